What follows belongs to an exercise in optimizing a design on an open flow for small area, a short achievable clock period and few clock cycles per item; a production flow would make more cautious choices.
Where RTL was checked, it was by simulation tests only, not by an equivalence proof against the original.
Runs are listed by start time; runs that overlapped did not see each other's results, and the first one shown may already differ from the original design.
Some runs may be left out. An edit can pass the tests and still lose a function that they never use.
No functional check of the RTL was part of runs 2 to 5 and 17.

--- design/flow/run.sh ---
#!/bin/bash
# synth_recipe.tcl (not shown) runs the flow's synth.tcl, then flattens the netlist and writes it again
# the make line also repeats each setting of config.mk as NAME=value (left out here)
make -C /OpenROAD-flow-scripts/flow DESIGN_CONFIG=/design/flow/config.mk WORK_HOME=/design/flow/orfs CLKGATE_MAP_FILE= SYNTH_SCRIPT=/design/flow/synth_recipe.tcl finish
--- design/flow/config.mk ---
export PLATFORM = sky130hd
export DESIGN_NAME = aes128_iter_core
export DESIGN_NICKNAME = aes128_iter_core
export VERILOG_FILES = /design/flow/design.v
export SDC_FILE = /design/flow/constraint.sdc
export NUM_CORES = 4
export LEC_CHECK = 0
export CAP_MARGIN = 20
export CORE_MARGIN = 2
export CORE_UTILIZATION = 40
export PLACE_DENSITY = 0.6
export SLEW_MARGIN = 20
export SYNTH_HIERARCHICAL = 1
--- design/flow/constraint.sdc ---
create_clock -name core_clock -period 6.5 [get_ports {clk}]
set_input_delay 1.3000 -clock core_clock [delete_from_list [all_inputs] [get_ports {clk}]]
set_output_delay 1.3000 -clock core_clock [all_outputs]
set_load 0.01 [all_outputs]
--- design/flow/design.v ---
package aes_pkg;
    typedef logic [127:0] aes_state_t;
    typedef enum logic [1:0] {
        IDLE = 2'd0,
        RUN  = 2'd1,
        DONE = 2'd2
    } fsm_state_e;
    function automatic logic [7:0] rcon_of(input logic [3:0] r);
        case (r)
            4'd1:    rcon_of = 8'h01;
            4'd2:    rcon_of = 8'h02;
            4'd3:    rcon_of = 8'h04;
            4'd4:    rcon_of = 8'h08;
            4'd5:    rcon_of = 8'h10;
            4'd6:    rcon_of = 8'h20;
            4'd7:    rcon_of = 8'h40;
            4'd8:    rcon_of = 8'h80;
            4'd9:    rcon_of = 8'h1b;
            4'd10:   rcon_of = 8'h36;
            default: rcon_of = 8'h00;
        endcase
    endfunction
    localparam logic [2047:0] SBOX_TBL = {
        128'h637c777bf26b6fc53001672bfed7ab76,
        128'hca82c97dfa5947f0add4a2af9ca472c0,
        128'hb7fd9326363ff7cc34a5e5f171d83115,
        128'h04c723c31896059a071280e2eb27b275,
        128'h09832c1a1b6e5aa0523bd6b329e32f84,
        128'h53d100ed20fcb15b6acbbe394a4c58cf,
        128'hd0efaafb434d338545f9027f503c9fa8,
        128'h51a3408f929d38f5bcb6da2110fff3d2,
        128'hcd0c13ec5f974417c4a77e3d645d1973,
        128'h60814fdc222a908846eeb814de5e0bdb,
        128'he0323a0a4906245cc2d3ac629195e479,
        128'he7c8376d8dd54ea96c56f4ea657aae08,
        128'hba78252e1ca6b4c6e8dd741f4bbd8b8a,
        128'h703eb5664803f60e613557b986c11d9e,
        128'he1f8981169d98e949b1e87e9ce5528df,
        128'h8ca1890dbfe6426841992d0fb054bb16
    };
    function automatic logic [7:0] sbox(input logic [7:0] b);
        sbox = SBOX_TBL[{~b, 3'b000} +: 8];
    endfunction
    function automatic logic [7:0] xtime(input logic [7:0] b);
        xtime = {b[6:0], 1'b0} ^ (b[7] ? 8'h1b : 8'h00);
    endfunction
endpackage
module aes_g_xor2 (input logic a, input logic b, output logic y);
  assign y = a ^ b;
endmodule
module aes_g_xnor2 (input logic a, input logic b, output logic y);
  assign y = ~(a ^ b);
endmodule
module aes_g_nand2 (input logic a, input logic b, output logic y);
  assign y = ~(a & b);
endmodule
module aes_g_nor2 (input logic a, input logic b, output logic y);
  assign y = ~(a | b);
endmodule
module aes_sbox_top (
    input  logic [7:0] x,
    output logic [3:0] m
);
  logic U0, U1, U2, U3, U4, U5, U6, U7;
  assign {U0, U1, U2, U3, U4, U5, U6, U7} = x;
  logic T7, T18, T19, M4, T3, T4, T13, T1, T5, T6, M1, M5;
  logic T2, T10, T24, M17, M14, T11, T15, M11, M15, M21, T20, T9;
  logic T12, T16, T17, M9, M6, M10, M19, T25, M23, T26, M8, T21;
  logic T22, M7, M18, T27, M12, M13, M22, T14, M3, T23, T8, M2;
  logic M16, M20, M25, M28, M27, M29, M31, M32, M33, M26, M24, M30;
  logic M34, M35, M36;
  aes_g_xnor2 g0 (.a(U1), .b(U2), .y(T7));
  aes_g_xnor2 g1 (.a(U3), .b(U7), .y(T18));
  aes_g_xor2 g2 (.a(T7), .b(T18), .y(T19));
  aes_g_nand2 g3 (.a(T19), .b(U7), .y(M4));
  aes_g_xor2 g4 (.a(U0), .b(U6), .y(T3));
  aes_g_xor2 g5 (.a(U3), .b(U5), .y(T4));
  aes_g_xor2 g6 (.a(T3), .b(T4), .y(T13));
  aes_g_xor2 g7 (.a(U0), .b(U3), .y(T1));
  aes_g_xor2 g8 (.a(U4), .b(U6), .y(T5));
  aes_g_xor2 g9 (.a(T1), .b(T5), .y(T6));
  aes_g_nand2 g10 (.a(T13), .b(T6), .y(M1));
  aes_g_xor2 g11 (.a(M4), .b(M1), .y(M5));
  aes_g_xor2 g12 (.a(U0), .b(U5), .y(T2));
  aes_g_xnor2 g13 (.a(T6), .b(T7), .y(T10));
  aes_g_xor2 g14 (.a(T2), .b(T10), .y(T24));
  aes_g_xor2 g15 (.a(M5), .b(T24), .y(M17));
  aes_g_nand2 g16 (.a(T2), .b(T10), .y(M14));
  aes_g_xor2 g17 (.a(U1), .b(U5), .y(T11));
  aes_g_xor2 g18 (.a(T5), .b(T11), .y(T15));
  aes_g_nand2 g19 (.a(T1), .b(T15), .y(M11));
  aes_g_xnor2 g20 (.a(M14), .b(M11), .y(M15));
  aes_g_xnor2 g21 (.a(M17), .b(M15), .y(M21));
  aes_g_xor2 g22 (.a(T1), .b(T19), .y(T20));
  aes_g_xnor2 g23 (.a(U7), .b(T7), .y(T9));
  aes_g_xor2 g24 (.a(U2), .b(U5), .y(T12));
  aes_g_xor2 g25 (.a(T5), .b(T12), .y(T16));
  aes_g_xor2 g26 (.a(T9), .b(T16), .y(T17));
  aes_g_nand2 g27 (.a(T20), .b(T17), .y(M9));
  aes_g_nand2 g28 (.a(T3), .b(T16), .y(M6));
  aes_g_xor2 g29 (.a(M9), .b(M6), .y(M10));
  aes_g_xnor2 g30 (.a(M10), .b(M15), .y(M19));
  aes_g_xnor2 g31 (.a(T20), .b(T17), .y(T25));
  aes_g_xnor2 g32 (.a(M19), .b(T25), .y(M23));
  aes_g_xnor2 g33 (.a(T3), .b(T16), .y(T26));
  aes_g_xnor2 g34 (.a(T26), .b(M6), .y(M8));
  aes_g_xnor2 g35 (.a(U6), .b(U7), .y(T21));
  aes_g_xor2 g36 (.a(T7), .b(T21), .y(T22));
  aes_g_nand2 g37 (.a(T22), .b(T9), .y(M7));
  aes_g_xor2 g38 (.a(M8), .b(M7), .y(M18));
  aes_g_xor2 g39 (.a(T1), .b(T12), .y(T27));
  aes_g_nand2 g40 (.a(T4), .b(T27), .y(M12));
  aes_g_xor2 g41 (.a(M12), .b(M11), .y(M13));
  aes_g_xor2 g42 (.a(M18), .b(M13), .y(M22));
  aes_g_xor2 g43 (.a(T6), .b(T11), .y(T14));
  aes_g_xnor2 g44 (.a(T14), .b(M1), .y(M3));
  aes_g_xor2 g45 (.a(T2), .b(T22), .y(T23));
  aes_g_xor2 g46 (.a(U7), .b(T6), .y(T8));
  aes_g_nand2 g47 (.a(T23), .b(T8), .y(M2));
  aes_g_xnor2 g48 (.a(M3), .b(M2), .y(M16));
  aes_g_xor2 g49 (.a(M16), .b(M13), .y(M20));
  aes_g_nand2 g50 (.a(M22), .b(M20), .y(M25));
  aes_g_xor2 g51 (.a(M23), .b(M25), .y(M28));
  aes_g_xnor2 g52 (.a(M20), .b(M21), .y(M27));
  aes_g_nor2 g53 (.a(M28), .b(M27), .y(M29));
  aes_g_xor2 g54 (.a(M21), .b(M29), .y(m[3]));
  aes_g_nand2 g55 (.a(M20), .b(M23), .y(M31));
  aes_g_nor2 g56 (.a(M27), .b(M31), .y(M32));
  aes_g_xor2 g57 (.a(M27), .b(M25), .y(M33));
  aes_g_xor2 g58 (.a(M32), .b(M33), .y(m[2]));
  aes_g_xor2 g59 (.a(M21), .b(M25), .y(M26));
  aes_g_xnor2 g60 (.a(M22), .b(M23), .y(M24));
  aes_g_nor2 g61 (.a(M26), .b(M24), .y(M30));
  aes_g_xor2 g62 (.a(M23), .b(M30), .y(m[1]));
  aes_g_nand2 g63 (.a(M21), .b(M22), .y(M34));
  aes_g_nor2 g64 (.a(M24), .b(M34), .y(M35));
  aes_g_xnor2 g65 (.a(M24), .b(M25), .y(M36));
  aes_g_xnor2 g66 (.a(M35), .b(M36), .y(m[0]));
endmodule
module aes_sbox_bot (
    input  logic [7:0] x,
    input  logic [3:0] m,
    output logic [7:0] y
);
  logic U0, U1, U2, U3, U4, U5, U6, U7;
  assign {U0, U1, U2, U3, U4, U5, U6, U7} = x;
  logic M37, M38, M39, M40;
  assign {M37, M38, M39, M40} = m;
  logic T7, T9, M50, M42, T1, M61, M41, M45, T4, M62, L0, L13;
  logic T2, T21, T22, T23, M56, L16, M63, T5, T6, T10, M54, M43;
  logic T3, M58, L4, L19, L1, L20, M44, M46, T8, M47, T13, M55;
  logic L3, L7, L21, M48, T12, T16, T17, M51, L12, L22, M59, L8;
  logic L18, L2, L23, L15, T11, T15, M52, T27, M53, L9, L24, M49;
  logic L5, L6, L10, L25, L26, L27, T18, T19, T20, M60, L11, L14;
  logic L28, M57, L17, L29;
  aes_g_xnor2 g0 (.a(U1), .b(U2), .y(T7));
  aes_g_xnor2 g1 (.a(U7), .b(T7), .y(T9));
  aes_g_nand2 g2 (.a(M38), .b(T9), .y(M50));
  aes_g_xor2 g3 (.a(M37), .b(M39), .y(M42));
  aes_g_xor2 g4 (.a(U0), .b(U3), .y(T1));
  aes_g_nand2 g5 (.a(M42), .b(T1), .y(M61));
  aes_g_xor2 g6 (.a(M38), .b(M40), .y(M41));
  aes_g_xor2 g7 (.a(M42), .b(M41), .y(M45));
  aes_g_xor2 g8 (.a(U3), .b(U5), .y(T4));
  aes_g_nand2 g9 (.a(M45), .b(T4), .y(M62));
  aes_g_xor2 g10 (.a(M61), .b(M62), .y(L0));
  aes_g_xor2 g11 (.a(M50), .b(L0), .y(L13));
  aes_g_xor2 g12 (.a(U0), .b(U5), .y(T2));
  aes_g_xnor2 g13 (.a(U6), .b(U7), .y(T21));
  aes_g_xor2 g14 (.a(T7), .b(T21), .y(T22));
  aes_g_xor2 g15 (.a(T2), .b(T22), .y(T23));
  aes_g_nand2 g16 (.a(M40), .b(T23), .y(M56));
  aes_g_xor2 g17 (.a(M56), .b(L0), .y(L16));
  aes_g_nand2 g18 (.a(M41), .b(T2), .y(M63));
  aes_g_xor2 g19 (.a(U4), .b(U6), .y(T5));
  aes_g_xor2 g20 (.a(T1), .b(T5), .y(T6));
  aes_g_xnor2 g21 (.a(T6), .b(T7), .y(T10));
  aes_g_nand2 g22 (.a(M41), .b(T10), .y(M54));
  aes_g_xor2 g23 (.a(M37), .b(M38), .y(M43));
  aes_g_xor2 g24 (.a(U0), .b(U6), .y(T3));
  aes_g_nand2 g25 (.a(M43), .b(T3), .y(M58));
  aes_g_xor2 g26 (.a(M54), .b(M58), .y(L4));
  aes_g_xor2 g27 (.a(M63), .b(L4), .y(L19));
  aes_g_xnor2 g28 (.a(M50), .b(M56), .y(L1));
  aes_g_xor2 g29 (.a(L0), .b(L1), .y(L20));
  aes_g_xor2 g30 (.a(M39), .b(M40), .y(M44));
  aes_g_nand2 g31 (.a(M44), .b(T6), .y(M46));
  aes_g_xor2 g32 (.a(U7), .b(T6), .y(T8));
  aes_g_nand2 g33 (.a(M40), .b(T8), .y(M47));
  aes_g_xor2 g34 (.a(T3), .b(T4), .y(T13));
  aes_g_nand2 g35 (.a(M44), .b(T13), .y(M55));
  aes_g_xnor2 g36 (.a(M47), .b(M55), .y(L3));
  aes_g_xnor2 g37 (.a(M46), .b(L3), .y(L7));
  aes_g_xnor2 g38 (.a(L1), .b(L7), .y(L21));
  aes_g_nand2 g39 (.a(M39), .b(U7), .y(M48));
  aes_g_xor2 g40 (.a(U2), .b(U5), .y(T12));
  aes_g_xor2 g41 (.a(T5), .b(T12), .y(T16));
  aes_g_xor2 g42 (.a(T9), .b(T16), .y(T17));
  aes_g_nand2 g43 (.a(M37), .b(T17), .y(M51));
  aes_g_xnor2 g44 (.a(M48), .b(M51), .y(L12));
  aes_g_xnor2 g45 (.a(L3), .b(L12), .y(L22));
  aes_g_nand2 g46 (.a(M38), .b(T22), .y(M59));
  aes_g_xnor2 g47 (.a(M51), .b(M59), .y(L8));
  aes_g_xnor2 g48 (.a(M58), .b(L8), .y(L18));
  aes_g_xnor2 g49 (.a(M46), .b(M48), .y(L2));
  aes_g_xor2 g50 (.a(L18), .b(L2), .y(L23));
  aes_g_xnor2 g51 (.a(M55), .b(L1), .y(L15));
  aes_g_xor2 g52 (.a(U1), .b(U5), .y(T11));
  aes_g_xor2 g53 (.a(T5), .b(T11), .y(T15));
  aes_g_nand2 g54 (.a(M42), .b(T15), .y(M52));
  aes_g_xor2 g55 (.a(T1), .b(T12), .y(T27));
  aes_g_nand2 g56 (.a(M45), .b(T27), .y(M53));
  aes_g_xnor2 g57 (.a(M52), .b(M53), .y(L9));
  aes_g_xnor2 g58 (.a(L15), .b(L9), .y(L24));
  aes_g_nand2 g59 (.a(M43), .b(T16), .y(M49));
  aes_g_xor2 g60 (.a(M49), .b(M61), .y(L5));
  aes_g_xnor2 g61 (.a(M62), .b(L5), .y(L6));
  aes_g_xor2 g62 (.a(M53), .b(L4), .y(L10));
  aes_g_xnor2 g63 (.a(L6), .b(L10), .y(L25));
  aes_g_xnor2 g64 (.a(L7), .b(L9), .y(L26));
  aes_g_xor2 g65 (.a(L8), .b(L10), .y(L27));
  aes_g_xnor2 g66 (.a(U3), .b(U7), .y(T18));
  aes_g_xor2 g67 (.a(T7), .b(T18), .y(T19));
  aes_g_xor2 g68 (.a(T1), .b(T19), .y(T20));
  aes_g_nand2 g69 (.a(M37), .b(T20), .y(M60));
  aes_g_xnor2 g70 (.a(M60), .b(L2), .y(L11));
  aes_g_xnor2 g71 (.a(M52), .b(M61), .y(L14));
  aes_g_xnor2 g72 (.a(L11), .b(L14), .y(L28));
  aes_g_nand2 g73 (.a(M39), .b(T19), .y(M57));
  aes_g_xor2 g74 (.a(M57), .b(L1), .y(L17));
  aes_g_xor2 g75 (.a(L11), .b(L17), .y(L29));
  aes_g_xnor2 g76 (.a(L6), .b(L23), .y(y[0]));
  aes_g_xor2 g77 (.a(L13), .b(L27), .y(y[1]));
  aes_g_xnor2 g78 (.a(L25), .b(L29), .y(y[2]));
  aes_g_xor2 g79 (.a(L20), .b(L22), .y(y[3]));
  aes_g_xnor2 g80 (.a(L6), .b(L21), .y(y[4]));
  aes_g_xnor2 g81 (.a(L19), .b(L28), .y(y[5]));
  aes_g_xnor2 g82 (.a(L16), .b(L26), .y(y[6]));
  aes_g_xnor2 g83 (.a(L6), .b(L24), .y(y[7]));
endmodule
module aes_mixcol (
    input  logic [31:0] col,
    output logic [31:0] res
);
  logic [7:0] a [4];
  logic [7:0] d [4];
  logic [7:0] s [4];
  logic [7:0] r [4];
  logic [7:0] b [4];
  assign a[0] = col[31 -: 8];
  assign res[31 -: 8] = b[0];
  assign a[1] = col[23 -: 8];
  assign res[23 -: 8] = b[1];
  assign a[2] = col[15 -: 8];
  assign res[15 -: 8] = b[2];
  assign a[3] = col[7 -: 8];
  assign res[7 -: 8] = b[3];
  aes_g_xor2 g0 (.a(a[0][0]), .b(a[1][0]), .y(d[0][0]));
  aes_g_xor2 g1 (.a(a[0][1]), .b(a[1][1]), .y(d[0][1]));
  aes_g_xor2 g2 (.a(a[0][2]), .b(a[1][2]), .y(d[0][2]));
  aes_g_xor2 g3 (.a(a[0][3]), .b(a[1][3]), .y(d[0][3]));
  aes_g_xor2 g4 (.a(a[0][4]), .b(a[1][4]), .y(d[0][4]));
  aes_g_xor2 g5 (.a(a[0][5]), .b(a[1][5]), .y(d[0][5]));
  aes_g_xor2 g6 (.a(a[0][6]), .b(a[1][6]), .y(d[0][6]));
  aes_g_xor2 g7 (.a(a[0][7]), .b(a[1][7]), .y(d[0][7]));
  aes_g_xor2 g8 (.a(a[1][0]), .b(a[2][0]), .y(d[1][0]));
  aes_g_xor2 g9 (.a(a[1][1]), .b(a[2][1]), .y(d[1][1]));
  aes_g_xor2 g10 (.a(a[1][2]), .b(a[2][2]), .y(d[1][2]));
  aes_g_xor2 g11 (.a(a[1][3]), .b(a[2][3]), .y(d[1][3]));
  aes_g_xor2 g12 (.a(a[1][4]), .b(a[2][4]), .y(d[1][4]));
  aes_g_xor2 g13 (.a(a[1][5]), .b(a[2][5]), .y(d[1][5]));
  aes_g_xor2 g14 (.a(a[1][6]), .b(a[2][6]), .y(d[1][6]));
  aes_g_xor2 g15 (.a(a[1][7]), .b(a[2][7]), .y(d[1][7]));
  aes_g_xor2 g16 (.a(a[2][0]), .b(a[3][0]), .y(d[2][0]));
  aes_g_xor2 g17 (.a(a[2][1]), .b(a[3][1]), .y(d[2][1]));
  aes_g_xor2 g18 (.a(a[2][2]), .b(a[3][2]), .y(d[2][2]));
  aes_g_xor2 g19 (.a(a[2][3]), .b(a[3][3]), .y(d[2][3]));
  aes_g_xor2 g20 (.a(a[2][4]), .b(a[3][4]), .y(d[2][4]));
  aes_g_xor2 g21 (.a(a[2][5]), .b(a[3][5]), .y(d[2][5]));
  aes_g_xor2 g22 (.a(a[2][6]), .b(a[3][6]), .y(d[2][6]));
  aes_g_xor2 g23 (.a(a[2][7]), .b(a[3][7]), .y(d[2][7]));
  aes_g_xor2 g24 (.a(a[3][0]), .b(a[0][0]), .y(d[3][0]));
  aes_g_xor2 g25 (.a(a[3][1]), .b(a[0][1]), .y(d[3][1]));
  aes_g_xor2 g26 (.a(a[3][2]), .b(a[0][2]), .y(d[3][2]));
  aes_g_xor2 g27 (.a(a[3][3]), .b(a[0][3]), .y(d[3][3]));
  aes_g_xor2 g28 (.a(a[3][4]), .b(a[0][4]), .y(d[3][4]));
  aes_g_xor2 g29 (.a(a[3][5]), .b(a[0][5]), .y(d[3][5]));
  aes_g_xor2 g30 (.a(a[3][6]), .b(a[0][6]), .y(d[3][6]));
  aes_g_xor2 g31 (.a(a[3][7]), .b(a[0][7]), .y(d[3][7]));
  aes_g_xor2 g32 (.a(a[1][0]), .b(d[2][0]), .y(s[0][0]));
  aes_g_xor2 g33 (.a(a[1][1]), .b(d[2][1]), .y(s[0][1]));
  aes_g_xor2 g34 (.a(a[1][2]), .b(d[2][2]), .y(s[0][2]));
  aes_g_xor2 g35 (.a(a[1][3]), .b(d[2][3]), .y(s[0][3]));
  aes_g_xor2 g36 (.a(a[1][4]), .b(d[2][4]), .y(s[0][4]));
  aes_g_xor2 g37 (.a(a[1][5]), .b(d[2][5]), .y(s[0][5]));
  aes_g_xor2 g38 (.a(a[1][6]), .b(d[2][6]), .y(s[0][6]));
  aes_g_xor2 g39 (.a(a[1][7]), .b(d[2][7]), .y(s[0][7]));
  aes_g_xor2 g40 (.a(a[2][0]), .b(d[3][0]), .y(s[1][0]));
  aes_g_xor2 g41 (.a(a[2][1]), .b(d[3][1]), .y(s[1][1]));
  aes_g_xor2 g42 (.a(a[2][2]), .b(d[3][2]), .y(s[1][2]));
  aes_g_xor2 g43 (.a(a[2][3]), .b(d[3][3]), .y(s[1][3]));
  aes_g_xor2 g44 (.a(a[2][4]), .b(d[3][4]), .y(s[1][4]));
  aes_g_xor2 g45 (.a(a[2][5]), .b(d[3][5]), .y(s[1][5]));
  aes_g_xor2 g46 (.a(a[2][6]), .b(d[3][6]), .y(s[1][6]));
  aes_g_xor2 g47 (.a(a[2][7]), .b(d[3][7]), .y(s[1][7]));
  aes_g_xor2 g48 (.a(a[3][0]), .b(d[0][0]), .y(s[2][0]));
  aes_g_xor2 g49 (.a(a[3][1]), .b(d[0][1]), .y(s[2][1]));
  aes_g_xor2 g50 (.a(a[3][2]), .b(d[0][2]), .y(s[2][2]));
  aes_g_xor2 g51 (.a(a[3][3]), .b(d[0][3]), .y(s[2][3]));
  aes_g_xor2 g52 (.a(a[3][4]), .b(d[0][4]), .y(s[2][4]));
  aes_g_xor2 g53 (.a(a[3][5]), .b(d[0][5]), .y(s[2][5]));
  aes_g_xor2 g54 (.a(a[3][6]), .b(d[0][6]), .y(s[2][6]));
  aes_g_xor2 g55 (.a(a[3][7]), .b(d[0][7]), .y(s[2][7]));
  aes_g_xor2 g56 (.a(a[0][0]), .b(d[1][0]), .y(s[3][0]));
  aes_g_xor2 g57 (.a(a[0][1]), .b(d[1][1]), .y(s[3][1]));
  aes_g_xor2 g58 (.a(a[0][2]), .b(d[1][2]), .y(s[3][2]));
  aes_g_xor2 g59 (.a(a[0][3]), .b(d[1][3]), .y(s[3][3]));
  aes_g_xor2 g60 (.a(a[0][4]), .b(d[1][4]), .y(s[3][4]));
  aes_g_xor2 g61 (.a(a[0][5]), .b(d[1][5]), .y(s[3][5]));
  aes_g_xor2 g62 (.a(a[0][6]), .b(d[1][6]), .y(s[3][6]));
  aes_g_xor2 g63 (.a(a[0][7]), .b(d[1][7]), .y(s[3][7]));
  assign r[0][0] = d[0][7];
  aes_g_xor2 g64 (.a(d[0][0]), .b(d[0][7]), .y(r[0][1]));
  assign r[0][2] = d[0][1];
  aes_g_xor2 g65 (.a(d[0][2]), .b(d[0][7]), .y(r[0][3]));
  aes_g_xor2 g66 (.a(d[0][3]), .b(d[0][7]), .y(r[0][4]));
  assign r[0][5] = d[0][4];
  assign r[0][6] = d[0][5];
  assign r[0][7] = d[0][6];
  assign r[1][0] = d[1][7];
  aes_g_xor2 g67 (.a(d[1][0]), .b(d[1][7]), .y(r[1][1]));
  assign r[1][2] = d[1][1];
  aes_g_xor2 g68 (.a(d[1][2]), .b(d[1][7]), .y(r[1][3]));
  aes_g_xor2 g69 (.a(d[1][3]), .b(d[1][7]), .y(r[1][4]));
  assign r[1][5] = d[1][4];
  assign r[1][6] = d[1][5];
  assign r[1][7] = d[1][6];
  assign r[2][0] = d[2][7];
  aes_g_xor2 g70 (.a(d[2][0]), .b(d[2][7]), .y(r[2][1]));
  assign r[2][2] = d[2][1];
  aes_g_xor2 g71 (.a(d[2][2]), .b(d[2][7]), .y(r[2][3]));
  aes_g_xor2 g72 (.a(d[2][3]), .b(d[2][7]), .y(r[2][4]));
  assign r[2][5] = d[2][4];
  assign r[2][6] = d[2][5];
  assign r[2][7] = d[2][6];
  assign r[3][0] = d[3][7];
  aes_g_xor2 g73 (.a(d[3][0]), .b(d[3][7]), .y(r[3][1]));
  assign r[3][2] = d[3][1];
  aes_g_xor2 g74 (.a(d[3][2]), .b(d[3][7]), .y(r[3][3]));
  aes_g_xor2 g75 (.a(d[3][3]), .b(d[3][7]), .y(r[3][4]));
  assign r[3][5] = d[3][4];
  assign r[3][6] = d[3][5];
  assign r[3][7] = d[3][6];
  aes_g_xor2 g76 (.a(s[0][0]), .b(r[0][0]), .y(b[0][0]));
  aes_g_xor2 g77 (.a(s[0][1]), .b(r[0][1]), .y(b[0][1]));
  aes_g_xor2 g78 (.a(s[0][2]), .b(r[0][2]), .y(b[0][2]));
  aes_g_xor2 g79 (.a(s[0][3]), .b(r[0][3]), .y(b[0][3]));
  aes_g_xor2 g80 (.a(s[0][4]), .b(r[0][4]), .y(b[0][4]));
  aes_g_xor2 g81 (.a(s[0][5]), .b(r[0][5]), .y(b[0][5]));
  aes_g_xor2 g82 (.a(s[0][6]), .b(r[0][6]), .y(b[0][6]));
  aes_g_xor2 g83 (.a(s[0][7]), .b(r[0][7]), .y(b[0][7]));
  aes_g_xor2 g84 (.a(s[1][0]), .b(r[1][0]), .y(b[1][0]));
  aes_g_xor2 g85 (.a(s[1][1]), .b(r[1][1]), .y(b[1][1]));
  aes_g_xor2 g86 (.a(s[1][2]), .b(r[1][2]), .y(b[1][2]));
  aes_g_xor2 g87 (.a(s[1][3]), .b(r[1][3]), .y(b[1][3]));
  aes_g_xor2 g88 (.a(s[1][4]), .b(r[1][4]), .y(b[1][4]));
  aes_g_xor2 g89 (.a(s[1][5]), .b(r[1][5]), .y(b[1][5]));
  aes_g_xor2 g90 (.a(s[1][6]), .b(r[1][6]), .y(b[1][6]));
  aes_g_xor2 g91 (.a(s[1][7]), .b(r[1][7]), .y(b[1][7]));
  aes_g_xor2 g92 (.a(s[2][0]), .b(r[2][0]), .y(b[2][0]));
  aes_g_xor2 g93 (.a(s[2][1]), .b(r[2][1]), .y(b[2][1]));
  aes_g_xor2 g94 (.a(s[2][2]), .b(r[2][2]), .y(b[2][2]));
  aes_g_xor2 g95 (.a(s[2][3]), .b(r[2][3]), .y(b[2][3]));
  aes_g_xor2 g96 (.a(s[2][4]), .b(r[2][4]), .y(b[2][4]));
  aes_g_xor2 g97 (.a(s[2][5]), .b(r[2][5]), .y(b[2][5]));
  aes_g_xor2 g98 (.a(s[2][6]), .b(r[2][6]), .y(b[2][6]));
  aes_g_xor2 g99 (.a(s[2][7]), .b(r[2][7]), .y(b[2][7]));
  aes_g_xor2 g100 (.a(s[3][0]), .b(r[3][0]), .y(b[3][0]));
  aes_g_xor2 g101 (.a(s[3][1]), .b(r[3][1]), .y(b[3][1]));
  aes_g_xor2 g102 (.a(s[3][2]), .b(r[3][2]), .y(b[3][2]));
  aes_g_xor2 g103 (.a(s[3][3]), .b(r[3][3]), .y(b[3][3]));
  aes_g_xor2 g104 (.a(s[3][4]), .b(r[3][4]), .y(b[3][4]));
  aes_g_xor2 g105 (.a(s[3][5]), .b(r[3][5]), .y(b[3][5]));
  aes_g_xor2 g106 (.a(s[3][6]), .b(r[3][6]), .y(b[3][6]));
  aes_g_xor2 g107 (.a(s[3][7]), .b(r[3][7]), .y(b[3][7]));
endmodule
module aes_xor_bank #(
    parameter int unsigned W = 128
) (
    input  logic [W-1:0] a,
    input  logic [W-1:0] b,
    output logic [W-1:0] y
);
  for (genvar i = 0; i < W; i++) begin : g_bit
    aes_g_xor2 u_x (.a(a[i]), .b(b[i]), .y(y[i]));
  end
endmodule
module aes128_iter_core #(
    parameter int unsigned ROUNDS_PER_CYCLE = 1
) (
    input  logic         clk,
    input  logic         rst_n,
    input  logic         in_valid,
    output logic         in_ready,
    input  logic [127:0] plaintext,
    input  logic [127:0] key,
    output logic         out_valid,
    input  logic         out_ready,
    output logic [127:0] ciphertext
);
    logic [127:0] a_s, a_k;         
    logic [127:0] b_u, b_k;         
    logic [63:0]  b_m;              
    logic [15:0]  b_km;             
    logic [127:0] o_ct;             
    logic         o_v;
    logic         ph;               
    logic [1:0]   v, par;           
    logic [3:0]   rnd [2];          
    logic         first;            
    logic [127:0] u;
    logic [63:0]  m;
    logic [15:0]  km;
    logic [31:0]  w3a;
    aes_xor_bank #(.W(128)) u_ark (.a(a_s), .b(a_k), .y(u));
    for (genvar j = 0; j < 16; j++) begin : g_top
        aes_sbox_top u_st (.x(u[8*j +: 8]), .m(m[4*j +: 4]));
    end
    assign w3a = {a_k[23:0], a_k[31:24]};
    for (genvar j = 0; j < 4; j++) begin : g_ktop
        aes_sbox_top u_kt (.x(w3a[8*j +: 8]), .m(km[4*j +: 4]));
    end
    always_ff @(posedge clk) begin
        b_u  <= u;
        b_m  <= m;
        b_k  <= a_k;
        b_km <= km;
    end
    logic [127:0] sub, shf, mc, kn, fin_ct;
    logic [31:0]  w3b, subrot;
    logic [31:0]  w0, w1, w2, w3, p0, p1, p2, p3;
    logic [7:0]   rcon;
    for (genvar j = 0; j < 16; j++) begin : g_bot
        aes_sbox_bot u_sb (.x(b_u[8*j +: 8]), .m(b_m[4*j +: 4]), .y(sub[8*j +: 8]));
    end
    always_comb begin
        for (int c = 0; c < 4; c++) begin
            for (int r = 0; r < 4; r++) begin
                shf[127-8*(4*c+r) -: 8] = sub[127-8*(4*((c+r)%4)+r) -: 8];
            end
        end
    end
    for (genvar c = 0; c < 4; c++) begin : g_mc
        aes_mixcol u_mc (.col(shf[127-32*c -: 32]), .res(mc[127-32*c -: 32]));
    end
    assign w3b = {b_k[23:0], b_k[31:24]};
    for (genvar j = 0; j < 4; j++) begin : g_kbot
        aes_sbox_bot u_kb (.x(w3b[8*j +: 8]), .m(b_km[4*j +: 4]), .y(subrot[8*j +: 8]));
    end
    logic [3:0] rb;
    assign rb = ph ? rnd[0] : rnd[1];
    always_comb begin
        case (rb)
            4'd0:    rcon = 8'h01;
            4'd1:    rcon = 8'h02;
            4'd2:    rcon = 8'h04;
            4'd3:    rcon = 8'h08;
            4'd4:    rcon = 8'h10;
            4'd5:    rcon = 8'h20;
            4'd6:    rcon = 8'h40;
            4'd7:    rcon = 8'h80;
            4'd8:    rcon = 8'h1b;
            4'd9:    rcon = 8'h36;
            default: rcon = 8'h00;
        endcase
    end
    assign {w0, w1, w2, w3} = b_k;
    assign p0 = w0 ^ {rcon, 24'h0};
    assign p1 = p0 ^ w1;
    assign p2 = p1 ^ w2;
    assign p3 = p2 ^ w3;
    aes_xor_bank #(.W(128)) u_kx (.a({p0, p1, p2, p3}), .b({4{subrot}}), .y(kn));
    aes_xor_bank #(.W(128)) u_fin (.a(shf), .b(kn), .y(fin_ct));
    logic sb, vb, pb, last, o_free, fin, wt, nrm;
    assign sb     = ~ph;                     
    assign vb     = v[sb];
    assign pb     = par[sb];
    assign last   = vb && (rb == 4'd9);
    assign o_free = !o_v || out_ready;
    assign fin    = last && !pb && (first == sb) && o_free;
    assign wt     = last && !fin;
    assign nrm    = vb && !last;
    assign in_ready = !vb || fin;
    always_ff @(posedge clk) begin
        if (in_ready) begin
            a_s <= plaintext;
            a_k <= key;
        end else if (wt) begin
            a_s <= b_u;
            a_k <= b_k;
        end else begin
            a_s <= mc;
            a_k <= kn;
        end
    end
    logic acc, va_n, vb_n;
    assign acc  = in_valid && in_ready;
    assign va_n = v[ph];
    assign vb_n = acc || (vb && !fin);
    always_ff @(posedge clk) begin
        if (!rst_n) begin
            v     <= 2'b00;
            o_v   <= 1'b0;
            ph    <= 1'b0;
            first <= 1'b0;
        end else begin
            ph     <= ~ph;
            v[sb]  <= vb_n;
            if (va_n && vb_n) begin
                if (acc) first <= ph;
            end else if (va_n) begin
                first <= ph;
            end else begin
                first <= sb;
            end
            if (fin) begin
                o_v <= 1'b1;
            end else if (out_ready) begin
                o_v <= 1'b0;
            end
        end
    end
    always_ff @(posedge clk) begin
        if (acc) begin
            rnd[sb] <= 4'd0;
            par[sb] <= 1'b0;
        end else begin
            if (nrm) rnd[sb] <= rb + 4'd1;
            if (wt)  par[sb] <= ~pb;
        end
        if (fin) o_ct <= fin_ct;
    end
    assign out_valid  = o_v;
    assign ciphertext = o_ct;
endmodule
==> results.yml, run 1 <==
floorplanning:
  core_um2: 133000
  start_util: 0.403
  pin_count: 390
  dieArea_um2: 137000
  num_rows: 134
  fp.dieH_um: 371
  die_w_um: 371
sta:
  finalClockSkew_ns: 0.0341
  tns_ns: 0
  slew_headroom: 0.181
  whs_ns: 0.363
  timing.final.crit_share: 0.780
  drv_slew: 0
  grt_setup_unrepaired: "false"
  hold_viol_final: 0
  fmax_ghz: 0.197
  fin_crit_ns: 5.07
  setup_viol: 0
  tightest_slew_ns: 1.22
clock_tree:
  cts_tree: "done"
  ctsResizeCount: 0
  cts.sinks: 735
  post_cts_buffers: 0
  holdBufCountCts: 0
  cts_buffers: 86
  cts_root_buf: "clkbuf_16"
  htreeDepth: 3
  clk_latency_ns: 0.70
  path_clk_slew_ns: 0.06
  clk_path_buf_depth: 3
placed_design:
  port_buffers: 389
  gp_congestion: 0.965
  place_hpwl_um: 150000
drt:
  drcViolationCount: 0
  vias: 38400
  viasPerCell: 5.03
  finalWirelength_um: 187000
  final_antenna_net_count: 0
  drt-pass1-iter-count: 5
  wire_per_inst_um: 24.4
  drt_iter0_drc: 2992
global_route:
  grt-ovfl-total: 0
  track_usage: 0.266
  grt_pass1_wl_um: 266000
  grt_max_degree: 124
  first_global_vias: 38700
  grt_antenna_before_repair: 4
synthesis:
  synth_edf_count: 138
  yosys_warnings: 15
  synth-async-reset-ratio: 0
  synth_fp_nets: 5659
  netlist_instances: 5393
  ys_seq_elements: 735
  syn_area_um2: 53800
  synthDistinctLibCells: 43
  seq_area_frac_synth: 0.299
  syn_avg_cell_area_um2: 9.97
  synth_ff_type: "dfxtp_1"
critical_path:
  cp.arrival_ns: 3.77
  cp_max_fo: 66
  cp-start-kind: "flop"
  crit_type: "flop to output port"
  crit_path_end_kind: "output port"
  required_ns: 5.20
layout:
  nets: 6068
  ff_latch_area_um2: 16100
  diodes: 0
  drive_gt1_frac: 0.0703
  fill_cells: 12700
  multi_input_area_um2: 37100
  final_cell_mix: "2304 x xor2_1, 940 x xnor2_1, 615 x nand2_1"
  mostFrequentLayoutCell: "xor2_1"
  areaGrowthSynthToFinish_pct: 16.7
status:
  outcome: "timing/DRC/antenna clean"
min_path:
  worstHoldPathType: "flop to flop"
job:
  maxCapViolCount: 0
[cells by family after synthesis]
group	after synthesis	synth area share
xor gates and xnor gates	3270	0.535
DFF	735	0.299
and+or+nand+nor	719	0.0512
AOI/OAI and AO/OA	533	0.0976
buffers and inverters	124	0.0142
muxes	6	0.00158
adders and majority gates	6	0.00140
[final timing paths]
| check | from | end | slack [ns] | cells past startpoint |
|---|---|---|---|---|
| worst min register to register | a_k[56]$_DFF_P_ | b_k[56]$_DFF_P_ | 0.36 | 0 |
| worst max-delay path | ph$_SDFF_PN0_ | in_ready | 1.43 | 9 |
| worst min-delay path | a_k[56]$_DFF_P_ | b_k[56]$_DFF_P_ | 0.36 | 0 |
| worst max register to register | b_u[69]$_DFF_P_ | a_s[36]$_DFF_P_ | 1.76 | 13 |
[sequential cells by signal, summed over array words and instances (netlist names), named ones only]
name and flops:
b_km 16, o_ct 128, a_k 128, b_m 64
ph 1, b_u 128, b_k 128, rnd 8
first 1, a_s 128, o_v 1
[Yosys stat by module (local to each module, per instance), excerpt]
module | area (µm²) | flops+latches | cells
aes_g_xnor2 | 8.76 | 0 | 1
aes_g_nor2 | 3.75 | 0 | 1
aes128_iter_core | 23600 | 735 | 1557
aes_g_xor2 | 8.76 | 0 | 1
aes_g_nand2 | 3.75 | 0 | 1
[cells in the mapped netlist (all sizes together) (2+ instances only)]
cell / n / area share
ha: 6 / 0.0014
xnor2: 956 / 0.16
a21oi: 5 / 0.00047
clkbuf: 53 / 0.0037
mux2i: 6 / 0.0016
xor2: 2307 / 0.38
a22oi: 2 / 0.00028
xnor3: 4 / 0.0017
o22ai: 258 / 0.030
inv: 8 / 0.00056
nor2: 89 / 0.0062
dfxtp: 597 / 0.22
nor3b: 3 / 0.00063
nand2: 616 / 0.043
xor3: 3 / 0.0013
a2bb2oi: 256 / 0.065
buf: 63 / 0.0099
and2: 3 / 0.00035
nor2b: 3 / 0.00035
edfxtp: 138 / 0.077
o21ai: 4 / 0.00037
o21a: 3 / 0.00042
[area by class of cell]
class,count,area share
tap,1768,0.0352
timing repair buffer,437,0.0693
inverter,8,0.000478
sequential,735,0.256
clock inverter,32,0.00702
clock buffer,129,0.0408
multi-input combinational,4534,0.591
[per-stage QoR]
stage               utilization  std cells  area (µm²)  setup slack, ns
finish                    0.470       7643       62800             1.43
global placement          0.447       7479       59700             1.85
detailed placement        0.448       7481       59700             1.92
global route              0.470       7643       62800             1.16
CTS                       0.470       7642       62700             1.36
floorplan                     -       5393       53800            0.876
[per-layer routing]
layer | part of all wire | GRT usage | vias up | wire length [µm]
met5 | 0.000048 | 0 | - | 9
met4 | 0.046 | 0.113 | 2 | 8540
met3 | 0.059 | 0.0348 | 247 | 11000
met2 | 0.45 | 0.424 | 1186 | 83800
met1 | 0.45 | 0.360 | 18700 | 83300
li1 | - | - | 18300 | -
[critical path: stages (launching register included)]
cell,delay (ns)
dfxtp_1,0.34
buf_4,0.31
mux2i_1,0.21
inv_1,0.14
ha_1,0.25
o21a_4,0.73
nand2b_1,0.16
and2_4,0.29
inv_1,0.12
clkdlybuf4s50_1,0.55
Testbench counts, summed over its fixed seeds: cycles 16,024, items 1,600.
Power of run 1 is not shown: default switching activity piles up to over one toggle a cycle in this logic, so the estimate is an artifact.
==> run 2: changes to the inputs <==
--- a/design/flow/design.v
+++ b/design/flow/design.v
@@ -59,2 +59,8 @@
 endmodule
+module aes_g_a22oi (input logic a1, input logic a2, input logic b1, input logic b2, output logic y);
+  assign y = ~((a1 & a2) | (b1 & b2));
+endmodule
+module aes_g_o21ai (input logic a1, input logic a2, input logic b1, output logic y);
+  assign y = ~((a1 | a2) & b1);
+endmodule
 module aes_sbox_top (
@@ -242,3 +248,3 @@
     input  logic [31:0] col,
-    output logic [31:0] res
+    output logic [31:0] res_n
 );
@@ -250,9 +256,9 @@
   assign a[0] = col[31 -: 8];
-  assign res[31 -: 8] = b[0];
+  assign res_n[31 -: 8] = b[0];
   assign a[1] = col[23 -: 8];
-  assign res[23 -: 8] = b[1];
+  assign res_n[23 -: 8] = b[1];
   assign a[2] = col[15 -: 8];
-  assign res[15 -: 8] = b[2];
+  assign res_n[15 -: 8] = b[2];
   assign a[3] = col[7 -: 8];
-  assign res[7 -: 8] = b[3];
+  assign res_n[7 -: 8] = b[3];
   aes_g_xor2 g0 (.a(a[0][0]), .b(a[1][0]), .y(d[0][0]));
@@ -353,34 +359,62 @@
   assign r[3][7] = d[3][6];
-  aes_g_xor2 g76 (.a(s[0][0]), .b(r[0][0]), .y(b[0][0]));
-  aes_g_xor2 g77 (.a(s[0][1]), .b(r[0][1]), .y(b[0][1]));
-  aes_g_xor2 g78 (.a(s[0][2]), .b(r[0][2]), .y(b[0][2]));
-  aes_g_xor2 g79 (.a(s[0][3]), .b(r[0][3]), .y(b[0][3]));
-  aes_g_xor2 g80 (.a(s[0][4]), .b(r[0][4]), .y(b[0][4]));
-  aes_g_xor2 g81 (.a(s[0][5]), .b(r[0][5]), .y(b[0][5]));
-  aes_g_xor2 g82 (.a(s[0][6]), .b(r[0][6]), .y(b[0][6]));
-  aes_g_xor2 g83 (.a(s[0][7]), .b(r[0][7]), .y(b[0][7]));
-  aes_g_xor2 g84 (.a(s[1][0]), .b(r[1][0]), .y(b[1][0]));
-  aes_g_xor2 g85 (.a(s[1][1]), .b(r[1][1]), .y(b[1][1]));
-  aes_g_xor2 g86 (.a(s[1][2]), .b(r[1][2]), .y(b[1][2]));
-  aes_g_xor2 g87 (.a(s[1][3]), .b(r[1][3]), .y(b[1][3]));
-  aes_g_xor2 g88 (.a(s[1][4]), .b(r[1][4]), .y(b[1][4]));
-  aes_g_xor2 g89 (.a(s[1][5]), .b(r[1][5]), .y(b[1][5]));
-  aes_g_xor2 g90 (.a(s[1][6]), .b(r[1][6]), .y(b[1][6]));
-  aes_g_xor2 g91 (.a(s[1][7]), .b(r[1][7]), .y(b[1][7]));
-  aes_g_xor2 g92 (.a(s[2][0]), .b(r[2][0]), .y(b[2][0]));
-  aes_g_xor2 g93 (.a(s[2][1]), .b(r[2][1]), .y(b[2][1]));
-  aes_g_xor2 g94 (.a(s[2][2]), .b(r[2][2]), .y(b[2][2]));
-  aes_g_xor2 g95 (.a(s[2][3]), .b(r[2][3]), .y(b[2][3]));
-  aes_g_xor2 g96 (.a(s[2][4]), .b(r[2][4]), .y(b[2][4]));
-  aes_g_xor2 g97 (.a(s[2][5]), .b(r[2][5]), .y(b[2][5]));
-  aes_g_xor2 g98 (.a(s[2][6]), .b(r[2][6]), .y(b[2][6]));
-  aes_g_xor2 g99 (.a(s[2][7]), .b(r[2][7]), .y(b[2][7]));
-  aes_g_xor2 g100 (.a(s[3][0]), .b(r[3][0]), .y(b[3][0]));
-  aes_g_xor2 g101 (.a(s[3][1]), .b(r[3][1]), .y(b[3][1]));
-  aes_g_xor2 g102 (.a(s[3][2]), .b(r[3][2]), .y(b[3][2]));
-  aes_g_xor2 g103 (.a(s[3][3]), .b(r[3][3]), .y(b[3][3]));
-  aes_g_xor2 g104 (.a(s[3][4]), .b(r[3][4]), .y(b[3][4]));
-  aes_g_xor2 g105 (.a(s[3][5]), .b(r[3][5]), .y(b[3][5]));
-  aes_g_xor2 g106 (.a(s[3][6]), .b(r[3][6]), .y(b[3][6]));
-  aes_g_xor2 g107 (.a(s[3][7]), .b(r[3][7]), .y(b[3][7]));
+  aes_g_xnor2 g76 (.a(s[0][0]), .b(r[0][0]), .y(b[0][0]));
+  aes_g_xnor2 g77 (.a(s[0][1]), .b(r[0][1]), .y(b[0][1]));
+  aes_g_xnor2 g78 (.a(s[0][2]), .b(r[0][2]), .y(b[0][2]));
+  aes_g_xnor2 g79 (.a(s[0][3]), .b(r[0][3]), .y(b[0][3]));
+  aes_g_xnor2 g80 (.a(s[0][4]), .b(r[0][4]), .y(b[0][4]));
+  aes_g_xnor2 g81 (.a(s[0][5]), .b(r[0][5]), .y(b[0][5]));
+  aes_g_xnor2 g82 (.a(s[0][6]), .b(r[0][6]), .y(b[0][6]));
+  aes_g_xnor2 g83 (.a(s[0][7]), .b(r[0][7]), .y(b[0][7]));
+  aes_g_xnor2 g84 (.a(s[1][0]), .b(r[1][0]), .y(b[1][0]));
+  aes_g_xnor2 g85 (.a(s[1][1]), .b(r[1][1]), .y(b[1][1]));
+  aes_g_xnor2 g86 (.a(s[1][2]), .b(r[1][2]), .y(b[1][2]));
+  aes_g_xnor2 g87 (.a(s[1][3]), .b(r[1][3]), .y(b[1][3]));
+  aes_g_xnor2 g88 (.a(s[1][4]), .b(r[1][4]), .y(b[1][4]));
+  aes_g_xnor2 g89 (.a(s[1][5]), .b(r[1][5]), .y(b[1][5]));
+  aes_g_xnor2 g90 (.a(s[1][6]), .b(r[1][6]), .y(b[1][6]));
+  aes_g_xnor2 g91 (.a(s[1][7]), .b(r[1][7]), .y(b[1][7]));
+  aes_g_xnor2 g92 (.a(s[2][0]), .b(r[2][0]), .y(b[2][0]));
+  aes_g_xnor2 g93 (.a(s[2][1]), .b(r[2][1]), .y(b[2][1]));
+  aes_g_xnor2 g94 (.a(s[2][2]), .b(r[2][2]), .y(b[2][2]));
+  aes_g_xnor2 g95 (.a(s[2][3]), .b(r[2][3]), .y(b[2][3]));
+  aes_g_xnor2 g96 (.a(s[2][4]), .b(r[2][4]), .y(b[2][4]));
+  aes_g_xnor2 g97 (.a(s[2][5]), .b(r[2][5]), .y(b[2][5]));
+  aes_g_xnor2 g98 (.a(s[2][6]), .b(r[2][6]), .y(b[2][6]));
+  aes_g_xnor2 g99 (.a(s[2][7]), .b(r[2][7]), .y(b[2][7]));
+  aes_g_xnor2 g100 (.a(s[3][0]), .b(r[3][0]), .y(b[3][0]));
+  aes_g_xnor2 g101 (.a(s[3][1]), .b(r[3][1]), .y(b[3][1]));
+  aes_g_xnor2 g102 (.a(s[3][2]), .b(r[3][2]), .y(b[3][2]));
+  aes_g_xnor2 g103 (.a(s[3][3]), .b(r[3][3]), .y(b[3][3]));
+  aes_g_xnor2 g104 (.a(s[3][4]), .b(r[3][4]), .y(b[3][4]));
+  aes_g_xnor2 g105 (.a(s[3][5]), .b(r[3][5]), .y(b[3][5]));
+  aes_g_xnor2 g106 (.a(s[3][6]), .b(r[3][6]), .y(b[3][6]));
+  aes_g_xnor2 g107 (.a(s[3][7]), .b(r[3][7]), .y(b[3][7]));
+endmodule
+module aes_xnor_bank #(
+    parameter int unsigned W = 128
+) (
+    input  logic [W-1:0] a,
+    input  logic [W-1:0] b,
+    output logic [W-1:0] y
+);
+  for (genvar i = 0; i < W; i++) begin : g_bit
+    aes_g_xnor2 u_x (.a(a[i]), .b(b[i]), .y(y[i]));
+  end
+endmodule
+module aes_sel3_bank #(
+    parameter int unsigned W = 128
+) (
+    input  logic         s0,
+    input  logic         s1,
+    input  logic         s01,
+    input  logic [W-1:0] a,
+    input  logic [W-1:0] b,
+    input  logic [W-1:0] c_n,
+    output logic [W-1:0] y
+);
+  for (genvar i = 0; i < W; i++) begin : g_bit
+    logic x;
+    aes_g_a22oi u_p (.a1(s0), .a2(a[i]), .b1(s1), .b2(b[i]), .y(x));
+    aes_g_o21ai u_o (.a1(s01), .a2(c_n[i]), .b1(x), .y(y[i]));
+  end
 endmodule
@@ -416,6 +450,8 @@
     logic         o_v;
-    logic         ph;               
-    logic [1:0]   v, par;           
-    logic [3:0]   rnd [2];          
-    logic         first;            
+    logic         va, pa;           
+    logic [3:0]   ra;               
+    logic         vb, pb, lb;       
+    logic [3:0]   rb;               
+    logic         fa;               
+    logic         fp;               
     logic [127:0] u;
@@ -438,3 +474,3 @@
     end
-    logic [127:0] sub, shf, mc, kn, fin_ct;
+    logic [127:0] sub, shf, mc_n, kn_n, fin_ct;
     logic [31:0]  w3b, subrot;
@@ -453,3 +489,3 @@
     for (genvar c = 0; c < 4; c++) begin : g_mc
-        aes_mixcol u_mc (.col(shf[127-32*c -: 32]), .res(mc[127-32*c -: 32]));
+        aes_mixcol u_mc (.col(shf[127-32*c -: 32]), .res_n(mc_n[127-32*c -: 32]));
     end
@@ -459,4 +495,2 @@
     end
-    logic [3:0] rb;
-    assign rb = ph ? rnd[0] : rnd[1];
     always_comb begin
@@ -481,46 +515,55 @@
     assign p3 = p2 ^ w3;
-    aes_xor_bank #(.W(128)) u_kx (.a({p0, p1, p2, p3}), .b({4{subrot}}), .y(kn));
-    aes_xor_bank #(.W(128)) u_fin (.a(shf), .b(kn), .y(fin_ct));
-    logic sb, vb, pb, last, o_free, fin, wt, nrm;
-    assign sb     = ~ph;                     
-    assign vb     = v[sb];
-    assign pb     = par[sb];
-    assign last   = vb && (rb == 4'd9);
-    assign o_free = !o_v || out_ready;
-    assign fin    = last && !pb && (first == sb) && o_free;
-    assign wt     = last && !fin;
-    assign nrm    = vb && !last;
+    aes_xnor_bank #(.W(128)) u_kx (.a({p0, p1, p2, p3}), .b({4{subrot}}), .y(kn_n));
+    aes_xnor_bank #(.W(128)) u_fin (.a(shf), .b(kn_n), .y(fin_ct));
+    logic o_free, fin, wt, acc;
+    logic va_n, pa_n, fa_n;
+    logic [3:0] ra_n;
+    assign o_free   = !o_v || out_ready;
+    assign fin      = fp && o_free;
+    assign wt       = lb && !fin;
     assign in_ready = !vb || fin;
+    assign acc      = in_valid && in_ready;
+    logic         sel_hold;
+    logic [127:0] a_s_d, a_k_d;
+    assign sel_hold = in_ready || wt;
+    aes_sel3_bank #(.W(128)) u_sels (.s0(in_ready), .s1(wt), .s01(sel_hold),
+                                     .a(plaintext), .b(b_u), .c_n(mc_n), .y(a_s_d));
+    aes_sel3_bank #(.W(128)) u_selk (.s0(in_ready), .s1(wt), .s01(sel_hold),
+                                     .a(key), .b(b_k), .c_n(kn_n), .y(a_k_d));
     always_ff @(posedge clk) begin
-        if (in_ready) begin
-            a_s <= plaintext;
-            a_k <= key;
+        a_s <= a_s_d;
+        a_k <= a_k_d;
+        if (fin) o_ct <= fin_ct;
+    end
+    always_comb begin
+        va_n = vb && !fin;
+        pa_n = pb;
+        ra_n = rb + 4'd1;
+        if (acc) begin
+            va_n = 1'b1;
+            pa_n = 1'b0;
+            ra_n = 4'd0;
         end else if (wt) begin
-            a_s <= b_u;
-            a_k <= b_k;
-        end else begin
-            a_s <= mc;
-            a_k <= kn;
+            pa_n = ~pb;
+            ra_n = rb;
         end
     end
-    logic acc, va_n, vb_n;
-    assign acc  = in_valid && in_ready;
-    assign va_n = v[ph];
-    assign vb_n = acc || (vb && !fin);
+    assign fa_n = !acc && !fa;
     always_ff @(posedge clk) begin
+        ra <= ra_n;
+        pa <= pa_n;
+        rb <= ra;
+        pb <= pa;
+        fa <= fa_n;
         if (!rst_n) begin
-            v     <= 2'b00;
-            o_v   <= 1'b0;
-            ph    <= 1'b0;
-            first <= 1'b0;
+            va  <= 1'b0;
+            vb  <= 1'b0;
+            lb  <= 1'b0;
+            fp  <= 1'b0;
+            o_v <= 1'b0;
         end else begin
-            ph     <= ~ph;
-            v[sb]  <= vb_n;
-            if (va_n && vb_n) begin
-                if (acc) first <= ph;
-            end else if (va_n) begin
-                first <= ph;
-            end else begin
-                first <= sb;
-            end
+            va <= va_n;
+            vb <= va;
+            lb <= va && (ra == 4'd9);
+            fp <= va && (ra == 4'd9) && !pa && (!va_n || !fa_n);
             if (fin) begin
@@ -532,12 +575,2 @@
     end
-    always_ff @(posedge clk) begin
-        if (acc) begin
-            rnd[sb] <= 4'd0;
-            par[sb] <= 1'b0;
-        end else begin
-            if (nrm) rnd[sb] <= rb + 4'd1;
-            if (wt)  par[sb] <= ~pb;
-        end
-        if (fin) o_ct <= fin_ct;
-    end
     assign out_valid  = o_v;
--- a/design/flow/config.mk
+++ b/design/flow/config.mk
@@ -11,2 +11,3 @@
 export PLACE_DENSITY = 0.6
+export SETUP_SLACK_MARGIN = 3.2
 export SLEW_MARGIN = 20
==> results.yml, run 2 <==
clock_tree:
  cts.sinks: 744
  cts_root_buf: "clkbuf_16"
  clk_latency_ns: 0.68
  clk_path_buf_depth: 3
  path_clk_slew_ns: 0.06
  htreeDepth: 3
  cts_tree: "done"
  holdBufCountCts: 0
  cts_buffers: 88
critical_path:
  critPathMaxStageDelay_ns: 0.39
  cp_max_fo: 6
  critPathSlowestCell: "dfxtp_4"
  crit_buf_inv: 2
  cp.arrival_ns: 3.87
  cp_top_family: "XOR/XNOR gates"
  crit_path_end_kind: "flop"
  cp-start-kind: "flop"
  cp_num_cells: 14
  worst_path_most_repeated_cell: "xnor2_2"
  reg2reg_depth: 14
  crit_type: "flop to flop"
  required_ns: 7.04
  crit_path_start: "b_u[112]$_DFF_P_"
  worstPathCellList: "xnor2_2 -> xor2_2 -> xor2_1 -> nand2_2 -> xnor2_2 -> buf_4 -> xnor2_2 -> xnor2_2 -> xnor2_4 -> buf_12 -> xor2_4 -> xor2_1 -> xnor2_1 -> o21ai_1"
  reg2reg_from: "b_u[112]$_DFF_P_"
sta:
  whs_ns: 0.358
  hold_viol_final: 0
  timing.final.crit_share: 0.512
  finalClockSkew_ns: 0.0389
  fin_ws_ns: 3.17
  fmax_ghz: 0.301
  drv_slew: 0
  setup_viol: 0
  grt_setup_unrepaired: "true"
  fin_crit_ns: 3.33
  slew_headroom: 0.279
  tightest_slew_ns: 1.08
floorplanning:
  num_rows: 132
  fp.dieH_um: 365
  dieArea_um2: 133000
  start_util: 0.403
  die_w_um: 365
  pin_count: 390
  core_um2: 129000
synthesis:
  yosysMostFrequentCell: "xor2_1"
  yosys_warnings: 15
  synth_top_area_frac: 0.326
  synthDistinctLibCells: 31
  synth-async-reset-ratio: 0
  synth_ff_type: "dfxtp_1"
  ys_seq_elements: 744
  seq_area_frac_synth: 0.311
  syn_avg_cell_area_um2: 9.93
  ys_top_cells_by_count: "1937 x xor2_1, 1325 x xnor2_1, 616 x dfxtp_1, 601 x nand2_1"
  netlist_instances: 5247
  syn_area_um2: 52100
  synth_area_leaders: "xor2_1 33%, dfxtp_1 24%, xnor2_1 22%, edfxtp_1 7.4%, a22oi_2 6.2%"
  synth_edf_count: 128
  synth_top_cell_by_area: "xor2_1"
  synth_fp_nets: 5508
drt:
  drt-pass1-iter-count: 5
  final_antenna_net_count: 0
  vias: 39200
  drt_iter0_drc: 3061
  drcViolationCount: 0
  finalWirelength_um: 191000
  wire_per_inst_um: 23.8
  viasPerCell: 4.90
layout:
  utilization: 0.570
  final_cell_mix: "1499 x xor2_1, 940 x xnor2_1, 591 x nand2_1"
  finalNonFillerCells: 8007
  drive_gt1_frac: 0.296
  areaGrowthSynthToFinish_pct: 41.6
  nets: 6449
  mostFrequentLayoutCell: "xor2_1"
job:
  maxCapViolCount: 0
placed_design:
  gp_congestion: 0.945
  placedCellCount: 7419
  place_hpwl_um: 146000
  port_buffers: 389
  pre_cts_ws_ns: 2.10
min_path:
  hp-start: "pa$_SDFF_PP0_"
  worstHoldPathType: "flop to flop"
  hold_depth: 0
global_route:
  grt_antenna_before_repair: 5
  grt-ovfl-total: 0
  track_usage: 0.273
  first_global_vias: 39200
  grt_pass1_wl_um: 265000
  grt_max_degree: 103
status:
  outcome: "timing/DRC/antenna clean"
[run 2: stage by stage]
stage                     setup TNS, ns  cell area [µm²]
after floorplan                 -232.13            52100
after global placement                0            58600
after detailed placement              0            58600
after CTS                             0            67900
after global routing                  0            73700
final                                 0            73700
[run 2: final timing paths]
| check | to | slack, ns |
|---|---|---|
| worst max-delay path | a_s[27]$_DFF_P_ | 3.17 |
| worst min-delay path | pb$_DFF_P_ | 0.36 |
| worst max register to register | a_s[27]$_DFF_P_ | 3.17 |
| worst min register to register | pb$_DFF_P_ | 0.36 |
[run 2: area by class of cell]
type / instances / area [µm²]
multi-input combinational: 4497 / 44100
inverter: 3 / 11.3
antenna: 3 / 7.51
clock inverter: 45 / 604
tap: 1742 / 2180
sequential: 744 / 16400
clock buffer: 119 / 2530
timing repair buffer: 854 / 7890
fill: 10700 / 55600
[run 2: layer usage]
metal  GRT usage  wire, µm  vias up  share of wire
met3      0.0358     10700      328          0.056
met1       0.365     82100    19300           0.43
li1            -         -    18400              -
met4       0.126      9770        0          0.051
met2       0.436     87900     1219           0.46
met5           0         0        -              0
[run 2: worst register-to-register path: stages (launching register included)]
cell and delay (ns):
dfxtp_4 0.39, xnor2_2 0.22, xor2_2 0.23, xor2_1 0.20
nand2_2 0.11, xnor2_2 0.16, buf_4 0.15, xnor2_2 0.16
xnor2_2 0.32, xnor2_4 0.18, buf_12 0.17, xor2_4 0.30
xor2_1 0.14, xnor2_1 0.34, o21ai_1 0.13
[run 2: what timing repair did]
| item | CTS | global route |
|---|---|---|
| pin swaps | 171 | 213 |
| setup buffers | 235 | 186 |
| endpoints found under the setup margin | 374 | 328 |
| gates resized for setup | 566 | 616 |
[run 2: cells by family (layout without fill, tap and decap cells)]
family,after synthesis,after routing,synth area share
other,0,3,0
AO/OA/AOI/OAI,524,524,0.0876
XOR/XNOR,3262,3262,0.549
AND/OR/NAND/NOR,709,709,0.0523
buffers and inverters,6,1021,0.000432
multiplexers,1,1,0.000192
adder cells (fa/ha/maj),1,1,0.000240
flip-flops,744,744,0.311
[run 2: modules after synthesis, one instance, submodules excluded, excerpt]
module | flops+latches | cells | area, µm² | copies in the design
aes128_iter_core | 744 | 899 | 17400 | 1
aes_g_a22oi | 0 | 1 | 12.5 | 256
aes_g_nand2 | 0 | 1 | 3.75 | 600
aes_g_nor2 | 0 | 1 | 3.75 | 80
aes_g_o21ai | 0 | 1 | 5.00 | 256
aes_g_xnor2 | 0 | 1 | 8.76 | 1324
aes_g_xor2 | 0 | 1 | 8.76 | 1832
Power of run 2 is left out for the same reason.
==> run 3: changes to the inputs <==
--- a/design/flow/config.mk
+++ b/design/flow/config.mk
@@ -11,3 +11,3 @@
 export PLACE_DENSITY = 0.6
-export SETUP_SLACK_MARGIN = 3.2
+export SETUP_SLACK_MARGIN = 2.5
 export SLEW_MARGIN = 20
==> results.yml, run 3 <==
status:
  outcome: "timing/DRC/antenna clean"
sta:
  fmax_ghz: 0.252
  slew_headroom: 0.241
  whs_ns: 0.350
  tightest_slew_ns: 1.14
  drv_slew: 0
  tns_ns: 0
  timing.final.crit_share: 0.610
  hold_viol_final: 0
  fin_crit_ns: 3.96
  grt_setup_unrepaired: "true"
  finalClockSkew_ns: 0.0353
  setup_viol: 0
critical_path:
  cp.arrival_ns: 4.51
  reg2reg_from: "b_u[81]$_DFF_P_"
  cp_max_fo: 4
  cp-start-kind: "flop"
  required_ns: 7.04
  crit_type: "flop to flop"
  crit_path_start: "b_u[81]$_DFF_P_"
  crit_path_end_kind: "flop"
clock_tree:
  cts_buffers: 88
  holdBufCountCts: 0
  cts_root_buf: "clkbuf_16"
  clk_latency_ns: 0.68
  htreeDepth: 3
  cts_tree: "done"
  clk_path_buf_depth: 3
  path_clk_slew_ns: 0.06
  cts.sinks: 744
global_route:
  grt_max_degree: 103
  grt_pass1_wl_um: 256000
  grt_antenna_before_repair: 4
  first_global_vias: 37400
  track_usage: 0.264
  grt-ovfl-total: 0
layout:
  final_cell_mix: "1893 x xor2_1, 1223 x xnor2_1, 616 x dfxtp_1"
  fill_cells: 12000
  mostFrequentLayoutCell: "xor2_1"
  utilization: 0.488
  nets: 6047
  areaGrowthSynthToFinish_pct: 21.1
  final_area_um2: 63100
  drive_gt1_frac: 0.105
drt:
  finalWirelength_um: 180000
  drt_iter0_drc: 2759
  final_antenna_net_count: 0
  drt-pass1-iter-count: 5
  vias: 37300
  drcViolationCount: 0
  wire_per_inst_um: 23.6
  viasPerCell: 4.90
floorplanning:
  dieArea_um2: 133000
  start_util: 0.403
  die_w_um: 365
  core_um2: 129000
  fp.dieH_um: 365
  num_rows: 132
  pin_count: 390
synthesis:
  yosys_warnings: 15
  synth_edf_count: 128
  synth_ff_type: "dfxtp_1"
  ys_top_cells_by_count: "1937 x xor2_1, 1325 x xnor2_1, 616 x dfxtp_1, 601 x nand2_1"
  synthDistinctLibCells: 31
  seq_area_frac_synth: 0.311
  synth_top_area_frac: 0.326
  syn_avg_cell_area_um2: 9.93
  synth_top_cell_by_area: "xor2_1"
  synth_fp_nets: 5508
  synth-async-reset-ratio: 0
  ys_seq_elements: 744
  netlist_instances: 5247
  synth_area_leaders: "xor2_1 33%, dfxtp_1 24%, xnor2_1 22%, edfxtp_1 7.4%, a22oi_2 6.2%"
  syn_area_um2: 52100
  yosysMostFrequentCell: "xor2_1"
job:
  maxCapViolCount: 0
min_path:
  hp-start: "a_k[33]$_DFF_P_"
  worstHoldPathType: "flop to flop"
placed_design:
  place_area_um2: 58600
  place_hpwl_um: 146000
  gp_congestion: 0.945
  port_buffers: 389
[run 3: changes by cell type in the layout (fill, tap and decap cells not counted), sizes merged]
cell	previous run	this run
buf	467	63
diode	3	1
clkdlybuf4s50	387	388
dlygate4sd2	0	1
[run 3: kinds of logic after synthesis]
group | count (synthesis) | share of synthesized area
DFF | 744 | 0.311
adders and majority gates | 1 | 0.000240
and+or+nand+nor | 709 | 0.0523
muxes | 1 | 0.000192
buffers and inverters | 6 | 0.000432
xor gates and xnor gates | 3262 | 0.549
AOI/OAI and AO/OA | 524 | 0.0876
[run 3: worst paths after layout]
path | end | cells past startpoint | slack, ns
setup reg to reg | a_s[113]$_DFF_P_ | 12 | 2.54
setup / recovery | a_s[113]$_DFF_P_ | 12 | 2.54
hold reg to reg | b_k[33]$_DFF_P_ | 0 | 0.35
hold / removal | b_k[33]$_DFF_P_ | 0 | 0.35
[run 3: area by class of cell]
class,instances,area (µm²),area share
clock inverters,45,604,0.00958
inverters,3,11.3,0.000179
well taps,1742,2180,0.0346
diodes,1,2.50,0.0000397
clock buffers,119,2530,0.0401
flip-flops and latches,744,16200,0.256
repair buffers,452,4450,0.0706
multi-input cells,4497,37100,0.588
[run 3: per-stage QoR]
step	cells	setup slack [ns]
floorplan	5247	-1.36
global placement	7419	1.77
detailed placement	7419	2.10
CTS	7583	2.33
global route	7602	2.36
finish	7603	2.54
[run 3: worst max-delay path, cell delays in order, from the launching register on]
cell	delay [ns]
dfxtp_1	0.45
xor2_1	0.35
xor2_1	0.28
xor2_1	0.17
nand2_1	0.11
xnor2_1	0.29
xnor2_1	0.14
xor2_1	0.16
xnor2_1	0.80
xor2_1	0.24
xor2_1	0.22
xnor2_1	0.49
o21ai_1	0.13
[run 3: per-layer routing]
layer	global-route usage	vias up	routed length [µm]
met5	0	-	9
met4	0.105	2	7830
met3	0.0355	253	10800
met2	0.425	1144	81400
met1	0.356	18000	79800
li1	-	17900	-
[run 3: what timing repair did]
action / CTS / global route
gates resized for setup: 48 / 105
pin swaps: 0 / 11
setup endpoints to repair: 85 / 127
setup buffers: 0 / 19
[run 3: Yosys stat by module, one instance, submodules excluded, a selection]
module,flip-flops and latches,cells
aes_g_xor2,0,1
aes_g_o21ai,0,1
aes_g_a22oi,0,1
aes_g_nor2,0,1
aes_g_nand2,0,1
aes_g_xnor2,0,1
aes128_iter_core,744,899
Power of run 3 is left out for the same reason.
==> run 4: changes to the inputs <==
--- a/design/flow/config.mk
+++ b/design/flow/config.mk
@@ -9,5 +9,5 @@
 export CORE_MARGIN = 2
-export CORE_UTILIZATION = 40
-export PLACE_DENSITY = 0.6
-export SETUP_SLACK_MARGIN = 2.5
+export CORE_UTILIZATION = 55
+export PLACE_DENSITY = 0.75
+export SETUP_SLACK_MARGIN = 3.2
 export SLEW_MARGIN = 20
==> results.yml, run 4 <==
critical_path:
  worst_path_most_repeated_cell: "xor2_1"
  cp.arrival_ns: 4.08
  worstPathCellList: "xnor2_4 -> xor2_1 -> xor2_1 -> nand2_1 -> xnor2_4 -> xor2_1 -> xor2_2 -> buf_4 -> xor2_1 -> xor2_1 -> xnor2_1 -> o21ai_1"
  reg2reg_from: "b_u[125]$_DFF_P_"
  required_ns: 7.02
  r2r_end: "a_s[124]$_DFF_P_"
  crit_type: "flop to flop"
  reg2reg_depth: 12
  r2r_slack_ns: 2.94
  cp_max_fo: 4
  critPathSlowestCell: "xor2_1"
  cp-start-kind: "flop"
  crit_path_start: "b_u[125]$_DFF_P_"
  crit_path_end: "a_s[124]$_DFF_P_"
  crit_path_end_kind: "flop"
  critPathMaxStageDelay_ns: 0.38
synthesis:
  ys_seq_elements: 744
  synth_top_cell_by_area: "xor2_1"
  synth_fp_nets: 5508
  yosys_warnings: 15
  syn_area_um2: 52100
  synth_area_leaders: "xor2_1 33%, dfxtp_1 24%, xnor2_1 22%, edfxtp_1 7.4%, a22oi_2 6.2%"
  syn_avg_cell_area_um2: 9.93
  synthDistinctLibCells: 31
  synth_top_area_frac: 0.326
  netlist_instances: 5247
  yosysMostFrequentCell: "xor2_1"
  seq_area_frac_synth: 0.311
  synth-async-reset-ratio: 0
  synth_edf_count: 128
  ys_top_cells_by_count: "1937 x xor2_1, 1325 x xnor2_1, 616 x dfxtp_1, 601 x nand2_1"
  synth_ff_type: "dfxtp_1"
drt:
  final_antenna_net_count: 0
  drt-pass1-iter-count: 5
  drt_iter0_drc: 3880
  finalWirelength_um: 185000
  vias: 41300
  drcViolationCount: 0
  wire_per_inst_um: 24.8
  viasPerCell: 5.52
sta:
  grt_setup_unrepaired: "true"
  hold_viol_final: 0
  drv_slew: 0
  timing.final.crit_share: 0.547
  fmax_ghz: 0.281
  fin_crit_ns: 3.56
  slew_headroom: 0.201
  tightest_slew_ns: 1.20
  finalClockSkew_ns: 0.0269
  fin_ws_ns: 2.94
  setup_viol: 0
global_route:
  grt_max_degree: 135
  track_usage: 0.344
  grt_antenna_before_repair: 6
  grt-ovfl-total: 0
  first_global_vias: 39800
  grt_pass1_wl_um: 251000
clock_tree:
  holdBufCountCts: 0
  path_clk_slew_ns: 0.06
  clk_latency_ns: 0.68
  cts_buffers: 85
  cts_tree: "done"
  cts_root_buf: "clkbuf_16"
  cts.sinks: 744
  clk_path_buf_depth: 3
  htreeDepth: 3
layout:
  areaGrowthSynthToFinish_pct: 38.0
  drive_gt1_frac: 0.286
  nets: 6412
  mostFrequentLayoutCell: "xor2_1"
  final_cell_mix: "1517 x xor2_1, 975 x xnor2_1, 588 x nand2_1"
  utilization: 0.768
  diodes: 0
placed_design:
  pre_cts_ws_ns: 1.99
  place_hpwl_um: 130000
  port_buffers: 389
  gp_congestion: 1.02
floorplanning:
  dieArea_um2: 97200
  die_w_um: 312
  pin_count: 390
  core_um2: 93600
  start_util: 0.556
  num_rows: 112
  fp.dieH_um: 312
min_path:
  worstHoldPathType: "flop to flop"
status:
  outcome: "timing/DRC/antenna clean"
job:
  maxCapViolCount: 0
## run 4: cell counts after synthesis
No cell type changed its count.
## run 4: modules after synthesis (local to each module, per instance), excerpt
module	flip-flops and latches	cell area, µm²
aes_g_nor2	0	3.75
aes_g_xnor2	0	8.76
aes_g_a22oi	0	12.5
aes_g_o21ai	0	5.00
aes128_iter_core	744	17400
aes_g_xor2	0	8.76
aes_g_nand2	0	3.75
## run 4: worst max-delay path, delay by kind of cell (launching register included)
family	cells	cell delay [ns]
buf+inv	1	0.19
simple gates	1	0.21
xor+xnor	9	2.54
flops	1	0.37
compound gates	1	0.11
## run 4: repair_timing
item	in CTS	in global routing
pin swaps	153	211
setup buffers	215	168
gates resized for setup	528	600
gates cloned	1	1
setup endpoints to repair	419	342
## run 4: per-stage QoR
step | hold slack (ns) | cell area [µm²] | cells | TNS, ns
6_report | 0.358 | 71900 | 7478 | 0
5_1_grt | 0.361 | 71900 | 7478 | 0
4_1_cts | 0.356 | 66500 | 7309 | 0
3_5_place_dp | 0.351 | 58000 | 6933 | 0
3_3_place_gp | 0.338 | 58000 | 6933 | 0
2_1_floorplan | 0.329 | 52100 | 5247 | -232.13
## run 4: worst min-delay path by stage
stage	from	to	slack [ns]	cells after the start
global placement	pa$_SDFF_PP0_	pb$_DFF_P_	0.34	0
floorplan	ra[1]$_SDFF_PP0_	rb[1]$_DFF_P_	0.33	0
global route	pa$_SDFF_PP0_	pb$_DFF_P_	0.36	0
CTS	pa$_SDFF_PP0_	pb$_DFF_P_	0.36	0
finish	pa$_SDFF_PP0_	pb$_DFF_P_	0.36	0
detailed placement	pa$_SDFF_PP0_	pb$_DFF_P_	0.35	0
## run 4: per-layer routing
metal | part of all wire | vias to the layer above | wire length (µm) | GRT usage
li1 | - | 18300 | - | -
met1 | 0.38 | 20300 | 71100 | 0.446
met2 | 0.46 | 2099 | 85900 | 0.548
met3 | 0.086 | 532 | 16000 | 0.0586
met4 | 0.067 | 6 | 12500 | 0.184
met5 | 0.00022 | - | 41 | 0
## run 4: area by class of cell
type,count,area [µm²]
clock buffers,114,2460
clock inverters,46,409
fillers,5804,21700
inverters,3,11.3
multi-input cells,4499,43400
flip-flops and latches,744,16400
well taps,1254,1570
repair buffers,818,7600
## run 4: cell families (layout without fill, tap and decap cells)
| logic type | count (synthesis) | after routing | synth area share |
|---|---|---|---|
| buf+inv | 6 | 981 | 0.000432 |
| mux | 1 | 1 | 0.000192 |
| fa+ha+maj | 1 | 1 | 0.000240 |
| xor+xnor | 3262 | 3262 | 0.549 |
| simple gates | 709 | 711 | 0.0523 |
| flops | 744 | 744 | 0.311 |
| compound gates | 524 | 524 | 0.0876 |
Power of run 4 is left out for the same reason.
==> run 5: changes to the inputs <==
--- a/design/flow/config.mk
+++ b/design/flow/config.mk
@@ -11,3 +11,3 @@
 export PLACE_DENSITY = 0.75
-export SETUP_SLACK_MARGIN = 3.2
+export SETUP_SLACK_MARGIN = 2.8
 export SLEW_MARGIN = 20
==> results.yml, run 5 <==
floorplanning:
  num_rows: 112
  die_w_um: 312
  start_util: 0.556
  fp.dieH_um: 312
  core_um2: 93600
  dieArea_um2: 97200
  pin_count: 390
min_path:
  min_to: "pb$_DFF_P_"
  hp-start: "pa$_SDFF_PP0_"
  worstHoldPathType: "flop to flop"
  hold_depth: 0
critical_path:
  cp_max_fo: 4
  worstPathCellList: "xor2_2 -> xor2_1 -> xor2_1 -> nand2_1 -> xnor2_1 -> xnor2_1 -> xor2_1 -> xnor2_2 -> xor2_1 -> xor2_1 -> xnor2_1 -> o21ai_1"
  crit_path_end_kind: "flop"
  cp_top_family: "XOR/XNOR gates"
  crit_buf_inv: 0
  cp-start-kind: "flop"
  r2r_slack_ns: 2.77
  reg2reg_depth: 12
  required_ns: 7.03
  cp.arrival_ns: 4.26
  worst_path_most_repeated_cell: "xor2_1"
  r2r_end: "a_s[113]$_DFF_P_"
  critPathMaxStageDelay_ns: 0.49
  reg2reg_from: "b_u[81]$_DFF_P_"
  crit_type: "flop to flop"
  critPathSlowestCell: "dfxtp_1"
synthesis:
  yosys_warnings: 15
  synth_area_leaders: "xor2_1 33%, dfxtp_1 24%, xnor2_1 22%, edfxtp_1 7.4%, a22oi_2 6.2%"
  netlist_instances: 5247
  ys_top_cells_by_count: "1937 x xor2_1, 1325 x xnor2_1, 616 x dfxtp_1, 601 x nand2_1"
  synth_ff_type: "dfxtp_1"
  synth_top_cell_by_area: "xor2_1"
  yosysMostFrequentCell: "xor2_1"
  syn_area_um2: 52100
  seq_area_frac_synth: 0.311
  synthDistinctLibCells: 31
  synth_fp_nets: 5508
  synth-async-reset-ratio: 0
  synth_edf_count: 128
  syn_avg_cell_area_um2: 9.93
  synth_top_area_frac: 0.326
  ys_seq_elements: 744
clock_tree:
  path_clk_slew_ns: 0.06
  cts_tree: "done"
  cts_buffers: 85
  cts.sinks: 744
  clk_latency_ns: 0.67
  htreeDepth: 3
  clk_path_buf_depth: 3
  cts_root_buf: "clkbuf_16"
layout:
  final_cell_mix: "1816 x xor2_1, 1146 x xnor2_1, 614 x dfxtp_1"
  diodes: 0
  utilization: 0.687
  fill_cells: 7271
  areaGrowthSynthToFinish_pct: 23.4
  drive_gt1_frac: 0.145
  nets: 6136
  mostFrequentLayoutCell: "xor2_1"
  final_area_um2: 64300
global_route:
  grt_antenna_before_repair: 2
  track_usage: 0.329
  grt_max_degree: 135
  grt_pass1_wl_um: 240000
  grt-ovfl-total: 0
  first_global_vias: 37900
sta:
  drv_slew: 0
  fmax_ghz: 0.268
  fin_crit_ns: 3.73
  grt_setup_unrepaired: "true"
  setup_viol: 0
  finalClockSkew_ns: 0.0261
  tightest_slew_ns: 1.15
  hold_viol_final: 0
  slew_headroom: 0.232
  timing.final.crit_share: 0.574
placed_design:
  gp_congestion: 1.02
  place_area_um2: 58000
  place_hpwl_um: 130000
  port_buffers: 389
drt:
  drt_iter0_drc: 3080
  drcViolationCount: 0
  viasPerCell: 5.33
  wire_per_inst_um: 23.1
  vias: 38400
  drt-pass1-iter-count: 7
  final_antenna_net_count: 0
  finalWirelength_um: 167000
status:
  outcome: "timing/DRC/antenna clean"
job:
  maxCapViolCount: 0
run 5: cell type report:
type                       count  area [µm²]  share of cell area
clock buffer                 114        2460              0.0382
clock inverter                46         409             0.00637
inverter                       3        11.3            0.000175
multi-input combinational   4498       38400               0.598
sequential                   744       16200               0.252
tap                         1254        1570              0.0244
timing repair buffer         543        5210              0.0810
run 5: through the flow:
| stage | setup slack, ns | hold slack [ns] | setup TNS [ns] | cells |
|---|---|---|---|---|
| final | 2.77 | 0.357 | 0 | 7202 |
| after global routing | 2.60 | 0.362 | 0 | 7202 |
| after detailed placement | 1.99 | 0.351 | 0 | 6933 |
| after floorplan | -1.36 | 0.329 | -232.13 | 5247 |
| after CTS | 2.69 | 0.356 | 0 | 7114 |
| after global placement | 2.01 | 0.338 | 0 | 6933 |
run 5: how the worst max path moves through the flow:
stage / startpoint / end / depth (start not counted)
detailed placement: out_ready / a_s[87]$_DFF_P_ / 7
global route: b_u[108]$_DFF_P_ / a_s[33]$_DFF_P_ / 12
global placement: out_ready / a_s[95]$_DFF_P_ / 7
floorplan: out_ready / ra[1]$_SDFF_PP0_ / 4
finish: b_u[81]$_DFF_P_ / a_s[113]$_DFF_P_ / 12
CTS: b_u[7]$_DFF_P_ / a_s[113]$_DFF_P_ / 12
run 5: cells by family (layout without fill, tap and decap cells):
| logic type | after synthesis | count (layout) | share of synthesized area |
|---|---|---|---|
| adders and majority gates | 1 | 1 | 0.000240 |
| xor gates and xnor gates | 3262 | 3262 | 0.549 |
| and+or+nand+nor | 709 | 710 | 0.0523 |
| DFF | 744 | 744 | 0.311 |
| buffers and inverters | 6 | 706 | 0.000432 |
| muxes | 1 | 1 | 0.000192 |
| AOI/OAI and AO/OA | 524 | 524 | 0.0876 |
run 5: per-module statistics from Yosys, one instance, submodules excluded, a selection:
| module | cells inside | flip-flops and latches | cell area, µm² | copies in the design |
|---|---|---|---|---|
| aes_g_xnor2 | 1 | 0 | 8.76 | 1324 |
| aes_g_xor2 | 1 | 0 | 8.76 | 1832 |
| aes_g_a22oi | 1 | 0 | 12.5 | 256 |
| aes_g_nor2 | 1 | 0 | 3.75 | 80 |
| aes_g_nand2 | 1 | 0 | 3.75 | 600 |
| aes128_iter_core | 899 | 744 | 17400 | 1 |
| aes_g_o21ai | 1 | 0 | 5.00 | 256 |
run 5: metal layers:
metal | GRT usage | routed length [µm] | up-vias
li1 | - | - | 18000
met1 | 0.434 | 69300 | 18600
met2 | 0.523 | 75400 | 1456
met3 | 0.0518 | 12800 | 328
met4 | 0.166 | 9160 | 0
met5 | 0 | 0 | -
run 5: what timing repair did:
action	4_1_cts	5_1_grt
hold buffers	0	0
gates cloned	1	0
pin swaps	19	52
setup endpoints to repair	241	214
gates resized for setup	154	177
setup buffers	20	88
run 5: worst reg2reg max path, stage by stage (launching register included):
cell and delay (ns):
dfxtp_1 0.49, xor2_2 0.36, xor2_1 0.26, xor2_1 0.16, nand2_1 0.11, xnor2_1 0.40
xnor2_1 0.17, xor2_1 0.20, xnor2_2 0.45, xor2_1 0.36, xor2_1 0.15, xnor2_1 0.37
o21ai_1 0.12
Power of run 5 is left out for the same reason.
==> run 6: changes to the inputs <==
--- a/design/flow/design.v
+++ b/design/flow/design.v
@@ -67,3 +67,3 @@
     input  logic [7:0] x,
-    output logic [3:0] m
+    output logic [6:0] m
 );
@@ -71,8 +71,7 @@
   assign {U0, U1, U2, U3, U4, U5, U6, U7} = x;
-  logic T7, T18, T19, M4, T3, T4, T13, T1, T5, T6, M1, M5;
-  logic T2, T10, T24, M17, M14, T11, T15, M11, M15, M21, T20, T9;
-  logic T12, T16, T17, M9, M6, M10, M19, T25, M23, T26, M8, T21;
-  logic T22, M7, M18, T27, M12, M13, M22, T14, M3, T23, T8, M2;
-  logic M16, M20, M25, M28, M27, M29, M31, M32, M33, M26, M24, M30;
-  logic M34, M35, M36;
+  logic T7, T18, T19, M4, T3, T4, T13, T1, T5, M1, M5, T2;
+  logic T10, T24, M17, M14, T11, T15, M11, M15, M21, T20, T9, T12;
+  logic T16, M9, M6, M10, M19, T25, M23, T26, M8, T21, M7, M18;
+  logic T27, M12, M13, M22, T14, M3, T23, T8, M2, M16, M20, M25;
+  logic M28, M27, M29, M31, M32, M33, M26, M24, M30, M34, M35, M36;
   aes_g_xnor2 g0 (.a(U1), .b(U2), .y(T7));
@@ -86,7 +85,7 @@
   aes_g_xor2 g8 (.a(U4), .b(U6), .y(T5));
-  aes_g_xor2 g9 (.a(T1), .b(T5), .y(T6));
-  aes_g_nand2 g10 (.a(T13), .b(T6), .y(M1));
+  aes_g_xor2 g9 (.a(T1), .b(T5), .y(m[2]));
+  aes_g_nand2 g10 (.a(T13), .b(m[2]), .y(M1));
   aes_g_xor2 g11 (.a(M4), .b(M1), .y(M5));
   aes_g_xor2 g12 (.a(U0), .b(U5), .y(T2));
-  aes_g_xnor2 g13 (.a(T6), .b(T7), .y(T10));
+  aes_g_xnor2 g13 (.a(m[2]), .b(T7), .y(T10));
   aes_g_xor2 g14 (.a(T2), .b(T10), .y(T24));
@@ -103,4 +102,4 @@
   aes_g_xor2 g25 (.a(T5), .b(T12), .y(T16));
-  aes_g_xor2 g26 (.a(T9), .b(T16), .y(T17));
-  aes_g_nand2 g27 (.a(T20), .b(T17), .y(M9));
+  aes_g_xor2 g26 (.a(T9), .b(T16), .y(m[1]));
+  aes_g_nand2 g27 (.a(T20), .b(m[1]), .y(M9));
   aes_g_nand2 g28 (.a(T3), .b(T16), .y(M6));
@@ -108,3 +107,3 @@
   aes_g_xnor2 g30 (.a(M10), .b(M15), .y(M19));
-  aes_g_xnor2 g31 (.a(T20), .b(T17), .y(T25));
+  aes_g_xnor2 g31 (.a(T20), .b(m[1]), .y(T25));
   aes_g_xnor2 g32 (.a(M19), .b(T25), .y(M23));
@@ -113,4 +112,4 @@
   aes_g_xnor2 g35 (.a(U6), .b(U7), .y(T21));
-  aes_g_xor2 g36 (.a(T7), .b(T21), .y(T22));
-  aes_g_nand2 g37 (.a(T22), .b(T9), .y(M7));
+  aes_g_xor2 g36 (.a(T7), .b(T21), .y(m[0]));
+  aes_g_nand2 g37 (.a(m[0]), .b(T9), .y(M7));
   aes_g_xor2 g38 (.a(M8), .b(M7), .y(M18));
@@ -120,6 +119,6 @@
   aes_g_xor2 g42 (.a(M18), .b(M13), .y(M22));
-  aes_g_xor2 g43 (.a(T6), .b(T11), .y(T14));
+  aes_g_xor2 g43 (.a(m[2]), .b(T11), .y(T14));
   aes_g_xnor2 g44 (.a(T14), .b(M1), .y(M3));
-  aes_g_xor2 g45 (.a(T2), .b(T22), .y(T23));
-  aes_g_xor2 g46 (.a(U7), .b(T6), .y(T8));
+  aes_g_xor2 g45 (.a(T2), .b(m[0]), .y(T23));
+  aes_g_xor2 g46 (.a(U7), .b(m[2]), .y(T8));
   aes_g_nand2 g47 (.a(T23), .b(T8), .y(M2));
@@ -131,3 +130,3 @@
   aes_g_nor2 g53 (.a(M28), .b(M27), .y(M29));
-  aes_g_xor2 g54 (.a(M21), .b(M29), .y(m[3]));
+  aes_g_xor2 g54 (.a(M21), .b(M29), .y(m[6]));
   aes_g_nand2 g55 (.a(M20), .b(M23), .y(M31));
@@ -135,3 +134,3 @@
   aes_g_xor2 g57 (.a(M27), .b(M25), .y(M33));
-  aes_g_xor2 g58 (.a(M32), .b(M33), .y(m[2]));
+  aes_g_xor2 g58 (.a(M32), .b(M33), .y(m[5]));
   aes_g_xor2 g59 (.a(M21), .b(M25), .y(M26));
@@ -139,3 +138,3 @@
   aes_g_nor2 g61 (.a(M26), .b(M24), .y(M30));
-  aes_g_xor2 g62 (.a(M23), .b(M30), .y(m[1]));
+  aes_g_xor2 g62 (.a(M23), .b(M30), .y(m[4]));
   aes_g_nand2 g63 (.a(M21), .b(M22), .y(M34));
@@ -143,3 +142,3 @@
   aes_g_xnor2 g65 (.a(M24), .b(M25), .y(M36));
-  aes_g_xnor2 g66 (.a(M35), .b(M36), .y(m[0]));
+  aes_g_xnor2 g66 (.a(M35), .b(M36), .y(m[3]));
 endmodule
@@ -246,2 +245,98 @@
 endmodule
+module aes_sbox_bot7 (
+    input  logic [7:0] x,
+    input  logic [6:0] m,
+    output logic [7:0] y
+);
+  logic U0, U1, U2, U3, U4, U5, U6, U7;
+  assign {U0, U1, U2, U3, U4, U5, U6, U7} = x;
+  logic M37, M38, M39, M40, T6, T17, T22;
+  assign {M37, M38, M39, M40, T6, T17, T22} = m;
+  logic T7, T9, M50, M42, T1, M61, M41, M45, T4, M62, L0, L13;
+  logic T2, T23, M56, L16, M63, T10, M54, M43, T3, M58, L4, L19;
+  logic L1, L20, M44, M46, T8, M47, T13, M55, L3, L7, L21, M48;
+  logic M51, L12, L22, M59, L8, L18, L2, L23, L15, T5, T11, T15;
+  logic M52, T12, T27, M53, L9, L24, T16, M49, L5, L6, L10, L25;
+  logic L26, L27, T18, T19, T20, M60, L11, L14, L28, M57, L17, L29;
+  aes_g_xnor2 g0 (.a(U1), .b(U2), .y(T7));
+  aes_g_xnor2 g1 (.a(U7), .b(T7), .y(T9));
+  aes_g_nand2 g2 (.a(M38), .b(T9), .y(M50));
+  aes_g_xor2 g3 (.a(M37), .b(M39), .y(M42));
+  aes_g_xor2 g4 (.a(U0), .b(U3), .y(T1));
+  aes_g_nand2 g5 (.a(M42), .b(T1), .y(M61));
+  aes_g_xor2 g6 (.a(M38), .b(M40), .y(M41));
+  aes_g_xor2 g7 (.a(M42), .b(M41), .y(M45));
+  aes_g_xor2 g8 (.a(U3), .b(U5), .y(T4));
+  aes_g_nand2 g9 (.a(M45), .b(T4), .y(M62));
+  aes_g_xor2 g10 (.a(M61), .b(M62), .y(L0));
+  aes_g_xor2 g11 (.a(M50), .b(L0), .y(L13));
+  aes_g_xor2 g12 (.a(U0), .b(U5), .y(T2));
+  aes_g_xor2 g13 (.a(T2), .b(T22), .y(T23));
+  aes_g_nand2 g14 (.a(M40), .b(T23), .y(M56));
+  aes_g_xor2 g15 (.a(M56), .b(L0), .y(L16));
+  aes_g_nand2 g16 (.a(M41), .b(T2), .y(M63));
+  aes_g_xnor2 g17 (.a(T6), .b(T7), .y(T10));
+  aes_g_nand2 g18 (.a(M41), .b(T10), .y(M54));
+  aes_g_xor2 g19 (.a(M37), .b(M38), .y(M43));
+  aes_g_xor2 g20 (.a(U0), .b(U6), .y(T3));
+  aes_g_nand2 g21 (.a(M43), .b(T3), .y(M58));
+  aes_g_xor2 g22 (.a(M54), .b(M58), .y(L4));
+  aes_g_xor2 g23 (.a(M63), .b(L4), .y(L19));
+  aes_g_xnor2 g24 (.a(M50), .b(M56), .y(L1));
+  aes_g_xor2 g25 (.a(L0), .b(L1), .y(L20));
+  aes_g_xor2 g26 (.a(M39), .b(M40), .y(M44));
+  aes_g_nand2 g27 (.a(M44), .b(T6), .y(M46));
+  aes_g_xor2 g28 (.a(U7), .b(T6), .y(T8));
+  aes_g_nand2 g29 (.a(M40), .b(T8), .y(M47));
+  aes_g_xor2 g30 (.a(T3), .b(T4), .y(T13));
+  aes_g_nand2 g31 (.a(M44), .b(T13), .y(M55));
+  aes_g_xnor2 g32 (.a(M47), .b(M55), .y(L3));
+  aes_g_xnor2 g33 (.a(M46), .b(L3), .y(L7));
+  aes_g_xnor2 g34 (.a(L1), .b(L7), .y(L21));
+  aes_g_nand2 g35 (.a(M39), .b(U7), .y(M48));
+  aes_g_nand2 g36 (.a(M37), .b(T17), .y(M51));
+  aes_g_xnor2 g37 (.a(M48), .b(M51), .y(L12));
+  aes_g_xnor2 g38 (.a(L3), .b(L12), .y(L22));
+  aes_g_nand2 g39 (.a(M38), .b(T22), .y(M59));
+  aes_g_xnor2 g40 (.a(M51), .b(M59), .y(L8));
+  aes_g_xnor2 g41 (.a(M58), .b(L8), .y(L18));
+  aes_g_xnor2 g42 (.a(M46), .b(M48), .y(L2));
+  aes_g_xor2 g43 (.a(L18), .b(L2), .y(L23));
+  aes_g_xnor2 g44 (.a(M55), .b(L1), .y(L15));
+  aes_g_xor2 g45 (.a(U4), .b(U6), .y(T5));
+  aes_g_xor2 g46 (.a(U1), .b(U5), .y(T11));
+  aes_g_xor2 g47 (.a(T5), .b(T11), .y(T15));
+  aes_g_nand2 g48 (.a(M42), .b(T15), .y(M52));
+  aes_g_xor2 g49 (.a(U2), .b(U5), .y(T12));
+  aes_g_xor2 g50 (.a(T1), .b(T12), .y(T27));
+  aes_g_nand2 g51 (.a(M45), .b(T27), .y(M53));
+  aes_g_xnor2 g52 (.a(M52), .b(M53), .y(L9));
+  aes_g_xnor2 g53 (.a(L15), .b(L9), .y(L24));
+  aes_g_xor2 g54 (.a(T5), .b(T12), .y(T16));
+  aes_g_nand2 g55 (.a(M43), .b(T16), .y(M49));
+  aes_g_xor2 g56 (.a(M49), .b(M61), .y(L5));
+  aes_g_xnor2 g57 (.a(M62), .b(L5), .y(L6));
+  aes_g_xor2 g58 (.a(M53), .b(L4), .y(L10));
+  aes_g_xnor2 g59 (.a(L6), .b(L10), .y(L25));
+  aes_g_xnor2 g60 (.a(L7), .b(L9), .y(L26));
+  aes_g_xor2 g61 (.a(L8), .b(L10), .y(L27));
+  aes_g_xnor2 g62 (.a(U3), .b(U7), .y(T18));
+  aes_g_xor2 g63 (.a(T7), .b(T18), .y(T19));
+  aes_g_xor2 g64 (.a(T1), .b(T19), .y(T20));
+  aes_g_nand2 g65 (.a(M37), .b(T20), .y(M60));
+  aes_g_xnor2 g66 (.a(M60), .b(L2), .y(L11));
+  aes_g_xnor2 g67 (.a(M52), .b(M61), .y(L14));
+  aes_g_xnor2 g68 (.a(L11), .b(L14), .y(L28));
+  aes_g_nand2 g69 (.a(M39), .b(T19), .y(M57));
+  aes_g_xor2 g70 (.a(M57), .b(L1), .y(L17));
+  aes_g_xor2 g71 (.a(L11), .b(L17), .y(L29));
+  aes_g_xnor2 g72 (.a(L6), .b(L23), .y(y[0]));
+  aes_g_xor2 g73 (.a(L13), .b(L27), .y(y[1]));
+  aes_g_xnor2 g74 (.a(L25), .b(L29), .y(y[2]));
+  aes_g_xor2 g75 (.a(L20), .b(L22), .y(y[3]));
+  aes_g_xnor2 g76 (.a(L6), .b(L21), .y(y[4]));
+  aes_g_xnor2 g77 (.a(L19), .b(L28), .y(y[5]));
+  aes_g_xnor2 g78 (.a(L16), .b(L26), .y(y[6]));
+  aes_g_xnor2 g79 (.a(L6), .b(L24), .y(y[7]));
+endmodule
 module aes_mixcol (
@@ -446,3 +541,3 @@
     logic [127:0] b_u, b_k;         
-    logic [63:0]  b_m;              
+    logic [111:0] b_m;              
     logic [15:0]  b_km;             
@@ -457,4 +552,4 @@
     logic [127:0] u;
-    logic [63:0]  m;
-    logic [15:0]  km;
+    logic [111:0] m;
+    logic [27:0]  km;
     logic [31:0]  w3a;
@@ -462,3 +557,3 @@
     for (genvar j = 0; j < 16; j++) begin : g_top
-        aes_sbox_top u_st (.x(u[8*j +: 8]), .m(m[4*j +: 4]));
+        aes_sbox_top u_st (.x(u[8*j +: 8]), .m(m[7*j +: 7]));
     end
@@ -466,3 +561,3 @@
     for (genvar j = 0; j < 4; j++) begin : g_ktop
-        aes_sbox_top u_kt (.x(w3a[8*j +: 8]), .m(km[4*j +: 4]));
+        aes_sbox_top u_kt (.x(w3a[8*j +: 8]), .m(km[7*j +: 7]));
     end
@@ -472,3 +567,3 @@
         b_k  <= a_k;
-        b_km <= km;
+        for (int j = 0; j < 4; j++) b_km[4*j +: 4] <= km[7*j + 3 +: 4];
     end
@@ -479,3 +574,3 @@
     for (genvar j = 0; j < 16; j++) begin : g_bot
-        aes_sbox_bot u_sb (.x(b_u[8*j +: 8]), .m(b_m[4*j +: 4]), .y(sub[8*j +: 8]));
+        aes_sbox_bot7 u_sb (.x(b_u[8*j +: 8]), .m(b_m[7*j +: 7]), .y(sub[8*j +: 8]));
     end
==> results.yml, run 6 <==
sta:
  drv_slew: 0
  finalClockSkew_ns: 0.0385
  fin_ws_ns: 2.82
  fmax_ghz: 0.272
  setup_viol: 0
  whs_ns: 0.348
  timing.final.crit_share: 0.566
  tightest_slew_ns: 1.23
  grt_setup_unrepaired: "true"
  hold_viol_final: 0
  fin_crit_ns: 3.68
  slew_headroom: 0.180
synthesis:
  yosys_warnings: 15
  synth_edf_count: 128
  seq_area_frac_synth: 0.327
  synth_area_leaders: "xor2_1 32%, dfxtp_1 25%, xnor2_1 22%, edfxtp_1 7.3%, a22oi_2 6.1%"
  netlist_instances: 5231
  synth_fp_nets: 5492
  ys_seq_elements: 792
  synth_top_area_frac: 0.315
  synthDistinctLibCells: 31
  syn_area_um2: 52500
  yosysMostFrequentCell: "xor2_1"
  synth-async-reset-ratio: 0
  ys_top_cells_by_count: "1889 x xor2_1, 1309 x xnor2_1, 664 x dfxtp_1, 601 x nand2_1"
  syn_avg_cell_area_um2: 10.0
  synth_ff_type: "dfxtp_1"
  synth_top_cell_by_area: "xor2_1"
critical_path:
  crit_path_end: "o_ct[63]$_DFFE_PP_"
  crit_path_end_kind: "flop"
  cp_max_fo: 4
  reg2reg_from: "b_k[21]$_DFF_P_"
  cp-start-kind: "flop"
  cp.arrival_ns: 4.11
  crit_path_start: "b_k[21]$_DFF_P_"
  crit_type: "flop to flop"
  reg2reg_depth: 10
  required_ns: 6.93
  r2r_slack_ns: 2.82
  r2r_end: "o_ct[63]$_DFFE_PP_"
drt:
  drcViolationCount: 0
  final_antenna_net_count: 0
  finalWirelength_um: 166000
  vias: 37600
  wire_per_inst_um: 23.5
  drt_iter0_drc: 2817
  drt-pass1-iter-count: 5
  viasPerCell: 5.30
clock_tree:
  holdBufCountCts: 0
  clk_path_buf_depth: 3
  clk_latency_ns: 0.68
  path_clk_slew_ns: 0.06
  cts.sinks: 792
  cts_root_buf: "clkbuf_16"
  cts_buffers: 89
  cts_tree: "done"
  htreeDepth: 3
global_route:
  grt_antenna_before_repair: 1
  grt_max_degree: 124
  track_usage: 0.332
  first_global_vias: 37700
  grt_pass1_wl_um: 241000
  grt-ovfl-total: 0
placed_design:
  port_buffers: 389
  gp_congestion: 0.994
  place_hpwl_um: 134000
  placedCellCount: 6919
  pre_cts_ws_ns: 2.39
job:
  maxCapViolCount: 0
floorplanning:
  dieArea_um2: 97900
  core_um2: 94700
  num_rows: 113
  fp.dieH_um: 313
  pin_count: 390
  start_util: 0.554
  die_w_um: 313
layout:
  finalNonFillerCells: 7094
  drive_gt1_frac: 0.107
  areaGrowthSynthToFinish_pct: 19.9
  final_cell_mix: "1812 x xor2_1, 1212 x xnor2_1, 664 x dfxtp_1"
  nets: 6015
  mostFrequentLayoutCell: "xor2_1"
  diodes: 0
status:
  outcome: "timing/DRC/antenna clean"
min_path:
  worstHoldPathType: "flop to flop"
## run 6: cell types whose count changed after synthesis
| cell | before | now |
|---|---|---|
| dfxtp_1 | 616 | 664 |
| xnor2_1 | 1325 | 1309 |
| xor2_1 | 1937 | 1889 |
## run 6: worst min-delay path by stage
stage,startpoint,endpoint,slack (ns),cells past startpoint
after floorplan,ra[1]$_SDFF_PP0_,rb[1]$_DFF_P_,0.33,0
after global placement,pa$_SDFF_PP0_,pb$_DFF_P_,0.34,0
after detailed placement,pa$_SDFF_PP0_,pb$_DFF_P_,0.35,0
after CTS,a_k[81]$_DFF_P_,b_k[81]$_DFF_P_,0.35,0
after global routing,a_k[127]$_DFF_P_,b_k[127]$_DFF_P_,0.36,0
final,a_k[81]$_DFF_P_,b_k[81]$_DFF_P_,0.35,0
## run 6: cells by family (layout without fill, tap and decap cells)
family / after synthesis / count (layout) / synth area share
XOR/XNOR: 3198 / 3198 / 0.534
flip-flops: 792 / 792 / 0.327
AND/OR/NAND/NOR: 709 / 709 / 0.0519
AO/OA/AOI/OAI: 524 / 524 / 0.0870
buffers and inverters: 6 / 604 / 0.000429
adder cells (fa/ha/maj): 1 / 1 / 0.000238
multiplexers: 1 / 1 / 0.000191
## run 6: final cells by class
| class | count | area (µm²) |
|---|---|---|
| Sequential cell | 792 | 17100 |
| Fill cell | 7610 | 31800 |
| Multi-Input combinational cell | 4433 | 36800 |
| Inverter | 3 | 11.3 |
| Tap cell | 1265 | 1580 |
| Clock inverter | 42 | 537 |
| Clock buffer | 124 | 2530 |
| Timing Repair Buffer | 435 | 4310 |
## run 6: repair_timing
action	CTS	global route
gates resized for setup	62	127
pin swaps	4	12
hold endpoints to repair	0	0
setup endpoints to repair	148	207
setup buffers	1	8
cloned	0	0
## run 6: through the flow
stage	TNS [ns]	utilization	area, µm²
after floorplan	-232.13	-	52500
after global placement	0	0.616	58300
after detailed placement	0	0.616	58400
after CTS	0	0.653	61900
after global routing	0	0.664	62900
final	0	0.664	62900
## run 6: layer usage
layer | share of wire | global-route usage | routed length [µm]
met1 | 0.42 | 0.427 | 69200
met2 | 0.45 | 0.535 | 75400
met3 | 0.077 | 0.0644 | 12800
met4 | 0.054 | 0.159 | 8940
met5 | 0 | 0 | 0
## run 6: per-module statistics from Yosys, one instance, submodules excluded, a selection
module	flip-flops and latches	copies in the design
aes_g_a22oi	0	256
aes_g_nand2	0	600
aes_g_o21ai	0	256
aes128_iter_core	792	1
aes_g_xor2	0	1784
aes_g_xnor2	0	1308
aes_g_nor2	0	80
## run 6: worst max-delay path: stages (launching register included)
cell and delay [ns]:
dfxtp_1 0.37, xnor2_1 0.51, xor2_1 0.26, xor2_1 0.16
nand2_1 0.11, xnor2_1 0.48, xnor2_1 0.16, xnor2_1 0.18
xnor2_2 0.56, xnor2_1 0.25, xnor2_1 0.39
Testbench counts for the RTL of run 6, summed over its fixed seeds: cycles 16,024, items 1,600.
Power of run 6 is left out for the same reason.
==> run 7: changes to the inputs <==
==> design/flow/flow/run.sh (new file) <==
#!/bin/bash
# Layout flow: the standard ORFS flow (standard.sh, unchanged synthesis), with the
# port buffers that placement inserts on every input and output made buf_2 cells
# instead of the default pick, and ORFS settings passed as make variables.
set -euo pipefail
cd "$(dirname "$0")/.."
bash standard.sh "BUFFER_PORTS_ARGS=-buffer_cell sky130_fd_sc_hd__buf_2" finish > standard_flow.log 2>&1
test -f out/final.def
==> design/flow/standard.sh (new file) <==
#!/bin/bash
# synth_recipe.tcl (not shown) runs the flow's synth.tcl, then flattens the netlist and writes it again
# the make line also repeats each setting of config.mk as NAME=value (left out here)
make -C /OpenROAD-flow-scripts/flow DESIGN_CONFIG=/design/flow/config.mk WORK_HOME=/design/flow/orfs CLKGATE_MAP_FILE= SYNTH_SCRIPT=/design/flow/synth_recipe.tcl "${@:-finish}"
removed: design/flow/run.sh
==> results.yml, run 7 <==
sta:
  grt_setup_unrepaired: "true"
  fmax_ghz: 0.272
  setup_viol: 0
  finalClockSkew_ns: 0.0283
  tightest_slew_ns: 1.19
  fin_crit_ns: 3.68
  slew_headroom: 0.203
  timing.final.crit_share: 0.566
  drv_slew: 0
  hold_viol_final: 0
clock_tree:
  cts_buffers: 89
  cts.sinks: 792
  clk_path_buf_depth: 3
  htreeDepth: 3
  clk_latency_ns: 0.68
  holdBufCountCts: 0
  path_clk_slew_ns: 0.06
  cts_root_buf: "clkbuf_16"
  cts_tree: "done"
synthesis:
  synth_area_leaders: "xor2_1 32%, dfxtp_1 25%, xnor2_1 22%, edfxtp_1 7.3%, a22oi_2 6.1%"
  syn_avg_cell_area_um2: 10.0
  yosysMostFrequentCell: "xor2_1"
  synth_top_area_frac: 0.315
  synth-async-reset-ratio: 0
  synth_ff_type: "dfxtp_1"
  ys_top_cells_by_count: "1889 x xor2_1, 1309 x xnor2_1, 664 x dfxtp_1, 601 x nand2_1"
  netlist_instances: 5231
  synth_fp_nets: 5492
  seq_area_frac_synth: 0.327
  syn_area_um2: 52500
  ys_seq_elements: 792
  synthDistinctLibCells: 31
  synth_edf_count: 128
  yosys_warnings: 15
  synth_top_cell_by_area: "xor2_1"
critical_path:
  required_ns: 7.03
  worst_path_most_repeated_cell: "xor2_1"
  crit_path_end_kind: "flop"
  critPathMaxStageDelay_ns: 0.53
  cp.arrival_ns: 4.20
  critPathSlowestCell: "xnor2_1"
  crit_buf_inv: 0
  crit_type: "flop to flop"
  cp_top_family: "XOR/XNOR gates"
  worstPathCellList: "xnor2_1 -> xnor2_1 -> nand2_1 -> xor2_1 -> xor2_1 -> xor2_1 -> xor2_2 -> xor2_1 -> xor2_1 -> xnor2_1 -> o21ai_1"
  cp_max_fo: 4
  cp-start-kind: "flop"
global_route:
  grt_max_degree: 114
  track_usage: 0.333
  first_global_vias: 37700
  grt-ovfl-total: 0
  grt_pass1_wl_um: 242000
  grt_antenna_before_repair: 7
drt:
  finalWirelength_um: 169000
  vias: 38300
  viasPerCell: 5.39
  wire_per_inst_um: 23.7
  drt_iter0_drc: 3081
  drt-pass1-iter-count: 5
  final_antenna_net_count: 0
  drcViolationCount: 0
placed_design:
  placedCellCount: 6917
  port_buffers: 389
  gp_congestion: 0.995
  place_hpwl_um: 134000
job:
  maxCapViolCount: 0
floorplanning:
  dieArea_um2: 97900
  pin_count: 390
  core_um2: 94700
  num_rows: 113
  die_w_um: 313
  start_util: 0.554
  fp.dieH_um: 313
layout:
  areaGrowthSynthToFinish_pct: 16.2
  drive_gt1_frac: 0.176
  fill_cells: 7859
  finalNonFillerCells: 7102
  nets: 6019
  mostFrequentLayoutCell: "xor2_1"
  final_cell_mix: "1802 x xor2_1, 1220 x xnor2_1, 664 x dfxtp_1"
  ff_latch_area_um2: 17100
  multi_input_area_um2: 36700
status:
  outcome: "timing/DRC/antenna clean"
min_path:
  worstHoldPathType: "flop to flop"
[run 7: layout make-up]
| cell class | instances | share of cell area |
|---|---|---|
| clock buffers | 120 | 0.0426 |
| clock inverters | 47 | 0.00780 |
| well taps | 1265 | 0.0260 |
| flip-flops and latches | 792 | 0.281 |
| diodes | 3 | 0.000123 |
| multi-input cells | 4435 | 0.603 |
| repair buffers | 437 | 0.0395 |
| inverters | 3 | 0.000185 |
[run 7: path summary, 6_finish.rpt]
| kind | startpoint | to | slack (ns) | cells after the start |
|---|---|---|---|---|
| max | b_u[69]$_DFF_P_ | a_s[57]$_DFF_P_ | 2.82 | 11 |
| max reg2reg | b_u[69]$_DFF_P_ | a_s[57]$_DFF_P_ | 2.82 | 11 |
| min reg2reg | a_k[54]$_DFF_P_ | b_k[54]$_DFF_P_ | 0.36 | 0 |
| min | a_k[54]$_DFF_P_ | b_k[54]$_DFF_P_ | 0.36 | 0 |
[run 7: metal layers]
metal,routed length (µm),vias up,GRT usage
li1,-,17800,-
met5,39,-,0
met3,13400,352,0.0548
met1,69800,18500,0.439
met2,76300,1569,0.530
met4,9090,6,0.165
[run 7: modules after synthesis (local to each module, per instance), a selection]
module / cells / flops+latches / copies in the design / area (µm²)
aes128_iter_core: 947 / 792 / 1 / 18400
aes_g_a22oi: 1 / 0 / 256 / 12.5
aes_g_xnor2: 1 / 0 / 1308 / 8.76
aes_g_xor2: 1 / 0 / 1784 / 8.76
aes_g_o21ai: 1 / 0 / 256 / 5.00
aes_g_nand2: 1 / 0 / 600 / 3.75
aes_g_nor2: 1 / 0 / 80 / 3.75
[run 7: metrics by stage]
step	TNS [ns]	setup WS, ns	hold slack, ns	area [µm²]	utilization
2_1_floorplan	-232.13	-1.36	0.329	52500	-
3_3_place_gp	0	2.39	0.352	56400	0.595
3_5_place_dp	0	2.45	0.355	56400	0.595
4_1_cts	0	2.61	0.356	59900	0.632
5_1_grt	0	2.65	0.362	61000	0.643
6_report	0	2.82	0.361	61000	0.643
[run 7: timing repair]
action,4_1_cts,5_1_grt
gates resized for setup,55,123
gates cloned,2,0
setup endpoints to repair,130,188
hold endpoints to repair,0,0
pin swaps,3,5
setup buffers,2,11
[run 7: kinds of logic after synthesis]
logic type / share of synthesized area
muxes: 0.000191
AOI/OAI and AO/OA: 0.0870
and+or+nand+nor: 0.0519
adders and majority gates: 0.000238
DFF: 0.327
xor gates and xnor gates: 0.534
buffers and inverters: 0.000429
Power of run 7 is left out for the same reason.
==> run 8: changes to the inputs <==
--- a/design/flow/config.mk
+++ b/design/flow/config.mk
@@ -10,2 +10,3 @@
 export CORE_UTILIZATION = 55
+export CTS_BUF_LIST = sky130_fd_sc_hd__clkbuf_4 sky130_fd_sc_hd__clkbuf_8
 export PLACE_DENSITY = 0.75
==> results.yml, run 8 <==
placed_design:
  pre_cts_ws_ns: 2.45
  placedCellCount: 6917
  place_hpwl_um: 134000
  port_buffers: 389
  gp_congestion: 0.995
drt:
  final_antenna_net_count: 0
  vias: 38400
  drcViolationCount: 0
  wire_per_inst_um: 23.5
  viasPerCell: 5.34
  finalWirelength_um: 169000
  drt_iter0_drc: 3310
  drt-pass1-iter-count: 5
sta:
  setup_viol: 0
  tightest_slew_ns: 1.20
  timing.final.crit_share: 0.575
  slew_headroom: 0.194
  fin_ws_ns: 2.77
  fin_crit_ns: 3.73
  fmax_ghz: 0.268
  grt_setup_unrepaired: "true"
  hold_viol_final: 0
  finalClockSkew_ns: 0.0436
  drv_slew: 0
critical_path:
  critPathMaxStageDelay_ns: 0.59
  reg2reg_depth: 9
  worst_path_most_repeated_cell: "xnor2_1"
  crit_path_end_kind: "flop"
  critPathSlowestCell: "xnor2_1"
  required_ns: 7.06
  reg2reg_from: "b_k[1]$_DFF_P_"
  cp-start-kind: "flop"
  worstPathCellList: "xor2_2 -> xor2_1 -> nand2_1 -> xnor2_1 -> xnor2_1 -> xnor2_1 -> xnor2_2 -> xnor2_1 -> xnor2_1"
  r2r_end: "o_ct[45]$_DFFE_PP_"
  crit_path_start: "b_k[1]$_DFF_P_"
  cp.arrival_ns: 4.29
  crit_type: "flop to flop"
  r2r_slack_ns: 2.77
  cp_max_fo: 5
clock_tree:
  htreeDepth: 4
  cts_tree: "done"
  cts_root_buf: "clkbuf_8"
  cts_buffers: 140
  path_clk_slew_ns: 0.06
  holdBufCountCts: 0
  clk_latency_ns: 0.85
  cts.sinks: 792
  clk_path_buf_depth: 3
layout:
  drive_gt1_frac: 0.192
  areaGrowthSynthToFinish_pct: 16.6
  fill_cells: 7820
  mostFrequentLayoutCell: "xor2_1"
  nets: 6069
  finalNonFillerCells: 7196
  final_cell_mix: "1802 x xor2_1, 1216 x xnor2_1, 664 x dfxtp_1"
min_path:
  min_to: "b_k[92]$_DFF_P_"
  worstHoldPathType: "flop to flop"
  hold_depth: 0
  hp-start: "a_k[92]$_DFF_P_"
global_route:
  first_global_vias: 38200
  grt-ovfl-total: 0
  grt_max_degree: 114
  grt_pass1_wl_um: 243000
  grt_antenna_before_repair: 5
  track_usage: 0.335
floorplanning:
  core_um2: 94700
  start_util: 0.554
  num_rows: 113
  die_w_um: 313
  fp.dieH_um: 313
  pin_count: 390
  dieArea_um2: 97900
synthesis:
  yosys_warnings: 15
  syn_area_um2: 52500
  synth_top_area_frac: 0.315
  ys_seq_elements: 792
  yosysMostFrequentCell: "xor2_1"
  ys_top_cells_by_count: "1889 x xor2_1, 1309 x xnor2_1, 664 x dfxtp_1, 601 x nand2_1"
  synth_area_leaders: "xor2_1 32%, dfxtp_1 25%, xnor2_1 22%, edfxtp_1 7.3%, a22oi_2 6.1%"
  synth_edf_count: 128
  syn_avg_cell_area_um2: 10.0
  synth_ff_type: "dfxtp_1"
  seq_area_frac_synth: 0.327
  synth-async-reset-ratio: 0
  synth_fp_nets: 5492
  synth_top_cell_by_area: "xor2_1"
  synthDistinctLibCells: 31
  netlist_instances: 5231
job:
  maxCapViolCount: 0
status:
  outcome: "timing/DRC/antenna clean"
run 8: cell counts after synthesis:
Identical to the previous run, type by type.
run 8: critical path, delay by kind of cell, from the launching register on:
family / cells / cell delay, ns
xor gates and xnor gates: 8 / 2.72
DFF: 1 / 0.55
and+or+nand+nor: 1 / 0.18
run 8: kinds of logic after synthesis:
family,after synthesis,share of synthesized area
AO/OA/AOI/OAI,524,0.0870
AND/OR/NAND/NOR,709,0.0519
XOR/XNOR,3198,0.534
multiplexers,1,0.000191
adder cells (fa/ha/maj),1,0.000238
buffers and inverters,6,0.000429
flip-flops,792,0.327
run 8: final cells by class:
class                           instances  area (µm²)  share of cell area
Antenna cell                            6        15.0            0.000245
Clock buffer                          216        2720              0.0444
Clock inverter                         43         505             0.00826
Inverter                                3        11.3            0.000184
Multi-Input combinational cell       4435       36800               0.602
Sequential cell                       792       17100               0.280
Tap cell                             1265        1580              0.0259
Timing Repair Buffer                  436        2390              0.0390
run 8: through the flow:
stage	instance area [µm²]	utilization	hold slack [ns]	setup TNS [ns]
2_1_floorplan	52500	-	0.329	-232.13
3_3_place_gp	56400	0.595	0.352	0
3_5_place_dp	56400	0.595	0.355	0
4_1_cts	60000	0.633	0.352	0
5_1_grt	61200	0.646	0.359	0
6_report	61200	0.646	0.348	0
run 8: per-module statistics from Yosys, one instance, submodules excluded, a selection:
module,times used,flops+latches,cells inside,area [µm²]
aes128_iter_core,1,792,947,18400
aes_g_a22oi,256,0,1,12.5
aes_g_nand2,600,0,1,3.75
aes_g_nor2,80,0,1,3.75
aes_g_o21ai,256,0,1,5.00
aes_g_xnor2,1308,0,1,8.76
aes_g_xor2,1784,0,1,8.76
run 8: metal layers:
layer	wire, µm	part of all wire	GRT usage
met4	9690	0.057	0.177
met1	69800	0.41	0.439
met3	13800	0.081	0.0591
met5	22	0.00013	0
met2	75900	0.45	0.527
run 8: worst max-delay path by stage:
stage / end / cells past startpoint
3_3_place_gp: a_s[35]$_DFF_P_ / 11
4_1_cts: o_ct[74]$_DFFE_PP_ / 9
5_1_grt: a_s[127]$_DFF_P_ / 11
3_5_place_dp: a_s[35]$_DFF_P_ / 11
6_report: o_ct[45]$_DFFE_PP_ / 9
2_1_floorplan: ra[1]$_SDFF_PP0_ / 4
run 8: repair_timing:
action                                  CTS  global route
endpoints found under the setup margin  124           192
setup buffers                             2            10
pin swaps                                 3             9
endpoints found under the hold margin     0             0
resized for setup                        48           139
cloned                                    2             0
Power of run 8 is left out for the same reason.
==> run 9: changes to the inputs <==
--- a/design/flow/design.v
+++ b/design/flow/design.v
@@ -65,2 +65,5 @@
 endmodule
+module aes_g_a21o (input logic a1, input logic a2, input logic b1, output logic y);
+  assign y = (a1 & a2) | b1;
+endmodule
 module aes_sbox_top (
@@ -515,2 +518,16 @@
 endmodule
+module aes_hold_bank #(
+    parameter int unsigned W = 128
+) (
+    input  logic         ld_n,
+    input  logic [W-1:0] d_n,
+    input  logic [W-1:0] q,
+    output logic [W-1:0] y
+);
+  for (genvar i = 0; i < W; i++) begin : g_bit
+    logic x;
+    aes_g_nand2 u_h (.a(ld_n), .b(q[i]), .y(x));
+    aes_g_o21ai u_o (.a1(ld_n), .a2(d_n[i]), .b1(x), .y(y[i]));
+  end
+endmodule
 module aes_xor_bank #(
@@ -569,3 +586,3 @@
     end
-    logic [127:0] sub, shf, mc_n, kn_n, fin_ct;
+    logic [127:0] sub, shf, mc_n, kn_n, fin_ct_n;
     logic [31:0]  w3b, subrot;
@@ -611,3 +628,3 @@
     aes_xnor_bank #(.W(128)) u_kx (.a({p0, p1, p2, p3}), .b({4{subrot}}), .y(kn_n));
-    aes_xnor_bank #(.W(128)) u_fin (.a(shf), .b(kn_n), .y(fin_ct));
+    aes_xor_bank #(.W(128)) u_fin (.a(shf), .b(kn_n), .y(fin_ct_n));
     logic o_free, fin, wt, acc;
@@ -615,6 +632,9 @@
     logic [3:0] ra_n;
+    logic ir_a, fin_n;
     assign o_free   = !o_v || out_ready;
     assign fin      = fp && o_free;
+    assign fin_n    = !fin;
     assign wt       = lb && !fin;
-    assign in_ready = !vb || fin;
+    assign ir_a     = !vb || (fp && !o_v);
+    aes_g_a21o u_ir (.a1(fp), .a2(out_ready), .b1(ir_a), .y(in_ready));
     assign acc      = in_valid && in_ready;
@@ -622,3 +642,3 @@
     logic [127:0] a_s_d, a_k_d;
-    assign sel_hold = in_ready || wt;
+    assign sel_hold = !vb || lb;         
     aes_sel3_bank #(.W(128)) u_sels (.s0(in_ready), .s1(wt), .s01(sel_hold),
@@ -627,2 +647,4 @@
                                      .a(key), .b(b_k), .c_n(kn_n), .y(a_k_d));
+    logic [127:0] o_ct_d;
+    aes_hold_bank #(.W(128)) u_oh (.ld_n(fin_n), .d_n(fin_ct_n), .q(o_ct), .y(o_ct_d));
     always_ff @(posedge clk) begin
@@ -630,3 +652,3 @@
         a_k <= a_k_d;
-        if (fin) o_ct <= fin_ct;
+        o_ct <= o_ct_d;
     end
--- a/design/flow/config.mk
+++ b/design/flow/config.mk
@@ -9,5 +9,4 @@
 export CORE_MARGIN = 2
-export CORE_UTILIZATION = 55
-export CTS_BUF_LIST = sky130_fd_sc_hd__clkbuf_4 sky130_fd_sc_hd__clkbuf_8
-export PLACE_DENSITY = 0.75
+export CORE_UTILIZATION = 65
+export PLACE_DENSITY = 0.85
 export SETUP_SLACK_MARGIN = 2.8
==> results.yml, run 9 <==
status:
  outcome: "timing/DRC/antenna clean"
drt:
  wire_per_inst_um: 23.7
  finalWirelength_um: 170000
  final_antenna_net_count: 0
  drcViolationCount: 0
  viasPerCell: 5.67
  vias: 40500
  drt-pass1-iter-count: 5
  drt_iter0_drc: 3841
floorplanning:
  fp.dieH_um: 288
  die_w_um: 288
  start_util: 0.653
  pin_count: 390
  num_rows: 104
  core_um2: 80200
  dieArea_um2: 82800
synthesis:
  synth_edf_count: 0
  seq_area_frac_synth: 0.303
  yosysMostFrequentCell: "xor2_1"
  synth_fp_nets: 5749
  synth-async-reset-ratio: 0
  syn_avg_cell_area_um2: 9.53
  synth_top_area_frac: 0.338
  ys_seq_elements: 792
  synthDistinctLibCells: 29
  synth_ff_type: "dfxtp_1"
  synth_top_cell_by_area: "xor2_1"
  synth_area_leaders: "xor2_1 34%, dfxtp_1 30%, xnor2_1 20%, a22oi_2 6.1%, nand2_1 5.2%"
  syn_area_um2: 52300
  yosys_warnings: 15
  ys_top_cells_by_count: "2017 x xor2_1, 1181 x xnor2_1, 792 x dfxtp_1, 730 x nand2_1, 384 x o21ai_1"
  netlist_instances: 5488
job:
  maxCapViolCount: 0
sta:
  setup_viol: 0
  grt_setup_unrepaired: "true"
  tightest_slew_ns: 1.16
  finalClockSkew_ns: 0.0329
  hold_viol_final: 0
  whs_ns: 0.360
  timing.final.crit_share: 0.582
  fmax_ghz: 0.264
  fin_crit_ns: 3.78
  slew_headroom: 0.222
  drv_slew: 0
critical_path:
  reg2reg_from: "b_m[76]$_DFF_P_"
  reg2reg_depth: 10
  required_ns: 7.02
  cp_max_fo: 4
  crit_path_end_kind: "flop"
  cp.arrival_ns: 4.30
  r2r_slack_ns: 2.72
  crit_type: "flop to flop"
  cp-start-kind: "flop"
  r2r_end: "a_s[116]$_DFF_P_"
clock_tree:
  path_clk_slew_ns: 0.06
  holdBufCountCts: 0
  clk_path_buf_depth: 3
  clk_latency_ns: 0.65
  cts_root_buf: "clkbuf_16"
  cts_buffers: 87
  cts_tree: "done"
  cts.sinks: 792
  htreeDepth: 3
global_route:
  track_usage: 0.393
  grt_antenna_before_repair: 2
  grt-ovfl-total: 0
  grt_pass1_wl_um: 244000
  grt_max_degree: 159
  first_global_vias: 40000
placed_design:
  gp_congestion: 1.06
  place_hpwl_um: 133000
  port_buffers: 389
layout:
  nets: 6280
  final_cell_mix: "1939 x xor2_1, 1097 x xnor2_1, 792 x dfxtp_1"
  areaGrowthSynthToFinish_pct: 15.5
  drive_gt1_frac: 0.167
  mostFrequentLayoutCell: "xor2_1"
min_path:
  hp-start: "a_k[71]$_DFF_P_"
  hold_depth: 0
  worstHoldPathType: "flop to flop"
  min_to: "b_k[71]$_DFF_P_"
==> run 9: changes by cell type after synthesis, sizes merged, moves of 2 or more <==
cell	delta
dfxtp	+128
xor2	+128
xnor2	-128
a21o	+2
edfxtp	-128
o21ai	+129
nand2	+129
==> run 9: worst max path at each step <==
| stage | startpoint | slack, ns | cells past startpoint | endpoint |
|---|---|---|---|---|
| 2_1_floorplan | out_ready | -1.35 | 4 | ra[1]$_SDFF_PP0_ |
| 3_3_place_gp | b_u[82]$_DFF_P_ | 2.56 | 11 | a_s[116]$_DFF_P_ |
| 3_5_place_dp | b_u[85]$_DFF_P_ | 2.55 | 11 | a_s[116]$_DFF_P_ |
| 4_1_cts | b_u[116]$_DFF_P_ | 2.75 | 10 | a_s[10]$_DFF_P_ |
| 5_1_grt | b_m[76]$_DFF_P_ | 2.65 | 10 | a_s[116]$_DFF_P_ |
| 6_report | b_m[76]$_DFF_P_ | 2.72 | 10 | a_s[116]$_DFF_P_ |
==> run 9: kinds of logic after synthesis <==
family	count (synthesis)	share of synthesized area
and+or+nand+nor	838	0.0614
buffers and inverters	5	0.000359
adders and majority gates	1	0.000239
muxes	1	0.000191
DFF	792	0.303
xor gates and xnor gates	3198	0.535
AOI/OAI and AO/OA	653	0.0995
==> run 9: critical path, stage by stage (launching register included) <==
cell	delay [ns]
dfxtp_1	0.46
xor2_1	0.29
xor2_1	0.23
nand2_1	0.15
xor2_1	0.39
xor2_1	0.25
xor2_1	0.81
xor2_1	0.24
xor2_1	0.23
xnor2_1	0.46
o21ai_1	0.13
==> run 9: modules after synthesis (local to each module, per instance), a selection <==
module            cells  flip-flops and latches  area [µm²]  times used
aes_g_xnor2           1                       0        8.76        1180
aes_g_xor2            1                       0        8.76        1912
aes_g_nand2           1                       0        3.75         728
aes_g_a22oi           1                       0        12.5         256
aes_g_nor2            1                       0        3.75          80
aes128_iter_core    947                     792       17100           1
aes_g_a21o            1                       0        7.51           1
aes_g_o21ai           1                       0        5.00         384
==> run 9: layout make-up <==
| cell class | instances | area [µm²] |
|---|---|---|
| inverter | 2 | 7.51 |
| clock inverter | 37 | 532 |
| antenna | 2 | 5.00 |
| tap | 1060 | 1330 |
| timing repair buffer | 445 | 2440 |
| multi-input combinational | 4691 | 37700 |
| clock buffer | 116 | 2500 |
| fill | 5617 | 19700 |
| sequential | 792 | 15900 |
==> run 9: metrics by stage <==
step | setup slack, ns | TNS (ns) | utilization | instances | area (µm²)
2_1_floorplan | -1.35 | -245.89 | - | 5488 | 52300
3_3_place_gp | 2.56 | 0 | 0.699 | 6981 | 56100
3_5_place_dp | 2.55 | 0 | 0.699 | 6981 | 56100
4_1_cts | 2.75 | 0 | 0.740 | 7134 | 59300
5_1_grt | 2.65 | 0 | 0.754 | 7143 | 60400
6_report | 2.72 | 0 | 0.754 | 7145 | 60400
==> run 9: timing repair <==
action                     CTS  global route
setup buffers                0             9
pin swaps                    0             7
setup endpoints to repair   81           199
resized for setup           35           130
==> run 9: layer usage <==
| metal | vias to the layer above | routed length, µm | GRT usage |
|---|---|---|---|
| li1 | 18600 | - | - |
| met1 | 19300 | 65800 | 0.493 |
| met2 | 2054 | 74900 | 0.617 |
| met3 | 518 | 16200 | 0.0794 |
| met4 | 4 | 12700 | 0.251 |
| met5 | - | 33 | 0 |
Testbench counts for the RTL of run 9, summed over its fixed seeds: cycles 16,024, items 1,600.
Power of run 9 is left out for the same reason.
==> run 10: changes to the inputs <==
--- a/design/flow/config.mk
+++ b/design/flow/config.mk
@@ -9,5 +9,5 @@
 export CORE_MARGIN = 2
-export CORE_UTILIZATION = 65
-export PLACE_DENSITY = 0.85
-export SETUP_SLACK_MARGIN = 2.8
+export CORE_UTILIZATION = 55
+export PLACE_DENSITY = 0.75
+export SETUP_SLACK_MARGIN = 3.1
 export SLEW_MARGIN = 20
==> results.yml, run 10 <==
synthesis:
  netlist_instances: 5488
  synth_xor_area_frac: 0.535
  synth_comb_area_leader: "XOR/XNOR gates"
  synthDistinctLibCells: 29
  muxShareOfSynthArea: 0.000191
  seq_area_frac_synth: 0.303
  synth_fp_nets: 5749
  synth_compound_area_frac: 0.0995
  synth_top_cell_by_area: "xor2_1"
  synth_top_area_frac: 0.338
  synth_ff_type: "dfxtp_1"
  yosysMostFrequentCell: "xor2_1"
  synth_edf_count: 0
  yosys.area_share.simple: 0.0614
  syn_area_um2: 52300
  ys_top_cells_by_count: "2017 x xor2_1, 1181 x xnor2_1, 792 x dfxtp_1, 730 x nand2_1, 384 x o21ai_1"
  yosys_warnings: 15
  synth-async-reset-ratio: 0
  synthAdderAreaFrac: 0.000239
  synth_area_leaders: "xor2_1 34%, dfxtp_1 30%, xnor2_1 20%, a22oi_2 6.1%, nand2_1 5.2%"
  ys_seq_elements: 792
  syn_avg_cell_area_um2: 9.53
critical_path:
  cp-start-kind: "flop"
  worstPathCellList: "xor2_1 -> xor2_1 -> nand2_1 -> xor2_1 -> xor2_1 -> xor2_4 -> xor2_1 -> xor2_1 -> xnor2_2 -> o21ai_1"
  worst_path_most_repeated_cell: "xor2_1"
  r2r_slack_ns: 3.00
  required_ns: 7.02
  r2r_end: "a_s[116]$_DFF_P_"
  crit_path_end_kind: "flop"
  critPathSlowestCell: "dfxtp_1"
  crit_type: "flop to flop"
  cp.arrival_ns: 4.01
  cp_max_fo: 4
  cp_top_family: "XOR/XNOR gates"
  cp_num_cells: 10
  reg2reg_from: "b_m[74]$_DFF_P_"
  crit_buf_inv: 0
  reg2reg_depth: 10
  critPathMaxStageDelay_ns: 0.43
layout:
  drive_gt1_frac: 0.228
  final_area_um2: 64600
  mostFrequentLayoutCell: "xor2_1"
  multi_input_area_um2: 40600
  nets: 6384
  fill_cells: 7095
  final_cell_mix: "1806 x xor2_1, 956 x xnor2_1, 765 x dfxtp_1"
  areaGrowthSynthToFinish_pct: 23.5
  ff_latch_area_um2: 15900
placed_design:
  place_area_um2: 56300
  pre_cts_ws_ns: 2.44
  gp_congestion: 1.03
  place_hpwl_um: 136000
  port_buffers: 389
global_route:
  grt-ovfl-total: 0
  grt_antenna_before_repair: 6
  track_usage: 0.344
  grt_pass1_wl_um: 252000
  grt_max_degree: 131
  first_global_vias: 39900
sta:
  whs_ns: 0.353
  fin_ws_ns: 3.00
  hold_viol_final: 0
  grt_setup_unrepaired: "true"
  fmax_ghz: 0.286
  finalClockSkew_ns: 0.0350
  tns_ns: 0
  timing.final.crit_share: 0.538
  setup_viol: 0
  slew_headroom: 0.230
  tightest_slew_ns: 1.16
  fin_crit_ns: 3.50
  drv_slew: 0
clock_tree:
  cts_buffers: 91
  htreeDepth: 3
  cts_tree: "done"
  clk_latency_ns: 0.68
  clk_path_buf_depth: 3
  cts_root_buf: "clkbuf_16"
  holdBufCountCts: 0
  cts.sinks: 792
  path_clk_slew_ns: 0.06
floorplanning:
  dieArea_um2: 97600
  num_rows: 113
  die_w_um: 312
  start_util: 0.553
  fp.dieH_um: 312
  pin_count: 390
  core_um2: 94600
min_path:
  hold_depth: 0
  min_to: "pb$_DFF_P_"
  worstHoldPathType: "flop to flop"
  hp-start: "pa$_SDFF_PP0_"
drt:
  final_antenna_net_count: 0
  finalWirelength_um: 176000
  drt-pass1-iter-count: 6
  viasPerCell: 5.44
  wire_per_inst_um: 23.6
  drcViolationCount: 0
  drt_iter0_drc: 3909
  vias: 40600
status:
  outcome: "timing/DRC/antenna clean"
job:
  maxCapViolCount: 0
[run 10: cell counts after synthesis]
Identical to the previous run, type by type.
[run 10: stage by stage]
step / utilization / std cells
floorplan: - / 5488
global placement: 0.595 / 7179
detailed placement: 0.595 / 7179
CTS: 0.650 / 7371
global route: 0.683 / 7464
finish: 0.683 / 7468
[run 10: worst max-delay path by stage]
stage,endpoint,startpoint,slack (ns)
6_report,a_s[116]$_DFF_P_,b_m[74]$_DFF_P_,3.00
4_1_cts,o_ct[88]$_DFF_P_,b_k[17]$_DFF_P_,2.97
3_5_place_dp,a_s[15]$_DFF_P_,b_u[114]$_DFF_P_,2.44
5_1_grt,a_s[116]$_DFF_P_,b_m[73]$_DFF_P_,2.94
2_1_floorplan,ra[1]$_SDFF_PP0_,out_ready,-1.35
3_3_place_gp,o_ct[1]$_DFF_P_,b_k[28]$_DFF_P_,2.43
[run 10: repair_timing]
item | in CTS | in global routing
pin swaps | 22 | 80
gates resized for setup | 229 | 302
endpoints found under the setup margin | 346 | 342
cloned | 0 | 0
setup buffers | 23 | 93
[run 10: kinds of logic after synthesis]
kind of cell	after synthesis
buf+inv	5
mux	1
simple gates	838
xor+xnor	3198
fa+ha+maj	1
flops	792
compound gates	653
[run 10: metal layers]
layer | vias to the layer above | global-route usage | share of wire | wire [µm]
li1 | 18800 | - | - | -
met1 | 19700 | 0.446 | 0.40 | 70200
met2 | 1776 | 0.547 | 0.45 | 79600
met3 | 423 | 0.0554 | 0.084 | 14800
met4 | 2 | 0.191 | 0.065 | 11400
met5 | - | 0 | 0.000074 | 13
[run 10: layout make-up]
cell class                 instances  share of cell area
inverter                           2            0.000116
clock buffer                     133              0.0407
timing repair buffer             545              0.0517
multi-input combinational       4691               0.629
clock inverter                    36             0.00819
sequential                       792               0.246
tap                             1265              0.0245
antenna                            4            0.000155
[run 10: modules after synthesis (local to each module, per instance), a selection]
module | cells inside | cell area, µm² | times used
aes_g_a22oi | 1 | 12.5 | 256
aes128_iter_core | 947 | 17100 | 1
aes_g_xnor2 | 1 | 8.76 | 1180
aes_g_o21ai | 1 | 5.00 | 384
aes_g_xor2 | 1 | 8.76 | 1912
aes_g_nand2 | 1 | 3.75 | 728
aes_g_a21o | 1 | 7.51 | 1
aes_g_nor2 | 1 | 3.75 | 80
Power of run 10 is left out for the same reason.
==> run 11: changes to the inputs <==
--- a/design/flow/config.mk
+++ b/design/flow/config.mk
@@ -11,3 +11,3 @@
 export PLACE_DENSITY = 0.75
-export SETUP_SLACK_MARGIN = 3.1
+export SETUP_SLACK_MARGIN = 2.5
 export SLEW_MARGIN = 20
==> results.yml, run 11 <==
layout:
  areaGrowthSynthToFinish_pct: 14.1
  mostFrequentLayoutCell: "xor2_1"
  drive_gt1_frac: 0.144
  final_cell_mix: "2008 x xor2_1, 1150 x xnor2_1, 792 x dfxtp_1"
  utilization: 0.631
  finalNonFillerCells: 7349
  nets: 6268
drt:
  wire_per_inst_um: 23.1
  final_antenna_net_count: 0
  drcViolationCount: 0
  viasPerCell: 5.38
  finalWirelength_um: 170000
  vias: 39600
  drt-pass1-iter-count: 5
  drt_iter0_drc: 3197
floorplanning:
  start_util: 0.553
  fp.dieH_um: 312
  core_um2: 94600
  num_rows: 113
  pin_count: 390
  die_w_um: 312
  dieArea_um2: 97600
synthesis:
  synth_edf_count: 0
  synthDistinctLibCells: 29
  yosysMostFrequentCell: "xor2_1"
  synth_top_cell_by_area: "xor2_1"
  synth_ff_type: "dfxtp_1"
  syn_avg_cell_area_um2: 9.53
  syn_area_um2: 52300
  synth_area_leaders: "xor2_1 34%, dfxtp_1 30%, xnor2_1 20%, a22oi_2 6.1%, nand2_1 5.2%"
  synth_fp_nets: 5749
  netlist_instances: 5488
  ys_seq_elements: 792
  synth_top_area_frac: 0.338
  yosys_warnings: 15
  seq_area_frac_synth: 0.303
  synth-async-reset-ratio: 0
  ys_top_cells_by_count: "2017 x xor2_1, 1181 x xnor2_1, 792 x dfxtp_1, 730 x nand2_1, 384 x o21ai_1"
clock_tree:
  cts_buffers: 91
  clk_path_buf_depth: 3
  htreeDepth: 3
  post_cts_buffers: 0
  cts_root_buf: "clkbuf_16"
  cts.sinks: 792
  clk_latency_ns: 0.68
  path_clk_slew_ns: 0.06
  cts_tree: "done"
critical_path:
  cp_top_family: "XOR/XNOR gates"
  crit_buf_inv: 0
  reg2reg_depth: 11
  cp_num_cells: 11
  worst_path_most_repeated_cell: "xor2_1"
  critPathMaxStageDelay_ns: 0.68
  reg2reg_from: "b_u[114]$_DFF_P_"
  required_ns: 7.02
  worstPathCellList: "xor2_1 -> xor2_1 -> nand2_1 -> xnor2_1 -> xor2_1 -> xor2_1 -> xnor2_1 -> xor2_1 -> xor2_1 -> xnor2_1 -> o21ai_1"
  critPathSlowestCell: "xnor2_1"
  r2r_slack_ns: 2.60
  r2r_end: "a_s[10]$_DFF_P_"
  crit_path_start: "b_u[114]$_DFF_P_"
  cp-start-kind: "flop"
  crit_path_end: "a_s[10]$_DFF_P_"
  cp.arrival_ns: 4.41
  cp_max_fo: 5
  crit_type: "flop to flop"
  crit_path_end_kind: "flop"
placed_design:
  port_buffers: 389
  gp_congestion: 1.03
  placedCellCount: 7179
  place_hpwl_um: 136000
  pre_cts_ws_ns: 2.44
global_route:
  grt-ovfl-total: 0
  grt_pass1_wl_um: 248000
  first_global_vias: 39400
  track_usage: 0.339
  grt_antenna_before_repair: 3
  grt_max_degree: 131
sta:
  hold_viol_final: 0
  tightest_slew_ns: 1.29
  setup_viol: 0
  fin_crit_ns: 3.90
  whs_ns: 0.352
  fin_ws_ns: 2.60
  fmax_ghz: 0.257
  finalClockSkew_ns: 0.0339
  drv_slew: 0
  timing.final.crit_share: 0.599
  slew_headroom: 0.131
  grt_setup_unrepaired: "true"
job:
  maxCapViolCount: 0
status:
  outcome: "timing/DRC/antenna clean"
min_path:
  worstHoldPathType: "flop to flop"
[run 11: cell types whose count changed in the layout (fill, tap and decap cells not counted), moves of 12 or more]
cell,previous run,this run
xnor2_2,190,30
dfxtp_1,765,792
xnor2_4,35,1
buf_12,18,6
buf_4,138,34
xnor2_1,956,1150
xor2_1,1806,2008
xor2_4,41,0
dfxtp_2,27,0
xor2_2,170,9
[run 11: worst min-delay path by stage]
stage	from	end	depth (start not counted)	slack [ns]
6_report	pa$_SDFF_PP0_	pb$_DFF_P_	0	0.35
5_1_grt	pa$_SDFF_PP0_	pb$_DFF_P_	0	0.37
4_1_cts	pa$_SDFF_PP0_	pb$_DFF_P_	0	0.36
3_5_place_dp	pa$_SDFF_PP0_	pb$_DFF_P_	0	0.35
3_3_place_gp	pa$_SDFF_PP0_	pb$_DFF_P_	0	0.34
2_1_floorplan	pa$_SDFF_PP0_	pb$_DFF_P_	0	0.32
[run 11: metrics by stage]
step / setup TNS (ns) / area (µm²)
floorplan: -245.89 / 52300
global placement: 0 / 56300
detailed placement: 0 / 56300
CTS: 0 / 59500
global route: 0 / 59700
finish: 0 / 59700
[run 11: routing by layer]
metal	up-vias	track usage	routed length, µm
met1	19000	0.441	71000
met2	1526	0.535	75500
met5	-	0	16
met4	2	0.192	10800
li1	18700	-	-
met3	392	0.0534	12400
[run 11: kinds of logic (layout without fill, tap and decap cells)]
kind of cell,Yosys count,count (layout),synth area share
compound gates,653,653,0.0995
other cells,0,1,0
simple gates,838,838,0.0614
fa+ha+maj,1,1,0.000239
mux,1,1,0.000191
buf+inv,5,600,0.000359
xor+xnor,3198,3198,0.535
flops,792,792,0.303
[run 11: layout make-up]
| cell class | instances | area (µm²) |
|---|---|---|
| inverter | 2 | 7.51 |
| antenna | 1 | 2.50 |
| fill | 7897 | 34900 |
| sequential | 792 | 15900 |
| timing repair buffer | 429 | 2320 |
| clock inverter | 36 | 529 |
| clock buffer | 133 | 2630 |
| tap | 1265 | 1580 |
| multi-input combinational | 4691 | 36800 |
[run 11: Yosys stat by module, one instance, submodules excluded, excerpt]
module	cells	copies in the design
aes128_iter_core	947	1
aes_g_nand2	1	728
aes_g_a22oi	1	256
aes_g_nor2	1	80
aes_g_a21o	1	1
aes_g_o21ai	1	384
aes_g_xnor2	1	1180
aes_g_xor2	1	1912
[run 11: timing repair]
action,in CTS,in global routing
setup endpoints to repair,5,55
hold buffers,0,0
resized for setup,3,30
[run 11: worst register-to-register path: stages, from the launching register on]
cell,delay [ns]
dfxtp_1,0.48
xor2_1,0.29
xor2_1,0.21
nand2_1,0.12
xnor2_1,0.48
xor2_1,0.16
xor2_1,0.19
xnor2_1,0.68
xor2_1,0.24
xor2_1,0.23
xnor2_1,0.52
o21ai_1,0.15
Power of run 11 is left out for the same reason.
==> run 12: changes to the inputs <==
--- a/design/flow/config.mk
+++ b/design/flow/config.mk
@@ -11,3 +11,3 @@
 export PLACE_DENSITY = 0.75
-export SETUP_SLACK_MARGIN = 2.5
+export SETUP_SLACK_MARGIN = 2.8
 export SLEW_MARGIN = 20
==> results.yml, run 12 <==
status:
  outcome: "timing/DRC/antenna clean"
critical_path:
  required_ns: 7.03
  cp.arrival_ns: 4.22
  cp_max_fo: 5
  cp-start-kind: "flop"
  critPathMaxStageDelay_ns: 0.56
  reg2reg_depth: 11
  crit_type: "flop to flop"
  crit_path_start: "b_u[42]$_DFF_P_"
  crit_path_end_kind: "flop"
  worstPathCellList: "xor2_1 -> xor2_1 -> nand2_1 -> xnor2_1 -> xnor2_1 -> xnor2_1 -> xnor2_2 -> xor2_2 -> xor2_1 -> xnor2_1 -> o21ai_1"
  critPathSlowestCell: "xnor2_1"
  crit_buf_inv: 0
  cp_top_family: "XOR/XNOR gates"
  reg2reg_from: "b_u[42]$_DFF_P_"
  worst_path_most_repeated_cell: "xnor2_1"
  cp_num_cells: 11
layout:
  nets: 6277
  drive_gt1_frac: 0.170
  areaGrowthSynthToFinish_pct: 16.7
  mostFrequentLayoutCell: "xor2_1"
  final_cell_mix: "1930 x xor2_1, 1080 x xnor2_1, 792 x dfxtp_1"
  finalNonFillerCells: 7359
global_route:
  grt_max_degree: 131
  use_met2: 0.533
  grt_pass1_wl_um: 249000
  top_usage_layer: "met2"
  grt_antenna_before_repair: 4
  grt-ovfl-total: 0
  track_usage: 0.339
  grtUsageMet3: 0.0524
  first_global_vias: 39500
  grtUsageMet1: 0.442
clock_tree:
  htreeDepth: 3
  holdBufCountCts: 0
  cts_root_buf: "clkbuf_16"
  cts.sinks: 792
  clk_latency_ns: 0.68
  cts_buffers: 91
  clk_path_buf_depth: 3
  cts_tree: "done"
  path_clk_slew_ns: 0.06
placed_design:
  placedCellCount: 7179
  gp_congestion: 1.03
  pre_cts_ws_ns: 2.44
  port_buffers: 389
  place_hpwl_um: 136000
sta:
  hold_viol_final: 0
  slew_headroom: 0.247
  timing.final.crit_share: 0.567
  tightest_slew_ns: 1.13
  grt_setup_unrepaired: "true"
  finalClockSkew_ns: 0.0360
  drv_slew: 0
  setup_viol: 0
  whs_ns: 0.352
  fmax_ghz: 0.271
  fin_crit_ns: 3.69
  fin_ws_ns: 2.81
synthesis:
  syn_area_um2: 52300
  yosys_warnings: 15
  synth_area_leaders: "xor2_1 34%, dfxtp_1 30%, xnor2_1 20%, a22oi_2 6.1%, nand2_1 5.2%"
  seq_area_frac_synth: 0.303
  synth_top_area_frac: 0.338
  syn_avg_cell_area_um2: 9.53
  synthDistinctLibCells: 29
  synth_edf_count: 0
  ys_seq_elements: 792
  synth_ff_type: "dfxtp_1"
  synth-async-reset-ratio: 0
  ys_top_cells_by_count: "2017 x xor2_1, 1181 x xnor2_1, 792 x dfxtp_1, 730 x nand2_1, 384 x o21ai_1"
  yosysMostFrequentCell: "xor2_1"
  netlist_instances: 5488
  synth_fp_nets: 5749
  synth_top_cell_by_area: "xor2_1"
floorplanning:
  die_w_um: 312
  core_um2: 94600
  dieArea_um2: 97600
  start_util: 0.553
  pin_count: 390
  fp.dieH_um: 312
  num_rows: 113
min_path:
  worstHoldPathType: "flop to flop"
  hold_depth: 0
  hp-start: "pa$_SDFF_PP0_"
drt:
  viasPerCell: 5.39
  final_antenna_net_count: 0
  wire_per_inst_um: 23.2
  drcViolationCount: 0
  drt_iter0_drc: 3427
  finalWirelength_um: 171000
  drt-pass1-iter-count: 5
  vias: 39700
job:
  maxCapViolCount: 0
run 12: cell counts after synthesis:
No cell type changed its count.
run 12: Yosys stat by module (local to each module, per instance), a selection:
module | cells | flops+latches | area, µm²
aes_g_nand2 | 1 | 0 | 3.75
aes_g_a22oi | 1 | 0 | 12.5
aes_g_xor2 | 1 | 0 | 8.76
aes128_iter_core | 947 | 792 | 17100
aes_g_nor2 | 1 | 0 | 3.75
aes_g_o21ai | 1 | 0 | 5.00
aes_g_a21o | 1 | 0 | 7.51
run 12: logic make-up (layout without fill, tap and decap cells):
logic type	after synthesis	count (layout)	share of synthesized area
buffers and inverters	5	609	0.000359
DFF	792	792	0.303
and+or+nand+nor	838	838	0.0614
AOI/OAI and AO/OA	653	653	0.0995
other	0	2	0
muxes	1	1	0.000191
xor gates and xnor gates	3198	3198	0.535
adders and majority gates	1	1	0.000239
run 12: through the flow:
stage	instance area (µm²)	util	TNS, ns
3_3_place_gp	56300	0.595	0
3_5_place_dp	56300	0.595	0
4_1_cts	59800	0.632	0
6_report	61100	0.645	0
5_1_grt	61000	0.645	0
2_1_floorplan	52300	-	-245.89
run 12: path summary, 6_finish.rpt:
check / endpoint / slack (ns)
worst max-delay path: a_s[116]$_DFF_P_ / 2.81
worst max register to register: a_s[116]$_DFF_P_ / 2.81
worst min-delay path: pb$_DFF_P_ / 0.35
worst min register to register: pb$_DFF_P_ / 0.35
run 12: per-layer routing:
metal | routed length [µm] | vias up
li1 | - | 18600
met1 | 69700 | 19000
met2 | 75500 | 1608
met3 | 13900 | 427
met4 | 11700 | 4
met5 | 29 | -
run 12: area by class of cell:
cell class | count | area (µm²)
Inverter | 2 | 7.51
Clock buffer | 133 | 2630
Timing Repair Buffer | 438 | 2390
Fill cell | 7686 | 33500
Antenna cell | 2 | 5.00
Sequential cell | 792 | 15900
Tap cell | 1265 | 1580
Multi-Input combinational cell | 4691 | 38100
Clock inverter | 36 | 529
run 12: what timing repair did:
action / CTS / global route
setup endpoints to repair: 111 / 213
resized for setup: 42 / 152
pin swaps: 2 / 9
setup buffers: 0 / 9
Power of run 12 is left out for the same reason.
==> run 13: changes to the inputs <==
--- a/design/flow/config.mk
+++ b/design/flow/config.mk
@@ -10,2 +10,4 @@
 export CORE_UTILIZATION = 55
+export CTS_CLUSTER_DIAMETER = 80
+export CTS_CLUSTER_SIZE = 24
 export PLACE_DENSITY = 0.75
==> results.yml, run 13 <==
clock_tree:
  htreeDepth: 2
  cts.sinks: 792
  path_clk_slew_ns: 0.09
  cts_tree: "done"
  cts_root_buf: "clkbuf_16"
  cts_buffers: 47
  holdBufCountCts: 0
  clk_path_buf_depth: 3
  clk_latency_ns: 0.66
layout:
  ff_latch_area_um2: 15900
  fill_cells: 7902
  areaGrowthSynthToFinish_pct: 13.6
  mostFrequentLayoutCell: "xor2_1"
  final_cell_mix: "1926 x xor2_1, 1087 x xnor2_1, 791 x dfxtp_1"
  drive_gt1_frac: 0.161
  finalNonFillerCells: 7270
  nets: 6239
  multi_input_area_um2: 38000
sta:
  fin_crit_ns: 3.71
  timing.final.crit_share: 0.570
  fmax_ghz: 0.270
  hold_viol_final: 0
  tightest_slew_ns: 1.14
  grt_setup_unrepaired: "true"
  slew_headroom: 0.242
  setup_viol: 0
  drv_slew: 0
  finalClockSkew_ns: 0.0404
drt:
  vias: 39100
  finalWirelength_um: 169000
  drt-pass1-iter-count: 5
  drt_iter0_drc: 3291
  final_antenna_net_count: 0
  viasPerCell: 5.38
  wire_per_inst_um: 23.2
  drcViolationCount: 0
placed_design:
  port_buffers: 389
  gp_congestion: 1.03
  place_hpwl_um: 136000
  placedCellCount: 7179
floorplanning:
  num_rows: 113
  fp.dieH_um: 312
  core_um2: 94600
  dieArea_um2: 97600
  start_util: 0.553
  pin_count: 390
  die_w_um: 312
critical_path:
  cp-start-kind: "flop"
  crit_path_end_kind: "flop"
  required_ns: 7.00
  crit_type: "flop to flop"
  cp.arrival_ns: 4.20
  cp_max_fo: 5
synthesis:
  yosys_warnings: 15
  netlist_instances: 5488
  synth_ff_type: "dfxtp_1"
  synth-async-reset-ratio: 0
  ys_top_cells_by_count: "2017 x xor2_1, 1181 x xnor2_1, 792 x dfxtp_1, 730 x nand2_1, 384 x o21ai_1"
  syn_area_um2: 52300
  synth_area_leaders: "xor2_1 34%, dfxtp_1 30%, xnor2_1 20%, a22oi_2 6.1%, nand2_1 5.2%"
  ys_seq_elements: 792
  synth_top_cell_by_area: "xor2_1"
  syn_avg_cell_area_um2: 9.53
  yosysMostFrequentCell: "xor2_1"
  synth_edf_count: 0
  synth_fp_nets: 5749
  synth_top_area_frac: 0.338
  synthDistinctLibCells: 29
  seq_area_frac_synth: 0.303
global_route:
  grt_max_degree: 131
  grt_antenna_before_repair: 3
  track_usage: 0.334
  grt-ovfl-total: 0
  grt_pass1_wl_um: 245000
  first_global_vias: 38900
status:
  outcome: "timing/DRC/antenna clean"
min_path:
  worstHoldPathType: "flop to flop"
job:
  maxCapViolCount: 0
==> run 13: changes by cell type in the layout (fill, tap and decap cells not counted), moves of 6 or more <==
cell,before,now
xnor2_1,1080,1087
xnor2_2,89,83
clkinv_2,14,6
clkbuf_1,25,0
clkbuf_8,15,0
clkbuf_16,93,49
bufinv_16,12,0
==> run 13: cell families (layout without fill, tap and decap cells) <==
kind of cell               after synthesis  count (layout)  share of synthesized area
adders and majority gates                1               1                   0.000239
xor gates and xnor gates              3198            3198                      0.535
DFF                                    792             792                      0.303
AOI/OAI and AO/OA                      653             653                     0.0995
muxes                                    1               1                   0.000191
other                                    0               3                          0
buffers and inverters                    5             519                   0.000359
and+or+nand+nor                        838             838                     0.0614
==> run 13: what timing repair did <==
action                     in CTS  in global routing
setup buffers                   0                 15
pin swaps                       1                  8
resized for setup              44                147
setup endpoints to repair     109                205
==> run 13: path summary, 6_finish.rpt <==
check	startpoint	depth (start not counted)	endpoint	slack, ns
hold reg to reg	pa$_SDFF_PP0_	0	pb$_DFF_P_	0.36
setup / recovery	b_k[17]$_DFF_P_	11	o_ct[88]$_DFF_P_	2.79
hold / removal	pa$_SDFF_PP0_	0	pb$_DFF_P_	0.36
setup reg to reg	b_k[17]$_DFF_P_	11	o_ct[88]$_DFF_P_	2.79
==> run 13: modules after synthesis, one instance, submodules excluded, a selection <==
module | cell area, µm² | cells | flops+latches | times used
aes128_iter_core | 17100 | 947 | 792 | 1
aes_g_xor2 | 8.76 | 1 | 0 | 1912
aes_g_a21o | 7.51 | 1 | 0 | 1
aes_g_nand2 | 3.75 | 1 | 0 | 728
aes_g_o21ai | 5.00 | 1 | 0 | 384
aes_g_a22oi | 12.5 | 1 | 0 | 256
aes_g_xnor2 | 8.76 | 1 | 0 | 1180
aes_g_nor2 | 3.75 | 1 | 0 | 80
==> run 13: through the flow <==
stage               setup TNS, ns  cell area [µm²]   util  setup WS (ns)  hold slack [ns]
detailed placement              0            56300  0.595           2.44            0.346
finish                          0            59400  0.628           2.79            0.363
global route                    0            59400  0.628           2.61            0.373
global placement                0            56300  0.595           2.43            0.341
floorplan                 -245.89            52300      -          -1.35            0.324
CTS                             0            58200  0.615           2.75            0.362
==> run 13: metal layers <==
metal | routed length, µm | track usage
met1 | 70400 | 0.440
met2 | 74500 | 0.524
met3 | 12100 | 0.0435
met4 | 11700 | 0.198
met5 | 0 | 0
==> run 13: cell type report <==
type / instances / area share
Tap cell: 1265 / 0.0266
Inverter: 2 / 0.000126
Multi-Input combinational cell: 4691 / 0.640
Timing Repair Buffer: 444 / 0.0414
Clock inverter: 24 / 0.00448
Sequential cell: 792 / 0.267
Clock buffer: 49 / 0.0206
Antenna cell: 3 / 0.000126
==> run 13: critical path, stage by stage (launching register included) <==
cell,delay [ns]
dfxtp_1,0.50
xor2_1,0.40
xor2_1,0.32
xor2_1,0.18
nand2_1,0.11
xnor2_1,0.31
xnor2_1,0.17
xor2_1,0.28
xnor2_2,0.28
xnor2_1,0.70
xor2_1,0.20
o21ai_1,0.10
Power of run 13 is left out for the same reason.
==> run 14: changes to the inputs <==
==> design/flow/flow/run.sh (replaced) <==
#!/bin/bash
# Layout flow: the standard ORFS flow (standard.sh, unchanged synthesis), with the
# port buffers that placement inserts on every input and output made buf_1 cells
# instead of the default pick, and ORFS settings passed as make variables.
set -euo pipefail
cd "$(dirname "$0")/.."
bash standard.sh "BUFFER_PORTS_ARGS=-buffer_cell sky130_fd_sc_hd__buf_1" finish > standard_flow.log 2>&1
test -f out/final.def
--- a/design/flow/config.mk
+++ b/design/flow/config.mk
@@ -10,4 +10,2 @@
 export CORE_UTILIZATION = 55
-export CTS_CLUSTER_DIAMETER = 80
-export CTS_CLUSTER_SIZE = 24
 export PLACE_DENSITY = 0.75
==> results.yml, run 14 <==
status:
  outcome: "timing/DRC/antenna clean"
synthesis:
  syn_area_um2: 52300
  synth_ff_type: "dfxtp_1"
  synth_edf_count: 0
  ys_top_cells_by_count: "2017 x xor2_1, 1181 x xnor2_1, 792 x dfxtp_1, 730 x nand2_1, 384 x o21ai_1"
  yosysMostFrequentCell: "xor2_1"
  synthDistinctLibCells: 29
  synth_top_cell_by_area: "xor2_1"
  synth-async-reset-ratio: 0
  synth_fp_nets: 5749
  ys_seq_elements: 792
  seq_area_frac_synth: 0.303
  synth_top_area_frac: 0.338
  synth_area_leaders: "xor2_1 34%, dfxtp_1 30%, xnor2_1 20%, a22oi_2 6.1%, nand2_1 5.2%"
  netlist_instances: 5488
  yosys_warnings: 15
  syn_avg_cell_area_um2: 9.53
drt:
  vias: 39700
  viasPerCell: 5.41
  drt_iter0_drc: 3385
  drcViolationCount: 0
  final_antenna_net_count: 0
  drt-pass1-iter-count: 5
  wire_per_inst_um: 23.1
  finalWirelength_um: 169000
global_route:
  grt_pass1_wl_um: 243000
  grt_antenna_before_repair: 4
  grt_max_degree: 167
  grt-ovfl-total: 0
  track_usage: 0.334
  first_global_vias: 38700
clock_tree:
  path_clk_slew_ns: 0.06
  htreeDepth: 3
  clk_latency_ns: 0.67
  clk_path_buf_depth: 3
  cts_tree: "done"
  holdBufCountCts: 0
  cts.sinks: 792
  cts_root_buf: "clkbuf_16"
  cts_buffers: 86
floorplanning:
  pin_count: 390
  dieArea_um2: 97600
  fp.dieH_um: 312
  die_w_um: 312
  core_um2: 94600
  start_util: 0.553
  num_rows: 113
placed_design:
  gp_congestion: 1.02
  place_area_um2: 55800
  pre_cts_ws_ns: 2.41
  port_buffers: 389
  place_hpwl_um: 135000
layout:
  areaGrowthSynthToFinish_pct: 14.9
  nets: 6265
  final_cell_mix: "1934 x xor2_1, 1088 x xnor2_1, 792 x dfxtp_1"
  mostFrequentLayoutCell: "xor2_1"
  final_area_um2: 60100
  utilization: 0.635
  fill_cells: 7899
  drive_gt1_frac: 0.101
critical_path:
  cp.arrival_ns: 4.29
  worst_path_most_repeated_cell: "xor2_1"
  critPathMaxStageDelay_ns: 0.61
  crit_path_end_kind: "flop"
  reg2reg_depth: 11
  worstPathCellList: "xor2_1 -> xor2_1 -> xor2_1 -> nand2_1 -> xnor2_1 -> xnor2_1 -> xor2_1 -> xnor2_4 -> xnor2_1 -> xor2_1 -> o21ai_1"
  required_ns: 7.02
  cp-start-kind: "flop"
  critPathSlowestCell: "xor2_1"
  crit_type: "flop to flop"
  cp_max_fo: 6
sta:
  setup_viol: 0
  fmax_ghz: 0.265
  fin_crit_ns: 3.77
  timing.final.crit_share: 0.580
  finalClockSkew_ns: 0.0239
  tightest_slew_ns: 1.07
  drv_slew: 0
  hold_viol_final: 0
  grt_setup_unrepaired: "true"
  fin_ws_ns: 2.73
  slew_headroom: 0.283
job:
  maxCapViolCount: 0
min_path:
  worstHoldPathType: "flop to flop"
  hold_depth: 0
-- run 14: cell types whose count changed in the layout (fill, tap and decap cells not counted), moves of 11 or more --
cell       previous run  this run
clkbuf_8              0        15
clkbuf_1              0        20
buf_4                47        36
clkbuf_16            49        89
buf_1                 0       389
buf_2               389         0
-- run 14: modules after synthesis (local to each module, per instance), excerpt --
| module | area, µm² | copies in the design |
|---|---|---|
| aes_g_a21o | 7.51 | 1 |
| aes_g_xnor2 | 8.76 | 1180 |
| aes128_iter_core | 17100 | 1 |
| aes_g_xor2 | 8.76 | 1912 |
| aes_g_nor2 | 3.75 | 80 |
| aes_g_a22oi | 12.5 | 256 |
| aes_g_nand2 | 3.75 | 728 |
| aes_g_o21ai | 5.00 | 384 |
-- run 14: path summary, 6_finish.rpt --
check	startpoint	endpoint	slack, ns
worst min register to register	a_k[54]$_DFF_P_	b_k[54]$_DFF_P_	0.36
worst max-delay path	b_k[2]$_DFF_P_	o_ct[40]$_DFF_P_	2.73
worst max register to register	b_k[2]$_DFF_P_	o_ct[40]$_DFF_P_	2.73
worst min-delay path	a_k[54]$_DFF_P_	b_k[54]$_DFF_P_	0.36
-- run 14: timing repair --
| action | CTS | global route |
|---|---|---|
| resized for setup | 38 | 143 |
| endpoints found under the setup margin | 94 | 209 |
| gates cloned | 0 | 0 |
| setup buffers | 0 | 5 |
| pin swaps | 0 | 7 |
-- run 14: area by class of cell --
| class | instances | area (µm²) | share of cell area |
|---|---|---|---|
| clock buffers | 124 | 2510 | 0.0417 |
| flip-flops and latches | 792 | 15900 | 0.264 |
| inverters | 2 | 7.51 | 0.000125 |
| repair buffers | 431 | 1850 | 0.0308 |
| well taps | 1265 | 1580 | 0.0263 |
| clock inverters | 31 | 377 | 0.00627 |
| multi-input cells | 4691 | 37900 | 0.631 |
| diodes | 1 | 2.50 | 0.0000416 |
-- run 14: worst max-delay path: cells and delay by family (launching register included) --
kind / cells / cell delay [ns]
xor+xnor: 9 / 2.83
simple gates: 1 / 0.12
compound gates: 1 / 0.14
flops: 1 / 0.53
-- run 14: logic make-up (layout without fill, tap and decap cells) --
family | count (synthesis) | after routing | share of synthesized area
and+or+nand+nor | 838 | 838 | 0.0614
DFF | 792 | 792 | 0.303
xor gates and xnor gates | 3198 | 3198 | 0.535
other | 0 | 1 | 0
AOI/OAI and AO/OA | 653 | 653 | 0.0995
muxes | 1 | 1 | 0.000191
adders and majority gates | 1 | 1 | 0.000239
buffers and inverters | 5 | 588 | 0.000359
-- run 14: per-stage QoR --
step                      std cells  setup TNS (ns)  hold WS (ns)
after floorplan                5488         -245.89         0.324
after global placement         7176               0         0.331
after detailed placement       7176               0         0.341
after CTS                      7331               0         0.359
after global routing           7337               0         0.368
final                          7337               0         0.364
-- run 14: metal layers --
metal  track usage  vias up  part of all wire
li1              -    18600                 -
met1         0.432    18900              0.41
met2         0.519     1704              0.44
met3        0.0605      462             0.083
met4         0.196        4             0.065
met5             0        -           0.00018
Power of run 14 is left out for the same reason.
==> run 15: changes to the inputs <==
==> design/flow/flow/run.sh (replaced) <==
#!/bin/bash
# Layout flow: the standard ORFS flow (standard.sh, unchanged synthesis), with the
# port buffers that placement inserts on every input and output made buf_2 cells
# instead of the default pick, and ORFS settings passed as make variables.
set -euo pipefail
cd "$(dirname "$0")/.."
bash standard.sh "BUFFER_PORTS_ARGS=-buffer_cell sky130_fd_sc_hd__buf_2" finish > standard_flow.log 2>&1
test -f out/final.def
--- a/design/flow/config.mk
+++ b/design/flow/config.mk
@@ -10,2 +10,4 @@
 export CORE_UTILIZATION = 55
+export CTS_CLUSTER_DIAMETER = 100
+export CTS_CLUSTER_SIZE = 30
 export PLACE_DENSITY = 0.75
==> results.yml, run 15 <==
layout:
  areaGrowthSynthToFinish_pct: 13.2
  fill_cells: 7911
  multi_input_area_um2: 38100
  mostFrequentLayoutCell: "xor2_1"
  ff_latch_area_um2: 15900
  drive_gt1_frac: 0.159
  final_cell_mix: "1924 x xor2_1, 1082 x xnor2_1, 790 x dfxtp_1"
  nets: 6224
clock_tree:
  holdBufCountCts: 0
  path_clk_slew_ns: 0.11
  htreeDepth: 2
  cts_buffers: 37
  cts_root_buf: "clkbuf_16"
  cts.sinks: 792
  cts_tree: "done"
  clk_latency_ns: 0.64
  clk_path_buf_depth: 3
global_route:
  use_met2: 0.527
  grt_pass1_wl_um: 245000
  grt_antenna_before_repair: 5
  grtUsageMet3: 0.0409
  grtUsageMet1: 0.441
  track_usage: 0.333
  first_global_vias: 38800
  grt_max_degree: 131
  top_usage_layer: "met2"
  grt-ovfl-total: 0
synthesis:
  ys_top_cells_by_count: "2017 x xor2_1, 1181 x xnor2_1, 792 x dfxtp_1, 730 x nand2_1, 384 x o21ai_1"
  synth_edf_count: 0
  synth_ff_type: "dfxtp_1"
  syn_area_um2: 52300
  ys_seq_elements: 792
  synth_top_area_frac: 0.338
  synth_top_cell_by_area: "xor2_1"
  seq_area_frac_synth: 0.303
  yosys_warnings: 15
  synth_area_leaders: "xor2_1 34%, dfxtp_1 30%, xnor2_1 20%, a22oi_2 6.1%, nand2_1 5.2%"
  syn_avg_cell_area_um2: 9.53
  synth_fp_nets: 5749
  synth-async-reset-ratio: 0
  yosysMostFrequentCell: "xor2_1"
  synthDistinctLibCells: 29
  netlist_instances: 5488
floorplanning:
  die_w_um: 312
  num_rows: 113
  pin_count: 390
  start_util: 0.553
  core_um2: 94600
  dieArea_um2: 97600
  fp.dieH_um: 312
sta:
  drv_slew: 0
  timing.final.crit_share: 0.565
  slew_headroom: 0.241
  setup_viol: 0
  grt_setup_unrepaired: "true"
  finalClockSkew_ns: 0.0398
  fmax_ghz: 0.272
  fin_crit_ns: 3.67
  hold_viol_final: 0
  tightest_slew_ns: 1.14
  fin_ws_ns: 2.83
critical_path:
  reg2reg_from: "b_k[17]$_DFF_P_"
  required_ns: 6.99
  critPathMaxStageDelay_ns: 0.59
  crit_path_start: "b_k[17]$_DFF_P_"
  critPathSlowestCell: "xnor2_2"
  cp_max_fo: 5
  worst_path_most_repeated_cell: "xor2_1"
  crit_buf_inv: 0
  cp_top_family: "XOR/XNOR gates"
  worstPathCellList: "xor2_1 -> xor2_1 -> xor2_1 -> nand2_1 -> xnor2_1 -> xnor2_1 -> xor2_1 -> xnor2_2 -> xnor2_1 -> xor2_1 -> o21ai_1"
  crit_type: "flop to flop"
  crit_path_end_kind: "flop"
  cp-start-kind: "flop"
  cp.arrival_ns: 4.17
drt:
  vias: 39200
  drt-pass1-iter-count: 5
  viasPerCell: 5.40
  drcViolationCount: 0
  wire_per_inst_um: 23.2
  final_antenna_net_count: 0
  drt_iter0_drc: 3357
  finalWirelength_um: 168000
placed_design:
  gp_congestion: 1.03
  pre_cts_ws_ns: 2.44
  place_hpwl_um: 136000
  port_buffers: 389
min_path:
  worstHoldPathType: "flop to flop"
  hp-start: "a_k[108]$_DFF_P_"
status:
  outcome: "timing/DRC/antenna clean"
job:
  maxCapViolCount: 0
## run 15: through the flow
step                TNS [ns]  hold slack [ns]  instance area, µm²  utilization  instances
finish                     0            0.358               59200        0.626       7254
global route               0            0.369               59200        0.626       7248
CTS                        0            0.340               57900        0.612       7238
detailed placement         0            0.346               56300        0.595       7179
global placement           0            0.341               56300        0.595       7179
floorplan            -245.89            0.324               52300            -       5488
## run 15: logic make-up (layout without fill, tap and decap cells)
group                      Yosys count  count (layout)  synth area share
and+or+nand+nor                    838             838            0.0614
muxes                                1               1          0.000191
buffers and inverters                5             500          0.000359
adders and majority gates            1               1          0.000239
AOI/OAI and AO/OA                  653             653            0.0995
other                                0               6                 0
xor gates and xnor gates          3198            3198             0.535
DFF                                792             792             0.303
## run 15: Yosys stat by module, one instance, submodules excluded, a selection
module	cells inside	times used
aes128_iter_core	947	1
aes_g_xor2	1	1912
aes_g_a22oi	1	256
aes_g_xnor2	1	1180
aes_g_nor2	1	80
aes_g_o21ai	1	384
## run 15: worst register-to-register path, stage by stage (launching register included)
cell and delay (ns):
dfxtp_1 0.52, xor2_1 0.39, xor2_1 0.32, xor2_1 0.18, nand2_1 0.11, xnor2_1 0.32
xnor2_1 0.13, xor2_1 0.19, xnor2_2 0.59, xnor2_1 0.34, xor2_1 0.33, o21ai_1 0.11
## run 15: repair_timing
item | CTS | global route
gates cloned | 0 | 0
setup buffers | 0 | 10
resized for setup | 43 | 159
setup endpoints to repair | 115 | 213
pin swaps | 1 | 12
## run 15: per-layer routing
layer	vias up	wire, µm
met4	0	11100
met3	369	12200
li1	18500	-
met1	18800	70300
met2	1527	74800
met5	-	0
## run 15: final timing paths
| check | slack, ns | endpoint | depth (start not counted) |
|---|---|---|---|
| max | 2.83 | o_ct[120]$_DFF_P_ | 11 |
| max reg2reg | 2.83 | o_ct[120]$_DFF_P_ | 11 |
| min reg2reg | 0.36 | b_k[108]$_DFF_P_ | 0 |
| min | 0.36 | b_k[108]$_DFF_P_ | 0 |
## run 15: layout make-up
class                      instances  share of cell area
tap                             1265              0.0267
clock buffer                      43              0.0171
inverter                           2            0.000127
sequential                       792               0.268
clock inverter                    16             0.00387
timing repair buffer             439              0.0409
antenna                            6            0.000253
multi-input combinational       4691               0.643
Power of run 15 is left out for the same reason.
==> run 16: changes to the inputs <==
==> design/flow/flow/run.sh (replaced) <==
#!/bin/bash
# Layout flow: the standard ORFS flow (standard.sh, unchanged synthesis), with the
# port buffers that placement inserts on every input and output made buf_1 cells
# instead of the default pick, and ORFS settings passed as make variables.
set -euo pipefail
cd "$(dirname "$0")/.."
bash standard.sh "BUFFER_PORTS_ARGS=-buffer_cell sky130_fd_sc_hd__buf_1" finish > standard_flow.log 2>&1
test -f out/final.def
--- a/design/flow/config.mk
+++ b/design/flow/config.mk
@@ -10,4 +10,4 @@
 export CORE_UTILIZATION = 55
-export CTS_CLUSTER_DIAMETER = 100
-export CTS_CLUSTER_SIZE = 30
+export CTS_CLUSTER_DIAMETER = 80
+export CTS_CLUSTER_SIZE = 24
 export PLACE_DENSITY = 0.75
==> results.yml, run 16 <==
layout:
  ff_latch_area_um2: 15900
  fill_cells: 8064
  final_area_um2: 58700
  finalNonFillerCells: 7246
  final_cell_mix: "1927 x xor2_1, 1085 x xnor2_1, 792 x dfxtp_1"
  nets: 6219
  drive_gt1_frac: 0.0925
  areaGrowthSynthToFinish_pct: 12.2
  multi_input_area_um2: 38000
  mostFrequentLayoutCell: "xor2_1"
global_route:
  grt_max_degree: 167
  first_global_vias: 38000
  grt_antenna_before_repair: 3
  grt_pass1_wl_um: 241000
  track_usage: 0.329
  grt-ovfl-total: 0
critical_path:
  cp.arrival_ns: 4.31
  crit_buf_inv: 0
  worstPathCellList: "xnor2_1 -> xnor2_1 -> nand2_1 -> xor2_1 -> xor2_1 -> xor2_1 -> xor2_1 -> xor2_1 -> xnor2_1 -> o21ai_1"
  crit_type: "flop to flop"
  cp_top_family: "XOR/XNOR gates"
  cp_max_fo: 4
  critPathSlowestCell: "xor2_1"
  required_ns: 7.01
  critPathMaxStageDelay_ns: 0.95
  cp-start-kind: "flop"
  worst_path_most_repeated_cell: "xor2_1"
  crit_path_end_kind: "flop"
sta:
  fmax_ghz: 0.263
  whs_ns: 0.347
  setup_viol: 0
  hold_viol_final: 0
  finalClockSkew_ns: 0.0433
  tightest_slew_ns: 1.20
  drv_slew: 0
  grt_setup_unrepaired: "true"
  timing.final.crit_share: 0.585
  fin_crit_ns: 3.80
  slew_headroom: 0.199
placed_design:
  gp_congestion: 1.02
  place_area_um2: 55800
  placedCellCount: 7176
  port_buffers: 389
  place_hpwl_um: 135000
synthesis:
  syn_avg_cell_area_um2: 9.53
  yosys_warnings: 15
  synth_ff_type: "dfxtp_1"
  ys_top_cells_by_count: "2017 x xor2_1, 1181 x xnor2_1, 792 x dfxtp_1, 730 x nand2_1, 384 x o21ai_1"
  netlist_instances: 5488
  synth_top_cell_by_area: "xor2_1"
  synth-async-reset-ratio: 0
  ys_seq_elements: 792
  synth_top_area_frac: 0.338
  synth_fp_nets: 5749
  seq_area_frac_synth: 0.303
  synthDistinctLibCells: 29
  synth_edf_count: 0
  synth_area_leaders: "xor2_1 34%, dfxtp_1 30%, xnor2_1 20%, a22oi_2 6.1%, nand2_1 5.2%"
  syn_area_um2: 52300
  yosysMostFrequentCell: "xor2_1"
clock_tree:
  clk_path_buf_depth: 3
  holdBufCountCts: 0
  clk_latency_ns: 0.65
  cts.sinks: 792
  cts_root_buf: "clkbuf_16"
  cts_tree: "done"
  htreeDepth: 2
  cts_buffers: 45
  path_clk_slew_ns: 0.10
  post_cts_buffers: 0
floorplanning:
  num_rows: 113
  die_w_um: 312
  core_um2: 94600
  dieArea_um2: 97600
  pin_count: 390
  fp.dieH_um: 312
  start_util: 0.553
drt:
  vias: 39200
  drt-pass1-iter-count: 5
  final_antenna_net_count: 0
  drcViolationCount: 0
  finalWirelength_um: 167000
  drt_iter0_drc: 3202
  viasPerCell: 5.41
  wire_per_inst_um: 23.1
min_path:
  worstHoldPathType: "flop to flop"
job:
  maxCapViolCount: 0
status:
  outcome: "timing/DRC/antenna clean"
==> run 16: cell counts after synthesis <==
Identical to the previous run, type by type.
==> run 16: through the flow <==
stage / setup slack, ns / utilization / TNS [ns]
2_1_floorplan: -1.35 / - / -245.89
3_3_place_gp: 2.36 / 0.589 / 0
3_5_place_dp: 2.41 / 0.590 / 0
4_1_cts: 2.74 / 0.608 / 0
5_1_grt: 2.62 / 0.621 / 0
6_report: 2.70 / 0.621 / 0
==> run 16: worst paths after layout <==
path                                       from          endpoint  slack (ns)  depth (start not counted)
worst max register to register  b_u[86]$_DFF_P_  a_s[114]$_DFF_P_        2.70                         10
worst max-delay path            b_u[86]$_DFF_P_  a_s[114]$_DFF_P_        2.70                         10
worst min register to register    pa$_SDFF_PP0_        pb$_DFF_P_        0.35                          0
worst min-delay path              pa$_SDFF_PP0_        pb$_DFF_P_        0.35                          0
==> run 16: worst register-to-register path, cell delays in order, from the launching register on <==
cell	delay, ns
dfxtp_1	0.38
xnor2_1	0.38
xnor2_1	0.17
nand2_1	0.08
xor2_1	0.25
xor2_1	0.32
xor2_1	0.22
xor2_1	0.95
xor2_1	0.25
xnor2_1	0.53
o21ai_1	0.15
==> run 16: repair_timing <==
action | in CTS | in global routing
hold endpoints to repair | 0 | 0
pin swaps | 0 | 7
gates resized for setup | 40 | 154
setup endpoints to repair | 101 | 205
==> run 16: layout make-up <==
type	instances	area share
clock buffer	52	0.0205
tap	1265	0.0270
clock inverter	17	0.00384
multi-input combinational	4691	0.648
timing repair buffer	426	0.0309
inverter	2	0.000128
sequential	792	0.270
antenna	1	0.0000426
==> run 16: Yosys stat by module, one instance, submodules excluded, excerpt <==
module	cell area (µm²)	copies in the design
aes128_iter_core	17100	1
aes_g_a22oi	12.5	256
aes_g_xnor2	8.76	1180
aes_g_xor2	8.76	1912
aes_g_a21o	7.51	1
aes_g_o21ai	5.00	384
aes_g_nand2	3.75	728
aes_g_nor2	3.75	80
==> run 16: cells by family (layout without fill, tap and decap cells) <==
group,count (synthesis),in the layout,share of synthesized area
AOI/OAI and AO/OA,653,653,0.0995
buffers and inverters,5,497,0.000359
xor gates and xnor gates,3198,3198,0.535
muxes,1,1,0.000191
adders and majority gates,1,1,0.000239
DFF,792,792,0.303
other,0,1,0
and+or+nand+nor,838,838,0.0614
==> run 16: routing by layer <==
layer	track usage	share of wire
met1	0.436	0.42
met2	0.519	0.45
met3	0.0455	0.076
met4	0.174	0.058
met5	0	0
Power of run 16 is left out for the same reason.
==> run 17: changes to the inputs <==
--- a/design/flow/design.v
+++ b/design/flow/design.v
@@ -147,103 +147,2 @@
 endmodule
-module aes_sbox_bot (
-    input  logic [7:0] x,
-    input  logic [3:0] m,
-    output logic [7:0] y
-);
-  logic U0, U1, U2, U3, U4, U5, U6, U7;
-  assign {U0, U1, U2, U3, U4, U5, U6, U7} = x;
-  logic M37, M38, M39, M40;
-  assign {M37, M38, M39, M40} = m;
-  logic T7, T9, M50, M42, T1, M61, M41, M45, T4, M62, L0, L13;
-  logic T2, T21, T22, T23, M56, L16, M63, T5, T6, T10, M54, M43;
-  logic T3, M58, L4, L19, L1, L20, M44, M46, T8, M47, T13, M55;
-  logic L3, L7, L21, M48, T12, T16, T17, M51, L12, L22, M59, L8;
-  logic L18, L2, L23, L15, T11, T15, M52, T27, M53, L9, L24, M49;
-  logic L5, L6, L10, L25, L26, L27, T18, T19, T20, M60, L11, L14;
-  logic L28, M57, L17, L29;
-  aes_g_xnor2 g0 (.a(U1), .b(U2), .y(T7));
-  aes_g_xnor2 g1 (.a(U7), .b(T7), .y(T9));
-  aes_g_nand2 g2 (.a(M38), .b(T9), .y(M50));
-  aes_g_xor2 g3 (.a(M37), .b(M39), .y(M42));
-  aes_g_xor2 g4 (.a(U0), .b(U3), .y(T1));
-  aes_g_nand2 g5 (.a(M42), .b(T1), .y(M61));
-  aes_g_xor2 g6 (.a(M38), .b(M40), .y(M41));
-  aes_g_xor2 g7 (.a(M42), .b(M41), .y(M45));
-  aes_g_xor2 g8 (.a(U3), .b(U5), .y(T4));
-  aes_g_nand2 g9 (.a(M45), .b(T4), .y(M62));
-  aes_g_xor2 g10 (.a(M61), .b(M62), .y(L0));
-  aes_g_xor2 g11 (.a(M50), .b(L0), .y(L13));
-  aes_g_xor2 g12 (.a(U0), .b(U5), .y(T2));
-  aes_g_xnor2 g13 (.a(U6), .b(U7), .y(T21));
-  aes_g_xor2 g14 (.a(T7), .b(T21), .y(T22));
-  aes_g_xor2 g15 (.a(T2), .b(T22), .y(T23));
-  aes_g_nand2 g16 (.a(M40), .b(T23), .y(M56));
-  aes_g_xor2 g17 (.a(M56), .b(L0), .y(L16));
-  aes_g_nand2 g18 (.a(M41), .b(T2), .y(M63));
-  aes_g_xor2 g19 (.a(U4), .b(U6), .y(T5));
-  aes_g_xor2 g20 (.a(T1), .b(T5), .y(T6));
-  aes_g_xnor2 g21 (.a(T6), .b(T7), .y(T10));
-  aes_g_nand2 g22 (.a(M41), .b(T10), .y(M54));
-  aes_g_xor2 g23 (.a(M37), .b(M38), .y(M43));
-  aes_g_xor2 g24 (.a(U0), .b(U6), .y(T3));
-  aes_g_nand2 g25 (.a(M43), .b(T3), .y(M58));
-  aes_g_xor2 g26 (.a(M54), .b(M58), .y(L4));
-  aes_g_xor2 g27 (.a(M63), .b(L4), .y(L19));
-  aes_g_xnor2 g28 (.a(M50), .b(M56), .y(L1));
-  aes_g_xor2 g29 (.a(L0), .b(L1), .y(L20));
-  aes_g_xor2 g30 (.a(M39), .b(M40), .y(M44));
-  aes_g_nand2 g31 (.a(M44), .b(T6), .y(M46));
-  aes_g_xor2 g32 (.a(U7), .b(T6), .y(T8));
-  aes_g_nand2 g33 (.a(M40), .b(T8), .y(M47));
-  aes_g_xor2 g34 (.a(T3), .b(T4), .y(T13));
-  aes_g_nand2 g35 (.a(M44), .b(T13), .y(M55));
-  aes_g_xnor2 g36 (.a(M47), .b(M55), .y(L3));
-  aes_g_xnor2 g37 (.a(M46), .b(L3), .y(L7));
-  aes_g_xnor2 g38 (.a(L1), .b(L7), .y(L21));
-  aes_g_nand2 g39 (.a(M39), .b(U7), .y(M48));
-  aes_g_xor2 g40 (.a(U2), .b(U5), .y(T12));
-  aes_g_xor2 g41 (.a(T5), .b(T12), .y(T16));
-  aes_g_xor2 g42 (.a(T9), .b(T16), .y(T17));
-  aes_g_nand2 g43 (.a(M37), .b(T17), .y(M51));
-  aes_g_xnor2 g44 (.a(M48), .b(M51), .y(L12));
-  aes_g_xnor2 g45 (.a(L3), .b(L12), .y(L22));
-  aes_g_nand2 g46 (.a(M38), .b(T22), .y(M59));
-  aes_g_xnor2 g47 (.a(M51), .b(M59), .y(L8));
-  aes_g_xnor2 g48 (.a(M58), .b(L8), .y(L18));
-  aes_g_xnor2 g49 (.a(M46), .b(M48), .y(L2));
-  aes_g_xor2 g50 (.a(L18), .b(L2), .y(L23));
-  aes_g_xnor2 g51 (.a(M55), .b(L1), .y(L15));
-  aes_g_xor2 g52 (.a(U1), .b(U5), .y(T11));
-  aes_g_xor2 g53 (.a(T5), .b(T11), .y(T15));
-  aes_g_nand2 g54 (.a(M42), .b(T15), .y(M52));
-  aes_g_xor2 g55 (.a(T1), .b(T12), .y(T27));
-  aes_g_nand2 g56 (.a(M45), .b(T27), .y(M53));
-  aes_g_xnor2 g57 (.a(M52), .b(M53), .y(L9));
-  aes_g_xnor2 g58 (.a(L15), .b(L9), .y(L24));
-  aes_g_nand2 g59 (.a(M43), .b(T16), .y(M49));
-  aes_g_xor2 g60 (.a(M49), .b(M61), .y(L5));
-  aes_g_xnor2 g61 (.a(M62), .b(L5), .y(L6));
-  aes_g_xor2 g62 (.a(M53), .b(L4), .y(L10));
-  aes_g_xnor2 g63 (.a(L6), .b(L10), .y(L25));
-  aes_g_xnor2 g64 (.a(L7), .b(L9), .y(L26));
-  aes_g_xor2 g65 (.a(L8), .b(L10), .y(L27));
-  aes_g_xnor2 g66 (.a(U3), .b(U7), .y(T18));
-  aes_g_xor2 g67 (.a(T7), .b(T18), .y(T19));
-  aes_g_xor2 g68 (.a(T1), .b(T19), .y(T20));
-  aes_g_nand2 g69 (.a(M37), .b(T20), .y(M60));
-  aes_g_xnor2 g70 (.a(M60), .b(L2), .y(L11));
-  aes_g_xnor2 g71 (.a(M52), .b(M61), .y(L14));
-  aes_g_xnor2 g72 (.a(L11), .b(L14), .y(L28));
-  aes_g_nand2 g73 (.a(M39), .b(T19), .y(M57));
-  aes_g_xor2 g74 (.a(M57), .b(L1), .y(L17));
-  aes_g_xor2 g75 (.a(L11), .b(L17), .y(L29));
-  aes_g_xnor2 g76 (.a(L6), .b(L23), .y(y[0]));
-  aes_g_xor2 g77 (.a(L13), .b(L27), .y(y[1]));
-  aes_g_xnor2 g78 (.a(L25), .b(L29), .y(y[2]));
-  aes_g_xor2 g79 (.a(L20), .b(L22), .y(y[3]));
-  aes_g_xnor2 g80 (.a(L6), .b(L21), .y(y[4]));
-  aes_g_xnor2 g81 (.a(L19), .b(L28), .y(y[5]));
-  aes_g_xnor2 g82 (.a(L16), .b(L26), .y(y[6]));
-  aes_g_xnor2 g83 (.a(L6), .b(L24), .y(y[7]));
-endmodule
 module aes_sbox_bot7 (
@@ -559,3 +458,3 @@
     logic [111:0] b_m;              
-    logic [15:0]  b_km;             
+    logic [27:0]  b_km;             
     logic [127:0] o_ct;             
@@ -584,3 +483,3 @@
         b_k  <= a_k;
-        for (int j = 0; j < 4; j++) b_km[4*j +: 4] <= km[7*j + 3 +: 4];
+        b_km <= km;
     end
@@ -605,3 +504,3 @@
     for (genvar j = 0; j < 4; j++) begin : g_kbot
-        aes_sbox_bot u_kb (.x(w3b[8*j +: 8]), .m(b_km[4*j +: 4]), .y(subrot[8*j +: 8]));
+        aes_sbox_bot7 u_kb (.x(w3b[8*j +: 8]), .m(b_km[7*j +: 7]), .y(subrot[8*j +: 8]));
     end
==> design/flow/flow/run.sh (replaced) <==
#!/bin/bash
# Layout flow: the standard ORFS flow (standard.sh, unchanged synthesis), with the
# port buffers that placement inserts on every input and output made buf_2 cells
# instead of the default pick, and ORFS settings passed as make variables.
set -euo pipefail
cd "$(dirname "$0")/.."
bash standard.sh "BUFFER_PORTS_ARGS=-buffer_cell sky130_fd_sc_hd__buf_2" finish > standard_flow.log 2>&1
test -f out/final.def
==> results.yml, run 17 <==
critical_path:
  r2r_slack_ns: 2.77
  cp-start-kind: "flop"
  critPathSlowestCell: "xnor2_1"
  worstPathCellList: "xor2_1 -> xor2_1 -> nand2_1 -> xnor2_1 -> xnor2_1 -> xnor2_1 -> xnor2_1 -> xor2_1 -> o21ai_1"
  crit_type: "flop to flop"
  crit_path_end_kind: "flop"
  required_ns: 7.03
  reg2reg_from: "b_k[10]$_DFF_P_"
  crit_buf_inv: 0
  cp.arrival_ns: 4.25
  cp_max_fo: 6
  critPathMaxStageDelay_ns: 0.94
  worst_path_most_repeated_cell: "xnor2_1"
  reg2reg_depth: 9
  r2r_end: "o_ct[52]$_DFF_P_"
  cp_top_family: "XOR/XNOR gates"
min_path:
  hold_depth: 0
  hp-start: "pa$_SDFF_PP0_"
  worstHoldPathType: "flop to flop"
  min_to: "pb$_DFF_P_"
clock_tree:
  clk_latency_ns: 0.69
  clk_path_buf_depth: 3
  path_clk_slew_ns: 0.09
  cts_tree: "done"
  cts.sinks: 804
  htreeDepth: 2
  cts_buffers: 47
  cts_root_buf: "clkbuf_16"
  holdBufCountCts: 0
synthesis:
  seq_area_frac_synth: 0.307
  ys_seq_elements: 804
  synth-async-reset-ratio: 0
  synthDistinctLibCells: 29
  netlist_instances: 5484
  synth_ff_type: "dfxtp_1"
  yosys_warnings: 15
  ys_top_cells_by_count: "2005 x xor2_1, 1177 x xnor2_1, 804 x dfxtp_1, 730 x nand2_1, 384 x o21ai_1"
  yosysMostFrequentCell: "xor2_1"
  synth_area_leaders: "xor2_1 33%, dfxtp_1 31%, xnor2_1 20%, a22oi_2 6.1%, nand2_1 5.2%"
  synth_top_area_frac: 0.335
  synth_edf_count: 0
  synth_fp_nets: 5745
  syn_avg_cell_area_um2: 9.56
  synth_top_cell_by_area: "xor2_1"
  syn_area_um2: 52400
drt:
  final_antenna_net_count: 0
  viasPerCell: 5.33
  finalWirelength_um: 167000
  drt-pass1-iter-count: 5
  vias: 38800
  drcViolationCount: 0
  drt_iter0_drc: 3123
  wire_per_inst_um: 22.9
sta:
  tightest_slew_ns: 1.24
  timing.final.crit_share: 0.573
  grt_setup_unrepaired: "true"
  hold_viol_final: 0
  fin_crit_ns: 3.73
  drv_slew: 0
  fmax_ghz: 0.268
  setup_viol: 0
  slew_headroom: 0.169
  whs_ns: 0.348
  finalClockSkew_ns: 0.0493
layout:
  final_cell_mix: "1922 x xor2_1, 1121 x xnor2_1, 803 x dfxtp_1"
  fill_cells: 8102
  nets: 6244
  areaGrowthSynthToFinish_pct: 13.0
  final_area_um2: 59200
  diodes: 0
  drive_gt1_frac: 0.155
  utilization: 0.625
  mostFrequentLayoutCell: "xor2_1"
floorplanning:
  pin_count: 390
  fp.dieH_um: 313
  dieArea_um2: 97800
  core_um2: 94700
  die_w_um: 313
  start_util: 0.553
  num_rows: 113
placed_design:
  port_buffers: 389
  gp_congestion: 1.01
  place_area_um2: 56500
  place_hpwl_um: 135000
status:
  outcome: "timing/DRC/antenna clean"
global_route:
  grtUsageMet3: 0.0431
  grt-ovfl-total: 0
  track_usage: 0.330
  use_met2: 0.524
  top_usage_layer: "met2"
  grt_pass1_wl_um: 241000
  grt_max_degree: 141
  first_global_vias: 37600
  grt_antenna_before_repair: 1
  grtUsageMet1: 0.445
job:
  maxCapViolCount: 0
[run 17: repair_timing]
action                     in CTS  in global routing
gates cloned                    2                  0
pin swaps                       0                  4
gates resized for setup        26                119
setup buffers                   0                  7
setup endpoints to repair      57                157
[run 17: worst max-delay path by stage]
stage	startpoint	end	slack (ns)	depth (start not counted)
after global placement	b_u[66]$_DFF_P_	a_s[35]$_DFF_P_	2.36	11
after floorplan	out_ready	ra[1]$_SDFF_PP0_	-1.35	4
after global routing	b_u[100]$_DFF_P_	a_s[75]$_DFF_P_	2.66	10
after CTS	b_u[106]$_DFF_P_	a_s[63]$_DFF_P_	2.74	11
after detailed placement	b_u[69]$_DFF_P_	a_s[35]$_DFF_P_	2.44	11
final	b_k[10]$_DFF_P_	o_ct[52]$_DFF_P_	2.77	9
[run 17: logic make-up after synthesis]
family | count (synthesis) | share of synthesized area
adders and majority gates | 1 | 0.000239
DFF | 804 | 0.307
AOI/OAI and AO/OA | 653 | 0.0993
buffers and inverters | 5 | 0.000358
muxes | 1 | 0.000191
xor gates and xnor gates | 3182 | 0.532
and+or+nand+nor | 838 | 0.0612
[run 17: area by class of cell]
| class | instances | area [µm²] | share of cell area |
|---|---|---|---|
| Inverter | 2 | 7.51 | 0.000127 |
| Clock inverter | 25 | 343 | 0.00579 |
| Tap cell | 1265 | 1580 | 0.0267 |
| Clock buffer | 54 | 1250 | 0.0211 |
| Timing Repair Buffer | 451 | 2460 | 0.0416 |
| Sequential cell | 804 | 16100 | 0.272 |
| Multi-Input combinational cell | 4677 | 37500 | 0.633 |
[run 17: modules after synthesis (local to each module, per instance), excerpt]
module            cells inside  flip-flops and latches
aes128_iter_core           959                     804
aes_g_a21o                   1                       0
aes_g_a22oi                  1                       0
aes_g_nand2                  1                       0
aes_g_nor2                   1                       0
aes_g_o21ai                  1                       0
aes_g_xnor2                  1                       0
aes_g_xor2                   1                       0
[run 17: per-layer routing]
| metal | vias up | wire length [µm] | share of wire |
|---|---|---|---|
| met2 | 1373 | 74700 | 0.45 |
| met3 | 269 | 12000 | 0.072 |
| li1 | 18500 | - | - |
| met4 | 2 | 8990 | 0.054 |
| met5 | - | 11 | 0.000066 |
| met1 | 18600 | 71200 | 0.43 |
[run 17: through the flow]
| step | instances | worst slack (ns) | TNS, ns |
|---|---|---|---|
| final | 7278 | 2.77 | 0 |
| after global placement | 7189 | 2.36 | 0 |
| after CTS | 7271 | 2.74 | 0 |
| after global routing | 7278 | 2.66 | 0 |
| after floorplan | 5484 | -1.35 | -245.89 |
| after detailed placement | 7190 | 2.44 | 0 |
Power of run 17 is left out for the same reason.
==> run 18: changes to the inputs <==
==> design/flow/design.v: back to that of run 9 <==
--- a/design/flow/config.mk
+++ b/design/flow/config.mk
@@ -10,4 +10,4 @@
 export CORE_UTILIZATION = 55
-export CTS_CLUSTER_DIAMETER = 80
-export CTS_CLUSTER_SIZE = 24
+export CTS_CLUSTER_DIAMETER = 90
+export CTS_CLUSTER_SIZE = 27
 export PLACE_DENSITY = 0.75
==> results.yml, run 18 <==
sta:
  grt_setup_unrepaired: "true"
  slew_headroom: 0.214
  fin_ws_ns: 2.82
  timing.final.crit_share: 0.566
  drv_slew: 0
  tightest_slew_ns: 1.18
  fin_crit_ns: 3.68
  hold_viol_final: 0
  setup_viol: 0
  fmax_ghz: 0.272
  whs_ns: 0.361
  finalClockSkew_ns: 0.0452
critical_path:
  crit_path_end_kind: "flop"
  crit_path_start: "b_k[17]$_DFF_P_"
  crit_type: "flop to flop"
  required_ns: 6.99
  cp.arrival_ns: 4.16
  reg2reg_from: "b_k[17]$_DFF_P_"
  cp-start-kind: "flop"
  cp_max_fo: 5
synthesis:
  seq_area_frac_synth: 0.303
  synth_edf_count: 0
  yosys_warnings: 15
  synthDistinctLibCells: 29
  synth_ff_type: "dfxtp_1"
  synth-async-reset-ratio: 0
  yosysMostFrequentCell: "xor2_1"
  netlist_instances: 5488
  synth_top_area_frac: 0.338
  synth_top_cell_by_area: "xor2_1"
  syn_area_um2: 52300
  synth_area_leaders: "xor2_1 34%, dfxtp_1 30%, xnor2_1 20%, a22oi_2 6.1%, nand2_1 5.2%"
  synth_fp_nets: 5749
  syn_avg_cell_area_um2: 9.53
  ys_seq_elements: 792
  ys_top_cells_by_count: "2017 x xor2_1, 1181 x xnor2_1, 792 x dfxtp_1, 730 x nand2_1, 384 x o21ai_1"
layout:
  fill_cells: 7917
  nets: 6227
  mostFrequentLayoutCell: "xor2_1"
  drive_gt1_frac: 0.160
  final_cell_mix: "1920 x xor2_1, 1085 x xnor2_1, 792 x dfxtp_1"
  areaGrowthSynthToFinish_pct: 13.2
drt:
  viasPerCell: 5.39
  drcViolationCount: 0
  drt-pass1-iter-count: 7
  wire_per_inst_um: 23.3
  drt_iter0_drc: 3206
  final_antenna_net_count: 0
  vias: 39100
  finalWirelength_um: 169000
floorplanning:
  core_um2: 94600
  num_rows: 113
  die_w_um: 312
  pin_count: 390
  dieArea_um2: 97600
  start_util: 0.553
  fp.dieH_um: 312
global_route:
  first_global_vias: 38800
  grtUsageMet3: 0.0416
  grt_pass1_wl_um: 245000
  use_met2: 0.527
  grt_antenna_before_repair: 4
  track_usage: 0.334
  grtUsageMet1: 0.441
  grt_max_degree: 131
  grt-ovfl-total: 0
  top_usage_layer: "met2"
clock_tree:
  holdBufCountCts: 0
  cts_buffers: 40
  cts_root_buf: "clkbuf_16"
  clk_path_buf_depth: 3
  cts.sinks: 792
  htreeDepth: 2
  cts_tree: "done"
  clk_latency_ns: 0.64
  path_clk_slew_ns: 0.11
placed_design:
  place_hpwl_um: 136000
  gp_congestion: 1.03
  pre_cts_ws_ns: 2.44
  port_buffers: 389
min_path:
  worstHoldPathType: "flop to flop"
  hp-start: "pa$_SDFF_PP0_"
job:
  maxCapViolCount: 0
status:
  outcome: "timing/DRC/antenna clean"
[run 18: Yosys stat by module (local to each module, per instance), a selection]
module,cells inside,flops+latches
aes_g_o21ai,1,0
aes_g_nor2,1,0
aes_g_xor2,1,0
aes_g_xnor2,1,0
aes128_iter_core,947,792
aes_g_nand2,1,0
aes_g_a22oi,1,0
aes_g_a21o,1,0
[run 18: logic make-up after synthesis]
family                   Yosys count  synth area share
XOR/XNOR                        3198             0.535
AND/OR/NAND/NOR                  838            0.0614
flip-flops                       792             0.303
AO/OA/AOI/OAI                    653            0.0995
buffers and inverters              5          0.000359
multiplexers                       1          0.000191
adder cells (fa/ha/maj)            1          0.000239
[run 18: critical path, stage by stage (launching register included)]
cell	delay, ns
dfxtp_1	0.50
xor2_1	0.39
xor2_1	0.31
xor2_1	0.18
nand2_1	0.11
xnor2_1	0.33
xnor2_1	0.18
xor2_1	0.29
xnor2_2	0.28
xnor2_1	0.66
xor2_1	0.20
o21ai_1	0.09
[run 18: per-layer routing]
metal  share of wire  up-vias
li1                -    18500
met1            0.42    18800
met2            0.45     1467
met3           0.073      355
met4           0.065        2
met5        0.000095        -
[run 18: path summary, 6_finish.rpt]
path | cells past startpoint | end | slack (ns)
min | 0 | pb$_DFF_P_ | 0.36
min reg2reg | 0 | pb$_DFF_P_ | 0.36
max reg2reg | 11 | o_ct[88]$_DFF_P_ | 2.82
max | 11 | o_ct[88]$_DFF_P_ | 2.82
[run 18: per-stage QoR]
| step | std cells | utilization | setup TNS, ns | instance area (µm²) |
|---|---|---|---|---|
| after detailed placement | 7179 | 0.595 | 0 | 56300 |
| after floorplan | 5488 | - | -245.89 | 52300 |
| final | 7251 | 0.626 | 0 | 59200 |
| after global placement | 7179 | 0.595 | 0 | 56300 |
| after global routing | 7249 | 0.626 | 0 | 59200 |
| after CTS | 7239 | 0.612 | 0 | 57900 |
[run 18: repair_timing]
action / CTS / global route
setup endpoints to repair: 109 / 212
setup buffers: 0 / 10
pin swaps: 2 / 7
gates resized for setup: 43 / 156
[run 18: cell type report]
| cell class | count | area (µm²) | share of cell area |
|---|---|---|---|
| inverter | 2 | 7.51 | 0.000127 |
| timing repair buffer | 439 | 2410 | 0.0407 |
| antenna | 2 | 5.00 | 0.0000845 |
| tap | 1265 | 1580 | 0.0267 |
| sequential | 792 | 15900 | 0.268 |
| clock inverter | 18 | 240 | 0.00406 |
| multi-input combinational | 4691 | 38100 | 0.643 |
| clock buffer | 42 | 1040 | 0.0176 |
Testbench counts for the RTL of run 18, summed over its fixed seeds: cycles 16,024, items 1,600.
Power of run 18 is left out for the same reason.
==> run 19: changes to the inputs <==
--- a/design/flow/config.mk
+++ b/design/flow/config.mk
@@ -12,2 +12,3 @@
 export CTS_CLUSTER_SIZE = 27
+export GPL_ROUTABILITY_DRIVEN = 0
 export PLACE_DENSITY = 0.75
==> results.yml, run 19 <==
status:
  outcome: "timing/DRC/antenna clean"
floorplanning:
  pin_count: 390
  num_rows: 113
  start_util: 0.553
  core_um2: 94600
  die_w_um: 312
  dieArea_um2: 97600
  fp.dieH_um: 312
critical_path:
  crit_path_end_kind: "flop"
  crit_path_end: "o_ct[95]$_DFF_P_"
  reg2reg_depth: 11
  crit_path_start: "b_k[21]$_DFF_P_"
  crit_buf_inv: 0
  required_ns: 6.99
  cp_top_family: "XOR/XNOR gates"
  cp.arrival_ns: 4.21
  r2r_slack_ns: 2.78
  r2r_end: "o_ct[95]$_DFF_P_"
  cp_max_fo: 4
  critPathMaxStageDelay_ns: 0.58
  crit_type: "flop to flop"
  reg2reg_from: "b_k[21]$_DFF_P_"
  cp_num_cells: 11
  worstPathCellList: "xnor2_1 -> xor2_1 -> xor2_1 -> nand2_1 -> xnor2_1 -> xnor2_1 -> xnor2_1 -> xnor2_1 -> xnor2_1 -> xor2_1 -> o21ai_1"
  worst_path_most_repeated_cell: "xnor2_1"
  critPathSlowestCell: "xnor2_1"
  cp-start-kind: "flop"
sta:
  grt_setup_unrepaired: "true"
  slew_headroom: 0.265
  tightest_slew_ns: 1.09
  setup_viol: 0
  finalClockSkew_ns: 0.0419
  fin_crit_ns: 3.72
  drv_slew: 0
  hold_viol_final: 0
  timing.final.crit_share: 0.572
  fin_ws_ns: 2.78
  fmax_ghz: 0.269
layout:
  final_area_um2: 58900
  areaGrowthSynthToFinish_pct: 12.7
  nets: 6222
  finalNonFillerCells: 7245
  mostFrequentLayoutCell: "xor2_1"
  drive_gt1_frac: 0.156
  final_cell_mix: "1932 x xor2_1, 1085 x xnor2_1, 792 x dfxtp_1"
global_route:
  grt_antenna_before_repair: 6
  first_global_vias: 38100
  grt-ovfl-total: 0
  track_usage: 0.327
  grt_max_degree: 162
  grt_pass1_wl_um: 240000
placed_design:
  port_buffers: 389
  placedCellCount: 7177
  place_area_um2: 56300
  place_hpwl_um: 134000
  pre_cts_ws_ns: 2.51
clock_tree:
  cts_buffers: 39
  htreeDepth: 2
  cts_tree: "done"
  path_clk_slew_ns: 0.10
  clk_latency_ns: 0.64
  cts.sinks: 792
  clk_path_buf_depth: 3
  cts_root_buf: "clkbuf_16"
synthesis:
  yosysMostFrequentCell: "xor2_1"
  synth_top_cell_by_area: "xor2_1"
  synth_top_area_frac: 0.338
  ys_top_cells_by_count: "2017 x xor2_1, 1181 x xnor2_1, 792 x dfxtp_1, 730 x nand2_1, 384 x o21ai_1"
  seq_area_frac_synth: 0.303
  syn_avg_cell_area_um2: 9.53
  ys_seq_elements: 792
  syn_area_um2: 52300
  synthDistinctLibCells: 29
  synth_edf_count: 0
  yosys_warnings: 15
  synth_area_leaders: "xor2_1 34%, dfxtp_1 30%, xnor2_1 20%, a22oi_2 6.1%, nand2_1 5.2%"
  netlist_instances: 5488
  synth-async-reset-ratio: 0
  synth_ff_type: "dfxtp_1"
  synth_fp_nets: 5749
drt:
  viasPerCell: 5.43
  drt_iter0_drc: 3521
  vias: 39300
  finalWirelength_um: 166000
  final_antenna_net_count: 0
  drcViolationCount: 0
  wire_per_inst_um: 22.9
  drt-pass1-iter-count: 6
min_path:
  worstHoldPathType: "flop to flop"
job:
  maxCapViolCount: 0
-- run 19: cell count changes in the layout (fill, tap and decap cells not counted) --
cell and delta:
xor2_2 -12, xor2_1 +12, clkinvlp_4 -1, bufinv_16 -2, inv_6 +2, clkbuf_8 -1, xnor2_4 -7, buf_4 -4
clkbuf_1 +2, xnor2_2 +7, clkinv_8 -1, inv_12 -1
-- run 19: logic make-up after synthesis --
| group | Yosys count | share of synthesized area |
|---|---|---|
| XOR/XNOR | 3198 | 0.535 |
| AO/OA/AOI/OAI | 653 | 0.0995 |
| flip-flops | 792 | 0.303 |
| adder cells (fa/ha/maj) | 1 | 0.000239 |
| AND/OR/NAND/NOR | 838 | 0.0614 |
| multiplexers | 1 | 0.000191 |
| buffers and inverters | 5 | 0.000359 |
-- run 19: layer usage --
layer,global-route usage,wire [µm],vias to the layer above
li1,-,-,18500
met1,0.428,67000,18800
met2,0.514,73600,1649
met3,0.0528,14400,401
met4,0.177,10800,10
met5,0,58,-
-- run 19: timing repair --
item                                    in CTS  in global routing
resized for setup                           34                147
setup buffers                                0                  8
pin swaps                                    1                  6
hold buffers                                 0                  0
endpoints found under the setup margin      90                226
endpoints found under the hold margin        0                  0
-- run 19: worst min path at each step --
stage / from / to / slack (ns) / cells past startpoint
2_1_floorplan: pa$_SDFF_PP0_ / pb$_DFF_P_ / 0.32 / 0
3_3_place_gp: pa$_SDFF_PP0_ / pb$_DFF_P_ / 0.34 / 0
3_5_place_dp: pa$_SDFF_PP0_ / pb$_DFF_P_ / 0.35 / 0
4_1_cts: a_k[99]$_DFF_P_ / b_k[99]$_DFF_P_ / 0.36 / 0
5_1_grt: pa$_SDFF_PP0_ / pb$_DFF_P_ / 0.37 / 0
6_report: pa$_SDFF_PP0_ / pb$_DFF_P_ / 0.36 / 0
-- run 19: per-module statistics from Yosys (local to each module, per instance), excerpt --
module	flops+latches	cell area [µm²]
aes128_iter_core	792	17100
aes_g_nand2	0	3.75
aes_g_xor2	0	8.76
aes_g_o21ai	0	5.00
aes_g_a22oi	0	12.5
aes_g_xnor2	0	8.76
aes_g_a21o	0	7.51
aes_g_nor2	0	3.75
-- run 19: area by class of cell --
| cell class | instances | area, µm² |
|---|---|---|
| sequential | 792 | 15900 |
| timing repair buffer | 435 | 2380 |
| clock buffer | 43 | 1030 |
| inverter | 2 | 7.51 |
| multi-input combinational | 4691 | 37900 |
| clock inverter | 15 | 158 |
| fill | 7928 | 35600 |
| antenna | 2 | 5.00 |
| tap | 1265 | 1580 |
-- run 19: through the flow --
stage	hold slack, ns	util	setup TNS, ns
finish	0.364	0.623	0
global placement	0.342	0.594	0
CTS	0.362	0.610	0
detailed placement	0.351	0.595	0
floorplan	0.324	-	-245.89
global route	0.371	0.623	0
-- run 19: worst register-to-register path: stages, from the launching register on --
cell and delay [ns]:
dfxtp_1 0.40, xnor2_1 0.44, xor2_1 0.28, xor2_1 0.18, nand2_1 0.11, xnor2_1 0.44, xnor2_1 0.16, xnor2_1 0.16
xnor2_1 0.58, xnor2_1 0.41, xor2_1 0.32, o21ai_1 0.10
Power of run 19 is left out for the same reason.
==> run 20: changes to the inputs <==
--- a/design/flow/config.mk
+++ b/design/flow/config.mk
@@ -12,5 +12,4 @@
 export CTS_CLUSTER_SIZE = 27
-export GPL_ROUTABILITY_DRIVEN = 0
 export PLACE_DENSITY = 0.75
-export SETUP_SLACK_MARGIN = 2.8
+export SETUP_SLACK_MARGIN = 2.7
 export SLEW_MARGIN = 20
==> results.yml, run 20 <==
synthesis:
  ys_top_cells_by_count: "2017 x xor2_1, 1181 x xnor2_1, 792 x dfxtp_1, 730 x nand2_1, 384 x o21ai_1"
  yosys_warnings: 15
  yosys.area_share.simple: 0.0614
  synth_area_leaders: "xor2_1 34%, dfxtp_1 30%, xnor2_1 20%, a22oi_2 6.1%, nand2_1 5.2%"
  yosysMostFrequentCell: "xor2_1"
  netlist_instances: 5488
  synth-async-reset-ratio: 0
  muxShareOfSynthArea: 0.000191
  syn_area_um2: 52300
  synth_top_cell_by_area: "xor2_1"
  synth_fp_nets: 5749
  synth_top_area_frac: 0.338
  synth_ff_type: "dfxtp_1"
  synth_edf_count: 0
  synthAdderAreaFrac: 0.000239
  synth_xor_area_frac: 0.535
  synth_compound_area_frac: 0.0995
  synthDistinctLibCells: 29
  ys_seq_elements: 792
  seq_area_frac_synth: 0.303
  synth_comb_area_leader: "XOR/XNOR gates"
  syn_avg_cell_area_um2: 9.53
critical_path:
  cp.arrival_ns: 4.30
  r2r_slack_ns: 2.68
  reg2reg_depth: 9
  crit_path_end_kind: "flop"
  cp-start-kind: "flop"
  crit_path_end: "a_s[8]$_DFF_P_"
  crit_path_start: "b_u[119]$_DFF_P_"
  worstPathCellList: "xor2_1 -> nand2_1 -> xor2_1 -> xnor2_1 -> xnor2_1 -> xor2_1 -> xor2_1 -> xnor2_1 -> o21ai_1"
  worst_path_most_repeated_cell: "xor2_1"
  crit_type: "flop to flop"
  reg2reg_from: "b_u[119]$_DFF_P_"
  critPathSlowestCell: "xnor2_1"
  critPathMaxStageDelay_ns: 0.97
  required_ns: 6.99
  cp_max_fo: 4
  r2r_end: "a_s[8]$_DFF_P_"
clock_tree:
  post_cts_buffers: 0
  path_clk_slew_ns: 0.11
  cts_tree: "done"
  htreeDepth: 2
  cts.sinks: 792
  cts_buffers: 40
  clk_latency_ns: 0.64
  clk_path_buf_depth: 3
  cts_root_buf: "clkbuf_16"
  holdBufCountCts: 0
sta:
  hold_viol_final: 0
  slew_headroom: 0.215
  tightest_slew_ns: 1.17
  fmax_ghz: 0.262
  timing.final.crit_share: 0.587
  drv_slew: 0
  finalClockSkew_ns: 0.0424
  setup_viol: 0
  grt_setup_unrepaired: "true"
  tns_ns: 0
  fin_crit_ns: 3.82
layout:
  final_cell_mix: "1968 x xor2_1, 1119 x xnor2_1, 792 x dfxtp_1"
  fill_cells: 8048
  areaGrowthSynthToFinish_pct: 11.7
  mostFrequentLayoutCell: "xor2_1"
  drive_gt1_frac: 0.144
  nets: 6217
drt:
  finalWirelength_um: 168000
  drcViolationCount: 0
  drt_iter0_drc: 3312
  vias: 39100
  wire_per_inst_um: 23.2
  viasPerCell: 5.40
  final_antenna_net_count: 0
  drt-pass1-iter-count: 5
global_route:
  grt-ovfl-total: 0
  grt_antenna_before_repair: 3
  grt_max_degree: 131
  grt_pass1_wl_um: 244000
  first_global_vias: 38800
  track_usage: 0.333
placed_design:
  gp_congestion: 1.03
  port_buffers: 389
  place_hpwl_um: 136000
floorplanning:
  start_util: 0.553
  num_rows: 113
  core_um2: 94600
  dieArea_um2: 97600
  pin_count: 390
  fp.dieH_um: 312
  die_w_um: 312
status:
  outcome: "timing/DRC/antenna clean"
min_path:
  hp-start: "pa$_SDFF_PP0_"
  worstHoldPathType: "flop to flop"
job:
  maxCapViolCount: 0
==> run 20: cell types whose count changed in the layout (fill, tap and decap cells not counted), moves of 2 or more <==
cell       change
xnor2_2       -36
xor2_1        +36
xor2_2        -35
xnor2_1       +34
buf_4          -5
bufinv_16      +2
clkbuf_1       -2
inv_6          -2
xnor2_4        +2
==> run 20: worst min path at each step <==
stage	to	slack, ns	depth (start not counted)
floorplan	pb$_DFF_P_	0.32	0
global placement	pb$_DFF_P_	0.34	0
detailed placement	pb$_DFF_P_	0.35	0
CTS	b_k[57]$_DFF_P_	0.35	0
global route	b_k[81]$_DFF_P_	0.38	0
finish	pb$_DFF_P_	0.36	0
==> run 20: critical path: cells and delay by family (launching register included) <==
family / cells / cell delay, ns
AND/OR/NAND/NOR: 1 / 0.19
flip-flops: 1 / 0.46
XOR/XNOR: 7 / 2.88
AO/OA/AOI/OAI: 1 / 0.14
==> run 20: per-stage QoR <==
stage	setup slack [ns]	cells	instance area [µm²]	hold slack (ns)	utilization
floorplan	-1.35	5488	52300	0.324	-
global placement	2.43	7179	56300	0.341	0.595
detailed placement	2.44	7179	56300	0.346	0.595
CTS	2.71	7239	57700	0.353	0.610
global route	2.53	7239	58500	0.376	0.618
finish	2.68	7240	58500	0.364	0.618
==> run 20: layer usage <==
layer | routed length, µm | GRT usage
met5 | 16 | 0
met4 | 10800 | 0.185
met1 | 70000 | 0.442
met3 | 12200 | 0.0382
met2 | 74700 | 0.528
==> run 20: cell type report <==
type,count,area (µm²),share of cell area
multi-input combinational,4691,37400,0.640
tap,1265,1580,0.0271
timing repair buffer,429,2320,0.0397
clock buffer,42,1040,0.0178
inverter,2,7.51,0.000128
sequential,792,15900,0.271
antenna,1,2.50,0.0000428
clock inverter,18,240,0.00411
==> run 20: timing repair <==
item	in CTS	in global routing
gates cloned	0	0
pin swaps	0	4
endpoints found under the setup margin	54	175
gates resized for setup	19	92
==> run 20: logic make-up after synthesis <==
logic type,Yosys count
XOR/XNOR,3198
AND/OR/NAND/NOR,838
flip-flops,792
AO/OA/AOI/OAI,653
buffers and inverters,5
multiplexers,1
adder cells (fa/ha/maj),1
==> run 20: Yosys stat by module, one instance, submodules excluded, a selection <==
module / copies in the design / cells inside
aes_g_xnor2: 1180 / 1
aes_g_nand2: 728 / 1
aes_g_nor2: 80 / 1
aes_g_xor2: 1912 / 1
aes_g_a22oi: 256 / 1
aes128_iter_core: 1 / 947
aes_g_a21o: 1 / 1
aes_g_o21ai: 384 / 1
Power of run 20 is left out for the same reason.
==> run 21: changes to the inputs <==
--- a/design/flow/config.mk
+++ b/design/flow/config.mk
@@ -9,7 +9,7 @@
 export CORE_MARGIN = 2
-export CORE_UTILIZATION = 55
+export CORE_UTILIZATION = 50
 export CTS_CLUSTER_DIAMETER = 90
 export CTS_CLUSTER_SIZE = 27
-export PLACE_DENSITY = 0.75
-export SETUP_SLACK_MARGIN = 2.7
+export PLACE_DENSITY = 0.7
+export SETUP_SLACK_MARGIN = 2.8
 export SLEW_MARGIN = 20
==> results.yml, run 21 <==
critical_path:
  reg2reg_depth: 11
  r2r_end: "a_s[58]$_DFF_P_"
  crit_path_end_kind: "flop"
  crit_type: "flop to flop"
  cp.arrival_ns: 4.23
  cp-start-kind: "flop"
  r2r_slack_ns: 2.82
  required_ns: 7.05
  reg2reg_from: "b_u[105]$_DFF_P_"
  cp_max_fo: 4
synthesis:
  netlist_instances: 5488
  synth_edf_count: 0
  synth_ff_type: "dfxtp_1"
  synth_top_cell_by_area: "xor2_1"
  synth-async-reset-ratio: 0
  syn_area_um2: 52300
  synth_top_area_frac: 0.338
  ys_seq_elements: 792
  syn_avg_cell_area_um2: 9.53
  synth_area_leaders: "xor2_1 34%, dfxtp_1 30%, xnor2_1 20%, a22oi_2 6.1%, nand2_1 5.2%"
  ys_top_cells_by_count: "2017 x xor2_1, 1181 x xnor2_1, 792 x dfxtp_1, 730 x nand2_1, 384 x o21ai_1"
  synth_fp_nets: 5749
  seq_area_frac_synth: 0.303
  yosys_warnings: 15
  synthDistinctLibCells: 29
  yosysMostFrequentCell: "xor2_1"
sta:
  drv_slew: 0
  fmax_ghz: 0.272
  timing.final.crit_share: 0.566
  hold_viol_final: 0
  fin_crit_ns: 3.68
  grt_setup_unrepaired: "true"
  slew_headroom: 0.229
  tightest_slew_ns: 1.15
  finalClockSkew_ns: 0.0507
  setup_viol: 0
global_route:
  track_usage: 0.307
  first_global_vias: 37700
  grt-ovfl-total: 0
  grt_antenna_before_repair: 6
  grt_pass1_wl_um: 245000
  grt_max_degree: 129
floorplanning:
  num_rows: 118
  pin_count: 390
  start_util: 0.505
  fp.dieH_um: 327
  dieArea_um2: 107000
  die_w_um: 327
  core_um2: 104000
clock_tree:
  htreeDepth: 2
  path_clk_slew_ns: 0.10
  cts_buffers: 42
  holdBufCountCts: 0
  cts_root_buf: "clkbuf_16"
  cts.sinks: 792
  clk_latency_ns: 0.68
  cts_tree: "done"
  clk_path_buf_depth: 3
drt:
  drt_iter0_drc: 2997
  vias: 38700
  drt-pass1-iter-count: 5
  finalWirelength_um: 170000
  wire_per_inst_um: 23.0
  final_antenna_net_count: 0
  drcViolationCount: 0
  viasPerCell: 5.25
job:
  maxCapViolCount: 0
min_path:
  min_to: "pb$_DFF_P_"
  worstHoldPathType: "flop to flop"
  hp-start: "pa$_SDFF_PP0_"
  hold_depth: 0
layout:
  final_cell_mix: "1941 x xor2_1, 1094 x xnor2_1, 792 x dfxtp_1"
  drive_gt1_frac: 0.157
  areaGrowthSynthToFinish_pct: 13.3
  nets: 6235
  mostFrequentLayoutCell: "xor2_1"
  fill_cells: 9271
  utilization: 0.572
placed_design:
  port_buffers: 389
  gp_congestion: 0.964
  place_hpwl_um: 139000
status:
  outcome: "timing/DRC/antenna clean"
run 21: changes by cell type in the layout (fill, tap and decap cells not counted), moves of 3 or more:
cell and change:
xor2_1 -27, clkinv_8 -3, xnor2_1 -25, xnor2_2 +23, buf_4 +17, inv_12 +3, xor2_2 +27, diode_2 +4
run 21: critical path: stages (launching register included):
cell and delay (ns):
dfxtp_1 0.48, xor2_1 0.42, xor2_1 0.18, nand2_1 0.07
xor2_1 0.15, xnor2_1 0.58, xnor2_1 0.20, xnor2_2 0.40
xor2_1 0.28, xor2_1 0.12, xnor2_1 0.53, o21ai_1 0.14
run 21: cell families (layout without fill, tap and decap cells):
logic type | Yosys count | after routing | synth area share
fa+ha+maj | 1 | 1 | 0.000239
simple gates | 838 | 838 | 0.0614
xor+xnor | 3198 | 3198 | 0.535
mux | 1 | 1 | 0.000191
compound gates | 653 | 653 | 0.0995
flops | 792 | 792 | 0.303
buf+inv | 5 | 516 | 0.000359
other cells | 0 | 5 | 0
run 21: repair_timing:
action                     in CTS  in global routing
pin swaps                       1                  9
setup endpoints to repair      89                201
gates resized for setup        31                133
setup buffers                   0                  9
run 21: Yosys stat by module, one instance, submodules excluded, a selection:
module	times used	cell area (µm²)
aes_g_a21o	1	7.51
aes_g_nor2	80	3.75
aes_g_nand2	728	3.75
aes_g_o21ai	384	5.00
aes128_iter_core	1	17100
aes_g_xnor2	1180	8.76
aes_g_xor2	1912	8.76
run 21: final cells by class:
class                   count  area, µm²  share of cell area
clock buffers              45       1100              0.0186
diodes                      5       12.5            0.000211
flip-flops and latches    792      15900               0.267
inverters                   2       7.51            0.000127
well taps                1380       1730              0.0291
clock inverters            24        323             0.00545
repair buffers            445       2430              0.0410
multi-input cells        4691      37800               0.638
run 21: worst max-delay path by stage:
| stage | startpoint | to | slack [ns] | cells past startpoint |
|---|---|---|---|---|
| 3_3_place_gp | b_u[82]$_DFF_P_ | a_s[115]$_DFF_P_ | 2.24 | 11 |
| 5_1_grt | b_u[105]$_DFF_P_ | a_s[58]$_DFF_P_ | 2.64 | 11 |
| 6_report | b_u[105]$_DFF_P_ | a_s[58]$_DFF_P_ | 2.82 | 11 |
| 3_5_place_dp | b_k[29]$_DFF_P_ | o_ct[103]$_DFF_P_ | 2.50 | 11 |
| 4_1_cts | b_u[114]$_DFF_P_ | a_s[15]$_DFF_P_ | 2.67 | 11 |
| 2_1_floorplan | out_ready | ra[1]$_SDFF_PP0_ | -1.35 | 4 |
run 21: metal layers:
metal | GRT usage | up-vias | routed length [µm]
met5 | 0 | - | 7
met4 | 0.133 | 2 | 8680
met3 | 0.0401 | 281 | 11900
met2 | 0.488 | 1372 | 75900
met1 | 0.418 | 18600 | 73500
li1 | - | 18500 | -
run 21: stage by stage:
stage	setup TNS [ns]	setup slack [ns]	instances	hold WS (ns)	instance area (µm²)
6_report	0	2.82	7384	0.360	59300
5_1_grt	0	2.64	7380	0.367	59300
4_1_cts	0	2.67	7370	0.362	58200
3_5_place_dp	0	2.50	7301	0.343	56500
3_3_place_gp	0	2.24	7301	0.341	56400
2_1_floorplan	-245.89	-1.35	5488	0.324	52300
Power of run 21 is left out for the same reason.
==> run 22: changes to the inputs <==
--- a/design/flow/config.mk
+++ b/design/flow/config.mk
@@ -9,7 +9,7 @@
 export CORE_MARGIN = 2
-export CORE_UTILIZATION = 50
+export CORE_UTILIZATION = 55
 export CTS_CLUSTER_DIAMETER = 90
 export CTS_CLUSTER_SIZE = 27
-export PLACE_DENSITY = 0.7
-export SETUP_SLACK_MARGIN = 2.8
+export PLACE_DENSITY = 0.75
+export SETUP_SLACK_MARGIN = 3.1
 export SLEW_MARGIN = 20
==> results.yml, run 22 <==
layout:
  drive_gt1_frac: 0.219
  final_cell_mix: "1803 x xor2_1, 955 x xnor2_1, 758 x dfxtp_1"
  utilization: 0.663
  finalNonFillerCells: 7351
  areaGrowthSynthToFinish_pct: 19.8
  mostFrequentLayoutCell: "xor2_1"
  final_area_um2: 62700
  nets: 6324
floorplanning:
  start_util: 0.553
  num_rows: 113
  dieArea_um2: 97600
  core_um2: 94600
  pin_count: 390
  fp.dieH_um: 312
  die_w_um: 312
drt:
  viasPerCell: 5.45
  vias: 40000
  wire_per_inst_um: 23.6
  final_antenna_net_count: 0
  drcViolationCount: 0
  finalWirelength_um: 173000
  drt_iter0_drc: 3573
  drt-pass1-iter-count: 5
min_path:
  worstHoldPathType: "flop to flop"
clock_tree:
  cts_tree: "done"
  path_clk_slew_ns: 0.11
  holdBufCountCts: 0
  htreeDepth: 2
  clk_path_buf_depth: 3
  cts_buffers: 40
  clk_latency_ns: 0.64
  cts.sinks: 792
  cts_root_buf: "clkbuf_16"
synthesis:
  synth_top_cell_by_area: "xor2_1"
  synth-async-reset-ratio: 0
  ys_top_cells_by_count: "2017 x xor2_1, 1181 x xnor2_1, 792 x dfxtp_1, 730 x nand2_1, 384 x o21ai_1"
  ys_seq_elements: 792
  synth_ff_type: "dfxtp_1"
  syn_avg_cell_area_um2: 9.53
  synth_area_leaders: "xor2_1 34%, dfxtp_1 30%, xnor2_1 20%, a22oi_2 6.1%, nand2_1 5.2%"
  synth_fp_nets: 5749
  synth_edf_count: 0
  seq_area_frac_synth: 0.303
  yosysMostFrequentCell: "xor2_1"
  synth_top_area_frac: 0.338
  syn_area_um2: 52300
  yosys_warnings: 15
  synthDistinctLibCells: 29
  netlist_instances: 5488
global_route:
  grt_antenna_before_repair: 4
  grt_max_degree: 131
  track_usage: 0.338
  grt-ovfl-total: 0
  first_global_vias: 39300
  grt_pass1_wl_um: 248000
status:
  outcome: "timing/DRC/antenna clean"
sta:
  fmax_ghz: 0.291
  drv_slew: 0
  finalClockSkew_ns: 0.0418
  timing.final.crit_share: 0.528
  fin_crit_ns: 3.43
  setup_viol: 0
  grt_setup_unrepaired: "true"
  slew_headroom: 0.209
  hold_viol_final: 0
  tightest_slew_ns: 1.19
placed_design:
  gp_congestion: 1.03
  place_area_um2: 56300
  port_buffers: 389
  place_hpwl_um: 136000
  placedCellCount: 7179
critical_path:
  crit_path_end_kind: "flop"
  worstPathCellList: "xor2_1 -> nand2_1 -> xor2_1 -> xnor2_2 -> xnor2_1 -> xor2_1 -> xor2_1 -> xnor2_1 -> o21ai_1"
  cp_max_fo: 4
  critPathMaxStageDelay_ns: 0.85
  worst_path_most_repeated_cell: "xor2_1"
  cp-start-kind: "flop"
  cp.arrival_ns: 3.92
  critPathSlowestCell: "xnor2_1"
  crit_type: "flop to flop"
  required_ns: 6.98
  r2r_slack_ns: 3.07
job:
  maxCapViolCount: 0
-- run 22: kinds of logic after synthesis --
group | count (synthesis) | share of synthesized area
XOR/XNOR | 3198 | 0.535
AND/OR/NAND/NOR | 838 | 0.0614
flip-flops | 792 | 0.303
AO/OA/AOI/OAI | 653 | 0.0995
buffers and inverters | 5 | 0.000359
multiplexers | 1 | 0.000191
adder cells (fa/ha/maj) | 1 | 0.000239
-- run 22: path summary, 6_finish.rpt --
| path | cells past startpoint | to | start |
|---|---|---|---|
| worst max-delay path | 9 | a_s[80]$_DFF_P_ | b_u[92]$_DFF_P_ |
| worst min-delay path | 0 | pb$_DFF_P_ | pa$_SDFF_PP0_ |
| worst max register to register | 9 | a_s[80]$_DFF_P_ | b_u[92]$_DFF_P_ |
| worst min register to register | 0 | pb$_DFF_P_ | pa$_SDFF_PP0_ |
-- run 22: per-stage QoR --
stage | setup slack (ns) | hold WS, ns | setup TNS [ns]
global route | 2.92 | 0.377 | 0
global placement | 2.43 | 0.341 | 0
finish | 3.07 | 0.363 | 0
CTS | 2.95 | 0.364 | 0
detailed placement | 2.44 | 0.346 | 0
floorplan | -1.35 | 0.324 | -245.89
-- run 22: final cells by class --
| cell class | count | area (µm²) |
|---|---|---|
| tap | 1265 | 1580 |
| sequential | 792 | 15900 |
| antenna | 5 | 12.5 |
| timing repair buffer | 536 | 3280 |
| clock inverter | 18 | 240 |
| fill | 7387 | 31900 |
| inverter | 2 | 7.51 |
| clock buffer | 42 | 1040 |
| multi-input combinational | 4691 | 40600 |
-- run 22: per-layer routing --
metal  routed length [µm]  track usage  part of all wire  vias to the layer above
li1                     -            -                 -                    18600
met1                70400        0.445              0.41                    19400
met2                78800        0.538              0.45                     1679
met3                13500       0.0435             0.078                      384
met4                10600        0.186             0.061                        0
met5                    0            0                 0                        -
-- run 22: timing repair --
item                       CTS  global route
gates cloned                 0             0
setup endpoints to repair  346           320
resized for setup          240           299
pin swaps                   20            70
setup buffers               19            88
-- run 22: worst max-delay path, delay by kind of cell, from the launching register on --
kind / cells / cell delay, ns
xor gates and xnor gates: 7 / 2.47
and+or+nand+nor: 1 / 0.20
DFF: 1 / 0.51
AOI/OAI and AO/OA: 1 / 0.11
-- run 22: modules after synthesis, one instance, submodules excluded, excerpt --
module | flip-flops and latches | cells | times used
aes_g_o21ai | 0 | 1 | 384
aes_g_a21o | 0 | 1 | 1
aes_g_nand2 | 0 | 1 | 728
aes_g_xor2 | 0 | 1 | 1912
aes_g_nor2 | 0 | 1 | 80
aes_g_xnor2 | 0 | 1 | 1180
aes_g_a22oi | 0 | 1 | 256
aes128_iter_core | 792 | 947 | 1
Power of run 22 is left out for the same reason.
==> run 23: changes to the inputs <==
--- a/design/flow/config.mk
+++ b/design/flow/config.mk
@@ -13,3 +13,3 @@
 export PLACE_DENSITY = 0.75
-export SETUP_SLACK_MARGIN = 3.1
+export SETUP_SLACK_MARGIN = 2.95
 export SLEW_MARGIN = 20
==> results.yml, run 23 <==
critical_path:
  worstPathCellList: "xor2_1 -> xor2_1 -> nand2_1 -> xnor2_1 -> xnor2_1 -> xnor2_1 -> xnor2_2 -> xor2_1 -> xor2_1 -> xnor2_1 -> o21ai_1"
  cp-start-kind: "flop"
  critPathMaxStageDelay_ns: 0.48
  reg2reg_from: "b_u[58]$_DFF_P_"
  crit_path_start: "b_u[58]$_DFF_P_"
  crit_buf_inv: 0
  critPathSlowestCell: "dfxtp_1"
  required_ns: 7.00
  crit_path_end_kind: "flop"
  crit_type: "flop to flop"
  cp_max_fo: 5
  cp_top_family: "XOR/XNOR gates"
  cp.arrival_ns: 4.02
drt:
  viasPerCell: 5.43
  final_antenna_net_count: 0
  vias: 39500
  wire_per_inst_um: 23.3
  finalWirelength_um: 170000
  drt_iter0_drc: 3558
  drcViolationCount: 0
  drt-pass1-iter-count: 5
sta:
  whs_ns: 0.360
  fin_crit_ns: 3.52
  fmax_ghz: 0.284
  tightest_slew_ns: 1.06
  hold_viol_final: 0
  finalClockSkew_ns: 0.0446
  timing.final.crit_share: 0.542
  grt_setup_unrepaired: "true"
  slew_headroom: 0.287
  setup_viol: 0
  drv_slew: 0
  fin_ws_ns: 2.98
floorplanning:
  die_w_um: 312
  dieArea_um2: 97600
  pin_count: 390
  num_rows: 113
  start_util: 0.553
  fp.dieH_um: 312
  core_um2: 94600
synthesis:
  netlist_instances: 5488
  yosysMostFrequentCell: "xor2_1"
  synth_edf_count: 0
  ys_seq_elements: 792
  synthDistinctLibCells: 29
  synth_top_cell_by_area: "xor2_1"
  yosys_warnings: 15
  syn_avg_cell_area_um2: 9.53
  seq_area_frac_synth: 0.303
  syn_area_um2: 52300
  synth_area_leaders: "xor2_1 34%, dfxtp_1 30%, xnor2_1 20%, a22oi_2 6.1%, nand2_1 5.2%"
  synth-async-reset-ratio: 0
  synth_ff_type: "dfxtp_1"
  synth_fp_nets: 5749
  ys_top_cells_by_count: "2017 x xor2_1, 1181 x xnor2_1, 792 x dfxtp_1, 730 x nand2_1, 384 x o21ai_1"
  synth_top_area_frac: 0.338
clock_tree:
  path_clk_slew_ns: 0.11
  clk_latency_ns: 0.64
  clk_path_buf_depth: 3
  htreeDepth: 2
  cts_tree: "done"
  cts_buffers: 40
  cts_root_buf: "clkbuf_16"
  cts.sinks: 792
global_route:
  grt_pass1_wl_um: 245000
  grt_max_degree: 131
  grt-ovfl-total: 0
  grt_antenna_before_repair: 4
  track_usage: 0.335
  first_global_vias: 38900
layout:
  final_cell_mix: "1871 x xor2_1, 1016 x xnor2_1, 788 x dfxtp_1"
  mostFrequentLayoutCell: "xor2_1"
  nets: 6249
  drive_gt1_frac: 0.183
  areaGrowthSynthToFinish_pct: 15.6
min_path:
  hp-start: "pa$_SDFF_PP0_"
  worstHoldPathType: "flop to flop"
placed_design:
  port_buffers: 389
  pre_cts_ws_ns: 2.44
  place_hpwl_um: 136000
  gp_congestion: 1.03
job:
  maxCapViolCount: 0
status:
  outcome: "timing/DRC/antenna clean"
[run 23: layout make-up]
class,instances,area [µm²]
clock buffer,42,1040
tap,1265,1580
sequential,792,15900
fill,7752,34100
clock inverter,18,240
multi-input combinational,4691,39100
antenna,3,7.51
timing repair buffer,461,2650
inverter,2,7.51
[run 23: logic make-up (layout without fill, tap and decap cells)]
group / after synthesis / in the layout / share of synthesized area
buf+inv: 5 / 523 / 0.000359
mux: 1 / 1 / 0.000191
other cells: 0 / 3 / 0
xor+xnor: 3198 / 3198 / 0.535
flops: 792 / 792 / 0.303
simple gates: 838 / 838 / 0.0614
fa+ha+maj: 1 / 1 / 0.000239
compound gates: 653 / 653 / 0.0995
[run 23: per-layer routing]
| metal | up-vias | global-route usage | wire, µm |
|---|---|---|---|
| li1 | 18500 | - | - |
| met1 | 19100 | 0.443 | 70100 |
| met2 | 1567 | 0.530 | 75900 |
| met3 | 351 | 0.0405 | 12700 |
| met4 | 2 | 0.188 | 11100 |
| met5 | - | 0 | 13 |
[run 23: worst paths after layout]
check / end / slack (ns) / depth (start not counted)
min reg2reg: pb$_DFF_P_ / 0.36 / 0
max: a_s[54]$_DFF_P_ / 2.98 / 11
min: pb$_DFF_P_ / 0.36 / 0
max reg2reg: a_s[54]$_DFF_P_ / 2.98 / 11
[run 23: repair_timing]
| item | 4_1_cts | 5_1_grt |
|---|---|---|
| hold buffers | 0 | 0 |
| pin swaps | 8 | 25 |
| resized for setup | 111 | 220 |
| setup buffers | 4 | 28 |
| endpoints found under the setup margin | 238 | 272 |
[run 23: stage by stage]
step | TNS (ns) | instance area, µm² | utilization | instances
final | 0 | 60500 | 0.639 | 7274
after global routing | 0 | 60500 | 0.639 | 7271
after CTS | 0 | 58500 | 0.619 | 7243
after detailed placement | 0 | 56300 | 0.595 | 7179
after global placement | 0 | 56300 | 0.595 | 7179
after floorplan | -245.89 | 52300 | - | 5488
[run 23: per-module statistics from Yosys (local to each module, per instance), excerpt]
module / copies in the design / cells inside / flip-flops and latches / area [µm²]
aes_g_nand2: 728 / 1 / 0 / 3.75
aes_g_xor2: 1912 / 1 / 0 / 8.76
aes_g_a22oi: 256 / 1 / 0 / 12.5
aes128_iter_core: 1 / 947 / 792 / 17100
aes_g_a21o: 1 / 1 / 0 / 7.51
aes_g_nor2: 80 / 1 / 0 / 3.75
aes_g_xnor2: 1180 / 1 / 0 / 8.76
aes_g_o21ai: 384 / 1 / 0 / 5.00
Power of run 23 is left out for the same reason.
==> run 24: changes to the inputs <==
==> design/flow/flow/run.sh (replaced) <==
#!/bin/bash
# Layout flow: the standard ORFS flow (standard.sh, unchanged synthesis), with the
# port buffers that placement inserts on every input and output made buf_1 cells
# instead of the default pick, and ORFS settings passed as make variables.
set -euo pipefail
cd "$(dirname "$0")/.."
bash standard.sh "BUFFER_PORTS_ARGS=-buffer_cell sky130_fd_sc_hd__buf_1" finish > standard_flow.log 2>&1
test -f out/final.def
==> results.yml, run 24 <==
floorplanning:
  num_rows: 113
  core_um2: 94600
  start_util: 0.553
  die_w_um: 312
  dieArea_um2: 97600
  pin_count: 390
  fp.dieH_um: 312
drt:
  viasPerCell: 5.43
  wl_met3_um: 13000
  vias: 39500
  wl_met1_um: 69300
  finalWirelength_um: 169000
  drt-pass1-iter-count: 6
  top_layer_used: "met5"
  drt_iter0_drc: 3346
  drcViolationCount: 0
  wire_per_inst_um: 23.2
  met2_length_um: 75800
  final_antenna_net_count: 0
clock_tree:
  htreeDepth: 2
  clk_latency_ns: 0.64
  cts_buffers: 42
  cts.sinks: 792
  cts_root_buf: "clkbuf_16"
  path_clk_slew_ns: 0.11
  clk_path_buf_depth: 3
  cts_tree: "done"
synthesis:
  synthDistinctLibCells: 29
  synth_top_cell_by_area: "xor2_1"
  yosysMostFrequentCell: "xor2_1"
  synth_edf_count: 0
  synth_top_area_frac: 0.338
  synth_fp_nets: 5749
  synth-async-reset-ratio: 0
  netlist_instances: 5488
  synth_area_leaders: "xor2_1 34%, dfxtp_1 30%, xnor2_1 20%, a22oi_2 6.1%, nand2_1 5.2%"
  ys_top_cells_by_count: "2017 x xor2_1, 1181 x xnor2_1, 792 x dfxtp_1, 730 x nand2_1, 384 x o21ai_1"
  ys_seq_elements: 792
  syn_area_um2: 52300
  syn_avg_cell_area_um2: 9.53
  yosys_warnings: 15
  synth_ff_type: "dfxtp_1"
  seq_area_frac_synth: 0.303
global_route:
  grt_pass1_wl_um: 242000
  track_usage: 0.330
  grt-ovfl-total: 0
  grt_antenna_before_repair: 2
  grt_max_degree: 167
  first_global_vias: 38300
placed_design:
  placedCellCount: 7176
  gp_congestion: 1.02
  port_buffers: 389
  place_hpwl_um: 135000
critical_path:
  crit_path_start: "b_k[2]$_DFF_P_"
  cp-start-kind: "flop"
  crit_type: "flop to flop"
  r2r_slack_ns: 2.93
  crit_buf_inv: 0
  worst_path_most_repeated_cell: "xor2_1"
  critPathMaxStageDelay_ns: 0.54
  critPathSlowestCell: "dfxtp_1"
  worstPathCellList: "xor2_1 -> xor2_1 -> xor2_1 -> nand2_1 -> xnor2_1 -> xnor2_1 -> xor2_1 -> xnor2_4 -> xnor2_1 -> xor2_2 -> o21ai_1"
  cp_max_fo: 6
  reg2reg_depth: 11
  cp_top_family: "XOR/XNOR gates"
  required_ns: 7.00
  crit_path_end_kind: "flop"
  reg2reg_from: "b_k[2]$_DFF_P_"
  r2r_end: "o_ct[40]$_DFF_P_"
  cp.arrival_ns: 4.07
sta:
  grt_setup_unrepaired: "true"
  slew_headroom: 0.315
  setup_viol: 0
  fin_crit_ns: 3.57
  tightest_slew_ns: 1.02
  fmax_ghz: 0.280
  drv_slew: 0
  whs_ns: 0.360
  finalClockSkew_ns: 0.0407
  timing.final.crit_share: 0.549
  hold_viol_final: 0
layout:
  areaGrowthSynthToFinish_pct: 14.9
  finalNonFillerCells: 7288
  nets: 6260
  mostFrequentLayoutCell: "xor2_1"
  ff_latch_area_um2: 15900
  multi_input_area_um2: 39000
  fill_cells: 7887
  drive_gt1_frac: 0.118
  final_cell_mix: "1871 x xor2_1, 1027 x xnor2_1, 790 x dfxtp_1"
status:
  outcome: "timing/DRC/antenna clean"
job:
  maxCapViolCount: 0
min_path:
  hold_depth: 0
  worstHoldPathType: "flop to flop"
  min_to: "pb$_DFF_P_"
  hp-start: "pa$_SDFF_PP0_"
[run 24: cell types whose count changed in the layout (fill, tap and decap cells not counted), sizes merged]
cell    change
bufinv      -2
clkbuf      +7
diode       -2
inv         +2
buf         +9
[run 24: cells by family after synthesis]
group / count (synthesis) / share of synthesized area
mux: 1 / 0.000191
buf+inv: 5 / 0.000359
simple gates: 838 / 0.0614
flops: 792 / 0.303
compound gates: 653 / 0.0995
fa+ha+maj: 1 / 0.000239
xor+xnor: 3198 / 0.535
[run 24: final cells by class]
type	count	area share
antenna	1	0.0000416
clock inverter	18	0.00414
sequential	792	0.264
timing repair buffer	470	0.0365
inverter	2	0.000125
multi-input combinational	4691	0.649
tap	1265	0.0263
clock buffer	49	0.0195
[run 24: worst max path at each step]
stage,slack [ns],end,cells after the start
6_report,2.93,o_ct[40]$_DFF_P_,11
5_1_grt,2.80,o_ct[45]$_DFF_P_,10
4_1_cts,2.88,a_s[114]$_DFF_P_,10
3_5_place_dp,2.41,o_ct[103]$_DFF_P_,11
3_3_place_gp,2.36,o_ct[40]$_DFF_P_,11
2_1_floorplan,-1.35,ra[1]$_SDFF_PP0_,4
[run 24: Yosys stat by module, one instance, submodules excluded, excerpt]
module / times used / flip-flops and latches / cells / cell area (µm²)
aes128_iter_core: 1 / 792 / 947 / 17100
aes_g_a22oi: 256 / 0 / 1 / 12.5
aes_g_xnor2: 1180 / 0 / 1 / 8.76
aes_g_xor2: 1912 / 0 / 1 / 8.76
aes_g_a21o: 1 / 0 / 1 / 7.51
aes_g_o21ai: 384 / 0 / 1 / 5.00
aes_g_nand2: 728 / 0 / 1 / 3.75
aes_g_nor2: 80 / 0 / 1 / 3.75
[run 24: stage by stage]
step | setup WS [ns] | cell area, µm² | TNS [ns] | util
2_1_floorplan | -1.35 | 52300 | -245.89 | -
3_3_place_gp | 2.36 | 55800 | 0 | 0.589
3_5_place_dp | 2.41 | 55800 | 0 | 0.590
4_1_cts | 2.88 | 58100 | 0 | 0.614
5_1_grt | 2.80 | 60100 | 0 | 0.635
6_report | 2.93 | 60100 | 0 | 0.635
[run 24: repair_timing]
action                                  CTS  global route
hold buffers                              0             0
endpoints found under the setup margin  216           261
pin swaps                                 5            30
gates resized for setup                 111           212
setup buffers                             5            39
[run 24: per-layer routing]
metal  track usage  vias up
li1              -    18500
met1         0.435    19000
met2         0.518     1627
met3        0.0483      390
met4         0.188        2
met5             0        -
Power of run 24 is left out for the same reason.
==> run 25: changes to the inputs <==
--- a/design/flow/config.mk
+++ b/design/flow/config.mk
@@ -13,3 +13,3 @@
 export PLACE_DENSITY = 0.75
-export SETUP_SLACK_MARGIN = 2.95
+export SETUP_SLACK_MARGIN = 3.1
 export SLEW_MARGIN = 20
==> results.yml, run 25 <==
sta:
  setup_viol: 0
  fin_crit_ns: 3.42
  tightest_slew_ns: 1.03
  whs_ns: 0.360
  finalClockSkew_ns: 0.0363
  grt_setup_unrepaired: "true"
  hold_viol_final: 0
  timing.final.crit_share: 0.527
  slew_headroom: 0.311
  drv_slew: 0
  fmax_ghz: 0.292
clock_tree:
  htreeDepth: 2
  clk_path_buf_depth: 3
  cts_tree: "done"
  cts.sinks: 792
  clk_latency_ns: 0.63
  cts_root_buf: "clkbuf_16"
  path_clk_slew_ns: 0.10
  cts_buffers: 42
floorplanning:
  dieArea_um2: 97600
  start_util: 0.553
  fp.dieH_um: 312
  num_rows: 113
  pin_count: 390
  core_um2: 94600
  die_w_um: 312
synthesis:
  syn_area_um2: 52300
  seq_area_frac_synth: 0.303
  ys_top_cells_by_count: "2017 x xor2_1, 1181 x xnor2_1, 792 x dfxtp_1, 730 x nand2_1, 384 x o21ai_1"
  synthDistinctLibCells: 29
  synth_fp_nets: 5749
  synth_area_leaders: "xor2_1 34%, dfxtp_1 30%, xnor2_1 20%, a22oi_2 6.1%, nand2_1 5.2%"
  synth_edf_count: 0
  yosysMostFrequentCell: "xor2_1"
  yosys_warnings: 15
  synth_top_area_frac: 0.338
  synth-async-reset-ratio: 0
  netlist_instances: 5488
  synth_ff_type: "dfxtp_1"
  synth_top_cell_by_area: "xor2_1"
  ys_seq_elements: 792
  syn_avg_cell_area_um2: 9.53
layout:
  final_cell_mix: "1809 x xor2_1, 947 x xnor2_1, 770 x dfxtp_1"
  utilization: 0.659
  final_area_um2: 62300
  drive_gt1_frac: 0.157
  areaGrowthSynthToFinish_pct: 19.1
  finalNonFillerCells: 7372
  mostFrequentLayoutCell: "xor2_1"
  fill_cells: 7525
  nets: 6343
drt:
  final_antenna_net_count: 0
  drcViolationCount: 0
  drt-pass1-iter-count: 7
  wire_per_inst_um: 23.3
  vias: 40100
  finalWirelength_um: 171000
  drt_iter0_drc: 3496
  viasPerCell: 5.44
placed_design:
  gp_congestion: 1.02
  placedCellCount: 7176
  port_buffers: 389
  place_hpwl_um: 135000
  place_area_um2: 55800
global_route:
  grt_antenna_before_repair: 4
  grt_pass1_wl_um: 243000
  grt_max_degree: 167
  track_usage: 0.333
  first_global_vias: 38600
  grt-ovfl-total: 0
min_path:
  hold_depth: 0
  hp-start: "pa$_SDFF_PP0_"
  worstHoldPathType: "flop to flop"
job:
  maxCapViolCount: 0
critical_path:
  crit_path_end_kind: "flop"
  reg2reg_depth: 11
  cp_max_fo: 4
  reg2reg_from: "b_u[52]$_DFF_P_"
  cp.arrival_ns: 3.92
  crit_path_start: "b_u[52]$_DFF_P_"
  cp-start-kind: "flop"
  required_ns: 7.00
  crit_type: "flop to flop"
status:
  outcome: "timing/DRC/antenna clean"
## run 25: final timing paths
path                     end  slack (ns)
min               pb$_DFF_P_        0.36
max          a_s[68]$_DFF_P_        3.08
max reg2reg  a_s[68]$_DFF_P_        3.08
min reg2reg       pb$_DFF_P_        0.36
## run 25: metal layers
layer	track usage	part of all wire	routed length [µm]
met1	0.439	0.40	69000
met2	0.520	0.45	76600
met3	0.0468	0.082	14000
met4	0.194	0.069	11900
met5	0	0.000076	13
## run 25: stage by stage
step                worst slack (ns)  setup TNS [ns]
CTS                             2.93               0
detailed placement              2.41               0
global placement                2.36               0
finish                          3.08               0
global route                    2.93               0
floorplan                      -1.35         -245.89
## run 25: logic make-up after synthesis
group,share of synthesized area
simple gates,0.0614
compound gates,0.0995
mux,0.000191
buf+inv,0.000359
fa+ha+maj,0.000239
xor+xnor,0.535
flops,0.303
## run 25: layout make-up
cell class / instances / area [µm²] / share of cell area
Timing Repair Buffer: 553 / 2850 / 0.0458
Sequential cell: 792 / 15900 / 0.255
Multi-Input combinational cell: 4691 / 40600 / 0.651
Tap cell: 1265 / 1580 / 0.0254
Antenna cell: 2 / 5.00 / 0.0000803
Inverter: 2 / 7.51 / 0.000120
Clock inverter: 18 / 249 / 0.00400
Clock buffer: 49 / 1170 / 0.0188
## run 25: critical path, stage by stage, from the launching register on
cell	delay, ns
dfxtp_1	0.54
xor2_1	0.26
xor2_1	0.21
nand2_1	0.12
xnor2_1	0.28
xnor2_1	0.22
xnor2_1	0.14
xnor2_1	0.64
xor2_1	0.36
xor2_1	0.27
xnor2_1	0.15
o21ai_1	0.08
## run 25: what timing repair did
item	4_1_cts	5_1_grt
setup buffers	25	102
pin swaps	22	64
hold buffers	0	0
gates resized for setup	222	305
endpoints found under the setup margin	338	329
## run 25: Yosys stat by module, one instance, submodules excluded, excerpt
module	area, µm²	flip-flops and latches	cells inside
aes128_iter_core	17100	792	947
aes_g_nor2	3.75	0	1
aes_g_a21o	7.51	0	1
aes_g_a22oi	12.5	0	1
aes_g_o21ai	5.00	0	1
aes_g_nand2	3.75	0	1
aes_g_xor2	8.76	0	1
aes_g_xnor2	8.76	0	1
Power of run 25 is left out for the same reason.

## separate check: timing with driven ports
The flow's constraints put no driver on any port. The routed layouts listed below were extracted and timed again, unchanged, in two steps. Step 1 (the two cells are an assumption about what drives the block):
set clk [get_ports {clk}]
set_driving_cell -lib_cell sky130_fd_sc_hd__clkbuf_16 $clk
set_driving_cell -lib_cell sky130_fd_sc_hd__buf_2 [delete_from_list [all_inputs] $clk]
Step 2, shift: input delay + t, output delay - t, t = (earliest + latest rising clock arrival at the registers) / 2. This alone moves slack from input paths to output paths. Slacks: ideal ports / drivers / drivers and shift; pairs: ideal ports / drivers.
run | t (ns) | setup WS [ns] | worst setup path at the end | worst register clock-pin slew, ns | worst data-port slew with drivers (ns)
run 1 | 0.762 | 1.428 / 1.353 / 1.759 | register to register | 0.07 / 0.07 | 0.08
run 2 | 0.752 | 3.174 / 3.174 / 2.612 | input to register | 0.07 / 0.07 | 0.06
run 3 | 0.744 | 2.537 / 2.537 / 2.373 | input to register | 0.07 / 0.07 | 0.06
run 4 | 0.736 | 2.943 / 2.943 / 2.578 | input to register | 0.07 / 0.07 | 0.07
run 5 | 0.731 | 2.772 / 2.772 / 2.239 | input to register | 0.06 / 0.06 | 0.07
run 6 | 0.740 | 2.824 / 2.824 / 2.321 | input to register | 0.07 / 0.07 | 0.09
run 7 | 0.743 | 2.820 / 2.820 / 2.707 | input to register | 0.07 / 0.07 | 0.10
run 8 | 0.906 | 2.766 / 2.766 / 2.727 | input to register | 0.07 / 0.07 | 0.10
run 9 | 0.714 | 2.715 / 2.715 / 2.704 | input to register | 0.06 / 0.06 | 0.11
run 10 | 0.738 | 3.002 / 3.002 / 3.002 | register to register | 0.07 / 0.07 | 0.10
run 11 | 0.738 | 2.604 / 2.604 / 2.604 | register to register | 0.06 / 0.06 | 0.09
run 12 | 0.736 | 2.813 / 2.813 / 2.813 | register to register | 0.07 / 0.07 | 0.10
run 13 | 0.710 | 2.792 / 2.792 / 2.792 | register to register | 0.10 / 0.10 | 0.10
run 14 | 0.732 | 2.731 / 2.731 / 2.731 | register to register | 0.07 / 0.07 | 0.10
run 15 | 0.690 | 2.827 / 2.827 / 2.827 | register to register | 0.12 / 0.12 | 0.11
run 16 | 0.709 | 2.697 / 2.697 / 2.697 | register to register | 0.10 / 0.10 | 0.11
run 17 | 0.734 | 2.773 / 2.757 / 2.773 | register to register | 0.10 / 0.10 | 0.06
run 18 | 0.693 | 2.824 / 2.824 / 2.824 | register to register | 0.11 / 0.11 | 0.09
run 19 | 0.688 | 2.785 / 2.785 / 2.785 | register to register | 0.11 / 0.11 | 0.10
run 20 | 0.689 | 2.682 / 2.682 / 2.682 | register to register | 0.11 / 0.11 | 0.09
run 21 | 0.735 | 2.821 / 2.821 / 2.821 | register to register | 0.11 / 0.11 | 0.12
run 22 | 0.691 | 3.068 / 3.068 / 3.068 | register to register | 0.11 / 0.11 | 0.10
run 23 | 0.685 | 2.978 / 2.978 / 2.978 | register to register | 0.11 / 0.11 | 0.10
run 24 | 0.695 | 2.931 / 2.931 / 2.809 | input to register | 0.11 / 0.11 | 0.12
run 25 | 0.693 | 3.076 / 3.076 / 2.799 | input to register | 0.11 / 0.11 | 0.12
After both steps setup and hold are still met in every run listed. For run 2, which loses most, drivers alone change the setup slack by 0.000 ns; drivers and shift together by -0.562 ns.
